What follows belongs to an exercise in optimizing a design on an open flow for small area; a production flow would make more cautious choices.
RTL that was checked went through simulation tests only; none was proved equivalent to the original.
The runs stand in the order in which they began. Some may have run side by side, so a run need not build on the results above it, and the first need not be the original design.
Some runs may be left out. An edit can pass the tests and still lose a function that they never use.
For runs 2 to 8, only the layout was checked, not whether the RTL still works.
Power and IR drop assume default switching activity.

## flow/design.v

```verilog
`default_nettype none
package host_pkg;
  typedef logic [31:0] cfg_addr_t;
  typedef logic [31:0] cfg_data_t;
  typedef logic [1:0]  cfg_resp_t;
  typedef logic [2:0]  reg_idx_t;
  typedef logic [31:0] counter_t;
  localparam cfg_resp_t RespOkay   = 2'b00;
  localparam cfg_resp_t RespSlvErr = 2'b10;
  localparam int unsigned NumCounters = 4;
  localparam cfg_data_t UnmappedData = 32'hdeadf000;
  localparam reg_idx_t CntBaseIdx = 3'd0;
  localparam reg_idx_t ThrBaseIdx = 3'd4;
  typedef struct packed {
    logic write_miss;
    logic write_hit;
    logic read_miss;
    logic read_hit;
  } llc_events_t;
  typedef struct packed {
    logic      aw_valid;
    cfg_addr_t aw_addr;
    logic      w_valid;
    cfg_data_t w_data;
    logic      b_ready;
    logic      ar_valid;
    cfg_addr_t ar_addr;
    logic      r_ready;
  } lite_req_t;
  typedef struct packed {
    logic      aw_ready;
    logic      w_ready;
    logic      b_valid;
    cfg_resp_t b_resp;
    logic      ar_ready;
    logic      r_valid;
    cfg_resp_t r_resp;
    cfg_data_t r_data;
  } lite_resp_t;
  typedef enum logic [1:0] {
    CFG_IDLE,
    CFG_RDATA,
    CFG_BRESP
  } cfg_state_e;
endpackage
`default_nettype wire
`timescale 1ns/1ps
`default_nettype none
module host_domain_top (
  input  logic        clk_i,
  input  logic        arst_n_i,
  input  logic        cfg_aw_valid_i,
  input  logic [31:0] cfg_aw_addr_i,
  input  logic        cfg_w_valid_i,
  input  logic [31:0] cfg_w_data_i,
  input  logic        cfg_b_ready_i,
  input  logic        cfg_ar_valid_i,
  input  logic [31:0] cfg_ar_addr_i,
  input  logic        cfg_r_ready_i,
  output logic        cfg_aw_ready_o,
  output logic        cfg_w_ready_o,
  output logic        cfg_b_valid_o,
  output logic [1:0]  cfg_b_resp_o,
  output logic        cfg_ar_ready_o,
  output logic        cfg_r_valid_o,
  output logic [1:0]  cfg_r_resp_o,
  output logic [31:0] cfg_r_data_o,
  input  logic [3:0]  llc_events_i,
  output logic [3:0]  pmu_irq_o,
  input  logic        dma_pe_evt_valid_i,
  output logic        dma_pe_evt_o,
  output logic        dma_pe_evt_ack_o
);
  logic rv_q, bv_q;
  logic idle, rd_acc, wr_acc;
  assign idle   = ~(rv_q | bv_q);
  assign rd_acc = idle & cfg_ar_valid_i;
  assign wr_acc = idle & ~cfg_ar_valid_i & cfg_aw_valid_i & cfg_w_valid_i;
  always_ff @(posedge clk_i or negedge arst_n_i) begin
    if (!arst_n_i) begin
      rv_q <= 1'b0;
      bv_q <= 1'b0;
    end else begin
      rv_q <= rd_acc | (rv_q & ~cfg_r_ready_i);
      bv_q <= wr_acc | (bv_q & ~cfg_b_ready_i);
    end
  end
  assign cfg_ar_ready_o = idle;
  assign cfg_aw_ready_o = idle & ~cfg_ar_valid_i & cfg_w_valid_i;
  assign cfg_w_ready_o  = idle & ~cfg_ar_valid_i & cfg_aw_valid_i;
  assign cfg_r_valid_o  = rv_q;
  assign cfg_b_valid_o  = bv_q;
  logic       ar_map, aw_map;
  logic [2:0] ar_idx, aw_idx;
  assign ar_map = ~|cfg_ar_addr_i[31:5];
  assign aw_map = ~|cfg_aw_addr_i[31:5];
  assign ar_idx = cfg_ar_addr_i[4:2];
  assign aw_idx = cfg_aw_addr_i[4:2];
  logic [3:0] cnt_ld, thr_we;
  always_comb begin
    for (int k = 0; k < 4; k++) begin
      cnt_ld[k] = wr_acc & aw_map & (aw_idx == 3'(k));
      thr_we[k] = wr_acc & aw_map & (aw_idx == 3'(k + 4));
    end
  end
  logic        init_q;
  logic [31:0] cnt_q [4];
  always_ff @(posedge clk_i or negedge arst_n_i) begin
    if (!arst_n_i) init_q <= 1'b0;
    else           init_q <= 1'b1;
  end
  always_ff @(posedge clk_i) begin
    for (int k = 0; k < 4; k++) begin
      if (cnt_ld[k])
        cnt_q[k] <= cfg_w_data_i;
      else if (init_q)
        cnt_q[k] <= cnt_q[k] + {31'd0, llc_events_i[k] & ~&cnt_q[k]};
      else
        cnt_q[k] <= {31'd0, llc_events_i[k]};
    end
  end
  logic [31:0] thr_q [4];
  logic [3:0]  thr_nz_q;
  always_ff @(posedge clk_i) begin
    for (int k = 0; k < 4; k++) begin
      if (thr_we[k]) thr_q[k] <= cfg_w_data_i;
    end
  end
  always_ff @(posedge clk_i or negedge arst_n_i) begin
    if (!arst_n_i) begin
      thr_nz_q <= '0;
    end else begin
      for (int k = 0; k < 4; k++) begin
        if (thr_we[k]) thr_nz_q[k] <= |cfg_w_data_i;
      end
    end
  end
  always_comb begin
    for (int k = 0; k < 4; k++) begin
      pmu_irq_o[k] = thr_nz_q[k] & (cnt_q[k] >= thr_q[k]);
    end
  end
  logic [31:0] rd_val, r_data_q;
  logic        resp_q;
  always_comb begin
    rd_val = ar_map ? 32'd0 : 32'hdeadf000;
    for (int k = 0; k < 4; k++) begin
      if (ar_map & init_q & (ar_idx == 3'(k)))            rd_val = rd_val | cnt_q[k];
      if (ar_map & thr_nz_q[k] & (ar_idx == 3'(k + 4)))   rd_val = rd_val | thr_q[k];
    end
  end
  always_ff @(posedge clk_i) begin
    if (idle) begin
      r_data_q <= rd_val;
      resp_q   <= cfg_ar_valid_i ? ~ar_map : ~aw_map;
    end
  end
  assign cfg_r_data_o = r_data_q;
  assign cfg_r_resp_o = {resp_q, 1'b0};
  assign cfg_b_resp_o = {resp_q, 1'b0};
  logic [1:0] sync_q;
  logic       last_q, pulse_q;
  always_ff @(posedge clk_i or negedge arst_n_i) begin
    if (!arst_n_i) begin
      sync_q  <= '0;
      last_q  <= 1'b0;
      pulse_q <= 1'b0;
    end else begin
      sync_q  <= {sync_q[0], dma_pe_evt_valid_i};
      last_q  <= sync_q[1];
      pulse_q <= sync_q[1] ^ last_q;
    end
  end
  assign dma_pe_evt_ack_o = sync_q[1];
  assign dma_pe_evt_o     = pulse_q;
endmodule
`default_nettype wire
```

## flow/run.sh

```bash
#!/bin/bash
# synth_recipe.tcl (not shown) runs the flow's synth.tcl, then flattens the netlist and writes it again
# the make line also repeats each setting of config.mk as NAME=value (left out here)
make -C /OpenROAD-flow-scripts/flow DESIGN_CONFIG=/design/flow/config.mk WORK_HOME=/design/flow/orfs CLKGATE_MAP_FILE= SYNTH_SCRIPT=/design/flow/synth_recipe.tcl finish
```

## flow/config.mk

```make
export PLATFORM = sky130hd
export DESIGN_NAME = host_domain_top
export DESIGN_NICKNAME = host_domain_top
export VERILOG_FILES = /design/flow/design.v
export SDC_FILE = /design/flow/constraint.sdc
export NUM_CORES = 4
export LEC_CHECK = 0
export CAP_MARGIN = 20
export CORE_MARGIN = 2
export CORE_UTILIZATION = 40
export SLEW_MARGIN = 20
```

## flow/constraint.sdc

```tcl
create_clock -name core_clock -period 5.0 [get_ports {clk_i}]
set_input_delay 1.0000 -clock core_clock [delete_from_list [all_inputs] [get_ports {clk_i}]]
set_output_delay 1.0000 -clock core_clock [all_outputs]
set_load 0.01 [all_outputs]
```

==> results of run 1 <==
## sequential cells by signal, summed over array words and instances, names as in the netlist
signal and count:
cnt_q 128, thr_q 128, r_data_q 32, thr_nz_q 4
sync_q 2, bv_q 1, init_q 1, last_q 1
pulse_q 1, resp_q 1, rv_q 1
## worst max-delay path, delay by kind of cell, from the launching register on
kind	cells	cell delay, ps
buf+inv	2	620
compound gates	2	900
simple gates	3	710
flops	1	460
fa+ha+maj	1	290
## final cells by class
class | count | area (sq um) | area share (%)
multi-input combinational | 1222 | 8700 | 42.3
tap | 585 | 732 | 3.56
inverter | 152 | 572 | 2.78
clock buffer | 46 | 970 | 4.72
clock inverter | 17 | 155 | 0.755
timing repair buffer | 184 | 1760 | 8.58
sequential | 300 | 7670 | 37.3
## power breakdown
group	total, W	switching, W	leakage (nW)	internal, W
Combinational	0.000332	0.000183	4.34	0.000149
Clock	0.00256	0.00104	0.560	0.00152
Sequential	0.00266	0.0000291	2.60	0.00263
## placed cells by master, fill, tap and decap left out, types with 50 or more instances in the layout
master             n
a21oi_1           55
clkdlybuf4s50_1  148
dfxtp_1          128
edfxtp_1         161
ha_1             136
inv_1            151
nand2_1          221
nand3_1           87
nand4_1           57
nor2_1            50
o31ai_1           88
xnor2_1           81
## metrics by stage
stage / power, W / util (%)
after floorplan: 0.00281 / -
after global placement: 0.00304 / 45.3
after detailed placement: 0.00304 / 45.3
after CTS: 0.00560 / 47.9
after global routing: 0.00572 / 47.9
final: 0.00555 / 47.9
## worst min path at each step
stage	slack (ps)	end	cells after the start
finish	350	sync_q[1]	0
global route	350	sync_q[1]	0
CTS	350	sync_q[1]	0
detailed placement	340	sync_q[1]	0
global placement	340	sync_q[1]	0
floorplan	330	sync_q[1]	0
## kinds of logic after synthesis
kind of cell | Yosys count
compound gates | 357
xor+xnor | 104
fa+ha+maj | 136
buf+inv | 239
flops | 300
mux | 17
other cells | 2
simple gates | 605
## layer usage
metal  share of wire, %  wire (um)  global-route usage, %  up-vias
li1                   -          -                      -     6874
met2                 44      25300                   39.1      679
met3                9.5       5410                   5.44      102
met4                3.1       1780                   8.55        0
met1                 43      24400                   35.2     7141
met5                  0          0                      0        -
==> results_dict.tcl, run 1 <==
set metrics [dict create \
    wirelength_um 56900 \
    htree_levels 2 \
    die_w_um 212 \
    drc 0 \
    synth_comb_area_leader "simple AND/OR/NAND/NOR gates" \
    cp_max_fo 4 \
    clkLatencyLatePin_ps 550 \
    num-fill-cells 3998 \
    reg2reg_to "cnt_q[0][10]" \
    vias_per_cell 5.90 \
    grt_pass1_vias 13985 \
    area_growth_pct 19.0 \
    status "timing/DRC/antenna clean" \
    gp_congestion 0.913 \
    timing.final.ws_setup_ps 478 \
    cp.required_ps 4000 \
    synthMostInstantiatedCell "nand2_1" \
    cts.sinks 300 \
    hold_viol 0 \
    placed_cells 2443 \
    maxCapViolations 0 \
    holdCritStartpoint "sync_q[0]" \
    root_buffer "clkbuf_16" \
    rsz0062_at_grt "no" \
    synthAdderAreaFrac_pct 9.85 \
    final_cell_area_sq_um 20600 \
    hp-class "flip-flop to flip-flop" \
    tns_ps 0 \
    yosysSeqAreaShare_pct 44.4 \
    clk_path_buf_depth 3 \
    vias 14796 \
    startpoint_type "flip-flop" \
    synth_commonest_cells "221 x nand2_1, 161 x edfxtp_1, 151 x inv_1" \
    ioPinCount 155 \
    yosysTopAreaCell "edfxtp_1" \
    cts_made_buffers 35 \
    antenna_found_initial 1 \
    n_antenna_cell 0 \
    fin_crit_sh_pct 90.4 \
    drive_above_1_share_pct 7.39 \
    nNetsFinal 2139 \
    grt_pass1_wl_um 84900 \
    io_buffers 148 \
    cts-hold-fix-buffers 0 \
    hold_ws_ps 351 \
    crit_start "cnt_q[2][0]" \
    postCtsResizedCells 0 \
    ys_ff_latch 300 \
    cp.arrival_ps 3520 \
    worst_pin_slew_ps 960 \
    syn_avg_cell_area_sq_um 9.81 \
    power_density_nw_per_um2 270 \
    synth.distinct_cells 70 \
    place_area_sq_um 19400 \
    synth_xor_area_share_pct 5.27 \
    rows 76 \
    cts_tree "built" \
    clkTransAtPathRegs_ps 60 \
    worstSetupEndpoint "pmu_irq_o[2]" \
    fmax_mhz 221 \
    drt-wirelength-per-cell_um 22.7 \
    synth-simple-area-share_pct 18.4 \
    die-area_sq_um 44900 \
    setup_viol 0 \
    ff2ff_setup_slack_ps 1270 \
    synth_enable_flop_cells 161 \
    synthArstFlopShare_pct 3.67 \
    drv_slew 0 \
    pre_cts_slack_ps 1020 \
    synthesis.area_sq_um 17300 \
    ant_nets 0 \
    critPathMaxStageDelay_ps 620 \
    yosys.area.top_type_share_pct 28.0 \
    leakage_nw 7.50 \
    r2r_start "cnt_q[0][8]" \
    dp_hpwl_um 42000 \
    ff2ff_path_depth 10 \
    synth_mux_area_share_pct 1.06 \
    post_cts_buffers 0 \
    grt_usage_pct 25.3 \
    synthFlopType "edfxtp_1" \
    synth_compound_area_share_pct 15.3 \
    final_cell_count_no_fill 2506 \
    core_sq_um 42900 \
    synthCells 1760 \
    synth_area_leaders "edfxtp_1 28%, dfxtp_1 15%, ha_1 9.9%" \
    path_class "flip-flop to output port" \
    firstDrtPassIters 8 \
    grt-ovfl-total 0 \
    period_minus_slack_ps 4520 \
    die_h_um 212 \
    slew_headroom_pct 36.0 \
    grt_max_degree 61 \
    critPathSlowestCell "a2111oi_0" \
    end_kind "output port" \
    path_cells "inv_1 > ha_1 > nand2b_1 > a2111oi_0 > nor4b_1 > nor3_1 > o21ai_0 > clkdlybuf4s50_1" \
    ir_worst_vdd_mv 0.151 \
    skew_ps 17.2 \
    yosys_warnings 3 \
    first_iter_violations 1594 \
    start_util_pct 40.3 \
]
==> run 2, diff against run 1 <==
--- a/flow/design.v
+++ b/flow/design.v
@@ -121,2 +121,8 @@
   end
+  function automatic logic cnt_ge(input logic [31:0] a, input logic [31:0] b);
+    logic c;
+    c = 1'b1;
+    for (int i = 0; i < 32; i++) c = (a[i] & ~b[i]) | (c & (a[i] | ~b[i]));
+    cnt_ge = c;
+  endfunction
   logic [31:0] thr_q [4];
@@ -139,3 +145,3 @@
     for (int k = 0; k < 4; k++) begin
-      pmu_irq_o[k] = thr_nz_q[k] & (cnt_q[k] >= thr_q[k]);
+      pmu_irq_o[k] = thr_nz_q[k] & cnt_ge(cnt_q[k], thr_q[k]);
     end
==> run 2 against run 1 <==
Register-to-register slack got worse by 270 ps. Synthesized area decreased by 9.0%. Total power decreased by 1.1%. Clock power decreased by 2%. Critical path depth increased by 2. Combinational power about the same. Flip-flop and latch count unchanged. Critical path type unchanged. Critical endpoint is now pmu_irq_o[3]. Largest cell class is now registers.
==> results_dict.tcl, run 2 <==
set metrics [dict create \
    grt-ovfl-total 0 \
    layout_commonest_cell "nand2_1" \
    clkLatencyLatePin_ps 530 \
    clk_path_buf_depth 3 \
    reg_top3 "cnt_q (128), thr_q (128), r_data_q (32)" \
    yosysSeqAreaShare_pct 48.8 \
    path_class "flip-flop to output port" \
    multi_input_area_sq_um 7340 \
    core_sq_um 38700 \
    synthCells 1607 \
    area_growth_pct 20.4 \
    maxCapViolations 0 \
    ioPinCount 155 \
    final_cell_mix "243 x nand2_1, 161 x edfxtp_1, 146 x clkdlybuf4s50_1" \
    cpMostUsedCell "o2111ai_1" \
    io_buffers 148 \
    ant_nets 0 \
    cts_made_buffers 35 \
    vias 13325 \
    pwr-share-seq_pct 48.5 \
    nNetsFinal 1867 \
    dp_hpwl_um 37600 \
    hold_viol 0 \
    drv_slew 0 \
    end_kind "output port" \
    tns_ps 0 \
    synthesis.area_sq_um 15700 \
    path_buf_inv 1 \
    period_minus_slack_ps 4800 \
    cts.sinks 300 \
    cp_max_fo 7 \
    slew_headroom_pct 21.7 \
    cp.required_ps 4000 \
    hp-class "flip-flop to flip-flop" \
    yosys_warnings 3 \
    grt_pass1_wl_um 76800 \
    n_antenna_cell 0 \
    synth_commonest_cells "243 x nand2_1, 161 x edfxtp_1, 128 x dfxtp_1" \
    die-area_sq_um 40900 \
    worst_pin_slew_ps 1170 \
    synthMostInstantiatedCell "nand2_1" \
    gp_congestion 0.942 \
    wirelength_um 51300 \
    cp.arrival_ps 3800 \
    clockPowerShare_pct 45.5 \
    leakage_nw 6.12 \
    grt_usage_pct 24.8 \
    p_sw_w 0.00124 \
    ir_worst_vdd_mv 0.143 \
    firstDrtPassIters 9 \
    pwr-share-comb_pct 6.1 \
    antenna_found_initial 0 \
    critPathMaxStageDelay_ps 610 \
    cts-hold-fix-buffers 0 \
    die_h_um 202 \
    rows 72 \
    startpoint_type "flip-flop" \
    post_cts_buffers 0 \
    synthArstFlopShare_pct 3.67 \
    synth_enable_flop_cells 161 \
    cp_top_family "compound AO/OA/AOI/OAI gates" \
    fin_crit_sh_pct 96.1 \
    rsz0062_at_grt "no" \
    setup_viol 0 \
    die_w_um 202 \
    first_iter_violations 1673 \
    power_density_nw_per_um2 290 \
    htree_levels 2 \
    synthFlopType "edfxtp_1" \
    drt-wirelength-per-cell_um 22.4 \
    drive_above_1_share_pct 7.83 \
    placed_cells 2232 \
    yosysTopAreaCell "edfxtp_1" \
    yosys.area.top_type_share_pct 30.7 \
    clkTransAtPathRegs_ps 60 \
    start_util_pct 40.6 \
    swShare_pct 22.6 \
    path_cells "nand2b_1 > maj3_1 > nor2_1 > a2111oi_0 > o2111ai_1 > a32oi_1 > maj3_2 > o2111ai_1 > nand3b_1 > clkdlybuf4s50_1" \
    regArea_sq_um 7670 \
    drc 0 \
    postCtsResizedCells 0 \
    grt_max_degree 50 \
    status "timing/DRC/antenna clean" \
    p_int_w 0.00425 \
    grt_pass1_vias 12597 \
    critPathSlowestCell "a2111oi_0" \
    skew_ps 23.4 \
    ys_ff_latch 300 \
    root_buffer "clkbuf_16" \
    syn_avg_cell_area_sq_um 9.79 \
    cts_tree "built" \
    vias_per_cell 5.81 \
    fmax_mhz 208 \
    final_cell_count_no_fill 2294 \
    synth.distinct_cells 71 \
    synth_area_leaders "edfxtp_1 31%, dfxtp_1 16%, nand2_1 5.8%" \
    num-fill-cells 3608 \
]
==> run 2: cell types whose count changed after synthesis, sizes merged, moves of 29 or more <==
cell   delta
ha      -128
o21ai    +89
o31ai    -53
inv      -40
maj3     +39
a21oi    -38
nand4    -34
nor2b    +34
nand3    -29
==> run 2: final timing paths <==
check / startpoint / endpoint / slack [ps] / cells after the start
setup / recovery: cnt_q[3][11] / pmu_irq_o[3] / 200 / 10
hold / removal: sync_q[0] / sync_q[1] / 350 / 0
setup reg to reg: cnt_q[2][15] / cnt_q[2][16] / 1000 / 14
hold reg to reg: sync_q[0] / sync_q[1] / 350 / 0
max in group asynchronous: arst_n_i / thr_nz_q[1] / 3690 / 1
min in group asynchronous: arst_n_i / thr_nz_q[3] / 890 / 1
==> run 2: metrics by stage <==
step / area [sq um] / hold WS, ps / utilization (%) / power [W] / worst slack [ps]
3_5_place_dp: 17800 / 337 / 46.1 / 0.00305 / 746
2_1_floorplan: 15700 / 331 / - / 0.00282 / 40.8
6_report: 18900 / 354 / 48.9 / 0.00549 / 196
4_1_cts: 18900 / 350 / 48.9 / 0.00552 / 173
3_3_place_gp: 17800 / 337 / 46.1 / 0.00304 / 726
5_1_grt: 18900 / 367 / 48.9 / 0.00564 / 37.0
==> run 2: kinds of logic after synthesis <==
| logic type | share of synthesized area (%) |
|---|---|
| AND/OR/NAND/NOR | 17.8 |
| AO/OA/AOI/OAI | 15.5 |
| flip-flops | 48.8 |
| buffers and inverters | 4.80 |
| XOR/XNOR | 6.74 |
| adder cells (fa/ha/maj) | 3.17 |
| multiplexers | 3.17 |
| other | 0.0478 |
==> run 2: metal layers <==
layer	part of all wire (%)	track usage, %	wire length, um	vias up
li1	-	-	-	6192
met1	45	36.2	22800	6431
met2	45	38.7	22900	646
met3	9.0	3.76	4640	56
met4	1.7	5.40	887	0
met5	0	0	0	-
==> run 2: power by group through the flow <==
stage               Clock, W  Sequential [W]  Combinational (W)
floorplan                  0         0.00271           0.000101
global placement           0         0.00271           0.000332
detailed placement         0         0.00271           0.000335
CTS                  0.00252         0.00266           0.000336
global route         0.00262         0.00267           0.000357
finish               0.00250         0.00266           0.000333
==> run 2: cell type report <==
type,instances,share of cell area (%)
clock buffers,53,5.42
clock inverters,9,0.370
inverters,114,2.26
multi-input cells,1116,38.8
flip-flops and latches,300,40.5
well taps,518,3.42
repair buffers,184,9.26
==> run 3, diff against run 2 <==
--- a/flow/config.mk
+++ b/flow/config.mk
@@ -10,2 +10,3 @@
 export CORE_UTILIZATION = 40
+export CTS_BUF_LIST = sky130_fd_sc_hd__clkbuf_4
 export SLEW_MARGIN = 20
==> run 3 against run 2 <==
Still clean. Die area unchanged. Core utilization is 0.26 points higher. Register-to-register slack lost 20 ps. Cell area grew 0.54%. Clock-buffer cell count is 77 higher. Sequential power about the same. Worst hold slack worse by 1.2 ps. Flip-flop and latch count is the same. Clock skew up 25 ps. Non-clock buffer count stayed put. Critical path type unchanged. Largest cell class unchanged.
==> results_dict.tcl, run 3 <==
set metrics [dict create \
    skew_ps 48.2 \
    die_w_um 202 \
    synth_enable_flop_cells 161 \
    die-area_sq_um 40900 \
    grt-ovfl-total 0 \
    drt-wirelength-per-cell_um 21.6 \
    hold_ws_ps 353 \
    slew_headroom_pct 23.7 \
    ant_nets 0 \
    ff2ff_path_depth 14 \
    synthesis.area_sq_um 15700 \
    antenna_found_initial 1 \
    num-fill-cells 3650 \
    synthFlopType "edfxtp_1" \
    synthArstFlopShare_pct 3.67 \
    period_minus_slack_ps 4870 \
    maxCapViolations 0 \
    core_sq_um 38700 \
    r2r_start "cnt_q[2][15]" \
    ir_worst_vdd_mv 0.159 \
    first_iter_violations 1568 \
    hp-class "flip-flop to flip-flop" \
    nNetsFinal 1915 \
    clkTransAtPathRegs_ps 70 \
    ys_ff_latch 300 \
    worstSetupEndpoint "pmu_irq_o[1]" \
    cp.required_ps 4000 \
    layout_commonest_cell "nand2_1" \
    gp_congestion 0.942 \
    firstDrtPassIters 8 \
    yosysSeqAreaShare_pct 48.8 \
    yosys.area.top_type_share_pct 30.7 \
    rsz0062_at_grt "no" \
    swShare_pct 24.0 \
    ioPinCount 155 \
    die_h_um 202 \
    synthCells 1607 \
    root_buffer "clkbuf_4" \
    io_buffers 148 \
    p_sw_w 0.00130 \
    final_cell_mix "243 x nand2_1, 161 x edfxtp_1, 144 x clkdlybuf4s50_1" \
    cts_tree "built" \
    setup_viol 0 \
    path_class "flip-flop to output port" \
    cts_made_buffers 83 \
    grt_pass1_wl_um 77400 \
    grt_usage_pct 25.1 \
    leakage_nw 6.31 \
    drive_above_1_share_pct 12.5 \
    dp_hpwl_um 37600 \
    drc 0 \
    final_core_util_pct 49.2 \
    pwr-share-comb_pct 6.1 \
    fin_crit_sh_pct 97.4 \
    total_power_w 0.00542 \
    yosys_warnings 3 \
    final_cell_count_no_fill 2385 \
    end_kind "output port" \
    rows 72 \
    hold_viol 0 \
    yosysTopAreaCell "edfxtp_1" \
    cp_max_fo 4 \
    tns_ps 0 \
    cp.arrival_ps 3870 \
    htree_levels 3 \
    vias 13489 \
    grt_pass1_vias 13021 \
    synth_commonest_cells "243 x nand2_1, 161 x edfxtp_1, 128 x dfxtp_1" \
    pwr-share-seq_pct 49.1 \
    grt_max_degree 50 \
    clockPowerShare_pct 44.7 \
    status "timing/DRC/antenna clean" \
    ff2ff_setup_slack_ps 980 \
    worst_pin_slew_ps 1140 \
    clkLatencyLatePin_ps 760 \
    drv_slew 0 \
    synth.distinct_cells 71 \
    crit_start "thr_q[1][25]" \
    cts.sinks 300 \
    fmax_mhz 205 \
    synth_area_leaders "edfxtp_1 31%, dfxtp_1 16%, nand2_1 5.8%" \
    vias_per_cell 5.66 \
    wirelength_um 51500 \
    power_density_nw_per_um2 284 \
    reg_top3 "cnt_q (128), thr_q (128), r_data_q (32)" \
    placed_cells 2232 \
    synthMostInstantiatedCell "nand2_1" \
    clk_path_buf_depth 3 \
    start_util_pct 40.6 \
    startpoint_type "flip-flop" \
    area_growth_pct 21.1 \
    reg2reg_to "cnt_q[2][16]" \
    p_int_w 0.00412 \
    syn_avg_cell_area_sq_um 9.79 \
]
[run 3: per-stage QoR]
step | worst slack, ps | cell area, sq um
final | 129 | 19000
after global routing | 24.9 | 19000
after CTS | 23.0 | 19000
after detailed placement | 746 | 17800
after global placement | 726 | 17800
after floorplan | 40.8 | 15700
[run 3: worst max-delay path: stages (launching register included)]
cell	delay, ps
edfxtp_1	420
nor2b_1	180
a2111oi_0	390
buf_4	200
o21ai_1	80
o2111ai_2	160
nor4b_1	100
o211ai_1	240
nand3_1	190
maj3_1	420
nor2b_2	180
clkdlybuf4s50_1	560
[run 3: cell type report]
class                      instances  area [sq um]  share of cell area (%)
timing repair buffer             184          1760                    9.24
multi-input combinational       1116          7380                    38.8
clock inverter                    22           174                   0.913
inverter                         114           428                    2.25
antenna                            1          2.50                  0.0131
sequential                       300          7670                    40.3
tap                              518           648                    3.40
clock buffer                     130           976                    5.13
[run 3: power by group through the flow]
stage	clock network, W	registers, W	logic (W)
CTS	0.00247	0.00266	0.000336
detailed placement	0	0.00271	0.000335
global placement	0	0.00271	0.000332
floorplan	0	0.00271	0.000101
global route	0.00261	0.00266	0.000357
finish	0.00242	0.00266	0.000332
[run 3: cell families (layout without fill, tap and decap cells)]
family | Yosys count | after routing | synth area share (%)
buffers and inverters | 192 | 450 | 4.80
adder cells (fa/ha/maj) | 47 | 47 | 3.17
flip-flops | 300 | 300 | 48.8
AO/OA/AOI/OAI | 342 | 342 | 15.5
multiplexers | 38 | 38 | 3.17
AND/OR/NAND/NOR | 565 | 565 | 17.8
XOR/XNOR | 121 | 121 | 6.74
other | 2 | 4 | 0.0478
[run 3: worst min-delay path by stage]
stage | end | cells after the start | startpoint
2_1_floorplan | sync_q[1] | 0 | sync_q[0]
3_3_place_gp | sync_q[1] | 0 | sync_q[0]
3_5_place_dp | sync_q[1] | 0 | sync_q[0]
4_1_cts | sync_q[1] | 0 | sync_q[0]
5_1_grt | sync_q[1] | 0 | sync_q[0]
6_report | sync_q[1] | 0 | sync_q[0]
[run 3: routing by layer]
layer  vias to the layer above  routed length (um)  GRT usage (%)
met3                        59                4550           4.90
met2                       606               22900           38.5
met1                      6477               23200           35.8
met4                         0                 917           7.14
met5                         -                   0              0
li1                       6347                   -              -
[run 3: what timing repair did]
item                                    in CTS  in global routing
hold buffers                                 0                  0
resized for setup                            3                  7
endpoints found under the setup margin       3                  4
setup buffers                                0                  0
==> run 4, diff against run 3 <==
--- a/flow/config.mk
+++ b/flow/config.mk
@@ -9,4 +9,4 @@
 export CORE_MARGIN = 2
-export CORE_UTILIZATION = 40
-export CTS_BUF_LIST = sky130_fd_sc_hd__clkbuf_4
+export CORE_UTILIZATION = 65
+export CTS_BUF_LIST = sky130_fd_sc_hd__clkbuf_2
 export SLEW_MARGIN = 20
==> run 4 against run 3 <==
Register-to-register slack worse by 100 ps. Cell count shrank 8.9%. Total power shrank 12%. Critical endpoint unchanged. Still clean on timing, DRC and antenna.
==> results_dict.tcl, run 4 <==
set metrics [dict create \
    status "timing/DRC/antenna clean" \
    first_iter_violations 2557 \
    leakage_nw 6.15 \
    synthesis.area_sq_um 15700 \
    ir_worst_vdd_mv 0.182 \
    yosys_warnings 3 \
    vias 14293 \
    io_buffers 148 \
    synthFlopType "edfxtp_1" \
    die_w_um 160 \
    hold_viol 0 \
    ant_nets 0 \
    cp_max_fo 4 \
    root_buffer "clkbuf_2" \
    critPathSlowestCell "clkdlybuf4s50_1" \
    synth.distinct_cells 71 \
    end_kind "output port" \
    drt-wirelength-per-cell_um 22.9 \
    drive_above_1_share_pct 11.4 \
    final_cell_mix "243 x nand2_1, 161 x edfxtp_1, 144 x clkdlybuf4s50_1" \
    start_util_pct 66.6 \
    rsz0062_at_grt "no" \
    gp_congestion 0.954 \
    wirelength_um 49700 \
    grt_max_degree 50 \
    ioPinCount 155 \
    syn_avg_cell_area_sq_um 9.79 \
    regArea_sq_um 7670 \
    grt_pass1_wl_um 76200 \
    synth_enable_flop_cells 161 \
    path_cells "nor2b_1 > a2111oi_4 > o21ai_1 > o2111ai_2 > nor4b_1 > o211ai_1 > nand3_1 > maj3_1 > nor2b_2 > clkdlybuf4s50_1" \
    yosysSeqAreaShare_pct 48.8 \
    dp_hpwl_um 36200 \
    critPathMaxStageDelay_ps 590 \
    tns_ps 0 \
    fmax_mhz 208 \
    layout_commonest_cell "nand2_1" \
    grt_pass1_vias 13822 \
    slew_headroom_pct 28.9 \
    cts-hold-fix-buffers 0 \
    path_class "flip-flop to output port" \
    yosys.area.top_type_share_pct 30.7 \
    nNetsFinal 1904 \
    cp.required_ps 4000 \
    num-fill-cells 1666 \
    area_growth_pct 16.9 \
    vias_per_cell 6.58 \
    yosysTopAreaCell "edfxtp_1" \
    fin_crit_sh_pct 96.4 \
    synthCells 1607 \
    rows 56 \
    skew_ps 59.7 \
    cts_tree "built" \
    power_density_nw_per_um2 258 \
    synth_area_leaders "edfxtp_1 31%, dfxtp_1 16%, nand2_1 5.8%" \
    final_cell_area_sq_um 18400 \
    synth_commonest_cells "243 x nand2_1, 161 x edfxtp_1, 128 x dfxtp_1" \
    cts.sinks 300 \
    setup_viol 0 \
    cp.arrival_ps 3820 \
    ys_ff_latch 300 \
    grt_usage_pct 38.6 \
    firstDrtPassIters 6 \
    drc 0 \
    place_area_sq_um 17600 \
    startpoint_type "flip-flop" \
    multi_input_area_sq_um 7410 \
    htree_levels 3 \
    grt-ovfl-total 0 \
    maxCapViolations 0 \
    period_minus_slack_ps 4820 \
    cts_made_buffers 77 \
    drv_slew 0 \
    clk_path_buf_depth 3 \
    synthArstFlopShare_pct 3.67 \
    clkTransAtPathRegs_ps 110 \
    worst_pin_slew_ps 1060 \
    reg_top3 "cnt_q (128), thr_q (128), r_data_q (32)" \
    core_sq_um 23600 \
    die_h_um 160 \
    synthMostInstantiatedCell "nand2_1" \
    die-area_sq_um 25500 \
    antenna_found_initial 1 \
    clkLatencyLatePin_ps 890 \
    hp-class "flip-flop to flip-flop" \
]
==> run 4: cell count changes in the layout (fill, tap and decap cells not counted), moves of 3 or more <==
cell,change
clkbuf_4,-130
clkinvlp_4,-3
clkbuf_2,+114
buf_4,-6
clkinv_1,+6
inv_2,+3
==> run 4: kinds of logic (layout without fill, tap and decap cells) <==
| group | Yosys count | after routing | synth area share, % |
|---|---|---|---|
| adders and majority gates | 47 | 47 | 3.17 |
| other | 2 | 5 | 0.0478 |
| and+or+nand+nor | 565 | 565 | 17.8 |
| buffers and inverters | 192 | 435 | 4.80 |
| xor gates and xnor gates | 121 | 121 | 6.74 |
| AOI/OAI and AO/OA | 342 | 342 | 15.5 |
| muxes | 38 | 38 | 3.17 |
| DFF | 300 | 300 | 48.8 |
==> run 4: area by class of cell <==
class                      count  share of cell area [%]
antenna                        2                  0.0272
clock buffer                 114                    3.10
clock inverter                28                   0.871
inverter                     114                    2.33
multi-input combinational   1116                    40.3
sequential                   300                    41.8
tap                          319                    2.17
timing repair buffer         179                    9.43
==> run 4: report_power, final <==
group / total (W) / switching, W / internal, W
Clock: 0.00176 / 0.00104 / 0.000714
Sequential: 0.00266 / 0.0000282 / 0.00263
Combinational: 0.000337 / 0.000184 / 0.000153
Total: 0.00475 / 0.00126 / 0.00349
==> run 4: final timing paths <==
| path | from | cells after the start | to | slack [ps] |
|---|---|---|---|---|
| min in group asynchronous | arst_n_i | 1 | thr_nz_q[1] | 530 |
| min reg2reg | sync_q[0] | 0 | sync_q[1] | 340 |
| max in group asynchronous | arst_n_i | 1 | pulse_q | 4010 |
| max reg2reg | cnt_q[2][15] | 14 | cnt_q[2][14] | 880 |
| min | sync_q[0] | 0 | sync_q[1] | 340 |
| max | thr_q[1][23] | 10 | pmu_irq_o[1] | 180 |
==> run 4: per-layer routing <==
metal / part of all wire, % / routed length, um / track usage [%] / up-vias
li1: - / - / - / 6322
met5: 0 / 0 / 0 / -
met1: 38 / 18900 / 56.1 / 6649
met2: 43 / 21300 / 56.8 / 1191
met4: 3.2 / 1570 / 14.5 / 0
met3: 16 / 7890 / 8.41 / 131
==> run 4: critical path, delay by kind of cell, from the launching register on <==
| kind | cells | cell delay, ps |
|---|---|---|
| and+or+nand+nor | 4 | 640 |
| AOI/OAI and AO/OA | 4 | 880 |
| adders and majority gates | 1 | 390 |
| buffers and inverters | 1 | 590 |
| DFF | 1 | 440 |
==> run 4: repair_timing <==
item,CTS,global route
gates cloned,0,0
setup buffers,0,0
pin swaps,1,1
gates resized for setup,11,7
setup endpoints to repair,4,2
==> run 4: stage by stage <==
step	hold slack (ps)	std cells	setup slack [ps]	power [W]	utilization, %
2_1_floorplan	331	1608	40.8	0.00282	-
3_3_place_gp	339	2028	745	0.00303	74.4
3_5_place_dp	338	2028	726	0.00304	74.4
4_1_cts	342	2170	10.8	0.00475	77.7
5_1_grt	355	2172	14.6	0.00490	77.8
6_report	336	2172	182	0.00475	77.8
==> run 5, diff against run 4 <==
--- a/flow/design.v
+++ b/flow/design.v
@@ -107,2 +107,16 @@
   logic [31:0] cnt_q [4];
+  function automatic logic [31:0] cnt_inc(input logic [31:0] a, input logic ev);
+    logic [3:0] ones, bc;
+    logic       c;
+    for (int j = 0; j < 4; j++) ones[j] = &a[8*j +: 8];
+    bc[0] = ev & ~&ones;
+    for (int j = 1; j < 4; j++) bc[j] = bc[j-1] & ones[j-1];
+    for (int j = 0; j < 4; j++) begin
+      c = bc[j];
+      for (int i = 0; i < 8; i++) begin
+        cnt_inc[8*j+i] = a[8*j+i] ^ c;
+        c = c & a[8*j+i];
+      end
+    end
+  endfunction
   always_ff @(posedge clk_i or negedge arst_n_i) begin
@@ -116,3 +130,3 @@
       else if (init_q)
-        cnt_q[k] <= cnt_q[k] + {31'd0, llc_events_i[k] & ~&cnt_q[k]};
+        cnt_q[k] <= cnt_inc(cnt_q[k], llc_events_i[k]);
       else
@@ -121,9 +135,9 @@
   end
-  function automatic logic cnt_ge(input logic [31:0] a, input logic [31:0] b);
+  function automatic logic cnt_ge(input logic [31:0] a, input logic [31:0] nb);
     logic c;
     c = 1'b1;
-    for (int i = 0; i < 32; i++) c = (a[i] & ~b[i]) | (c & (a[i] | ~b[i]));
+    for (int i = 0; i < 32; i++) c = (a[i] & nb[i]) | (c & (a[i] | nb[i]));
     cnt_ge = c;
   endfunction
-  logic [31:0] thr_q [4];
+  logic [31:0] thr_n_q [4];    
   logic [3:0]  thr_nz_q;
@@ -131,3 +145,3 @@
     for (int k = 0; k < 4; k++) begin
-      if (thr_we[k]) thr_q[k] <= cfg_w_data_i;
+      if (thr_we[k]) thr_n_q[k] <= ~cfg_w_data_i;
     end
@@ -145,3 +159,3 @@
     for (int k = 0; k < 4; k++) begin
-      pmu_irq_o[k] = thr_nz_q[k] & cnt_ge(cnt_q[k], thr_q[k]);
+      pmu_irq_o[k] = thr_nz_q[k] & cnt_ge(cnt_q[k], thr_n_q[k]);
     end
@@ -154,3 +168,3 @@
       if (ar_map & init_q & (ar_idx == 3'(k)))            rd_val = rd_val | cnt_q[k];
-      if (ar_map & thr_nz_q[k] & (ar_idx == 3'(k + 4)))   rd_val = rd_val | thr_q[k];
+      if (ar_map & thr_nz_q[k] & (ar_idx == 3'(k + 4)))   rd_val = rd_val | ~thr_n_q[k];
     end
--- a/flow/config.mk
+++ b/flow/config.mk
@@ -9,4 +9,3 @@
 export CORE_MARGIN = 2
-export CORE_UTILIZATION = 65
-export CTS_BUF_LIST = sky130_fd_sc_hd__clkbuf_2
+export CORE_UTILIZATION = 40
 export SLEW_MARGIN = 20
==> run 5 against run 4 <==
Combinational power shrank 2%. Non-clock buffer count down 9. Total power rose by 18%. Cell area shrank 2.4%. Clock power rose by 47%. First-iteration DRC count is 52% lower. Clock-buffer cell count shrank 68. Routed wire length fell by 2.3%. Worst hold slack improved by 18 ps. Core utilization decreased by 29 points. Critical path type unchanged. Largest cell class unchanged.
==> results_dict.tcl, run 5 <==
set metrics [dict create \
    postCtsResizedCells 0 \
    yosysSeqAreaShare_pct 52.0 \
    antenna_found_initial 0 \
    nNetsFinal 1829 \
    synth_enable_flop_cells 161 \
    place_area_sq_um 16800 \
    cts-hold-fix-buffers 0 \
    drv_slew 0 \
    core_sq_um 36400 \
    synthMostInstantiatedCell "edfxtp_1" \
    yosys.area.top_type_share_pct 32.8 \
    pwr-share-comb_pct 5.9 \
    cp_top_family "compound AO/OA/AOI/OAI gates" \
    cp.arrival_ps 3820 \
    slew_headroom_pct 27.4 \
    drt-wirelength-per-cell_um 23.1 \
    end_kind "output port" \
    syn_avg_cell_area_sq_um 10.0 \
    rows 70 \
    yosys_warnings 3 \
    grt-ovfl-total 0 \
    hp-class "flip-flop to flip-flop" \
    final_cell_area_sq_um 17900 \
    grt_pass1_vias 12343 \
    synthCells 1471 \
    vias 12746 \
    clkLatencyLatePin_ps 530 \
    htree_levels 2 \
    final_cell_mix "161 x edfxtp_1, 154 x nor2_1, 153 x nand3_1" \
    clk_path_buf_depth 3 \
    synthFlopType "edfxtp_1" \
    final_core_util_pct 49.2 \
    grt_max_degree 94 \
    path_buf_inv 1 \
    cp.required_ps 4000 \
    ir_worst_vdd_mv 0.217 \
    placed_cells 2041 \
    p_int_w 0.00437 \
    regArea_sq_um 7680 \
    layout_commonest_cell "edfxtp_1" \
    maxCapViolations 0 \
    worst_pin_slew_ps 1090 \
    synth_commonest_cells "161 x edfxtp_1, 156 x nor2_1, 154 x nand3_1" \
    yosysTopAreaCell "edfxtp_1" \
    clockPowerShare_pct 46.3 \
    final_cell_count_no_fill 2103 \
    synthArstFlopShare_pct 3.67 \
    start_util_pct 40.5 \
    post_cts_buffers 0 \
    area_growth_pct 21.6 \
    tns_ps 0 \
    path_cells "o22ai_1 > nand2_1 > maj3_2 > maj3_2 > o22ai_1 > nand3_1 > o311ai_1 > a31oi_1 > o21a_1 > clkdlybuf4s50_1" \
    synth.distinct_cells 61 \
    cts_made_buffers 34 \
    die_h_um 196 \
    setup_viol 0 \
    leakage_nw 6.86 \
    ys_ff_latch 300 \
    pwr-share-seq_pct 47.8 \
    synthesis.area_sq_um 14800 \
    cp_max_fo 3 \
    reg_top3 "cnt_q (128), thr_n_q (128), r_data_q (32)" \
    grt_usage_pct 25.1 \
    cts.sinks 300 \
    power_density_nw_per_um2 312 \
    synth_area_leaders "edfxtp_1 33%, dfxtp_1 17%, ha_1 9.5%" \
    drc 0 \
    skew_ps 28.3 \
    ioPinCount 155 \
    startpoint_type "flip-flop" \
    grt_pass1_wl_um 73000 \
    status "timing/DRC/antenna clean" \
    ant_nets 0 \
    crit_start "thr_n_q[2][1]" \
    root_buffer "clkbuf_16" \
    multi_input_area_sq_um 6730 \
    fin_crit_sh_pct 96.3 \
    rsz0062_at_grt "no" \
    p_sw_w 0.00123 \
    io_buffers 148 \
    swShare_pct 22.0 \
    n_antenna_cell 0 \
    holdCritStartpoint "sync_q[0]" \
    firstDrtPassIters 5 \
    path_class "flip-flop to output port" \
    period_minus_slack_ps 4820 \
    first_iter_violations 1218 \
    fmax_mhz 208 \
    vias_per_cell 6.06 \
    gp_congestion 0.896 \
    critPathSlowestCell "o311ai_1" \
    drive_above_1_share_pct 5.99 \
    num-fill-cells 3414 \
    dp_hpwl_um 34700 \
    die-area_sq_um 38400 \
    clkTransAtPathRegs_ps 60 \
    die_w_um 196 \
    critPathMaxStageDelay_ps 560 \
    cts_tree "built" \
    r2r_start "cnt_q[3][7]" \
    hold_viol 0 \
    wirelength_um 48500 \
]
## run 5: power by group through the flow
stage                     clock network [W]   logic, W  registers [W]
final                               0.00259   0.000329        0.00268
after global routing                0.00272   0.000353        0.00268
after CTS                           0.00262   0.000331        0.00268
after detailed placement                  0   0.000330        0.00273
after global placement                    0   0.000327        0.00273
after floorplan                           0  0.0000988        0.00273
## run 5: final cells by class
class                   count  area share [%]
inverters                  35           0.732
flip-flops and latches    300            42.8
clock inverters            16           0.851
repair buffers            170            9.25
clock buffers              46            5.63
well taps                 468            3.26
multi-input cells        1068            37.5
## run 5: cell families after synthesis
| family | count (synthesis) | synth area share [%] |
|---|---|---|
| and+or+nand+nor | 501 | 16.5 |
| AOI/OAI and AO/OA | 419 | 17.1 |
| xor gates and xnor gates | 17 | 1.01 |
| muxes | 8 | 0.577 |
| DFF | 300 | 52.0 |
| adders and majority gates | 120 | 10.1 |
| other | 2 | 0.0509 |
| buffers and inverters | 104 | 2.77 |
## run 5: through the flow
stage          power [W]  hold slack, ps  worst slack [ps]
2_1_floorplan    0.00283             331              1830
3_3_place_gp     0.00305             335               745
3_5_place_dp     0.00306             339               719
4_1_cts          0.00563             356               166
5_1_grt          0.00575             366               100
6_report         0.00560             354               185
## run 5: path summary, 6_finish.rpt
path / to / slack (ps) / depth (start not counted)
min in group asynchronous: thr_nz_q[3] / 920 / 1
min: sync_q[1] / 350 / 0
max reg2reg: cnt_q[3][23] / 830 / 15
min reg2reg: sync_q[1] / 350 / 0
max in group asynchronous: init_q / 3530 / 1
max: pmu_irq_o[2] / 180 / 10
## run 5: worst register-to-register path, delay by kind of cell, from the launching register on
family	cells	cell delay, ps
simple gates	5	1540
compound gates	2	580
fa+ha+maj	7	1300
flops	1	460
xor+xnor	1	160
## run 5: layer usage
metal	wire (um)	up-vias	track usage [%]	part of all wire (%)
met5	0	-	0	0
met4	1410	0	8.36	2.9
met3	3720	77	4.71	7.7
met2	22500	515	41.5	46
met1	20900	6223	33.2	43
li1	-	5931	-	-
==> run 6, diff against run 5 <==
==> flow/flow/run.sh (new file) <==
#!/bin/bash
# Standard ORFS layout with two changes: the port buffers are the
# smallest buffer (buf_1) and clock tree synthesis adds no dummy loads.
set -euo pipefail
export BUFFER_PORTS_ARGS="-buffer_cell sky130_fd_sc_hd__buf_1"
export CTS_ARGS="-sink_clustering_enable -repair_clock_nets -dont_use_dummy_load"
bash standard.sh finish > standard.log 2>&1
==> flow/standard.sh (new file) <==
#!/bin/bash
# synth_recipe.tcl (not shown) runs the flow's synth.tcl, then flattens the netlist and writes it again
# the make line also repeats each setting of config.mk as NAME=value (left out here)
make -C /OpenROAD-flow-scripts/flow DESIGN_CONFIG=/design/flow/config.mk WORK_HOME=/design/flow/orfs CLKGATE_MAP_FILE= SYNTH_SCRIPT=/design/flow/synth_recipe.tcl "${@:-finish}"
removed: flow/run.sh
==> run 6 against run 5 <==
Synthesized cell count unchanged. Critical path depth unchanged. Total power down 13%. Clock skew up 27 ps. Still clean on timing, DRC and antenna. Core utilization down 3.7 points. Routed wire length down 3.1%. Clock-buffer cell count down 15. Global-route usage down 1.0 points.
==> results_dict.tcl, run 6 <==
set metrics [dict create \
    syn_avg_cell_area_sq_um 10.0 \
    critPathSlowestCell "o311ai_1" \
    dp_hpwl_um 33600 \
    drc 0 \
    status "timing/DRC/antenna clean" \
    firstDrtPassIters 6 \
    synth_commonest_cells "161 x edfxtp_1, 156 x nor2_1, 154 x nand3_1" \
    first_iter_violations 1373 \
    clk_path_buf_depth 3 \
    synthMostInstantiatedCell "edfxtp_1" \
    final_cell_area_sq_um 16600 \
    power_density_nw_per_um2 294 \
    worst_pin_slew_ps 979 \
    drt-wirelength-per-cell_um 22.7 \
    ioPinCount 155 \
    hold_end "sync_q[1]" \
    cp.arrival_ps 3500 \
    htree_levels 1 \
    grt-ovfl-total 0 \
    synthesis.area_sq_um 14800 \
    timing.final.ws_setup_ps 503 \
    holdCritStartpoint "sync_q[0]" \
    root_buffer "clkbuf_16" \
    synthCells 1471 \
    die_w_um 196 \
    die-area_sq_um 38400 \
    synth_area_leaders "edfxtp_1 33%, dfxtp_1 17%, ha_1 9.5%" \
    core_sq_um 36400 \
    cts.sinks 300 \
    hold_viol 0 \
    nNetsFinal 1825 \
    postCtsResizedCells 0 \
    tns_ps 0 \
    vias 12552 \
    swShare_pct 22.5 \
    p_int_w 0.00379 \
    place_area_sq_um 15800 \
    drv_slew 0 \
    cp_max_fo 3 \
    pwr-share-comb_pct 4.8 \
    reg_top3 "cnt_q (128), thr_n_q (128), r_data_q (32)" \
    start_util_pct 40.5 \
    synth.distinct_cells 61 \
    total_power_w 0.00489 \
    clockPowerShare_pct 40.3 \
    leakage_nw 6.25 \
    r2r_start "cnt_q[3][7]" \
    path_class "flip-flop to output port" \
    cts_tree "built" \
    vias_per_cell 6.06 \
    yosys_warnings 3 \
    ant_nets 0 \
    whs_path_depth 0 \
    yosys.area.top_type_share_pct 32.8 \
    critPathMaxStageDelay_ps 520 \
    rows 70 \
    yosysSeqAreaShare_pct 52.0 \
    yosysTopAreaCell "edfxtp_1" \
    cp.required_ps 4000 \
    ff2ff_path_depth 15 \
    end_kind "output port" \
    gp_congestion 0.899 \
    startpoint_type "flip-flop" \
    io_buffers 148 \
    layout_commonest_cell "edfxtp_1" \
    synthFlopType "edfxtp_1" \
    path_cells "o22ai_1 > nand2_1 > maj3_2 > maj3_2 > o22ai_1 > nand3_1 > o311ai_1 > a31oi_1 > o21a_1 > buf_1" \
    final_cell_mix "161 x edfxtp_1, 154 x nor2_1, 153 x nand3_1" \
    setup_viol 0 \
    post_cts_buffers 0 \
    clkLatencyLatePin_ps 600 \
    cts-hold-fix-buffers 0 \
    skew_ps 54.8 \
    grt_usage_pct 24.1 \
    ys_ff_latch 300 \
    cts_made_buffers 31 \
    ff2ff_setup_slack_ps 910 \
    synth_enable_flop_cells 161 \
    fin_crit_sh_pct 89.9 \
    maxCapViolations 0 \
    antenna_found_initial 0 \
    period_minus_slack_ps 4500 \
    wirelength_um 47000 \
    p_sw_w 0.00110 \
    pre_cts_slack_ps 913 \
    reg2reg_to "cnt_q[3][15]" \
    hp-class "flip-flop to flip-flop" \
    area_growth_pct 12.6 \
    grt_pass1_wl_um 69800 \
    drive_above_1_share_pct 4.80 \
    grt_pass1_vias 11858 \
    grt_max_degree 67 \
    clkTransAtPathRegs_ps 60 \
    synthArstFlopShare_pct 3.67 \
    pwr-share-seq_pct 54.9 \
    ir_worst_vdd_mv 0.217 \
    rsz0062_at_grt "no" \
    die_h_um 196 \
    slew_headroom_pct 34.7 \
    hold_ws_ps 351 \
    fmax_mhz 222 \
]
[run 6: through the flow]
step	cells	util (%)
2_1_floorplan	1472	-
3_3_place_gp	2040	43.5
3_5_place_dp	2040	43.5
4_1_cts	2071	45.6
5_1_grt	2071	45.6
6_report	2072	45.6
[run 6: layer usage]
metal  wire, um  vias to the layer above  GRT usage (%)  share of wire [%]
met5          0                        -              0                  0
met2      21600                      574           39.5                 46
li1           -                     5898              -                  -
met4       1710                        0           9.18                3.6
met3       3870                       89           4.19                8.2
met1      19800                     5991           31.9                 42
[run 6: logic make-up (layout without fill, tap and decap cells)]
| kind of cell | count (synthesis) | count (layout) | share of synthesized area, % |
|---|---|---|---|
| multiplexers | 8 | 8 | 0.577 |
| adder cells (fa/ha/maj) | 120 | 120 | 10.1 |
| buffers and inverters | 104 | 235 | 2.77 |
| flip-flops | 300 | 300 | 52.0 |
| XOR/XNOR | 17 | 17 | 1.01 |
| other | 2 | 4 | 0.0509 |
| AND/OR/NAND/NOR | 501 | 501 | 16.5 |
| AO/OA/AOI/OAI | 419 | 419 | 17.1 |
[run 6: worst max-delay path: cells and delay by family (launching register included)]
kind | cells | cell delay [ps]
adders and majority gates | 2 | 650
DFF | 1 | 410
AOI/OAI and AO/OA | 5 | 1450
and+or+nand+nor | 2 | 300
buffers and inverters | 1 | 130
[run 6: worst max-delay path by stage]
| stage | start | endpoint | slack, ps | cells after the start |
|---|---|---|---|---|
| floorplan | cfg_ar_valid_i | thr_nz_q[3] | 1830 | 6 |
| global placement | cnt_q[2][7] | cnt_q[2][23] | 970 | 15 |
| detailed placement | cnt_q[3][7] | cnt_q[3][15] | 910 | 15 |
| CTS | thr_n_q[2][1] | pmu_irq_o[2] | 510 | 10 |
| global route | thr_n_q[0][10] | pmu_irq_o[0] | 430 | 10 |
| finish | thr_n_q[2][1] | pmu_irq_o[2] | 500 | 10 |
[run 6: power groups by stage]
stage	logic, W	registers [W]	clock network, W
2_1_floorplan	0.0000988	0.00273	0
3_3_place_gp	0.000232	0.00273	0
3_5_place_dp	0.000236	0.00273	0
4_1_cts	0.000238	0.00268	0.00199
5_1_grt	0.000256	0.00269	0.00208
6_report	0.000235	0.00268	0.00197
[run 6: area by class of cell]
type / count / area (sq um)
repair buffers: 169 / 713
clock buffers: 31 / 776
well taps: 468 / 586
fillers: 3490 / 19800
multi-input cells: 1068 / 6730
diodes: 1 / 2.50
flip-flops and latches: 300 / 7680
inverters: 35 / 131
==> run 7, diff against run 6 <==
--- a/flow/flow/run.sh
+++ b/flow/flow/run.sh
@@ -5,3 +5,3 @@
 export BUFFER_PORTS_ARGS="-buffer_cell sky130_fd_sc_hd__buf_1"
-export CTS_ARGS="-sink_clustering_enable -repair_clock_nets -dont_use_dummy_load"
+export CTS_ARGS="-sink_clustering_enable -repair_clock_nets -dont_use_dummy_load -buf_list sky130_fd_sc_hd__clkbuf_8 -sink_clustering_size 14 -sink_clustering_max_diameter 50"
 bash standard.sh finish > standard.log 2>&1
==> run 7 against run 6 <==
Routed wire length is 0.28% lower. Sequential power hardly changed. Critical path type unchanged. Synthesized cell count stayed put. First-iteration DRC count is 5.7% lower. Critical endpoint unchanged.
==> results_dict.tcl, run 7 <==
set metrics [dict create \
    grt-ovfl-total 0 \
    gp_congestion 0.899 \
    antenna_found_initial 0 \
    drive_above_1_share_pct 4.80 \
    synthFlopType "edfxtp_1" \
    htree_levels 1 \
    firstDrtPassIters 5 \
    yosysTopAreaCell "edfxtp_1" \
    cp_max_fo 3 \
    area_growth_pct 10.2 \
    cts-hold-fix-buffers 0 \
    end_kind "output port" \
    cts_made_buffers 31 \
    leakage_nw 6.09 \
    fmax_mhz 220 \
    skew_ps 50.4 \
    root_buffer "clkbuf_8" \
    slew_headroom_pct 34.2 \
    ioPinCount 155 \
    grt_pass1_wl_um 69800 \
    cp.required_ps 4000 \
    wl_met2_um 21500 \
    grt_usage_pct 24.0 \
    drc 0 \
    worst_pin_slew_ps 984 \
    grt_max_degree 67 \
    synthesis.area_sq_um 14800 \
    clk_path_buf_depth 3 \
    vias 12495 \
    synth_enable_flop_cells 161 \
    clkLatencyLatePin_ps 630 \
    die_w_um 196 \
    fin_crit_sh_pct 90.9 \
    yosys_warnings 3 \
    syn_avg_cell_area_sq_um 10.0 \
    cts_tree "built" \
    io_buffers 148 \
    n_antenna_cell 0 \
    yosys.area.top_type_share_pct 32.8 \
    synth_commonest_cells "161 x edfxtp_1, 156 x nor2_1, 154 x nand3_1" \
    path_class "flip-flop to output port" \
    start_util_pct 40.5 \
    synth_area_leaders "edfxtp_1 33%, dfxtp_1 17%, ha_1 9.5%" \
    vias_per_cell 6.03 \
    postCtsResizedCells 0 \
    cp.arrival_ps 3540 \
    met1_length_um 20000 \
    route.met3.wl_um 3720 \
    post_cts_buffers 0 \
    layout_commonest_cell "edfxtp_1" \
    hp-class "flip-flop to flip-flop" \
    top_layer "met4" \
    yosysSeqAreaShare_pct 52.0 \
    clkTransAtPathRegs_ps 80 \
    nNetsFinal 1825 \
    drv_slew 0 \
    die_h_um 196 \
    tns_ps 0 \
    hold_ws_ps 340 \
    cts.sinks 300 \
    wirelength_um 46900 \
    synth.distinct_cells 61 \
    ff2ff_path_depth 15 \
    placed_cells 2040 \
    setup_viol 0 \
    startpoint_type "flip-flop" \
    period_minus_slack_ps 4540 \
    ant_nets 0 \
    core_sq_um 36400 \
    dp_hpwl_um 33600 \
    first_iter_violations 1295 \
    final_cell_mix "161 x edfxtp_1, 154 x nor2_1, 153 x nand3_1" \
    drt-wirelength-per-cell_um 22.6 \
    grt_pass1_vias 11903 \
    synthArstFlopShare_pct 3.67 \
    reg_top3 "cnt_q (128), thr_n_q (128), r_data_q (32)" \
    whs_path_depth 0 \
    synthMostInstantiatedCell "edfxtp_1" \
    die-area_sq_um 38400 \
    ir_worst_vdd_mv 0.137 \
    rows 70 \
    hold_viol 0 \
    rsz0062_at_grt "no" \
    synthCells 1471 \
    ys_ff_latch 300 \
    final_cell_count_no_fill 2071 \
    power_density_nw_per_um2 262 \
    status "timing/DRC/antenna clean" \
    maxCapViolations 0 \
]
## run 7: cell type report
cell class                      instances  area [sq um]
Fill cell                            3542         20200
Sequential cell                       300          7680
Multi-Input combinational cell       1068          6730
Timing Repair Buffer                  169           713
Tap cell                              468           586
Clock buffer                           31           427
Inverter                               35           131
## run 7: final timing paths
path | start | to | slack (ps)
min in group asynchronous | arst_n_i | rv_q | 430
worst max register to register | cnt_q[3][7] | cnt_q[3][15] | 900
worst min register to register | sync_q[0] | sync_q[1] | 340
worst min-delay path | sync_q[0] | sync_q[1] | 340
max in group asynchronous | arst_n_i | init_q | 3960
worst max-delay path | thr_n_q[2][1] | pmu_irq_o[2] | 460
## run 7: per-layer routing
layer | global-route usage (%) | vias to the layer above
li1 | - | 5889
met1 | 31.6 | 5973
met2 | 39.5 | 552
met3 | 4.40 | 81
met4 | 9.23 | 0
met5 | 0 | -
## run 7: per-stage QoR
stage,worst slack (ps),area (sq um),util (%),total power (W)
2_1_floorplan,1830,14800,-,0.00283
3_3_place_gp,975,15800,43.5,0.00296
3_5_place_dp,913,15800,43.5,0.00297
4_1_cts,424,16300,44.6,0.00430
5_1_grt,361,16300,44.6,0.00441
6_report,457,16300,44.6,0.00427
## run 7: critical path: stages (launching register included)
cell and delay, ps:
edfxtp_1 420, o22ai_1 170, nand2_1 80, maj3_2 310, maj3_2 340, o22ai_1 200, nand3_1 210, o311ai_1 520
a31oi_1 280, o21a_1 270, buf_1 130
## run 7: report_power, final
part / switching [W] / internal (W) / leakage [nW]
Clock: 0.000808 / 0.000548 / 0.223
Combinational: 0.000171 / 0.0000634 / 3.26
Sequential: 0.0000354 / 0.00264 / 2.61
## run 7: kinds of logic after synthesis
kind of cell / Yosys count / share of synthesized area [%]
simple gates: 501 / 16.5
compound gates: 419 / 17.1
flops: 300 / 52.0
fa+ha+maj: 120 / 10.1
buf+inv: 104 / 2.77
xor+xnor: 17 / 1.01
mux: 8 / 0.577
other cells: 2 / 0.0509
==> run 8, diff against run 7 <==
==> flow/flow/run.sh (replaced) <==
#!/bin/bash
# Standard ORFS layout with two changes: the port buffers are the
# smallest buffer (buf_1) and clock tree synthesis adds no dummy loads.
set -euo pipefail
export BUFFER_PORTS_ARGS="-buffer_cell sky130_fd_sc_hd__buf_1"
export CTS_ARGS="-sink_clustering_enable -repair_clock_nets -dont_use_dummy_load -buf_list sky130_fd_sc_hd__clkbuf_16 -sink_clustering_size 24 -sink_clustering_max_diameter 60"
bash standard.sh finish > standard.log 2>&1
==> run 8 against run 7 <==
Still clean on timing, DRC and antenna. Flip-flop and latch count unchanged. Synthesized cell count unchanged. Cell count down 0.34%. Combinational power about the same. Fmax up 1.9%. Clock power up 24%. Setup slack better by 83 ps. Non-clock buffer count unchanged. First-iteration DRC count down 6.9%. Largest power group unchanged.
==> results_dict.tcl, run 8 <==
set metrics [dict create \
    status "timing/DRC/antenna clean" \
    drive_above_1_share_pct 4.39 \
    die_h_um 196 \
    firstDrtPassIters 8 \
    globalRouteMet1Util_pct 31.9 \
    hold_end "sync_q[1]" \
    fmax_mhz 224 \
    rsz0062_at_grt "no" \
    antenna_found_initial 0 \
    dp_hpwl_um 33600 \
    die-area_sq_um 38400 \
    synthFlopType "edfxtp_1" \
    yosys.area.top_type_share_pct 32.8 \
    fin_crit_sh_pct 89.2 \
    hp-class "flip-flop to flip-flop" \
    clkTransAtPathRegs_ps 90 \
    ff2ff_path_depth 15 \
    wirelength_um 46800 \
    synth_area_leaders "edfxtp_1 33%, dfxtp_1 17%, ha_1 9.5%" \
    nNetsFinal 1818 \
    root_buffer "clkbuf_16" \
    ant_nets 0 \
    grt_pass1_wl_um 69500 \
    period_minus_slack_ps 4460 \
    rows 70 \
    r2r_start "cnt_q[2][7]" \
    layout_commonest_cell "edfxtp_1" \
    skew_ps 48.4 \
    met2_usage_pct 39.4 \
    final_core_util_pct 45.1 \
    syn_avg_cell_area_sq_um 10.0 \
    synth_enable_flop_cells 161 \
    grt_usage_pct 23.9 \
    drt-wirelength-per-cell_um 22.7 \
    cts.sinks 300 \
    synthArstFlopShare_pct 3.67 \
    final_cell_count_no_fill 2064 \
    gp_congestion 0.899 \
    hold_viol 0 \
    cp_max_fo 3 \
    reg2reg_to "cnt_q[2][23]" \
    clk_path_buf_depth 3 \
    worst_pin_slew_ps 968 \
    drc 0 \
    synthesis.area_sq_um 14800 \
    synthMostInstantiatedCell "edfxtp_1" \
    ir_worst_vdd_mv 0.221 \
    leakage_nw 6.17 \
    holdCritStartpoint "sync_q[0]" \
    final_cell_mix "161 x edfxtp_1, 154 x nor2_1, 153 x nand3_1" \
    total_power_w 0.00459 \
    ioPinCount 155 \
    ys_ff_latch 300 \
    gr-max-usage-layer "met2" \
    cts_made_buffers 24 \
    setup_viol 0 \
    end_kind "output port" \
    cts_tree "built" \
    io_buffers 148 \
    start_util_pct 40.5 \
    cts-hold-fix-buffers 0 \
    yosysSeqAreaShare_pct 52.0 \
    n_antenna_cell 0 \
    tns_ps 0 \
    startpoint_type "flip-flop" \
    whs_path_depth 0 \
    path_class "flip-flop to output port" \
    vias 12481 \
    area_growth_pct 11.4 \
    clkLatencyLatePin_ps 540 \
    reg_top3 "cnt_q (128), thr_n_q (128), r_data_q (32)" \
    grt_pass1_vias 11803 \
    grt-ovfl-total 0 \
    synth_commonest_cells "161 x edfxtp_1, 156 x nor2_1, 154 x nand3_1" \
    die_w_um 196 \
    ff2ff_setup_slack_ps 900 \
    core_sq_um 36400 \
    post_cts_buffers 0 \
    synth.distinct_cells 61 \
    cp.required_ps 4000 \
    slew_headroom_pct 35.3 \
    maxCapViolations 0 \
    grt_max_degree 67 \
    drv_slew 0 \
    yosysTopAreaCell "edfxtp_1" \
    first_iter_violations 1205 \
    power_density_nw_per_um2 279 \
    yosys_warnings 3 \
    htree_levels 1 \
    placed_cells 2040 \
    cp.arrival_ps 3460 \
    synthCells 1471 \
    grt_util_met3_pct 3.64 \
    postCtsResizedCells 0 \
    vias_per_cell 6.05 \
]
==> run 8: area by class of cell <==
cell class                 instances  area [sq um]
clock buffer                      24           601
fill                            3512         20000
inverter                          35           131
multi-input combinational       1068          6730
sequential                       300          7680
tap                              468           586
timing repair buffer             169           713
==> run 8: critical path, stage by stage (launching register included) <==
cell and delay (ps):
edfxtp_1 420, o22ai_1 170, nand2_1 80, maj3_2 310
maj3_2 340, o22ai_1 190, nand3_1 210, o311ai_1 520
a31oi_1 290, o21a_1 280, buf_1 130
==> run 8: worst max-delay path by stage <==
stage,startpoint,end
floorplan,cfg_ar_valid_i,thr_nz_q[3]
global placement,cnt_q[2][7],cnt_q[2][23]
detailed placement,cnt_q[3][7],cnt_q[3][15]
CTS,thr_n_q[2][1],pmu_irq_o[2]
global route,thr_n_q[0][10],pmu_irq_o[0]
finish,thr_n_q[2][1],pmu_irq_o[2]
==> run 8: routing by layer <==
metal / vias to the layer above / share of wire, % / wire, um
met1: 5940 / 43 / 20000
met2: 556 / 46 / 21400
met3: 100 / 8.0 / 3720
met4: 0 / 3.8 / 1760
li1: 5885 / - / -
met5: - / 0 / 0
==> run 8: where the power goes <==
part | internal, W | switching (W) | total [W]
clock network | 0.000844 | 0.000835 | 0.00168
logic | 0.0000633 | 0.000172 | 0.000235
registers | 0.00264 | 0.0000353 | 0.00268
total | 0.00355 | 0.00104 | 0.00459
==> run 8: logic make-up (layout without fill, tap and decap cells) <==
group	after synthesis	count (layout)	synth area share [%]
AOI/OAI and AO/OA	419	419	17.1
xor gates and xnor gates	17	17	1.01
adders and majority gates	120	120	10.1
buffers and inverters	104	228	2.77
DFF	300	300	52.0
muxes	8	8	0.577
other	2	3	0.0509
and+or+nand+nor	501	501	16.5
==> run 8: through the flow <==
step / setup WS, ps / hold WS (ps) / area [sq um]
2_1_floorplan: 1830 / 331 / 14800
3_3_place_gp: 975 / 336 / 15800
6_report: 540 / 300 / 16400
3_5_place_dp: 913 / 347 / 15800
4_1_cts: 524 / 306 / 16400
5_1_grt: 477 / 299 / 16400
==> run 9, diff against run 8 <==
--- a/flow/design.v
+++ b/flow/design.v
@@ -108,12 +108,12 @@
   function automatic logic [31:0] cnt_inc(input logic [31:0] a, input logic ev);
-    logic [3:0] ones, bc;
+    logic [7:0] ones, bc;
     logic       c;
-    for (int j = 0; j < 4; j++) ones[j] = &a[8*j +: 8];
+    for (int j = 0; j < 8; j++) ones[j] = &a[4*j +: 4];
     bc[0] = ev & ~&ones;
-    for (int j = 1; j < 4; j++) bc[j] = bc[j-1] & ones[j-1];
-    for (int j = 0; j < 4; j++) begin
+    for (int j = 1; j < 8; j++) bc[j] = bc[j-1] & ones[j-1];
+    for (int j = 0; j < 8; j++) begin
       c = bc[j];
-      for (int i = 0; i < 8; i++) begin
-        cnt_inc[8*j+i] = a[8*j+i] ^ c;
-        c = c & a[8*j+i];
+      for (int i = 0; i < 4; i++) begin
+        cnt_inc[4*j+i] = a[4*j+i] ^ c;
+        c = c & a[4*j+i];
       end
==> flow/flow/run.sh (replaced) <==
#!/bin/bash
# The standard ORFS layout with two changes:
# - the port buffers are the smallest buffer (buf_1), not the default cell;
# - clock tree synthesis adds no dummy loads and clusters up to 14 sinks
#   within 50 um on clkbuf_8, instead of many more clkbuf_16 leaves.
# Each tool's full output stays in the ORFS logs under orfs/logs; the make
# output goes to standard.log.
set -euo pipefail
export BUFFER_PORTS_ARGS="-buffer_cell sky130_fd_sc_hd__buf_1"
export CTS_ARGS="-sink_clustering_enable -repair_clock_nets -dont_use_dummy_load -buf_list sky130_fd_sc_hd__clkbuf_8 -sink_clustering_size 14 -sink_clustering_max_diameter 50"
bash standard.sh finish > standard.log 2>&1
==> run 9 against run 8 <==
Die area down 0.47%. Clock-buffer cell count grew 11. Non-clock buffer count down 1. Global-route usage down 0.49 points. Via count decreased by 2.0%. Highest routed layer unchanged. Total power fell by 6.1%. Critical endpoint unchanged. First-iteration DRC count rose by 1.2%. Clock power shrank 14%. Core utilization fell by 0.38 points. Routed wire length down 3.4%. Still clean on timing, DRC and antenna. Critical path type unchanged. Setup slack improved by 79 ps.
==> results_dict.tcl, run 9 <==
set metrics [dict create \
    nNetsFinal 1754 \
    vias 12233 \
    cts.sinks 300 \
    p_sw_w 0.00100 \
    synthMostInstantiatedCell "edfxtp_1" \
    area_growth_pct 10.7 \
    grt_pass1_wl_um 68400 \
    synthesis.area_sq_um 14700 \
    maxCapViolations 0 \
    tns_ps 0 \
    vias_per_cell 6.07 \
    yosys.area.top_type_share_pct 32.9 \
    drive_above_1_share_pct 5.17 \
    grt-ovfl-total 0 \
    post_cts_buffers 0 \
    grt_usage_pct 23.4 \
    slew_headroom_pct 28.3 \
    ant_nets 0 \
    cp.arrival_ps 3380 \
    leakage_nw 5.97 \
    final_cell_mix "161 x edfxtp_1, 148 x buf_1, 141 x o21ai_0" \
    fin_crit_sh_pct 87.6 \
    power_density_nw_per_um2 265 \
    dp_hpwl_um 32600 \
    postCtsResizedCells 0 \
    end_kind "output port" \
    cts_made_buffers 35 \
    htree_levels 2 \
    first_iter_violations 1220 \
    pwr-share-seq_pct 61.7 \
    drt-wirelength-per-cell_um 22.4 \
    cp_max_fo 3 \
    io_buffers 148 \
    cts-hold-fix-buffers 0 \
    final_cell_count_no_fill 2016 \
    drv_slew 0 \
    clkTransAtPathRegs_ps 70 \
    synth_area_leaders "edfxtp_1 33%, dfxtp_1 17%, ha_1 8.2%" \
    status "timing/DRC/antenna clean" \
    n_antenna_cell 0 \
    firstDrtPassIters 9 \
    root_buffer "clkbuf_8" \
    ioPinCount 155 \
    p_int_w 0.00331 \
    reg_top3 "cnt_q (128), thr_n_q (128), r_data_q (32)" \
    die_w_um 196 \
    clk_path_buf_depth 3 \
    synthFlopType "edfxtp_1" \
    pwr-share-comb_pct 4.5 \
    rsz0062_at_grt "no" \
    die_h_um 196 \
    path_class "flip-flop to output port" \
    synthCells 1414 \
    period_minus_slack_ps 4380 \
    yosysSeqAreaShare_pct 52.2 \
    core_sq_um 36300 \
    placed_cells 1980 \
    hp-class "flip-flop to flip-flop" \
    hold_ws_ps 348 \
    swShare_pct 23.2 \
    synth_commonest_cells "161 x edfxtp_1, 141 x o21ai_0, 136 x nand3_1" \
    setup_viol 0 \
    fmax_mhz 228 \
    ys_ff_latch 300 \
    rows 70 \
    layout_commonest_cell "edfxtp_1" \
    die-area_sq_um 38300 \
    drc 0 \
    gp_congestion 0.866 \
    clockPowerShare_pct 33.7 \
    wirelength_um 45200 \
    yosysTopAreaCell "edfxtp_1" \
    clkLatencyLatePin_ps 570 \
    grt_pass1_vias 11561 \
    ir_worst_vdd_mv 0.161 \
    cp.required_ps 4000 \
    startpoint_type "flip-flop" \
    yosys_warnings 3 \
    synth.distinct_cells 58 \
    syn_avg_cell_area_sq_um 10.4 \
    hold_viol 0 \
    start_util_pct 40.4 \
    synth_enable_flop_cells 161 \
    antenna_found_initial 3 \
    grt_max_degree 74 \
    cts_tree "built" \
    skew_ps 65.0 \
    worst_pin_slew_ps 1080 \
    synthArstFlopShare_pct 3.67 \
]
run 9: area by class of cell:
cell class	count	area (sq um)
clock buffer	35	482
fill	3435	20100
inverter	39	146
multi-input combinational	1006	6630
sequential	300	7680
tap	468	586
timing repair buffer	168	738
run 9: power groups by stage:
stage / clock network (W) / registers, W / logic, W
2_1_floorplan: 0 / 0.00271 / 0.0000859
3_3_place_gp: 0 / 0.00272 / 0.000192
3_5_place_dp: 0 / 0.00272 / 0.000196
4_1_cts: 0.00149 / 0.00266 / 0.000197
5_1_grt: 0.00157 / 0.00267 / 0.000216
6_report: 0.00145 / 0.00266 / 0.000195
run 9: critical path, stage by stage, from the launching register on:
cell,delay [ps]
edfxtp_1,400
a211oi_1,260
a2bb2oi_1,430
o2111ai_1,200
a31oi_1,190
o21ai_0,170
a21oi_1,510
o21ai_0,180
a31oi_1,190
o21ai_0,170
buf_1,170
run 9: path summary, 6_finish.rpt:
kind,from,end,slack [ps],depth (start not counted)
setup / recovery,thr_n_q[2][1],pmu_irq_o[2],620,10
min in group asynchronous,arst_n_i,thr_nz_q[1],570,1
setup reg to reg,cnt_q[2][3],cnt_q[2][31],1170,11
hold / removal,sync_q[0],sync_q[1],350,0
max in group asynchronous,arst_n_i,init_q,3800,1
hold reg to reg,sync_q[0],sync_q[1],350,0
run 9: logic make-up (layout without fill, tap and decap cells):
kind of cell    after synthesis  in the layout  share of synthesized area [%]
compound gates              416            416                           18.4
xor+xnor                     33             33                           1.97
fa+ha+maj                   108            108                           9.00
buf+inv                     109            242                           2.98
flops                       300            300                           52.2
mux                           9              9                          0.647
other cells                   2              3                         0.0511
simple gates                437            437                           14.7
run 9: through the flow:
stage | cell area [sq um] | worst slack (ps) | total power [W] | util (%)
after CTS | 16200 | 653 | 0.00435 | 44.6
after detailed placement | 15700 | 1220 | 0.00291 | 43.3
after global routing | 16300 | 355 | 0.00446 | 44.7
after global placement | 15700 | 1200 | 0.00291 | 43.3
final | 16300 | 619 | 0.00431 | 44.7
after floorplan | 14700 | 1830 | 0.00280 | -
run 9: per-layer routing:
layer | part of all wire, % | track usage [%] | wire length (um) | vias up
met4 | 2.7 | 7.18 | 1240 | 0
met5 | 0 | 0 | 0 | -
li1 | - | - | - | 5765
met3 | 7.5 | 3.64 | 3380 | 69
met2 | 46 | 37.9 | 20800 | 467
met1 | 44 | 32.2 | 19800 | 5932
==> run 10, diff against run 9 <==
--- a/flow/flow/run.sh
+++ b/flow/flow/run.sh
@@ -9,3 +9,3 @@
 export BUFFER_PORTS_ARGS="-buffer_cell sky130_fd_sc_hd__buf_1"
-export CTS_ARGS="-sink_clustering_enable -repair_clock_nets -dont_use_dummy_load -buf_list sky130_fd_sc_hd__clkbuf_8 -sink_clustering_size 14 -sink_clustering_max_diameter 50"
+export CTS_ARGS="-sink_clustering_enable -repair_clock_nets -dont_use_dummy_load -buf_list sky130_fd_sc_hd__clkbuf_8 -sink_clustering_size 18 -sink_clustering_max_diameter 40"
 bash standard.sh finish > standard.log 2>&1
==> run 10 against run 9 <==
Clock-buffer cell count up 10. Largest cell class unchanged. Via count increased by 0.69%. Highest routed layer unchanged. Flip-flop and latch count unchanged. Routed wire length increased by 0.25%. Total power increased by 5.2%. Critical path depth stayed put.
==> results_dict.tcl, run 10 <==
set metrics [dict create \
    wirelength_um 45300 \
    fin_crit_sh_pct 88.2 \
    clkTransAtPathRegs_ps 70 \
    cts_made_buffers 45 \
    ant_nets 0 \
    start_util_pct 40.4 \
    cts.sinks 300 \
    synth_commonest_cells "161 x edfxtp_1, 141 x o21ai_0, 136 x nand3_1" \
    maxCapViolations 0 \
    clkLatencyLatePin_ps 600 \
    synthesis.area_sq_um 14700 \
    hp-class "flip-flop to flip-flop" \
    n_antenna_cell 0 \
    rows 70 \
    drc 0 \
    reg_top3 "cnt_q (128), thr_n_q (128), r_data_q (32)" \
    path_class "flip-flop to output port" \
    synth_enable_flop_cells 161 \
    end_kind "output port" \
    cp.required_ps 4000 \
    area_growth_pct 11.6 \
    skew_ps 76.2 \
    vias 12318 \
    post_cts_buffers 0 \
    slew_headroom_pct 27.8 \
    dp_hpwl_um 32600 \
    synthArstFlopShare_pct 3.67 \
    vias_per_cell 6.08 \
    cp_max_fo 3 \
    tns_ps 0 \
    postCtsResizedCells 0 \
    cts_tree "built" \
    clk_path_buf_depth 3 \
    cts-hold-fix-buffers 0 \
    syn_avg_cell_area_sq_um 10.4 \
    fmax_mhz 227 \
    die-area_sq_um 38300 \
    ff2ff_setup_slack_ps 1230 \
    firstDrtPassIters 6 \
    rsz0062_at_grt "no" \
    grt_pass1_wl_um 68800 \
    ff2ff_path_depth 11 \
    gp_congestion 0.866 \
    drv_slew 0 \
    synth_area_leaders "edfxtp_1 33%, dfxtp_1 17%, ha_1 8.2%" \
    worst_pin_slew_ps 1080 \
    grt-ovfl-total 0 \
    nNetsFinal 1764 \
    antenna_found_initial 3 \
    drive_above_1_share_pct 5.78 \
    period_minus_slack_ps 4410 \
    synthMostInstantiatedCell "edfxtp_1" \
    ys_ff_latch 300 \
    synth.distinct_cells 58 \
    grt_max_degree 74 \
    drt-wirelength-per-cell_um 22.4 \
    synthCells 1414 \
    hold_viol 0 \
    ioPinCount 155 \
    io_buffers 148 \
    yosys_warnings 3 \
    total_power_w 0.00454 \
    grt_usage_pct 23.6 \
    power_density_nw_per_um2 277 \
    yosysTopAreaCell "edfxtp_1" \
    yosys.area.top_type_share_pct 32.9 \
    cp.arrival_ps 3410 \
    first_iter_violations 1255 \
    ir_worst_vdd_mv 0.135 \
    yosysSeqAreaShare_pct 52.2 \
    layout_commonest_cell "edfxtp_1" \
    grt_pass1_vias 11700 \
    whs_path_depth 0 \
    root_buffer "clkbuf_8" \
    core_sq_um 36300 \
    num-fill-cells 3428 \
    startpoint_type "flip-flop" \
    die_w_um 196 \
    leakage_nw 6.05 \
    status "timing/DRC/antenna clean" \
    die_h_um 196 \
    final_cell_mix "161 x edfxtp_1, 148 x buf_1, 141 x o21ai_0" \
    synthFlopType "edfxtp_1" \
    htree_levels 2 \
    setup_viol 0 \
]
run 10: cell types whose count changed in the layout (fill, tap and decap cells not counted), sizes merged:
| cell | previous run | this run |
|---|---|---|
| clkbuf | 35 | 45 |
run 10: path summary, 6_finish.rpt:
check                               from            to
setup / recovery           thr_n_q[2][1]  pmu_irq_o[2]
hold / removal                 sync_q[0]     sync_q[1]
setup reg to reg             cnt_q[2][3]  cnt_q[2][31]
hold reg to reg                sync_q[0]     sync_q[1]
max in group asynchronous       arst_n_i        init_q
min in group asynchronous       arst_n_i   thr_nz_q[1]
run 10: stage by stage:
| step | hold slack (ps) | instance area (sq um) | utilization (%) | cells | worst slack [ps] |
|---|---|---|---|---|---|
| 6_report | 345 | 16400 | 45.1 | 2026 | 592 |
| 5_1_grt | 366 | 16400 | 45.1 | 2026 | 295 |
| 4_1_cts | 349 | 16400 | 45.0 | 2025 | 589 |
| 3_5_place_dp | 346 | 15700 | 43.3 | 1980 | 1220 |
| 3_3_place_gp | 333 | 15700 | 43.3 | 1980 | 1200 |
| 2_1_floorplan | 331 | 14700 | - | 1415 | 1830 |
run 10: cells by family (layout without fill, tap and decap cells):
logic type / after synthesis / count (layout) / synth area share (%)
simple gates: 437 / 437 / 14.7
compound gates: 416 / 416 / 18.4
flops: 300 / 300 / 52.2
buf+inv: 109 / 252 / 2.98
fa+ha+maj: 108 / 108 / 9.00
xor+xnor: 33 / 33 / 1.97
mux: 9 / 9 / 0.647
other cells: 2 / 3 / 0.0511
run 10: layout make-up:
cell class	instances	area, sq um	share of cell area (%)
sequential	300	7680	46.8
tap	468	586	3.57
timing repair buffer	168	738	4.50
inverter	39	146	0.893
multi-input combinational	1006	6630	40.4
clock buffer	45	619	3.78
run 10: critical path, cell delays in order, from the launching register on:
cell and delay, ps:
edfxtp_1 410, a211oi_1 260, a2bb2oi_1 410, o2111ai_1 190, a31oi_1 190, o21ai_0 170, a21oi_1 510, o21ai_0 180
a31oi_1 190, o21ai_0 170, buf_1 170
run 10: report_power, final:
| part | switching, W | internal [W] | total, W |
|---|---|---|---|
| registers | 0.0000342 | 0.00263 | 0.00267 |
| logic | 0.000137 | 0.0000571 | 0.000194 |
| clock network | 0.000884 | 0.000791 | 0.00168 |
| total | 0.00106 | 0.00348 | 0.00454 |
run 10: per-layer routing:
metal	global-route usage [%]	share of wire, %	vias up
li1	-	-	5788
met1	32.4	43	5971
met2	38.0	46	473
met3	3.89	7.9	86
met4	7.75	2.9	0
met5	0	0	-
==> run 11, diff against run 10 <==
--- a/flow/flow/run.sh
+++ b/flow/flow/run.sh
@@ -9,3 +9,3 @@
 export BUFFER_PORTS_ARGS="-buffer_cell sky130_fd_sc_hd__buf_1"
-export CTS_ARGS="-sink_clustering_enable -repair_clock_nets -dont_use_dummy_load -buf_list sky130_fd_sc_hd__clkbuf_8 -sink_clustering_size 18 -sink_clustering_max_diameter 40"
+export CTS_ARGS="-sink_clustering_enable -repair_clock_nets -dont_use_dummy_load -buf_list sky130_fd_sc_hd__clkbuf_8 -sink_clustering_size 14 -sink_clustering_max_diameter 50"
 bash standard.sh finish > standard.log 2>&1
--- a/flow/config.mk
+++ b/flow/config.mk
@@ -9,3 +9,3 @@
 export CORE_MARGIN = 2
-export CORE_UTILIZATION = 40
+export CORE_UTILIZATION = 65
 export SLEW_MARGIN = 20
==> run 11 against run 10 <==
Total power is 7.4% lower. Setup slack better by 6.8 ps. Sequential power hardly changed. Synthesized area stayed put. Via count is 2.4% higher. First-iteration DRC count is 38% higher. Critical path type unchanged. Highest routed layer unchanged.
==> results_dict.tcl, run 11 <==
set metrics [dict create \
    gp_congestion 0.919 \
    ant_nets 0 \
    yosys.area.top_type_share_pct 32.9 \
    cp_max_fo 5 \
    firstDrtPassIters 9 \
    final_cell_mix "161 x edfxtp_1, 148 x buf_1, 141 x o21ai_0" \
    leakage_nw 5.94 \
    synthCells 1414 \
    antenna_found_initial 1 \
    layout_commonest_cell "edfxtp_1" \
    synth.distinct_cells 58 \
    cp.arrival_ps 3400 \
    drc 0 \
    cts-hold-fix-buffers 0 \
    synthFlopType "edfxtp_1" \
    drv_slew 0 \
    yosys_warnings 3 \
    ir_worst_vdd_mv 0.266 \
    rows 54 \
    io_buffers 148 \
    hp-class "flip-flop to flip-flop" \
    timing.final.ws_setup_ps 599 \
    pre_cts_slack_ps 1260 \
    path_class "flip-flop to output port" \
    htree_levels 1 \
    met2_usage_pct 54.2 \
    die_h_um 154 \
    r2r_start "cnt_q[1][20]" \
    pwr-share-seq_pct 63.4 \
    hold_viol 0 \
    yosysSeqAreaShare_pct 52.2 \
    root_buffer "clkbuf_8" \
    critPathSlowestCell "or4_1" \
    clkTransAtPathRegs_ps 80 \
    grt_util_met3_pct 9.72 \
    clkLatencyLatePin_ps 610 \
    syn_avg_cell_area_sq_um 10.4 \
    end_kind "output port" \
    clk_path_buf_depth 3 \
    power_density_nw_per_um2 263 \
    ff2ff_setup_slack_ps 1230 \
    whs_path_depth 0 \
    globalRouteMet1Util_pct 51.6 \
    critPathMaxStageDelay_ps 460 \
    p_int_w 0.00324 \
    ff2ff_path_depth 13 \
    status "timing/DRC/antenna clean" \
    ys_ff_latch 300 \
    die_w_um 154 \
    area_growth_pct 8.54 \
    ioPinCount 155 \
    swShare_pct 22.9 \
    fmax_mhz 227 \
    reg2reg_to "cnt_q[1][27]" \
    tns_ps 0 \
    setup_viol 0 \
    worst_pin_slew_ps 1060 \
    synth_area_leaders "edfxtp_1 33%, dfxtp_1 17%, ha_1 8.2%" \
    multi_input_area_sq_um 6630 \
    rsz0062_at_grt "no" \
    pwr-share-comb_pct 4.8 \
    n_antenna_cell 0 \
    core_sq_um 22000 \
    cts.sinks 300 \
    synthMostInstantiatedCell "edfxtp_1" \
    maxCapViolations 0 \
    skew_ps 58.1 \
    start_util_pct 66.7 \
    vias_per_cell 6.92 \
    cp.required_ps 4000 \
    grt_usage_pct 35.9 \
    gr-max-usage-layer "met2" \
    vias 12613 \
    postCtsResizedCells 0 \
    regArea_sq_um 7680 \
    synth_enable_flop_cells 161 \
    grt-ovfl-total 0 \
    synth_commonest_cells "161 x edfxtp_1, 141 x o21ai_0, 136 x nand3_1" \
    slew_headroom_pct 29.3 \
    synthArstFlopShare_pct 3.67 \
    synthesis.area_sq_um 14700 \
    grt_pass1_vias 11436 \
    num-fill-cells 1662 \
    drive_above_1_share_pct 4.67 \
    yosysTopAreaCell "edfxtp_1" \
    post_cts_buffers 0 \
    hold_end "sync_q[1]" \
    reg_top3 "cnt_q (128), thr_n_q (128), r_data_q (32)" \
    dp_hpwl_um 30500 \
    nNetsFinal 1748 \
    holdCritStartpoint "sync_q[0]" \
    clockPowerShare_pct 31.8 \
    die-area_sq_um 23800 \
    first_iter_violations 1735 \
    fin_crit_sh_pct 88.0 \
    wirelength_um 43400 \
    path_cells "o22ai_1 > a31oi_1 > maj3_1 > maj3_1 > a21oi_1 > o21ai_1 > a21oi_1 > or4_1 > a31oi_1 > buf_1" \
    p_sw_w 0.000962 \
    grt_pass1_wl_um 65300 \
    grt_max_degree 73 \
    cts_tree "built" \
    period_minus_slack_ps 4400 \
    cts_made_buffers 31 \
    startpoint_type "flip-flop" \
    drt-wirelength-per-cell_um 23.8 \
]
[run 11: changes by cell type in the layout (fill, tap and decap cells not counted)]
cell	before	now
buf_12	1	2
clkbuf_8	45	31
buf_16	1	0
buf_4	18	16
and4_1	0	1
and3_2	1	0
and4_2	1	0
and3_1	3	4
[run 11: area by class of cell]
class	instances	area share [%]
clock buffers	31	2.68
inverters	39	0.918
multi-input cells	1006	41.6
flip-flops and latches	300	48.2
well taps	280	2.20
repair buffers	166	4.49
[run 11: worst max-delay path by stage]
stage	from	end	slack [ps]	cells after the start
after floorplan	cfg_aw_addr_i[15]	thr_nz_q[3]	1830	5
after global placement	cfg_ar_addr_i[6]	r_data_q[8]	1240	8
after detailed placement	cfg_ar_addr_i[6]	r_data_q[7]	1260	8
after CTS	cnt_q[3][1]	pmu_irq_o[3]	640	10
after global routing	cnt_q[1][17]	pmu_irq_o[1]	510	9
final	cnt_q[3][1]	pmu_irq_o[3]	600	10
[run 11: per-stage QoR]
stage,instance area (sq um),cells,power [W],utilization [%],hold slack (ps)
2_1_floorplan,14700,1415,0.00280,-,331
3_3_place_gp,15500,1789,0.00290,70.2,341
3_5_place_dp,15500,1790,0.00291,70.3,340
4_1_cts,15900,1821,0.00419,72.3,367
5_1_grt,15900,1822,0.00430,72.4,387
6_report,15900,1822,0.00420,72.4,364
[run 11: power groups by stage]
stage	Combinational (W)	Clock (W)	Sequential, W
finish	0.000203	0.00133	0.00266
global route	0.000218	0.00142	0.00267
CTS	0.000193	0.00134	0.00266
detailed placement	0.000192	0	0.00272
global placement	0.000188	0	0.00272
floorplan	0.0000859	0	0.00271
[run 11: layer usage]
| layer | up-vias | wire (um) |
|---|---|---|
| met4 | 0 | 1170 |
| met5 | - | 0 |
| li1 | 5760 | - |
| met2 | 701 | 18900 |
| met1 | 6070 | 18000 |
| met3 | 82 | 5230 |
[run 11: cells by family (layout without fill, tap and decap cells)]
kind of cell | after synthesis | after routing | share of synthesized area [%]
adders and majority gates | 108 | 108 | 9.00
DFF | 300 | 300 | 52.2
muxes | 9 | 9 | 0.647
other | 2 | 3 | 0.0511
buffers and inverters | 109 | 236 | 2.98
AOI/OAI and AO/OA | 416 | 416 | 18.4
xor gates and xnor gates | 33 | 33 | 1.97
and+or+nand+nor | 437 | 437 | 14.7
[run 11: critical path: cells and delay by family, from the launching register on]
family                     cells  cell delay (ps)
AOI/OAI and AO/OA              6             1200
adders and majority gates      2              510
buffers and inverters          1              230
DFF                            1              420
and+or+nand+nor                1              460
==> run 12, diff against run 11 <==
--- a/flow/flow/run.sh
+++ b/flow/flow/run.sh
@@ -1,3 +1,6 @@
 #!/bin/bash
-# The standard ORFS layout with two changes:
+# The standard ORFS layout with three changes:
+# - synthesis maps the logic with flow/abc_area.script, an area-oriented
+#   ABC script, in place of ORFS's abc_speed.script; everything else in
+#   synthesis (including flip-flop mapping) is the standard synthesis;
 # - the port buffers are the smallest buffer (buf_1), not the default cell;
@@ -5,5 +8,10 @@
 #   within 50 um on clkbuf_8, instead of many more clkbuf_16 leaves.
-# Each tool's full output stays in the ORFS logs under orfs/logs; the make
-# output goes to standard.log.
+# Each tool's full output stays in the ORFS logs under orfs/logs; make's
+# output goes to synth.log and standard.log.
 set -euo pipefail
+here=$(pwd)
+rm -rf "$here/scripts_abc"
+cp -r "$FLOW_HOME/scripts" "$here/scripts_abc"
+cp "$here/flow/abc_area.script" "$here/scripts_abc/abc_speed.script"
+SCRIPTS_DIR="$here/scripts_abc" bash standard.sh synth > synth.log 2>&1
 export BUFFER_PORTS_ARGS="-buffer_cell sky130_fd_sc_hd__buf_1"
==> flow/flow/abc_area.script (new file) <==
&get -n
&st
&syn2
&dch
&nf
&st
&syn2
&dch
&nf
&put
--- a/flow/config.mk
+++ b/flow/config.mk
@@ -9,3 +9,3 @@
 export CORE_MARGIN = 2
-export CORE_UTILIZATION = 65
+export CORE_UTILIZATION = 40
 export SLEW_MARGIN = 20
==> run 12 against run 11 <==
The layout now fails its checks (setup timing). Largest power group unchanged. Routed wire length is 7.2% higher. Synthesized area is 4.6% lower. Combinational power is 25% higher. Core utilization is 24 points lower. Register-to-register slack worse by 620 ps. Largest cell class unchanged. Global-route usage is 11 points lower. Die area is 53% higher. Worst hold slack worse by 28 ps. Flip-flop and latch count stayed put. Critical path depth is 9 higher. Critical endpoint unchanged. Via count is 0.83% lower. Sequential share of layout area is 1.8 points lower.
==> results_dict.tcl, run 12 <==
set metrics [dict create \
    end_kind "output port" \
    synthFlopType "edfxtp_1" \
    synthMostInstantiatedCell "o21ai_0" \
    die_h_um 191 \
    critPathSlowestCell "edfxtp_1" \
    path_cells "a211oi_2 > o21ai_2 > a222oi_1 > o21ai_1 > a222oi_1 > o21ai_1 > a222oi_1 > o21ai_1 > a222oi_1 > o21ai_1 > a222oi_1 > o21ai_1 > a21oi_2 > a2bb2oi_1 > o21ai_1 > a222oi_1 > o21ai_1 > and2_1 > buf_2" \
    nNetsFinal 1784 \
    cts_made_buffers 36 \
    pwr-share-seq_pct 60.7 \
    layout_commonest_cell "edfxtp_1" \
    globalRouteMet1Util_pct 31.7 \
    ys_ff_latch 300 \
    final_cell_mix "161 x edfxtp_1, 155 x o21ai_0, 144 x buf_1" \
    vias_per_cell 6.15 \
    path_buf_inv 1 \
    drt-wirelength-per-cell_um 22.8 \
    grt_pass1_vias 11932 \
    fmax_mhz 166 \
    io_buffers 148 \
    rows 68 \
    setup_viol 4 \
    drive_above_1_share_pct 11.3 \
    fin_crit_sh_pct 121 \
    p_sw_w 0.00104 \
    firstDrtPassIters 6 \
    total_power_w 0.00441 \
    yosysTopAreaCell "edfxtp_1" \
    worst_pin_slew_ps 921 \
    cp_max_fo 2 \
    grt_usage_pct 25.1 \
    slew_headroom_pct 38.6 \
    status "failed layout checks" \
    grt_max_degree 79 \
    clockPowerShare_pct 33.6 \
    antenna_found_initial 0 \
    clkLatencyLatePin_ps 560 \
    clk_path_buf_depth 3 \
    leakage_nw 5.95 \
    so.violations "setup timing" \
    period_minus_slack_ps 6040 \
    yosys.area.top_type_share_pct 34.5 \
    skew_ps 71.9 \
    grt_util_met3_pct 4.44 \
    startpoint_type "flip-flop" \
    first_iter_violations 1239 \
    grt-ovfl-total 0 \
    yosys_warnings 3 \
    final_cell_area_sq_um 16600 \
    wirelength_um 46500 \
    cts.sinks 300 \
    power_density_nw_per_um2 266 \
    hold_ws_ps 336 \
    final_core_util_pct 48.0 \
    gp_congestion 0.915 \
    synth.distinct_cells 42 \
    die_w_um 191 \
    rsz0062_at_grt "yes" \
    path_class "flip-flop to output port" \
    cpMostUsedCell "o21ai_1" \
    synthArstFlopShare_pct 3.67 \
    timing.final.ws_setup_ps -1040 \
    maxCapViolations 0 \
    cts_tree "built" \
    vias 12508 \
    drc 0 \
    cp.arrival_ps 5040 \
    dp_hpwl_um 32200 \
    hp-class "flip-flop to flip-flop" \
    synth_area_leaders "edfxtp_1 35%, dfxtp_1 18%, ha_1 8.6%" \
    area_growth_pct 18.3 \
    root_buffer "clkbuf_8" \
    drv_slew 0 \
    swShare_pct 23.6 \
    synthesis.area_sq_um 14000 \
    tns_ps -3510 \
    ir_worst_vdd_mv 0.237 \
    synth_commonest_cells "185 x o21ai_0, 161 x edfxtp_1, 128 x dfxtp_1" \
    ioPinCount 155 \
    clkTransAtPathRegs_ps 80 \
    grt_pass1_wl_um 69600 \
    cp.required_ps 4000 \
    synth_enable_flop_cells 161 \
    ant_nets 0 \
    cp_top_family "compound AO/OA/AOI/OAI gates" \
    htree_levels 2 \
    met2_usage_pct 42.8 \
    synthCells 1293 \
    pwr-share-comb_pct 5.7 \
    critPathMaxStageDelay_ps 430 \
    p_int_w 0.00337 \
    hold_viol 0 \
    place_area_sq_um 15900 \
    syn_avg_cell_area_sq_um 10.8 \
    reg_top3 "cnt_q (128), thr_n_q (128), r_data_q (32)" \
    yosysSeqAreaShare_pct 54.8 \
    die-area_sq_um 36500 \
    core_sq_um 34500 \
    gr-max-usage-layer "met2" \
    start_util_pct 40.6 \
]
-- run 12: final cells by class --
cell class,instances,area (sq um)
Fill cell,3308,18000
Multi-Input combinational cell,954,6340
Timing Repair Buffer,252,1360
Antenna cell,1,2.50
Tap cell,455,569
Inverter,36,135
Clock buffer,36,495
Sequential cell,300,7680
-- run 12: final timing paths --
kind | slack (ps) | to | startpoint | cells past startpoint
max | -1040 | pmu_irq_o[3] | thr_n_q[3][1] | 19
min | 340 | sync_q[1] | sync_q[0] | 0
max reg2reg | 610 | cnt_q[3][31] | cnt_q[3][13] | 18
min reg2reg | 340 | sync_q[1] | sync_q[0] | 0
max in group asynchronous | 4080 | init_q | arst_n_i | 1
min in group asynchronous | 430 | pulse_q | arst_n_i | 1
-- run 12: per-layer routing --
| layer | vias to the layer above | share of wire, % | wire (um) |
|---|---|---|---|
| li1 | 5777 | - | - |
| met1 | 6074 | 40 | 18700 |
| met2 | 545 | 48 | 22500 |
| met3 | 112 | 7.6 | 3530 |
| met4 | 0 | 3.7 | 1730 |
| met5 | - | 0 | 0 |
-- run 12: power by group through the flow --
stage	Sequential (W)	Combinational (W)	Clock [W]
3_3_place_gp	0.00273	0.000246	0
3_5_place_dp	0.00273	0.000250	0
4_1_cts	0.00268	0.000254	0.00151
2_1_floorplan	0.00274	0.0000823	0
5_1_grt	0.00268	0.000278	0.00160
6_report	0.00268	0.000253	0.00148
-- run 12: what timing repair did --
item / in CTS / in global routing
hold buffers: 0 / 0
resized for setup: 56 / 6
setup buffers: 5 / 0
pin swaps: 74 / 27
endpoints found under the setup margin: 4 / 4
-- run 12: metrics by stage --
stage	worst slack, ps	cells
2_1_floorplan	-725	1294
3_3_place_gp	-814	1992
3_5_place_dp	-790	1992
4_1_cts	-1140	2033
5_1_grt	-1320	2033
6_report	-1040	2034
-- run 12: cell families after synthesis --
| logic type | after synthesis | share of synthesized area [%] |
|---|---|---|
| compound gates | 487 | 22.2 |
| xor+xnor | 1 | 0.0625 |
| fa+ha+maj | 96 | 8.57 |
| buf+inv | 40 | 1.18 |
| flops | 300 | 54.8 |
| mux | 8 | 0.607 |
| other cells | 2 | 0.0536 |
| simple gates | 359 | 12.6 |
-- run 12: worst register-to-register path: stages, from the launching register on --
cell      delay, ps
dfxtp_1         370
nand4_1         270
nor4_1          110
buf_4           170
a21boi_0        350
nor2b_1         240
nor2b_1         230
nor2b_1         500
nor2b_1         330
nor2b_1         320
nor2b_1         310
nor2b_1         230
ha_1            200
ha_1            150
ha_1            150
o21ai_0          80
a21oi_1         180
nand2_1          70
o21ai_0          90
==> run 13, diff against run 12 <==
==> flow/flow/run.sh (replaced) <==
#!/bin/bash
# The standard ORFS layout with two changes:
# - the port buffers are the smallest buffer (buf_1), not the default cell;
# - clock tree synthesis adds no dummy loads and clusters up to 14 sinks
#   within 50 um on clkbuf_8, instead of many more clkbuf_16 leaves.
# Each tool's full output stays in the ORFS logs under orfs/logs; the make
# output goes to standard.log.
set -euo pipefail
export BUFFER_PORTS_ARGS="-buffer_cell sky130_fd_sc_hd__buf_1"
export CTS_ARGS="-sink_clustering_enable -repair_clock_nets -dont_use_dummy_load -buf_list sky130_fd_sc_hd__clkbuf_4 -sink_clustering_size 10 -sink_clustering_max_diameter 40"
bash standard.sh finish > standard.log 2>&1
--- a/flow/config.mk
+++ b/flow/config.mk
@@ -9,3 +9,3 @@
 export CORE_MARGIN = 2
-export CORE_UTILIZATION = 40
+export CORE_UTILIZATION = 65
 export SLEW_MARGIN = 20
removed: flow/flow/abc_area.script
==> run 13 against run 12 <==
Now clean on timing, DRC and antenna. Clock skew is 7.1 ps lower. Cell count is 9.8% lower. Critical endpoint unchanged. Die area is 35% lower. Largest power group unchanged. Synthesized area increased by 4.8%. Setup slack improved by 1500 ps. First-iteration DRC count rose by 42%. Via count is 1.7% higher. Synthesized cell count increased by 9.4%. Fmax up 34%. Routed wire length is 6.5% lower. Sequential share of layout area rose by 2.2 points. Largest cell class unchanged. Critical path depth decreased by 9.
==> results_dict.tcl, run 13 <==
set metrics [dict create \
    p_sw_w 0.000961 \
    synthAdderAreaFrac_pct 9.00 \
    synth_area_leaders "edfxtp_1 33%, dfxtp_1 17%, ha_1 8.2%" \
    rsz0062_at_grt "no" \
    cts-hold-fix-buffers 0 \
    clk_path_buf_depth 3 \
    ff2ff_path_depth 13 \
    slew_headroom_pct 30.9 \
    whs_path_depth 0 \
    yosysTopAreaCell "edfxtp_1" \
    met1_length_um 17700 \
    critPathSlowestCell "or4_1" \
    ioPinCount 155 \
    grt_usage_pct 36.2 \
    ys_ff_latch 300 \
    clkLatencyLatePin_ps 690 \
    reg_top3 "cnt_q (128), thr_n_q (128), r_data_q (32)" \
    wirelength_um 43400 \
    post_cts_buffers 0 \
    synth_comb_area_leader "compound AO/OA/AOI/OAI gates" \
    synthArstFlopShare_pct 3.67 \
    rows 54 \
    cp.required_ps 4000 \
    gp_congestion 0.919 \
    die_h_um 154 \
    hp-class "flip-flop to flip-flop" \
    die_w_um 154 \
    path_cells "o22ai_1 > a31oi_1 > maj3_1 > maj3_1 > a21oi_1 > o21ai_1 > a21oi_1 > or4_1 > a31oi_1 > buf_1" \
    num-fill-cells 1699 \
    syn_avg_cell_area_sq_um 10.4 \
    firstDrtPassIters 10 \
    final_cell_mix "161 x edfxtp_1, 148 x buf_1, 141 x o21ai_0" \
    htree_levels 2 \
    die-area_sq_um 23800 \
    setup_viol 0 \
    status "timing/DRC/antenna clean" \
    maxCapViolations 0 \
    startpoint_type "flip-flop" \
    cp_top_family "compound AO/OA/AOI/OAI gates" \
    cts.sinks 300 \
    cts_tree "built" \
    yosysSeqAreaShare_pct 52.2 \
    leakage_nw 5.91 \
    synthesis.area_sq_um 14700 \
    synth-simple-area-share_pct 14.7 \
    layout_commonest_cell "edfxtp_1" \
    swShare_pct 23.8 \
    core_sq_um 22000 \
    path_buf_inv 1 \
    io_buffers 148 \
    drc 0 \
    wl_met2_um 19100 \
    path_class "flip-flop to output port" \
    dp_hpwl_um 30500 \
    synth_compound_area_share_pct 18.4 \
    nNetsFinal 1759 \
    synth_mux_area_share_pct 0.647 \
    end_kind "output port" \
    drt-wirelength-per-cell_um 23.7 \
    antenna_found_initial 2 \
    clkTransAtPathRegs_ps 100 \
    ant_nets 0 \
    synth_xor_area_share_pct 1.97 \
    cp.arrival_ps 3500 \
    yosys.area.top_type_share_pct 32.9 \
    grt_pass1_vias 11539 \
    fin_crit_sh_pct 90.1 \
    vias_per_cell 6.93 \
    synth.distinct_cells 58 \
    drive_above_1_share_pct 5.34 \
    vias 12722 \
    pwr-share-comb_pct 5.0 \
    hold_ws_ps 372 \
    top_layer "met4" \
    pwr-share-seq_pct 65.9 \
    cp_max_fo 5 \
    grt_pass1_wl_um 65600 \
    grt_max_degree 73 \
    critPathMaxStageDelay_ps 460 \
    period_minus_slack_ps 4500 \
    synth_commonest_cells "161 x edfxtp_1, 141 x o21ai_0, 136 x nand3_1" \
    root_buffer "clkbuf_4" \
    clockPowerShare_pct 29.1 \
    fmax_mhz 222 \
    postCtsResizedCells 0 \
    route.met3.wl_um 5430 \
    synthFlopType "edfxtp_1" \
    synthMostInstantiatedCell "edfxtp_1" \
    p_int_w 0.00307 \
    yosys_warnings 3 \
    skew_ps 64.7 \
    grt-ovfl-total 0 \
    cts_made_buffers 42 \
    first_iter_violations 1758 \
    power_density_nw_per_um2 255 \
    area_growth_pct 7.82 \
    hold_viol 0 \
    ir_worst_vdd_mv 0.234 \
    synth_enable_flop_cells 161 \
    worst-path-stages 10 \
    worst_pin_slew_ps 1030 \
    start_util_pct 66.7 \
    synthCells 1414 \
    drv_slew 0 \
    tns_ps 0 \
    ff2ff_setup_slack_ps 1140 \
]
-- run 13: power groups by stage --
stage                     sequential, W  clock (W)  combinational, W
after floorplan                 0.00271          0         0.0000859
after detailed placement        0.00272          0          0.000192
after global routing            0.00266    0.00126          0.000218
after global placement          0.00272          0          0.000188
final                           0.00266    0.00117          0.000202
after CTS                       0.00266    0.00118          0.000193
-- run 13: path summary, 6_finish.rpt --
kind,endpoint,start
worst min-delay path,sync_q[1],sync_q[0]
max in group asynchronous,init_q,arst_n_i
worst max-delay path,pmu_irq_o[3],cnt_q[3][1]
worst min register to register,sync_q[1],sync_q[0]
worst max register to register,cnt_q[1][27],cnt_q[1][20]
min in group asynchronous,sync_q[0],arst_n_i
-- run 13: layer usage --
layer | global-route usage [%] | up-vias
met4 | 10.8 | 0
met2 | 54.4 | 745
li1 | - | 5799
met3 | 10.1 | 93
met1 | 51.8 | 6085
met5 | 0 | -
-- run 13: area by class of cell --
| cell class | count | area [sq um] | share of cell area, % |
|---|---|---|---|
| flip-flops and latches | 300 | 7680 | 48.5 |
| multi-input cells | 1006 | 6630 | 41.8 |
| repair buffers | 166 | 716 | 4.52 |
| well taps | 280 | 350 | 2.21 |
| clock buffers | 42 | 315 | 1.99 |
| inverters | 39 | 146 | 0.924 |
| diodes | 2 | 5.00 | 0.0316 |
-- run 13: metrics by stage --
step	area, sq um	power [W]	worst slack [ps]	utilization (%)	cells
6_report	15800	0.00404	496	71.9	1835
5_1_grt	15800	0.00415	406	71.9	1835
4_1_cts	15800	0.00403	535	71.8	1832
3_5_place_dp	15500	0.00291	1260	70.3	1790
3_3_place_gp	15500	0.00290	1240	70.2	1789
2_1_floorplan	14700	0.00280	1830	-	1415
-- run 13: cells by family (layout without fill, tap and decap cells) --
kind of cell    Yosys count  in the layout
xor+xnor                 33             33
simple gates            437            437
compound gates          416            416
buf+inv                 109            247
mux                       9              9
flops                   300            300
other cells               2              5
fa+ha+maj               108            108
==> run 14, diff against run 13 <==
--- a/flow/flow/run.sh
+++ b/flow/flow/run.sh
@@ -9,3 +9,3 @@
 export BUFFER_PORTS_ARGS="-buffer_cell sky130_fd_sc_hd__buf_1"
-export CTS_ARGS="-sink_clustering_enable -repair_clock_nets -dont_use_dummy_load -buf_list sky130_fd_sc_hd__clkbuf_4 -sink_clustering_size 10 -sink_clustering_max_diameter 40"
+export CTS_ARGS="-sink_clustering_enable -repair_clock_nets -dont_use_dummy_load -buf_list {sky130_fd_sc_hd__clkbuf_4 sky130_fd_sc_hd__clkbuf_8} -sink_clustering_size 14 -sink_clustering_max_diameter 50"
 bash standard.sh finish > standard.log 2>&1
==> run 14 against run 13 <==
Global-route usage fell by 0.38 points. Clock skew fell by 6.7 ps. Cell area increased by 0.67%. Die area did not move. Critical path type unchanged. Critical endpoint unchanged. Highest routed layer unchanged.
==> results_dict.tcl, run 14 <==
set metrics [dict create \
    ioPinCount 155 \
    final_cell_mix "161 x edfxtp_1, 148 x buf_1, 141 x o21ai_0" \
    path_cells "o22ai_1 > a31oi_1 > maj3_1 > maj3_1 > a21oi_1 > o21ai_1 > a21oi_1 > or4_1 > a31oi_1 > buf_1" \
    skew_ps 58.1 \
    root_buffer "clkbuf_8" \
    regArea_sq_um 7680 \
    grt_pass1_vias 11436 \
    start_util_pct 66.7 \
    post_cts_buffers 0 \
    htree_levels 1 \
    first_iter_violations 1735 \
    end_kind "output port" \
    path_class "flip-flop to output port" \
    hp-class "flip-flop to flip-flop" \
    cts_tree "built" \
    maxCapViolations 0 \
    synth_commonest_cells "161 x edfxtp_1, 141 x o21ai_0, 136 x nand3_1" \
    grt_pass1_wl_um 65300 \
    leakage_nw 5.94 \
    cp.arrival_ps 3400 \
    syn_avg_cell_area_sq_um 10.4 \
    cp_max_fo 5 \
    synthMostInstantiatedCell "edfxtp_1" \
    clk_path_buf_depth 3 \
    layout_commonest_cell "edfxtp_1" \
    globalRouteMet1Util_pct 51.6 \
    yosysSeqAreaShare_pct 52.2 \
    die_h_um 154 \
    grt_util_met3_pct 9.72 \
    gp_congestion 0.919 \
    power_density_nw_per_um2 263 \
    fmax_mhz 227 \
    cp_top_family "compound AO/OA/AOI/OAI gates" \
    synthFlopType "edfxtp_1" \
    dp_hpwl_um 30500 \
    synth_enable_flop_cells 161 \
    setup_viol 0 \
    synthCells 1414 \
    vias 12613 \
    tns_ps 0 \
    critPathSlowestCell "or4_1" \
    antenna_found_initial 1 \
    drt-wirelength-per-cell_um 23.8 \
    postCtsResizedCells 0 \
    nNetsFinal 1748 \
    rows 54 \
    grt_usage_pct 35.9 \
    synthArstFlopShare_pct 3.67 \
    yosysTopAreaCell "edfxtp_1" \
    worst_pin_slew_ps 1060 \
    synthesis.area_sq_um 14700 \
    rsz0062_at_grt "no" \
    clkTransAtPathRegs_ps 80 \
    slew_headroom_pct 29.3 \
    n_antenna_cell 0 \
    die-area_sq_um 23800 \
    synth_area_leaders "edfxtp_1 33%, dfxtp_1 17%, ha_1 8.2%" \
    cts_made_buffers 31 \
    period_minus_slack_ps 4400 \
    met2_usage_pct 54.2 \
    ff2ff_setup_slack_ps 1230 \
    total_power_w 0.00420 \
    synth.distinct_cells 58 \
    die_w_um 154 \
    ys_ff_latch 300 \
    critPathMaxStageDelay_ps 460 \
    grt_max_degree 73 \
    drc 0 \
    grt-ovfl-total 0 \
    ir_worst_vdd_mv 0.266 \
    num-fill-cells 1662 \
    gr-max-usage-layer "met2" \
    ant_nets 0 \
    firstDrtPassIters 9 \
    startpoint_type "flip-flop" \
    area_growth_pct 8.54 \
    io_buffers 148 \
    yosys.area.top_type_share_pct 32.9 \
    vias_per_cell 6.92 \
    multi_input_area_sq_um 6630 \
    wirelength_um 43400 \
    cp.required_ps 4000 \
    yosys_warnings 3 \
    clkLatencyLatePin_ps 610 \
    path_buf_inv 1 \
    drive_above_1_share_pct 4.67 \
    drv_slew 0 \
    cts-hold-fix-buffers 0 \
    core_sq_um 22000 \
    cts.sinks 300 \
    hold_viol 0 \
    fin_crit_sh_pct 88.0 \
    status "timing/DRC/antenna clean" \
    reg_top3 "cnt_q (128), thr_n_q (128), r_data_q (32)" \
]
-- run 14: kinds of logic (layout without fill, tap and decap cells) --
logic type | after synthesis | in the layout | synth area share (%)
AOI/OAI and AO/OA | 416 | 416 | 18.4
xor gates and xnor gates | 33 | 33 | 1.97
adders and majority gates | 108 | 108 | 9.00
buffers and inverters | 109 | 236 | 2.98
DFF | 300 | 300 | 52.2
muxes | 9 | 9 | 0.647
other | 2 | 3 | 0.0511
and+or+nand+nor | 437 | 437 | 14.7
-- run 14: path summary, 6_finish.rpt --
| kind | start | end | cells past startpoint |
|---|---|---|---|
| setup / recovery | cnt_q[3][1] | pmu_irq_o[3] | 10 |
| setup reg to reg | cnt_q[1][20] | cnt_q[1][27] | 13 |
| hold / removal | sync_q[0] | sync_q[1] | 0 |
| hold reg to reg | sync_q[0] | sync_q[1] | 0 |
| min in group asynchronous | arst_n_i | bv_q | 1 |
| max in group asynchronous | arst_n_i | init_q | 1 |
-- run 14: area by class of cell --
cell class              instances  area share, %
well taps                     280           2.20
multi-input cells            1006           41.6
inverters                      39          0.918
clock buffers                  31           2.68
repair buffers                166           4.49
flip-flops and latches        300           48.2
-- run 14: report_power, final --
| group | internal, W | switching (W) |
|---|---|---|
| clock | 0.000547 | 0.000786 |
| sequential | 0.00263 | 0.0000340 |
| combinational | 0.0000606 | 0.000142 |
-- run 14: per-layer routing --
layer,share of wire (%),wire length (um)
met3,12,5230
met4,2.7,1170
met5,0,0
met1,42,18000
met2,44,18900
-- run 14: per-stage QoR --
step / setup slack, ps / instance area (sq um) / util [%] / instances / hold slack, ps
floorplan: 1830 / 14700 / - / 1415 / 331
global placement: 1240 / 15500 / 70.2 / 1789 / 341
detailed placement: 1260 / 15500 / 70.3 / 1790 / 340
CTS: 636 / 15900 / 72.3 / 1821 / 367
global route: 506 / 15900 / 72.4 / 1822 / 387
finish: 599 / 15900 / 72.4 / 1822 / 364
-- run 14: worst reg2reg max path: stages, from the launching register on --
cell and delay, ps:
dfxtp_1 500, nand4_1 150, or2_2 390, nor4_1 570, a21boi_0 410, and2_1 350, nand2_1 230, nor2_1 140
ha_1 220, ha_1 180, ha_1 180, xor2_1 140, nand3_1 80, o21ai_0 90
==> run 15, diff against run 14 <==
--- a/flow/design.v
+++ b/flow/design.v
@@ -136,6 +136,15 @@
   function automatic logic cnt_ge(input logic [31:0] a, input logic [31:0] nb);
-    logic c;
-    c = 1'b1;
-    for (int i = 0; i < 32; i++) c = (a[i] & nb[i]) | (c & (a[i] | nb[i]));
-    cnt_ge = c;
+    logic [31:0] g, p;
+    for (int i = 0; i < 32; i++) begin
+      g[i] = a[i] & nb[i];
+      p[i] = a[i] | nb[i];
+    end
+    g[0] = p[0];   
+    for (int s = 1; s < 32; s = s * 2) begin
+      for (int i = 0; i < 32; i = i + 2 * s) begin
+        g[i+2*s-1] = g[i+2*s-1] | (p[i+2*s-1] & g[i+s-1]);
+        p[i+2*s-1] = p[i+2*s-1] & p[i+s-1];
+      end
+    end
+    cnt_ge = g[31];
   endfunction
==> flow/flow/run.sh (replaced) <==
#!/bin/bash
# The standard ORFS layout with three changes:
# - synthesis maps the logic with flow/abc_area.script, an area-oriented
#   ABC script, in place of ORFS's abc_speed.script; everything else in
#   synthesis (including flip-flop mapping) is the standard synthesis;
# - the port buffers are the smallest buffer (buf_1), not the default cell;
# - clock tree synthesis adds no dummy loads and clusters up to 14 sinks
#   within 50 um on clkbuf_8, instead of many more clkbuf_16 leaves.
# Each tool's full output stays in the ORFS logs under orfs/logs; make's
# output goes to synth.log and standard.log.
set -euo pipefail
here=$(pwd)
rm -rf "$here/scripts_abc"
cp -r "$FLOW_HOME/scripts" "$here/scripts_abc"
cp "$here/flow/abc_area.script" "$here/scripts_abc/abc_speed.script"
SCRIPTS_DIR="$here/scripts_abc" bash standard.sh synth > synth.log 2>&1
export BUFFER_PORTS_ARGS="-buffer_cell sky130_fd_sc_hd__buf_1"
export CTS_ARGS="-sink_clustering_enable -repair_clock_nets -dont_use_dummy_load -buf_list sky130_fd_sc_hd__clkbuf_8 -sink_clustering_size 14 -sink_clustering_max_diameter 50"
bash standard.sh finish > standard.log 2>&1
==> flow/flow/abc_area.script (new file) <==
&get -n
&st
&syn2
&dch
&nf
&put
==> run 15 against run 14 <==
Routed wire length decreased by 1.6%. Still clean. Clock-buffer cell count decreased by 2. Fmax decreased by 2.6%. Synthesized cell count decreased by 4.3%. Largest cell class unchanged. Clock skew decreased by 26 ps. First-iteration DRC count decreased by 30%. Die area decreased by 3.1%. Cell count increased by 0.38%. Synthesized area decreased by 3.1%. Worst hold slack improved by 8.6 ps. Critical endpoint is now pmu_irq_o[0]. Highest routed layer unchanged. Core utilization increased by 0.52 points. Clock power decreased by 3%.
==> results_dict.tcl, run 15 <==
set metrics [dict create \
    post_cts_buffers 0 \
    first_iter_violations 1222 \
    wl_met2_um 19700 \
    drv_slew 0 \
    clkLatencyLatePin_ps 600 \
    synthesis.area_sq_um 14200 \
    vias 12735 \
    ir_worst_vdd_mv 0.220 \
    ff2ff_setup_slack_ps 660 \
    vias_per_cell 6.96 \
    clockPowerShare_pct 30.9 \
    critPathMaxStageDelay_ps 440 \
    synth_area_leaders "edfxtp_1 34%, dfxtp_1 18%, ha_1 8.4%" \
    reg2reg_to "cnt_q[3][31]" \
    drc 0 \
    syn_avg_cell_area_sq_um 10.5 \
    cp_max_fo 5 \
    layout_commonest_cell "o21ai_0" \
    yosys_warnings 3 \
    skew_ps 31.6 \
    final_cell_mix "183 x o21ai_0, 161 x edfxtp_1, 148 x buf_1" \
    synth.distinct_cells 49 \
    crit_start "cnt_q[0][1]" \
    cts-hold-fix-buffers 0 \
    fmax_mhz 221 \
    ys_ff_latch 300 \
    grt_pass1_vias 12103 \
    grt_usage_pct 36.1 \
    rows 54 \
    yosysTopAreaCell "edfxtp_1" \
    num-fill-cells 1626 \
    clk_path_buf_depth 3 \
    gp_congestion 0.913 \
    grt-ovfl-total 0 \
    synthCells 1353 \
    startpoint_type "flip-flop" \
    reg_top3 "cnt_q (128), thr_n_q (128), r_data_q (32)" \
    area_growth_pct 10.8 \
    start_util_pct 65.8 \
    place_area_sq_um 15400 \
    cp.required_ps 4000 \
    maxCapViolations 0 \
    nNetsFinal 1755 \
    route.met3.wl_um 4430 \
    synthArstFlopShare_pct 3.67 \
    antenna_found_initial 0 \
    final_cell_area_sq_um 15800 \
    die_h_um 152 \
    fin_crit_sh_pct 90.4 \
    synthMostInstantiatedCell "o21ai_0" \
    p_int_w 0.00322 \
    synthFlopType "edfxtp_1" \
    yosys.area.top_type_share_pct 34.0 \
    leakage_nw 5.46 \
    yosysSeqAreaShare_pct 53.9 \
    die_w_um 152 \
    grt_pass1_wl_um 65800 \
    root_buffer "clkbuf_8" \
    dp_hpwl_um 29600 \
    io_buffers 148 \
    drive_above_1_share_pct 4.20 \
    die-area_sq_um 23100 \
    wirelength_um 42700 \
    rsz0062_at_grt "no" \
    ff2ff_path_depth 16 \
    synth_commonest_cells "183 x o21ai_0, 161 x edfxtp_1, 128 x dfxtp_1" \
    status "timing/DRC/antenna clean" \
    p_sw_w 0.000968 \
    hp-class "flip-flop to flip-flop" \
    critPathSlowestCell "dfxtp_1" \
    setup_viol 0 \
    hold_viol 0 \
    clkTransAtPathRegs_ps 90 \
    power_density_nw_per_um2 266 \
    cp.arrival_ps 3520 \
    pwr-share-comb_pct 5.1 \
    cts.sinks 300 \
    met1_length_um 16400 \
    ioPinCount 155 \
    drt-wirelength-per-cell_um 23.3 \
    slew_headroom_pct 41.5 \
    top_layer "met4" \
    firstDrtPassIters 5 \
    period_minus_slack_ps 4520 \
    end_kind "output port" \
    postCtsResizedCells 0 \
    n_antenna_cell 0 \
    cts_made_buffers 29 \
    path_class "flip-flop to output port" \
    grt_max_degree 70 \
    pwr-share-seq_pct 64.0 \
    synth_enable_flop_cells 161 \
    ant_nets 0 \
    swShare_pct 23.1 \
    final_core_util_pct 72.9 \
    cpMostUsedCell "a21oi_1" \
    r2r_start "cnt_q[3][14]" \
    worstSetupEndpoint "pmu_irq_o[0]" \
    path_cells "a22oi_1 > a211oi_1 > a21oi_1 > o31ai_1 > o2bb2ai_1 > a21oi_1 > o21ai_0 > o2111ai_1 > a21boi_0 > buf_1" \
    worst_pin_slew_ps 877 \
    htree_levels 1 \
    cts_tree "built" \
    core_sq_um 21600 \
]
[run 15: power groups by stage]
stage	combinational (W)	clock, W	sequential [W]
2_1_floorplan	0.0000841	0	0.00274
4_1_cts	0.000214	0.00131	0.00268
5_1_grt	0.000236	0.00138	0.00268
3_5_place_dp	0.000213	0	0.00273
6_report	0.000214	0.00129	0.00268
3_3_place_gp	0.000208	0	0.00273
[run 15: routing by layer]
metal | vias up | global-route usage [%]
met2 | 843 | 58.1
li1 | 5784 | -
met1 | 5955 | 49.1
met5 | - | 0
met4 | 0 | 16.7
met3 | 153 | 4.76
[run 15: worst min path at each step]
stage,startpoint,end,slack (ps),cells after the start
after detailed placement,sync_q[0],sync_q[1],360,0
after global routing,sync_q[0],sync_q[1],390,0
final,sync_q[0],sync_q[1],370,0
after global placement,sync_q[0],sync_q[1],340,0
after floorplan,sync_q[0],sync_q[1],330,0
after CTS,sync_q[0],sync_q[1],370,0
[run 15: kinds of logic after synthesis]
| logic type | count (synthesis) | synth area share [%] |
|---|---|---|
| buffers and inverters | 41 | 1.19 |
| and+or+nand+nor | 410 | 14.1 |
| DFF | 300 | 53.9 |
| AOI/OAI and AO/OA | 492 | 21.4 |
| xor gates and xnor gates | 1 | 0.0616 |
| muxes | 8 | 0.598 |
| adders and majority gates | 99 | 8.66 |
| other | 2 | 0.0528 |
[run 15: stage by stage]
stage                     hold WS [ps]  power (W)  std cells  TNS [ps]  worst slack (ps)
after global placement             338    0.00294       1800         0               539
after global routing               393    0.00430       1829         0               422
after detailed placement           358    0.00295       1800         0               421
final                              373    0.00419       1829         0               479
after CTS                          375    0.00420       1829         0               575
after floorplan                    331    0.00283       1354    -46220              -729
[run 15: area by class of cell]
class	count	area [sq um]	share of cell area (%)
tap	280	350	2.22
multi-input combinational	1013	6470	41.1
inverter	37	139	0.881
timing repair buffer	170	721	4.57
sequential	300	7680	48.7
clock buffer	29	399	2.53
[run 15: critical path: cells and delay by family (launching register included)]
kind	cells	cell delay [ps]
AOI/OAI and AO/OA	9	2280
DFF	1	440
buffers and inverters	1	200
==> run 16, diff against run 15 <==
==> flow/flow/abc_area.script (replaced) <==
&get -n
&st
&syn2
&dch
&nf
&st
&syn2
&dch
&nf
&put
==> run 16 against run 15 <==
Still clean on timing, DRC and antenna. Die area decreased by 0.28%. Routed wire length increased by 2.2%. Synthesized cell count fell by 0.52%. Largest cell class unchanged. Highest routed layer is now met5.
==> results_dict.tcl, run 16 <==
set metrics [dict create \
    status "timing/DRC/antenna clean" \
    firstDrtPassIters 6 \
    cp_max_fo 5 \
    yosys.area.top_type_share_pct 34.1 \
    synth_enable_flop_cells 161 \
    fmax_mhz 214 \
    yosysSeqAreaShare_pct 54.1 \
    pwr-share-seq_pct 63.2 \
    hold_viol 0 \
    yosysTopAreaCell "edfxtp_1" \
    wirelength_um 43600 \
    cts_tree "built" \
    slew_headroom_pct 33.4 \
    final_cell_mix "186 x o21ai_0, 161 x edfxtp_1, 148 x buf_1" \
    pwr-share-comb_pct 5.2 \
    clkLatencyLatePin_ps 600 \
    io_buffers 148 \
    cp.arrival_ps 3660 \
    ioPinCount 155 \
    swShare_pct 23.2 \
    start_util_pct 65.6 \
    final_cell_area_sq_um 15800 \
    yosys_warnings 3 \
    ant_nets 0 \
    synthesis.area_sq_um 14200 \
    clkTransAtPathRegs_ps 80 \
    final_core_util_pct 73.1 \
    clockPowerShare_pct 31.6 \
    root_buffer "clkbuf_8" \
    pre_cts_slack_ps 1140 \
    synthFlopType "edfxtp_1" \
    period_minus_slack_ps 4660 \
    dp_hpwl_um 30600 \
    cp.required_ps 4000 \
    synth_commonest_cells "186 x o21ai_0, 161 x edfxtp_1, 128 x dfxtp_1" \
    post_cts_buffers 0 \
    synth.distinct_cells 48 \
    vias 12722 \
    postCtsResizedCells 0 \
    worst_pin_slew_ps 998 \
    core_sq_um 21600 \
    rsz0062_at_grt "no" \
    p_int_w 0.00325 \
    rows 54 \
    leakage_nw 5.47 \
    reg_top3 "cnt_q (128), thr_n_q (128), r_data_q (32)" \
    fin_crit_sh_pct 93.3 \
    die-area_sq_um 23000 \
    hp-class "flip-flop to flip-flop" \
    cts.sinks 300 \
    path_class "flip-flop to output port" \
    htree_levels 1 \
    synth_area_leaders "edfxtp_1 34%, dfxtp_1 18%, ha_1 8.5%" \
    tns_ps 0 \
    synthMostInstantiatedCell "o21ai_0" \
    die_w_um 152 \
    layout_commonest_cell "o21ai_0" \
    drv_slew 0 \
    grt_pass1_vias 11965 \
    syn_avg_cell_area_sq_um 10.5 \
    antenna_found_initial 2 \
    cts_made_buffers 31 \
    startpoint_type "flip-flop" \
    grt_max_degree 96 \
    drc 0 \
    vias_per_cell 6.95 \
    gp_congestion 0.928 \
    synthCells 1346 \
    die_h_um 152 \
    synthArstFlopShare_pct 3.67 \
    p_sw_w 0.000982 \
    cts-hold-fix-buffers 0 \
    grt_pass1_wl_um 65100 \
    setup_viol 0 \
    first_iter_violations 1298 \
    total_power_w 0.00423 \
    grt-ovfl-total 0 \
    ys_ff_latch 300 \
    area_growth_pct 11.4 \
    drive_above_1_share_pct 4.71 \
    skew_ps 56.0 \
    clk_path_buf_depth 3 \
    timing.final.ws_setup_ps 337 \
    ir_worst_vdd_mv 0.277 \
    nNetsFinal 1756 \
    place_area_sq_um 15400 \
    end_kind "output port" \
    grt_usage_pct 37.5 \
    maxCapViolations 0 \
    power_density_nw_per_um2 268 \
    drt-wirelength-per-cell_um 23.8 \
]
[run 16: changes by cell type after synthesis, moves of 6 or more]
cell	before	now
nor2_1	109	87
nand2_1	65	76
nor2b_1	26	16
nor3_1	14	23
a221o_1	0	8
a21oi_1	80	73
a221oi_1	29	22
o221ai_1	2	9
or4_1	2	9
a22o_1	9	3
a22oi_1	47	53
nand4_1	39	33
o22ai_1	76	82
[run 16: cell families after synthesis]
family	share of synthesized area [%]
AO/OA/AOI/OAI	21.1
multiplexers	0.600
AND/OR/NAND/NOR	14.0
XOR/XNOR	0.0618
buffers and inverters	1.32
adder cells (fa/ha/maj)	8.75
flip-flops	54.1
other	0.0529
[run 16: critical path, cell delays in order (launching register included)]
cell and delay, ps:
dfxtp_1 440, o22ai_1 120, o21ai_0 260, a222oi_1 140, o21a_1 220, nor4_1 320, o21ai_0 250, a211oi_1 490
o21ai_0 220, a21oi_1 260, o21a_1 190, buf_1 150
[run 16: worst paths after layout]
path / startpoint / to / slack [ps] / cells past startpoint
worst max-delay path: cnt_q[2][2] / pmu_irq_o[2] / 340 / 11
worst min-delay path: sync_q[0] / sync_q[1] / 350 / 0
worst max register to register: cnt_q[3][3] / cnt_q[3][31] / 1150 / 14
worst min register to register: sync_q[0] / sync_q[1] / 350 / 0
max in group asynchronous: arst_n_i / init_q / 4140 / 1
min in group asynchronous: arst_n_i / bv_q / 410 / 1
[run 16: cell type report]
| class | instances | area, sq um |
|---|---|---|
| Fill cell | 1671 | 5820 |
| Tap cell | 280 | 350 |
| Inverter | 42 | 158 |
| Timing Repair Buffer | 176 | 778 |
| Antenna cell | 1 | 2.50 |
| Multi-Input combinational cell | 1001 | 6410 |
| Clock buffer | 31 | 427 |
| Sequential cell | 300 | 7680 |
[run 16: metal layers]
metal	GRT usage, %	vias to the layer above	wire length [um]
met5	0	-	13
met2	62.9	797	20600
met3	8.41	132	4900
met1	47.7	6024	16500
met4	14.5	2	1600
li1	-	5767	-
[run 16: power by group through the flow]
stage          combinational, W  clock, W  sequential, W
6_report               0.000220   0.00134        0.00268
5_1_grt                0.000249   0.00143        0.00268
4_1_cts                0.000220   0.00134        0.00268
3_5_place_dp           0.000219         0        0.00273
3_3_place_gp           0.000214         0        0.00273
2_1_floorplan         0.0000835         0        0.00274
[run 16: metrics by stage]
| stage | hold slack [ps] | instances |
|---|---|---|
| global route | 362 | 1831 |
| floorplan | 331 | 1347 |
| finish | 351 | 1831 |
| global placement | 334 | 1798 |
| CTS | 350 | 1830 |
| detailed placement | 335 | 1799 |
==> run 17, diff against run 16 <==
--- a/flow/flow/run.sh
+++ b/flow/flow/run.sh
@@ -17,3 +17,3 @@
 export BUFFER_PORTS_ARGS="-buffer_cell sky130_fd_sc_hd__buf_1"
-export CTS_ARGS="-sink_clustering_enable -repair_clock_nets -dont_use_dummy_load -buf_list sky130_fd_sc_hd__clkbuf_8 -sink_clustering_size 14 -sink_clustering_max_diameter 50"
+export CTS_ARGS="-sink_clustering_enable -repair_clock_nets -dont_use_dummy_load -buf_list sky130_fd_sc_hd__clkbuf_4 -sink_clustering_size 10 -sink_clustering_max_diameter 40"
 bash standard.sh finish > standard.log 2>&1
==> flow/flow/abc_area.script (replaced) <==
&get -n
&st
&syn2
&dch
&nf
&put
--- a/flow/config.mk
+++ b/flow/config.mk
@@ -7,5 +7,5 @@
 export LEC_CHECK = 0
-export CAP_MARGIN = 20
+export CAP_MARGIN = 0
 export CORE_MARGIN = 2
-export CORE_UTILIZATION = 65
-export SLEW_MARGIN = 20
+export CORE_UTILIZATION = 75
+export SLEW_MARGIN = 0
==> run 17 against run 16 <==
Critical endpoint is now pmu_irq_o[3]. First-iteration DRC count up 41%. Routed wire length about the same. Worst hold slack better by 12 ps. Synthesized area up 0.29%. Die area down 13%. Setup slack better by 220 ps. Total power down 4.3%. Clock power down 14%. Combinational power up 4%. Clock-buffer cell count up 9.
==> results_dict.tcl, run 17 <==
set metrics [dict create \
    post_cts_buffers 0 \
    die-area_sq_um 20100 \
    cp_max_fo 5 \
    synthCells 1353 \
    grt_pass1_wl_um 66800 \
    cts_made_buffers 40 \
    yosys.area.top_type_share_pct 34.0 \
    skew_ps 61.7 \
    synthesis.area_sq_um 14200 \
    cts_tree "built" \
    area_growth_pct 9.53 \
    startpoint_type "flip-flop" \
    antenna_found_initial 1 \
    cts.sinks 300 \
    cts-hold-fix-buffers 0 \
    final_cell_mix "183 x o21ai_0, 161 x edfxtp_1, 148 x buf_1" \
    status "timing/DRC/antenna clean" \
    drive_above_1_share_pct 4.75 \
    synth-simple-area-share_pct 14.1 \
    synth_enable_flop_cells 161 \
    critPathMaxStageDelay_ps 430 \
    grt-ovfl-total 0 \
    die_h_um 142 \
    synth_commonest_cells "183 x o21ai_0, 161 x edfxtp_1, 128 x dfxtp_1" \
    dp_hpwl_um 29400 \
    worst_pin_slew_ps 1230 \
    place_area_sq_um 15300 \
    hp-class "flip-flop to flip-flop" \
    hold_viol 0 \
    synth_mux_area_share_pct 0.598 \
    grt_usage_pct 43.4 \
    final_cell_area_sq_um 15600 \
    path_buf_inv 1 \
    rsz0062_at_grt "no" \
    synth_comb_area_leader "compound AO/OA/AOI/OAI gates" \
    drt-wirelength-per-cell_um 24.3 \
    synth_xor_area_share_pct 0.0616 \
    start_util_pct 76.3 \
    reg_top3 "cnt_q (128), thr_n_q (128), r_data_q (32)" \
    root_buffer "clkbuf_4" \
    yosysSeqAreaShare_pct 53.9 \
    end_kind "output port" \
    synth.distinct_cells 49 \
    path_cells "a22oi_1 > a21oi_1 > a21oi_1 > o22ai_1 > a21oi_1 > o22ai_1 > o2111ai_1 > a31oi_1 > o21a_1 > buf_1" \
    layout_commonest_cell "o21ai_0" \
    synthFlopType "edfxtp_1" \
    ir_worst_vdd_mv 0.218 \
    maxCapViolations 0 \
    critPathSlowestCell "dfxtp_1" \
    wirelength_um 43600 \
    io_buffers 148 \
    drv_slew 0 \
    synthArstFlopShare_pct 3.67 \
    syn_avg_cell_area_sq_um 10.5 \
    cpMostUsedCell "a21oi_1" \
    clk_path_buf_depth 3 \
    htree_levels 2 \
    ys_ff_latch 300 \
    cp_top_family "compound AO/OA/AOI/OAI gates" \
    leakage_nw 5.40 \
    die_w_um 142 \
    synthAdderAreaFrac_pct 8.66 \
    grt_pass1_vias 12697 \
    first_iter_violations 1832 \
    synth_area_leaders "edfxtp_1 34%, dfxtp_1 18%, ha_1 8.4%" \
    firstDrtPassIters 6 \
    grt_max_degree 97 \
    cp.arrival_ps 3440 \
    rows 50 \
    fin_crit_sh_pct 88.9 \
    vias_per_cell 7.37 \
    fmax_mhz 225 \
    slew_headroom_pct 17.7 \
    hold_ws_ps 363 \
    yosysTopAreaCell "edfxtp_1" \
    clkTransAtPathRegs_ps 110 \
    ant_nets 0 \
    drc 0 \
    cp.required_ps 4000 \
    core_sq_um 18600 \
    power_density_nw_per_um2 260 \
    synthMostInstantiatedCell "o21ai_0" \
    ioPinCount 155 \
    synth_compound_area_share_pct 21.4 \
    gp_congestion 0.951 \
    setup_viol 0 \
    period_minus_slack_ps 4440 \
    path_class "flip-flop to output port" \
    postCtsResizedCells 0 \
    clkLatencyLatePin_ps 680 \
    nNetsFinal 1764 \
    vias 13211 \
    yosys_warnings 3 \
    num-fill-cells 1156 \
]
run 17: metrics by stage:
| stage | setup TNS (ps) | std cells | power [W] | utilization, % | setup WS [ps] |
|---|---|---|---|---|---|
| after floorplan | -46220 | 1354 | 0.00283 | - | -729 |
| after global placement | 0 | 1752 | 0.00294 | 82.0 | 603 |
| after detailed placement | 0 | 1752 | 0.00295 | 82.0 | 560 |
| after CTS | 0 | 1792 | 0.00404 | 83.6 | 630 |
| after global routing | 0 | 1793 | 0.00415 | 83.6 | 503 |
| final | 0 | 1793 | 0.00405 | 83.6 | 557 |
run 17: layer usage:
layer	track usage, %	wire, um	up-vias
met3	9.45	5770	226
met1	54.8	15000	6095
met5	0	0	-
li1	-	-	5814
met2	70.3	20300	1076
met4	23.6	2440	0
run 17: layout make-up:
class	instances	area (sq um)	area share, %
diodes	1	2.50	0.0161
clock buffers	40	300	1.93
inverters	37	139	0.891
multi-input cells	1013	6460	41.5
flip-flops and latches	300	7680	49.3
well taps	234	293	1.88
repair buffers	168	706	4.53
run 17: logic make-up (layout without fill, tap and decap cells):
family                   after synthesis  in the layout
adder cells (fa/ha/maj)               99             99
buffers and inverters                 41            245
flip-flops                           300            300
AND/OR/NAND/NOR                      410            410
AO/OA/AOI/OAI                        492            492
other                                  2              4
XOR/XNOR                               1              1
multiplexers                           8              8
run 17: report_power, final:
group          internal, W  switching [W]
clock network     0.000369       0.000781
registers          0.00264      0.0000329
logic            0.0000639       0.000164
total              0.00307       0.000978
run 17: path summary, 6_finish.rpt:
| path | start | to | slack [ps] | cells after the start |
|---|---|---|---|---|
| setup / recovery | cnt_q[3][2] | pmu_irq_o[3] | 560 | 10 |
| hold / removal | sync_q[0] | sync_q[1] | 360 | 0 |
| setup reg to reg | cnt_q[3][23] | cnt_q[3][31] | 650 | 16 |
| hold reg to reg | sync_q[0] | sync_q[1] | 360 | 0 |
| max in group asynchronous | arst_n_i | init_q | 3970 | 1 |
| min in group asynchronous | arst_n_i | thr_nz_q[2] | 390 | 1 |
==> run 18, diff against run 17 <==
--- a/flow/config.mk
+++ b/flow/config.mk
@@ -9,3 +9,3 @@
 export CORE_MARGIN = 2
-export CORE_UTILIZATION = 75
+export CORE_UTILIZATION = 65
 export SLEW_MARGIN = 0
==> run 18 against run 17 <==
Still clean on timing, DRC and antenna. Non-clock buffer count rose by 2. Clock power about the same. Register-to-register slack got worse by 20 ps. Sequential power about the same. Critical path depth did not move. Die area is 15% higher. Largest power group unchanged.
==> results_dict.tcl, run 18 <==
set metrics [dict create \
    status "timing/DRC/antenna clean" \
    clk_path_buf_depth 3 \
    drive_above_1_share_pct 4.99 \
    die-area_sq_um 23100 \
    regArea_sq_um 7680 \
    htree_levels 2 \
    layout_commonest_cell "o21ai_0" \
    leakage_nw 5.42 \
    post_cts_buffers 0 \
    num-fill-cells 1656 \
    firstDrtPassIters 10 \
    final_cell_count_no_fill 1843 \
    maxCapViolations 0 \
    yosys_warnings 3 \
    drv_slew 0 \
    gp_congestion 0.913 \
    ant_nets 0 \
    met2_usage_pct 58.1 \
    end_kind "output port" \
    start_util_pct 65.8 \
    yosysSeqAreaShare_pct 53.9 \
    vias_per_cell 6.95 \
    slew_headroom_pct 17.7 \
    rsz0062_at_grt "no" \
    first_iter_violations 1310 \
    ioPinCount 155 \
    cts_tree "built" \
    postCtsResizedCells 0 \
    hold_viol 0 \
    place_area_sq_um 15400 \
    core_sq_um 21600 \
    synthFlopType "edfxtp_1" \
    grt_usage_pct 36.2 \
    hp-class "input pin to asynchronous set/reset pin" \
    vias 12811 \
    clkTransAtPathRegs_ps 100 \
    setup_viol 0 \
    path_class "flip-flop to output port" \
    grt_pass1_wl_um 65900 \
    synth_area_leaders "edfxtp_1 34%, dfxtp_1 18%, ha_1 8.4%" \
    clkLatencyLatePin_ps 680 \
    final_cell_mix "183 x o21ai_0, 161 x edfxtp_1, 148 x buf_1" \
    period_minus_slack_ps 4540 \
    ir_worst_vdd_mv 0.212 \
    wirelength_um 42400 \
    worst_pin_slew_ps 1240 \
    die_w_um 152 \
    grt_max_degree 70 \
    fmax_mhz 220 \
    gr-max-usage-layer "met2" \
    die_h_um 152 \
    io_buffers 148 \
    synthCells 1353 \
    ys_ff_latch 300 \
    grt_util_met3_pct 6.33 \
    power_density_nw_per_um2 259 \
    synthMostInstantiatedCell "o21ai_0" \
    cts-hold-fix-buffers 0 \
    synth_commonest_cells "183 x o21ai_0, 161 x edfxtp_1, 128 x dfxtp_1" \
    yosysTopAreaCell "edfxtp_1" \
    globalRouteMet1Util_pct 48.4 \
    dp_hpwl_um 29600 \
    cts_made_buffers 42 \
    nNetsFinal 1768 \
    cp.required_ps 4000 \
    multi_input_area_sq_um 6460 \
    rows 54 \
    antenna_found_initial 1 \
    root_buffer "clkbuf_4" \
    startpoint_type "flip-flop" \
    placed_cells 1800 \
    area_growth_pct 10.2 \
    drt-wirelength-per-cell_um 23.0 \
    cp_max_fo 5 \
    grt_pass1_vias 12195 \
    cp.arrival_ps 3540 \
    grt-ovfl-total 0 \
    final_cell_area_sq_um 15700 \
    skew_ps 70.2 \
    synthArstFlopShare_pct 3.67 \
    synth.distinct_cells 49 \
    yosys.area.top_type_share_pct 34.0 \
    syn_avg_cell_area_sq_um 10.5 \
    drc 0 \
    synthesis.area_sq_um 14200 \
    reg_top3 "cnt_q (128), thr_n_q (128), r_data_q (32)" \
    cts.sinks 300 \
    synth_enable_flop_cells 161 \
    fin_crit_sh_pct 90.7 \
]
run 18: cell count changes in the layout (fill, tap and decap cells not counted):
cell	delta
clkbuf_4	+2
buf_4	+2
run 18: cell type report:
| class | count | share of cell area, % |
|---|---|---|
| flip-flops and latches | 300 | 49.0 |
| multi-input cells | 1013 | 41.3 |
| repair buffers | 170 | 4.60 |
| well taps | 280 | 2.24 |
| clock buffers | 42 | 2.01 |
| inverters | 37 | 0.886 |
| diodes | 1 | 0.0160 |
run 18: kinds of logic after synthesis:
logic type	share of synthesized area (%)
AO/OA/AOI/OAI	21.4
buffers and inverters	1.19
XOR/XNOR	0.0616
other	0.0528
flip-flops	53.9
AND/OR/NAND/NOR	14.1
adder cells (fa/ha/maj)	8.66
multiplexers	0.598
run 18: power by group:
| part | total (W) | internal (W) | switching [W] |
|---|---|---|---|
| Clock | 0.00116 | 0.000387 | 0.000774 |
| Combinational | 0.000213 | 0.0000639 | 0.000149 |
| Sequential | 0.00268 | 0.00264 | 0.0000376 |
| Total | 0.00405 | 0.00309 | 0.000960 |
run 18: final timing paths:
check	depth (start not counted)	startpoint	slack [ps]	end
worst max-delay path	10	cnt_q[0][1]	460	pmu_irq_o[0]
worst min-delay path	1	arst_n_i	350	pulse_q
worst max register to register	16	cnt_q[3][14]	630	cnt_q[3][31]
worst min register to register	0	sync_q[0]	370	sync_q[1]
max in group asynchronous	1	arst_n_i	4200	init_q
min in group core_clock	0	sync_q[0]	370	sync_q[1]
run 18: metal layers:
layer  vias to the layer above  wire length (um)
li1                       5831                 -
met1                      5996             16300
met2                       839             19500
met3                       145              4540
met4                         0              2020
met5                         -                 0
run 18: critical path: stages, from the launching register on:
cell       delay [ps]
dfxtp_1           450
a22oi_1           100
a211oi_1          250
a21oi_1           100
o31ai_1           420
o2bb2ai_1         230
a21oi_1           200
o21ai_0           380
o2111ai_1         170
a21boi_0          380
buf_1             200
run 18: per-stage QoR:
stage	hold WS, ps	util, %	power (W)	setup slack, ps	setup TNS (ps)
6_report	349	72.5	0.00405	465	0
4_1_cts	340	72.5	0.00407	495	0
2_1_floorplan	331	-	0.00283	-729	-46220
3_3_place_gp	338	71.0	0.00294	539	0
5_1_grt	375	72.5	0.00418	358	0
3_5_place_dp	358	71.0	0.00295	421	0
==> run 19, diff against run 18 <==
--- a/flow/design.v
+++ b/flow/design.v
@@ -108,12 +108,12 @@
   function automatic logic [31:0] cnt_inc(input logic [31:0] a, input logic ev);
-    logic [7:0] ones, bc;
+    logic [3:0] ones, bc;
     logic       c;
-    for (int j = 0; j < 8; j++) ones[j] = &a[4*j +: 4];
+    for (int j = 0; j < 4; j++) ones[j] = &a[8*j +: 8];
     bc[0] = ev & ~&ones;
-    for (int j = 1; j < 8; j++) bc[j] = bc[j-1] & ones[j-1];
-    for (int j = 0; j < 8; j++) begin
+    for (int j = 1; j < 4; j++) bc[j] = bc[j-1] & ones[j-1];
+    for (int j = 0; j < 4; j++) begin
       c = bc[j];
-      for (int i = 0; i < 4; i++) begin
-        cnt_inc[4*j+i] = a[4*j+i] ^ c;
-        c = c & a[4*j+i];
+      for (int i = 0; i < 8; i++) begin
+        cnt_inc[8*j+i] = a[8*j+i] ^ c;
+        c = c & a[8*j+i];
       end
==> run 19 against run 18 <==
Still clean on timing, DRC and antenna. Largest power group unchanged. Core utilization fell by 0.36 points. Setup slack got worse by 2.6 ps. Clock-buffer cell count unchanged. Highest routed layer unchanged.
==> results_dict.tcl, run 19 <==
set metrics [dict create \
    status "timing/DRC/antenna clean" \
    cp_top_family "compound AO/OA/AOI/OAI gates" \
    reg_top3 "cnt_q (128), thr_n_q (128), r_data_q (32)" \
    path_class "flip-flop to output port" \
    grt-ovfl-total 0 \
    final_core_util_pct 72.1 \
    vias_per_cell 6.86 \
    synth_enable_flop_cells 161 \
    nNetsFinal 1749 \
    hp-class "input pin to asynchronous set/reset pin" \
    synthFlopType "edfxtp_1" \
    dp_hpwl_um 28400 \
    cts_tree "built" \
    leakage_nw 5.47 \
    tns_ps 0 \
    setup_viol 0 \
    critPathMaxStageDelay_ps 750 \
    drive_above_1_share_pct 4.91 \
    cts.sinks 300 \
    end_kind "output port" \
    fin_crit_sh_pct 90.8 \
    cts-hold-fix-buffers 0 \
    skew_ps 63.4 \
    synthArstFlopShare_pct 3.67 \
    critPathSlowestCell "o41ai_1" \
    htree_levels 2 \
    startpoint_type "flip-flop" \
    drv_slew 0 \
    globalRouteMet1Util_pct 49.4 \
    pre_cts_slack_ps 1250 \
    cpMostUsedCell "a21oi_1" \
    grt_usage_pct 36.7 \
    cts_made_buffers 42 \
    maxCapViolations 0 \
    rows 54 \
    post_cts_buffers 0 \
    postCtsResizedCells 0 \
    die-area_sq_um 23000 \
    clk_path_buf_depth 3 \
    die_h_um 152 \
    wirelength_um 42000 \
    io_buffers 148 \
    area_growth_pct 10.0 \
    grt_pass1_vias 11659 \
    grt_max_degree 69 \
    yosysTopAreaCell "edfxtp_1" \
    synthCells 1321 \
    drt-wirelength-per-cell_um 23.2 \
    fmax_mhz 220 \
    path_cells "a22oi_1 > a21oi_1 > a21oi_1 > o22ai_1 > a21oi_1 > o41ai_1 > o2111ai_1 > a31oi_1 > o21a_1 > buf_1" \
    period_minus_slack_ps 4540 \
    firstDrtPassIters 6 \
    worst_pin_slew_ps 1240 \
    yosysSeqAreaShare_pct 54.1 \
    ys_ff_latch 300 \
    drc 0 \
    grt_util_met3_pct 6.77 \
    die_w_um 152 \
    yosys.area.top_type_share_pct 34.1 \
    start_util_pct 65.5 \
    timing.final.ws_setup_ps 462 \
    core_sq_um 21600 \
    synthMostInstantiatedCell "o21ai_0" \
    antenna_found_initial 2 \
    met2_usage_pct 58.5 \
    path_buf_inv 1 \
    ant_nets 0 \
    root_buffer "clkbuf_4" \
    gr-max-usage-layer "met2" \
    first_iter_violations 1479 \
    gp_congestion 0.912 \
    power_density_nw_per_um2 261 \
    ir_worst_vdd_mv 0.209 \
    clkTransAtPathRegs_ps 100 \
    synth_area_leaders "edfxtp_1 34%, dfxtp_1 18%, ha_1 9.9%" \
    vias 12395 \
    syn_avg_cell_area_sq_um 10.7 \
    synth.distinct_cells 50 \
    grt_pass1_wl_um 64200 \
    hold_viol 0 \
    synthesis.area_sq_um 14200 \
    yosys_warnings 3 \
    rsz0062_at_grt "no" \
    cp_max_fo 5 \
    ioPinCount 155 \
    cp.arrival_ps 3540 \
    final_cell_mix "178 x o21ai_0, 161 x edfxtp_1, 148 x buf_1" \
    clkLatencyLatePin_ps 670 \
    synth_commonest_cells "178 x o21ai_0, 161 x edfxtp_1, 128 x dfxtp_1" \
    layout_commonest_cell "o21ai_0" \
    slew_headroom_pct 17.0 \
    cp.required_ps 4000 \
]
==> run 19: kinds of logic (layout without fill, tap and decap cells) <==
logic type / count (synthesis) / after routing / synth area share [%]
DFF: 300 / 300 / 54.1
buffers and inverters: 41 / 246 / 1.19
xor gates and xnor gates: 1 / 1 / 0.0618
and+or+nand+nor: 394 / 394 / 13.5
AOI/OAI and AO/OA: 460 / 460 / 20.4
other: 2 / 4 / 0.0530
muxes: 8 / 8 / 0.600
adders and majority gates: 115 / 115 / 10.1
==> run 19: final timing paths <==
check / cells past startpoint / slack (ps) / from / to
max in group asynchronous: 1 / 4230 / arst_n_i / init_q
worst min register to register: 0 / 350 / sync_q[0] / sync_q[1]
worst max-delay path: 10 / 460 / cnt_q[2][2] / pmu_irq_o[2]
min in group core_clock: 0 / 350 / sync_q[0] / sync_q[1]
worst min-delay path: 1 / 330 / arst_n_i / init_q
worst max register to register: 16 / 1160 / cnt_q[2][15] / cnt_q[2][31]
==> run 19: area by class of cell <==
cell class	count	area (sq um)
diodes	1	2.50
multi-input cells	981	6410
inverters	37	139
well taps	280	350
fillers	1665	6030
clock buffers	42	315
flip-flops and latches	300	7680
repair buffers	167	698
==> run 19: routing by layer <==
| layer | up-vias | part of all wire (%) |
|---|---|---|
| li1 | 5711 | - |
| met1 | 5828 | 40 |
| met2 | 730 | 46 |
| met3 | 126 | 9.9 |
| met4 | 0 | 4.3 |
| met5 | - | 0 |
==> run 19: where the power goes <==
group	switching [W]	internal (W)	leakage, nW
clock	0.000793	0.000387	0.193
combinational	0.000147	0.0000639	2.67
sequential	0.0000369	0.00264	2.61
total	0.000978	0.00309	5.47
==> run 19: per-stage QoR <==
| stage | cell area (sq um) | total power (W) | hold slack [ps] | instances |
|---|---|---|---|---|
| after global placement | 15300 | 0.00294 | 335 | 1765 |
| after global routing | 15600 | 0.00420 | 338 | 1808 |
| after floorplan | 14200 | 0.00283 | 331 | 1322 |
| final | 15600 | 0.00407 | 326 | 1808 |
| after CTS | 15600 | 0.00407 | 344 | 1807 |
| after detailed placement | 15300 | 0.00295 | 343 | 1765 |
==> run 20, diff against run 19 <==
--- a/flow/flow/run.sh
+++ b/flow/flow/run.sh
@@ -6,4 +6,4 @@
 # - the port buffers are the smallest buffer (buf_1), not the default cell;
-# - clock tree synthesis adds no dummy loads and clusters up to 14 sinks
-#   within 50 um on clkbuf_8, instead of many more clkbuf_16 leaves.
+# - clock tree synthesis adds no dummy loads and clusters up to 10 sinks
+#   within 40 um on clkbuf_4, instead of many more clkbuf_16 leaves.
 # Each tool's full output stays in the ORFS logs under orfs/logs; make's
==> run 20 against run 19 <==
Clock skew unchanged. Clock power about the same. Core utilization is the same. Synthesized area unchanged. Via count stayed put. Die area is the same. Total power unchanged. Critical endpoint unchanged.
==> results_dict.tcl, run 20 <==
set metrics [dict create \
    status "timing/DRC/antenna clean" \
    cts_made_buffers 42 \
    r2r_start "cnt_q[2][15]" \
    die_h_um 152 \
    worst_pin_slew_ps 1240 \
    synth_area_leaders "edfxtp_1 34%, dfxtp_1 18%, ha_1 9.9%" \
    cts-hold-fix-buffers 0 \
    hp-class "input pin to asynchronous set/reset pin" \
    final_cell_mix "178 x o21ai_0, 161 x edfxtp_1, 148 x buf_1" \
    vias 12395 \
    rsz0062_at_grt "no" \
    yosysSeqAreaShare_pct 54.1 \
    ir_worst_vdd_mv 0.209 \
    dp_hpwl_um 28400 \
    ys_ff_latch 300 \
    clkTransAtPathRegs_ps 100 \
    reg_top3 "cnt_q (128), thr_n_q (128), r_data_q (32)" \
    area_growth_pct 10.0 \
    root_buffer "clkbuf_4" \
    syn_avg_cell_area_sq_um 10.7 \
    setup_viol 0 \
    ff2ff_setup_slack_ps 1160 \
    nNetsFinal 1749 \
    synthesis.area_sq_um 14200 \
    postCtsResizedCells 0 \
    ff2ff_path_depth 16 \
    hold_viol 0 \
    ant_nets 0 \
    grt_usage_pct 36.7 \
    leakage_nw 5.47 \
    slew_headroom_pct 17.0 \
    firstDrtPassIters 6 \
    cp.arrival_ps 3540 \
    critPathMaxStageDelay_ps 750 \
    die_w_um 152 \
    first_iter_violations 1479 \
    antenna_found_initial 2 \
    period_minus_slack_ps 4540 \
    wirelength_um 42000 \
    tns_ps 0 \
    layout_commonest_cell "o21ai_0" \
    drt-wirelength-per-cell_um 23.2 \
    drc 0 \
    ioPinCount 155 \
    synth.distinct_cells 50 \
    core_sq_um 21600 \
    drive_above_1_share_pct 4.91 \
    cpMostUsedCell "a21oi_1" \
    vias_per_cell 6.86 \
    power_density_nw_per_um2 261 \
    synthFlopType "edfxtp_1" \
    io_buffers 148 \
    critPathSlowestCell "o41ai_1" \
    yosysTopAreaCell "edfxtp_1" \
    grt_max_degree 69 \
    synth_commonest_cells "178 x o21ai_0, 161 x edfxtp_1, 128 x dfxtp_1" \
    synthCells 1321 \
    synth_enable_flop_cells 161 \
    drv_slew 0 \
    grt_pass1_wl_um 64200 \
    path_class "flip-flop to output port" \
    skew_ps 63.4 \
    fin_crit_sh_pct 90.8 \
    startpoint_type "flip-flop" \
    yosys.area.top_type_share_pct 34.1 \
    clk_path_buf_depth 3 \
    hold_ws_ps 326 \
    rows 54 \
    grt_pass1_vias 11659 \
    maxCapViolations 0 \
    start_util_pct 65.5 \
    yosys_warnings 3 \
    path_cells "a22oi_1 > a21oi_1 > a21oi_1 > o22ai_1 > a21oi_1 > o41ai_1 > o2111ai_1 > a31oi_1 > o21a_1 > buf_1" \
    die-area_sq_um 23000 \
    synthArstFlopShare_pct 3.67 \
    grt-ovfl-total 0 \
    clkLatencyLatePin_ps 670 \
    gp_congestion 0.912 \
    synthMostInstantiatedCell "o21ai_0" \
    cp_max_fo 5 \
    cp.required_ps 4000 \
    post_cts_buffers 0 \
    reg2reg_to "cnt_q[2][31]" \
    htree_levels 2 \
    cts_tree "built" \
    fmax_mhz 220 \
    end_kind "output port" \
    cts.sinks 300 \
]
==> run 20: cell counts after synthesis <==
No cell type changed its count.
==> run 20: worst max-delay path by stage <==
stage / from / endpoint / cells after the start
floorplan: cfg_ar_valid_i / thr_nz_q[0] / 5
global placement: cnt_q[2][2] / pmu_irq_o[2] / 10
detailed placement: cnt_q[2][15] / cnt_q[2][31] / 16
CTS: cnt_q[2][2] / pmu_irq_o[2] / 10
global route: cnt_q[2][6] / pmu_irq_o[2] / 10
finish: cnt_q[2][2] / pmu_irq_o[2] / 10
==> run 20: per-stage QoR <==
stage	power (W)	setup slack, ps	std cells	cell area, sq um	utilization, %
floorplan	0.00283	-729	1322	14200	-
global placement	0.00294	1250	1765	15300	70.6
detailed placement	0.00295	1250	1765	15300	70.6
CTS	0.00407	572	1807	15600	72.1
global route	0.00420	257	1808	15600	72.1
finish	0.00407	462	1808	15600	72.1
==> run 20: final cells by class <==
class                           instances  area [sq um]
Sequential cell                       300          7680
Multi-Input combinational cell        981          6410
Fill cell                            1665          6030
Timing Repair Buffer                  167           698
Tap cell                              280           350
Clock buffer                           42           315
Inverter                               37           139
Antenna cell                            1          2.50
==> run 20: routing by layer <==
metal	track usage (%)	wire length, um
met1	49.4	16900
met4	16.1	1790
met2	58.5	19100
met3	6.77	4150
met5	0	0
==> run 20: cell families (layout without fill, tap and decap cells) <==
group | Yosys count | in the layout | synth area share [%]
simple gates | 394 | 394 | 13.5
compound gates | 460 | 460 | 20.4
other cells | 2 | 4 | 0.0530
fa+ha+maj | 115 | 115 | 10.1
mux | 8 | 8 | 0.600
flops | 300 | 300 | 54.1
xor+xnor | 1 | 1 | 0.0618
buf+inv | 41 | 246 | 1.19
==> run 20: worst max-delay path: cells and delay by family (launching register included) <==
kind | cells | cell delay, ps
buffers and inverters | 1 | 150
AOI/OAI and AO/OA | 9 | 2330
DFF | 1 | 420
==> run 20: where the power goes <==
| part | total, W | switching, W | internal, W | leakage, nW |
|---|---|---|---|---|
| clock | 0.00118 | 0.000793 | 0.000387 | 0.193 |
| sequential | 0.00268 | 0.0000369 | 0.00264 | 2.61 |
| combinational | 0.000211 | 0.000147 | 0.0000639 | 2.67 |
| total | 0.00407 | 0.000978 | 0.00309 | 5.47 |
==> run 21, diff against run 20 <==
--- a/flow/config.mk
+++ b/flow/config.mk
@@ -10,2 +10,5 @@
 export CORE_UTILIZATION = 65
+export GPL_ROUTABILITY_DRIVEN = 0
+export GPL_TIMING_DRIVEN = 0
+export PLACE_DENSITY = 0.85
 export SLEW_MARGIN = 0
==> run 21 against run 20 <==
Die area did not move. Clock skew rose by 6.8 ps. Total power fell by 0.49%. Flip-flop and latch count did not move. Critical path type unchanged. Non-clock buffer count rose by 9. Synthesized cell count did not move. Highest routed layer is now met5. Core utilization rose by 1.2 points. Largest power group unchanged. Fmax fell by 5.1%. Clock-buffer cell count fell by 3. First-iteration DRC count rose by 18%. Combinational power rose by 13%.
==> results_dict.tcl, run 21 <==
set metrics [dict create \
    status "timing/DRC/antenna clean" \
    hold_viol 0 \
    clkLatencyLatePin_ps 690 \
    firstDrtPassIters 10 \
    die_w_um 152 \
    hp-class "input pin to asynchronous set/reset pin" \
    cp_max_fo 5 \
    slew_headroom_pct 22.3 \
    startpoint_type "flip-flop" \
    ioPinCount 155 \
    worst_pin_slew_ps 1160 \
    layout_commonest_cell "o21ai_0" \
    cts.sinks 300 \
    grt_pass1_vias 12001 \
    skew_ps 70.3 \
    grt_max_degree 89 \
    htree_levels 2 \
    synthCells 1321 \
    hold_ws_ps 294 \
    drt-wirelength-per-cell_um 24.0 \
    synth_commonest_cells "178 x o21ai_0, 161 x edfxtp_1, 128 x dfxtp_1" \
    wirelength_um 43700 \
    grt-ovfl-total 0 \
    clkTransAtPathRegs_ps 120 \
    synthesis.area_sq_um 14200 \
    die-area_sq_um 23000 \
    cts_tree "built" \
    ys_ff_latch 300 \
    area_growth_pct 11.9 \
    drc 0 \
    vias 12825 \
    cts_made_buffers 39 \
    synthMostInstantiatedCell "o21ai_0" \
    first_iter_violations 1751 \
    yosys_warnings 3 \
    place_area_sq_um 15600 \
    core_sq_um 21600 \
    grt_pass1_wl_um 65400 \
    post_cts_buffers 0 \
    start_util_pct 65.5 \
    path_class "flip-flop to output port" \
    setup_viol 0 \
    synth.distinct_cells 50 \
    ir_worst_vdd_mv 0.214 \
    fin_crit_sh_pct 95.6 \
    synthFlopType "edfxtp_1" \
    nNetsFinal 1755 \
    final_cell_area_sq_um 15900 \
    cts-hold-fix-buffers 0 \
    reg_top3 "cnt_q (128), thr_n_q (128), r_data_q (32)" \
    total_power_w 0.00405 \
    cp.required_ps 4000 \
    leakage_nw 5.59 \
    cp.arrival_ps 3780 \
    dp_hpwl_um 31000 \
    maxCapViolations 0 \
    ant_nets 0 \
    synth_area_leaders "edfxtp_1 34%, dfxtp_1 18%, ha_1 9.9%" \
    rsz0062_at_grt "no" \
    final_cell_mix "178 x o21ai_0, 161 x edfxtp_1, 148 x buf_1" \
    yosysSeqAreaShare_pct 54.1 \
    clk_path_buf_depth 3 \
    power_density_nw_per_um2 255 \
    fmax_mhz 209 \
    die_h_um 152 \
    yosys.area.top_type_share_pct 34.1 \
    drive_above_1_share_pct 5.48 \
    grt_usage_pct 37.6 \
    syn_avg_cell_area_sq_um 10.7 \
    period_minus_slack_ps 4780 \
    synthArstFlopShare_pct 3.67 \
    synth_enable_flop_cells 161 \
    rows 54 \
    antenna_found_initial 6 \
    io_buffers 148 \
    root_buffer "clkbuf_4" \
    postCtsResizedCells 0 \
    end_kind "output port" \
    drv_slew 0 \
    vias_per_cell 7.06 \
    yosysTopAreaCell "edfxtp_1" \
]
run 21: cells by family after synthesis:
family          after synthesis  share of synthesized area [%]
flops                       300                           54.1
compound gates              460                           20.4
buf+inv                      41                           1.19
simple gates                394                           13.5
mux                           8                          0.600
xor+xnor                      1                         0.0618
fa+ha+maj                   115                           10.1
other cells                   2                         0.0530
run 21: per-layer routing:
layer / up-vias / share of wire [%] / global-route usage [%]
met3: 176 / 13 / 10.8
met2: 971 / 45 / 58.7
li1: 5726 / - / -
met5: - / 0.066 / 0
met1: 5948 / 37 / 47.4
met4: 4 / 5.7 / 20.4
run 21: layout make-up:
class,instances,area [sq um]
Buffer,4,30.0
Antenna cell,4,10.0
Multi-Input combinational cell,981,6420
Sequential cell,300,7680
Timing Repair Buffer,172,933
Inverter,37,139
Fill cell,1565,5760
Tap cell,280,350
Clock buffer,39,293
run 21: path summary, 6_finish.rpt:
kind                                  start           end  slack, ps  cells past startpoint
worst min register to register    sync_q[0]     sync_q[1]        370                      0
worst max register to register  cnt_q[0][7]  cnt_q[0][23]       1210                     16
max in group asynchronous          arst_n_i        init_q       4170                      1
worst min-delay path               arst_n_i   thr_nz_q[3]        290                      1
min in group core_clock           sync_q[0]     sync_q[1]        370                      0
worst max-delay path            cnt_q[2][2]  pmu_irq_o[2]        220                     10
run 21: worst max-delay path, cell delays in order (launching register included):
cell,delay (ps)
dfxtp_1,440
a22oi_1,120
a21oi_1,180
a21oi_1,90
o22ai_1,250
a21oi_1,130
o41ai_1,890
o2111ai_1,300
a31oi_1,360
o21a_1,190
buf_1,150
run 21: through the flow:
step | setup TNS (ps) | std cells | util [%] | worst slack, ps
finish | 0 | 1817 | 73.3 | 221
CTS | 0 | 1813 | 73.3 | 500
global route | 0 | 1815 | 73.3 | 313
floorplan | -46220 | 1322 | - | -729
detailed placement | 0 | 1774 | 71.9 | 293
global placement | -306330 | 1750 | 69.8 | -3560
run 21: power breakdown:
part           total (W)  leakage [nW]  internal, W  switching (W)
clock network    0.00113         0.179     0.000360       0.000774
registers        0.00268          2.61      0.00264      0.0000353
logic           0.000239          2.80    0.0000762       0.000163
==> run 22, diff against run 21 <==
--- a/flow/config.mk
+++ b/flow/config.mk
@@ -9,6 +9,3 @@
 export CORE_MARGIN = 2
-export CORE_UTILIZATION = 65
-export GPL_ROUTABILITY_DRIVEN = 0
-export GPL_TIMING_DRIVEN = 0
-export PLACE_DENSITY = 0.85
+export CORE_UTILIZATION = 55
 export SLEW_MARGIN = 0
==> run 22 against run 21 <==
Core utilization fell by 11 points. Worst hold slack improved by 12 ps. Global-route usage fell by 5.8 points. Die area increased by 18%. Synthesized area unchanged. Clock-buffer cell count is 6 higher. Highest routed layer unchanged.
==> results_dict.tcl, run 22 <==
set metrics [dict create \
    drv_slew 0 \
    start_util_pct 56.1 \
    die_h_um 165 \
    synthArstFlopShare_pct 3.67 \
    clkLatencyLatePin_ps 710 \
    synthFlopType "edfxtp_1" \
    cts_tree "built" \
    wirelength_um 42800 \
    final_cell_area_sq_um 15700 \
    status "timing/DRC/antenna clean" \
    setup_viol 0 \
    rsz0062_at_grt "no" \
    maxCapViolations 0 \
    period_minus_slack_ps 4500 \
    synth_area_leaders "edfxtp_1 34%, dfxtp_1 18%, ha_1 9.9%" \
    startpoint_type "flip-flop" \
    ir_worst_vdd_mv 0.199 \
    vias_per_cell 6.54 \
    grt_pass1_wl_um 65700 \
    slew_headroom_pct 20.6 \
    num-fill-cells 2168 \
    synthMostInstantiatedCell "o21ai_0" \
    first_iter_violations 1342 \
    leakage_nw 5.48 \
    yosysTopAreaCell "edfxtp_1" \
    cp.arrival_ps 3500 \
    path_class "flip-flop to output port" \
    synth_enable_flop_cells 161 \
    fmax_mhz 222 \
    synth_commonest_cells "178 x o21ai_0, 161 x edfxtp_1, 128 x dfxtp_1" \
    timing.final.ws_setup_ps 497 \
    rows 58 \
    synthesis.area_sq_um 14200 \
    regArea_sq_um 7680 \
    ant_nets 0 \
    final_cell_mix "178 x o21ai_0, 161 x edfxtp_1, 148 x buf_1" \
    crit_start "cnt_q[2][2]" \
    place_area_sq_um 15300 \
    worst_pin_slew_ps 1190 \
    die_w_um 165 \
    cp_max_fo 5 \
    reg_top3 "cnt_q (128), thr_n_q (128), r_data_q (32)" \
    grt_pass1_vias 11571 \
    grt_usage_pct 31.8 \
    synthCells 1321 \
    fin_crit_sh_pct 90.1 \
    io_buffers 148 \
    post_cts_buffers 0 \
    core_sq_um 25300 \
    ioPinCount 155 \
    nNetsFinal 1750 \
    power_density_nw_per_um2 262 \
    syn_avg_cell_area_sq_um 10.7 \
    multi_input_area_sq_um 6410 \
    yosysSeqAreaShare_pct 54.1 \
    layout_commonest_cell "o21ai_0" \
    root_buffer "clkbuf_4" \
    die-area_sq_um 27100 \
    clk_path_buf_depth 3 \
    drive_above_1_share_pct 5.10 \
    cts-hold-fix-buffers 0 \
    hp-class "input pin to asynchronous set/reset pin" \
    grt_max_degree 65 \
    clkTransAtPathRegs_ps 90 \
    dp_hpwl_um 29200 \
    postCtsResizedCells 0 \
    end_kind "output port" \
    gp_congestion 0.896 \
    htree_levels 2 \
    area_growth_pct 10.6 \
    pre_cts_slack_ps 1200 \
    drc 0 \
    cts_made_buffers 45 \
    vias 12151 \
    synth.distinct_cells 50 \
    cts.sinks 300 \
    skew_ps 82.8 \
    cp.required_ps 4000 \
    yosys.area.top_type_share_pct 34.1 \
    drt-wirelength-per-cell_um 23.0 \
    ys_ff_latch 300 \
    antenna_found_initial 2 \
    yosys_warnings 3 \
    grt-ovfl-total 0 \
    r2r_start "cnt_q[0][7]" \
    hold_viol 0 \
    firstDrtPassIters 5 \
]
==> run 22: final timing paths <==
path                                endpoint  slack, ps  depth (start not counted)
worst max-delay path            pmu_irq_o[2]        500                         10
worst min-delay path             thr_nz_q[3]        310                          1
worst max register to register  cnt_q[0][23]       1230                         16
worst min register to register     sync_q[1]        360                          0
max in group asynchronous             init_q       4160                          1
min in group core_clock            sync_q[1]        360                          0
==> run 22: final cells by class <==
cell class              instances  share of cell area, %
diodes                          1                 0.0160
clock buffers                  45                   2.16
inverters                      37                  0.887
multi-input cells             981                   40.9
flip-flops and latches        300                   49.0
well taps                     330                   2.64
repair buffers                165                   4.36
==> run 22: where the power goes <==
part | total [W] | switching [W] | leakage [nW] | internal [W]
registers | 0.00267 | 0.0000321 | 2.61 | 0.00264
clock network | 0.00121 | 0.000802 | 0.207 | 0.000413
logic | 0.000218 | 0.000154 | 2.66 | 0.0000643
total | 0.00411 | 0.000988 | 5.48 | 0.00312
==> run 22: kinds of logic after synthesis <==
| logic type | share of synthesized area, % |
|---|---|
| buffers and inverters | 1.19 |
| adders and majority gates | 10.1 |
| muxes | 0.600 |
| other | 0.0530 |
| DFF | 54.1 |
| and+or+nand+nor | 13.5 |
| AOI/OAI and AO/OA | 20.4 |
| xor gates and xnor gates | 0.0618 |
==> run 22: critical path, cell delays in order (launching register included) <==
cell and delay (ps):
dfxtp_1 430, a22oi_1 120, a21oi_1 190, a21oi_1 90, o22ai_1 250, a21oi_1 170, o41ai_1 700, o2111ai_1 240
a31oi_1 340, o21a_1 190, buf_1 160
==> run 22: through the flow <==
step           power (W)  utilization, %  setup TNS [ps]  instances  hold slack, ps
6_report         0.00411            62.0               0       1859             307
3_3_place_gp     0.00294            60.7               0       1813             336
2_1_floorplan    0.00283               -          -46220       1322             331
4_1_cts          0.00414            62.0               0       1858             284
3_5_place_dp     0.00295            60.7               0       1813             342
5_1_grt          0.00425            62.0               0       1859             327
==> run 22: routing by layer <==
metal	global-route usage, %	share of wire (%)
met1	43.4	42
met2	52.0	46
met3	4.80	7.9
met4	11.1	3.2
met5	0	0.030
==> run 23, diff against run 22 <==
--- a/flow/config.mk
+++ b/flow/config.mk
@@ -9,3 +9,3 @@
 export CORE_MARGIN = 2
-export CORE_UTILIZATION = 55
+export CORE_UTILIZATION = 72
 export SLEW_MARGIN = 0
==> run 23 against run 22 <==
Still clean on timing, DRC and antenna. Critical path depth unchanged. Setup slack worse by 11 ps. Combinational power shrank 2%. Largest power group unchanged. Highest routed layer is now met4.
==> results_dict.tcl, run 23 <==
set metrics [dict create \
    dp_hpwl_um 28100 \
    synth_commonest_cells "178 x o21ai_0, 161 x edfxtp_1, 128 x dfxtp_1" \
    total_power_w 0.00403 \
    end_kind "output port" \
    syn_avg_cell_area_sq_um 10.7 \
    drive_above_1_share_pct 4.72 \
    cts-hold-fix-buffers 0 \
    ir_worst_vdd_mv 0.215 \
    clockPowerShare_pct 28.2 \
    cts_tree "built" \
    num-fill-cells 1276 \
    synth_area_leaders "edfxtp_1 34%, dfxtp_1 18%, ha_1 9.9%" \
    gp_congestion 0.955 \
    place_area_sq_um 15300 \
    placed_cells 1750 \
    vias_per_cell 7.08 \
    drt-wirelength-per-cell_um 23.2 \
    pwr-share-seq_pct 66.5 \
    post_cts_buffers 0 \
    ant_nets 0 \
    core_sq_um 19400 \
    grt_usage_pct 40.1 \
    synthCells 1321 \
    final_cell_count_no_fill 1790 \
    grt_pass1_wl_um 63500 \
    clk_path_buf_depth 3 \
    yosysTopAreaCell "edfxtp_1" \
    r2r_start "cnt_q[1][0]" \
    pre_cts_slack_ps 1160 \
    swShare_pct 23.9 \
    synthFlopType "edfxtp_1" \
    synthArstFlopShare_pct 3.67 \
    hp-class "input pin to asynchronous set/reset pin" \
    maxCapViolations 0 \
    p_int_w 0.00307 \
    area_growth_pct 9.80 \
    rsz0062_at_grt "no" \
    cts.sinks 300 \
    yosys_warnings 3 \
    hold_viol 0 \
    cp.required_ps 4000 \
    vias 12673 \
    first_iter_violations 1496 \
    fmax_mhz 222 \
    rows 51 \
    die-area_sq_um 20800 \
    grt_pass1_vias 11831 \
    power_density_nw_per_um2 259 \
    drv_slew 0 \
    cp_max_fo 5 \
    ys_ff_latch 300 \
    pwr-share-comb_pct 5.3 \
    crit_start "cnt_q[2][3]" \
    grt_max_degree 68 \
    yosysSeqAreaShare_pct 54.1 \
    nNetsFinal 1746 \
    fin_crit_sh_pct 90.3 \
    path_cells "o22ai_1 > a21oi_1 > a21oi_1 > o22ai_1 > a21oi_1 > o41ai_1 > o2111ai_1 > a31oi_1 > o21a_1 > buf_1" \
    final_core_util_pct 80.2 \
    period_minus_slack_ps 4510 \
    slew_headroom_pct 18.0 \
    timing.final.ws_setup_ps 485 \
    ioPinCount 155 \
    antenna_found_initial 1 \
    critPathSlowestCell "o41ai_1" \
    skew_ps 62.9 \
    worst_pin_slew_ps 1230 \
    clkTransAtPathRegs_ps 100 \
    die_w_um 144 \
    clkLatencyLatePin_ps 690 \
    path_buf_inv 1 \
    htree_levels 2 \
    setup_viol 0 \
    synth_enable_flop_cells 161 \
    io_buffers 148 \
    wirelength_um 41600 \
    yosys.area.top_type_share_pct 34.1 \
    root_buffer "clkbuf_4" \
    grt-ovfl-total 0 \
    start_util_pct 73.0 \
    synthesis.area_sq_um 14200 \
    cp_top_family "compound AO/OA/AOI/OAI gates" \
    reg_top3 "cnt_q (128), thr_n_q (128), r_data_q (32)" \
    path_class "flip-flop to output port" \
    cts_made_buffers 39 \
    final_cell_mix "178 x o21ai_0, 161 x edfxtp_1, 148 x buf_1" \
    cpMostUsedCell "a21oi_1" \
    postCtsResizedCells 0 \
    layout_commonest_cell "o21ai_0" \
    die_h_um 144 \
    critPathMaxStageDelay_ps 710 \
    firstDrtPassIters 6 \
    drc 0 \
    synthMostInstantiatedCell "o21ai_0" \
    final_cell_area_sq_um 15600 \
    cp.arrival_ps 3510 \
    startpoint_type "flip-flop" \
    leakage_nw 5.46 \
    status "timing/DRC/antenna clean" \
    synth.distinct_cells 50 \
    p_sw_w 0.000964 \
]
[run 23: cell counts after synthesis]
No cell type changed its count.
[run 23: logic make-up after synthesis]
group | after synthesis | synth area share, %
DFF | 300 | 54.1
muxes | 8 | 0.600
xor gates and xnor gates | 1 | 0.0618
other | 2 | 0.0530
AOI/OAI and AO/OA | 460 | 20.4
and+or+nand+nor | 394 | 13.5
adders and majority gates | 115 | 10.1
buffers and inverters | 41 | 1.19
[run 23: path summary, 6_finish.rpt]
check                          endpoint  slack [ps]  cells past startpoint
max                        pmu_irq_o[2]         490                     10
min                           sync_q[0]         310                      1
max reg2reg                cnt_q[1][23]        1310                     16
min reg2reg                   sync_q[1]         390                      0
max in group asynchronous        init_q        4220                      1
min in group core_clock       sync_q[1]         390                      0
[run 23: power by group through the flow]
stage	Combinational [W]	Sequential, W	Clock, W
final	0.000214	0.00268	0.00114
after global placement	0.000203	0.00273	0
after detailed placement	0.000212	0.00273	0
after floorplan	0.0000840	0.00274	0
after global routing	0.000238	0.00268	0.00122
after CTS	0.000213	0.00268	0.00114
[run 23: through the flow]
step                      hold WS, ps  setup TNS [ps]
after floorplan                   331          -46220
after global placement            336               0
after detailed placement          352               0
after CTS                         304               0
after global routing              332               0
final                             310               0
[run 23: cell type report]
class / instances / area, sq um / share of cell area (%)
Timing Repair Buffer: 167 / 698 / 4.49
Antenna cell: 1 / 2.50 / 0.0161
Inverter: 37 / 139 / 0.893
Clock buffer: 39 / 293 / 1.88
Sequential cell: 300 / 7680 / 49.3
Multi-Input combinational cell: 981 / 6420 / 41.3
Tap cell: 265 / 332 / 2.13
[run 23: metal layers]
metal | wire [um] | part of all wire (%) | global-route usage, % | vias to the layer above
met2 | 19100 | 46 | 63.8 | 905
met5 | 0 | 0 | 0 | -
met3 | 4790 | 12 | 9.44 | 185
met1 | 15600 | 38 | 52.5 | 5874
li1 | - | - | - | 5709
met4 | 2040 | 4.9 | 18.5 | 0

[afterwards: timing with drivers on the ports]
In the flow no input, the clock included, has a driving cell. The finished layouts below were timed again as built, in two steps.
Step 1 (the two cells are an assumption about what drives the block):
set clk [get_ports {clk_i}]
set_driving_cell -lib_cell sky130_fd_sc_hd__clkbuf_16 $clk
set_driving_cell -lib_cell sky130_fd_sc_hd__buf_2 [delete_from_list [all_inputs] $clk]
Step 2 also shifts input and output timing later by t, the mid clock arrival at the registers, as if the neighbouring blocks saw the same clock.
a / b / c = no drivers / after step 1 / after step 2; a / b = the first two.
run	shift t [ns]	setup WS [ns]	worst register clock-pin slew, ns	pins driven straight from the clock port
run 1	0.594	0.478 / 0.427 / 1.021	0.06 / 0.06	1
run 2	0.576	0.196 / 0.143 / 0.719	0.06 / 0.06	1
run 3	0.784	0.129 / 0.079 / 0.864	0.07 / 0.07	1
run 4	0.902	0.182 / 0.134 / 0.743	0.12 / 0.12	1
run 5	0.569	0.185 / 0.130 / 0.699	0.07 / 0.07	1
run 6	0.619	0.503 / 0.452 / 0.910	0.06 / 0.06	1
run 7	0.657	0.457 / 0.409 / 0.899	0.09 / 0.09	1
run 8	0.571	0.540 / 0.489 / 0.899	0.09 / 0.09	1
run 9	0.581	0.619 / 0.572 / 1.153	0.10 / 0.10	1
run 10	0.610	0.592 / 0.543 / 1.122	0.08 / 0.08	1
run 11	0.625	0.599 / 0.554 / 1.118	0.10 / 0.10	1
run 12	0.565	-1.039 / -1.083 / -0.518	0.09 / 0.09	1
run 13	0.705	0.496 / 0.451 / 1.120	0.11 / 0.11	1
run 14	0.625	0.599 / 0.554 / 1.118	0.10 / 0.10	1
run 15	0.631	0.479 / 0.432 / 0.327	0.09 / 0.09	1
run 16	0.619	0.337 / 0.292 / 0.911	0.10 / 0.10	1
run 17	0.685	0.557 / 0.518 / 0.313	0.12 / 0.12	1
run 18	0.683	0.465 / 0.425 / 0.297	0.11 / 0.11	1
run 19	0.674	0.462 / 0.420 / 1.095	0.11 / 0.11	1
run 20	0.674	0.462 / 0.420 / 1.095	0.11 / 0.11	1
run 21	0.701	0.221 / 0.174 / 0.254	0.12 / 0.12	1
run 22	0.704	0.497 / 0.457 / 1.161	0.11 / 0.11	1
run 23	0.695	0.485 / 0.447 / 1.066	0.11 / 0.11	1
For run 17, which loses most, drivers alone change the setup slack by -0.039 ns; drivers and shift together by -0.244 ns.
